Context: an optimization exercise on an open-source flow, tuned for small area, a short achievable clock period and few clock cycles. The choices shown serve that exercise and are no tape-out recipe.
RTL that was checked went through simulation tests only; none was proved equivalent to the original.
Order is by start time. A run may have started before the one above it ended, and the first run may already hold edits.
Not every run is shown, and edits may drop behaviour that the tests do not exercise.
Only the layout flow was run in run 1; the RTL was not checked for function there.
Power is estimated from default activity; no workload was simulated.

`design/flow/config.mk`:
```
export PLATFORM = sky130hd
export DESIGN_NAME = mem_stage
export DESIGN_NICKNAME = mem_stage
export VERILOG_FILES = /design/flow/design.v
export SDC_FILE = /design/flow/constraint.sdc
export NUM_CORES = 4
export LEC_CHECK = 0
export CAP_MARGIN = 20
export CORE_MARGIN = 2
export CORE_UTILIZATION = 30
export SLEW_MARGIN = 20
export SYNTH_MEMORY_MAX_BITS = 8192
```
`design/flow/constraint.sdc`:
```
create_clock -name core_clock -period 12.0 [get_ports {clk}]
set_input_delay 2.4000 -clock core_clock [delete_from_list [all_inputs] [get_ports {clk}]]
set_output_delay 2.4000 -clock core_clock [all_outputs]
set_load 0.01 [all_outputs]
```
`design/flow/design.v`:
```
package mem_stage_pkg;
	localparam int ICACHE_IDX_BITS = 8;
	localparam int DCACHE_IDX_BITS = 8;
	localparam int RAM_ADDR_BITS = 6;
	typedef enum logic [1:0] {
		width_byte = 2'd0,
		width_half = 2'd1,
		width_word = 2'd2
	} mem_width_e;
	typedef enum logic [1:0] {
		cop_icache_inval = 2'd0,
		cop_dcache_inval = 2'd1,
		cop_dcache_flush = 2'd2
	} cache_op_e;
	typedef struct packed {
		logic        load;
		logic        store;
		logic [31:0] addr;
		logic [31:0] mdr;  
		logic [1:0]  width;  
		logic [3:0]  rd_sel;
	} mem_req_t;
	typedef struct packed {
		logic        access;
		logic        wr_en;
		logic [31:0] addr;
		logic [1:0]  width;  
		logic [31:0] wr_val;
	} dbg_req_t;
	typedef struct packed {
		logic [29:0] addr;  
		logic [3:0]  bytesel;
		logic        wr_en;
		logic [31:0] wr_val;
		logic        access;
	} bus_req_t;
	typedef struct packed {
		logic [31:0] rd_data;
		logic        ack;
		logic        error;
	} bus_rsp_t;
	typedef struct packed {
		logic        update_rd;
		logic [3:0]  rd_sel;
		logic [31:0] val;
	} wb_t;
endpackage
`timescale 1ns/1ns
module mem_lane_align (
	input  logic                    clk,
	input  logic                    dbg_en,
	input  mem_stage_pkg::mem_req_t mem_req,
	input  mem_stage_pkg::dbg_req_t dbg_req,
	input  mem_stage_pkg::bus_rsp_t bus_rsp,
	output mem_stage_pkg::bus_req_t bus_req,
	output logic [31:0]             load_data
);
	logic [31:0] acc_addr;
	logic [1:0]  acc_width;  
	logic [31:0] acc_wr_data;
	logic [1:0]  lane;
	logic [31:0] rd_shifted;
	always_comb begin
		if (dbg_en) begin
			acc_addr = dbg_req.addr;
			acc_width = dbg_req.width;
			acc_wr_data = dbg_req.wr_val;
			bus_req.access = dbg_req.access;
			bus_req.wr_en = dbg_req.wr_en;
		end else begin
			acc_addr = mem_req.addr;
			acc_width = mem_req.width;
			acc_wr_data = mem_req.mdr;
			bus_req.access = mem_req.load | mem_req.store;
			bus_req.wr_en = mem_req.store;
		end
	end
	assign lane = acc_addr[1:0];
	assign bus_req.addr = acc_addr[31:2];
	assign rd_shifted = bus_rsp.rd_data >> {lane, 3'b000};
	always_comb begin
		case (acc_width)
			mem_stage_pkg::width_byte: begin
				bus_req.bytesel = 4'b0001 << lane;
				bus_req.wr_val = acc_wr_data << {lane, 3'b000};
				load_data = {24'b0, rd_shifted[7:0]};
			end
			mem_stage_pkg::width_half: begin
				bus_req.bytesel = lane[1] ? 4'b1100 : 4'b0011;
				bus_req.wr_val = lane[1] ? {acc_wr_data[15:0], 16'b0} : acc_wr_data;
				load_data = lane[1] ? {16'b0, bus_rsp.rd_data[31:16]}
				                    : {16'b0, bus_rsp.rd_data[15:0]};
			end
			default: begin
				bus_req.bytesel = 4'b1111;
				bus_req.wr_val = acc_wr_data;
				load_data = bus_rsp.rd_data;
			end
		endcase
	end
endmodule
`timescale 1ns/1ns
module mem_cache_maint (
	input  logic                                        clk,
	input  logic                                        rst,
	input  logic                                        cache_instr,
	input  logic [1:0]                                  cache_op,  
	input  logic [31:0]                                 wr_val,
	input  logic                                        i_cacheop_complete,
	input  logic                                        d_cacheop_complete,
	output logic                                        i_inval,
	output logic                                        d_inval,
	output logic                                        d_flush,
	output logic [mem_stage_pkg::ICACHE_IDX_BITS-1:0]   i_idx,
	output logic [mem_stage_pkg::DCACHE_IDX_BITS-1:0]   d_idx,
	output logic                                        cache_done
);
	logic i_pending;  
	logic d_pending;
	assign i_inval = cache_instr && cache_op == mem_stage_pkg::cop_icache_inval;
	assign d_inval = cache_instr && cache_op == mem_stage_pkg::cop_dcache_inval;
	assign d_flush = cache_instr && cache_op == mem_stage_pkg::cop_dcache_flush;
	assign i_idx = wr_val[mem_stage_pkg::ICACHE_IDX_BITS-1:0];
	assign d_idx = wr_val[mem_stage_pkg::DCACHE_IDX_BITS-1:0];
	assign cache_done = i_cacheop_complete | d_cacheop_complete;
	always_ff @(posedge clk) begin
		if (rst) begin
			i_pending <= 1'b0;
			d_pending <= 1'b0;
		end else begin
			if (i_cacheop_complete)
				i_pending <= 1'b0;
			else if (i_inval)
				i_pending <= 1'b1;
			if (d_cacheop_complete)
				d_pending <= 1'b0;
			else if (d_inval || d_flush)
				d_pending <= 1'b1;
		end
	end
endmodule
`timescale 1ns/1ns
module mem_writeback (
	input  logic                    clk,
	input  logic                    rst,
	input  logic                    dbg_en,
	input  mem_stage_pkg::mem_req_t mem_req,
	input  logic                    update_rd,
	input  logic [3:0]              rd_sel,
	input  logic [31:0]             wr_val,
	input  mem_stage_pkg::bus_rsp_t bus_rsp,
	input  logic [31:0]             load_data,
	input  logic                    cache_done,
	output mem_stage_pkg::wb_t      wb,
	output logic                    complete,
	output logic                    data_abort,
	output logic                    busy,
	output logic                    dbg_compl,
	output logic [31:0]             dbg_rd_val
);
	logic       mem_done;
	logic       loading;   
	logic [3:0] load_rd;   
	mem_stage_pkg::wb_t        load_wb;
	mem_stage_pkg::wb_t        alu_wb;
	assign mem_done = bus_rsp.ack | bus_rsp.error;
	assign complete = mem_done | cache_done;
	assign data_abort = bus_rsp.error;
	assign dbg_compl = dbg_en & mem_done;
	assign dbg_rd_val = load_data;
	always_ff @(posedge clk) begin
		alu_wb.rd_sel <= rd_sel;
		alu_wb.val <= wr_val;
		if (mem_req.load)
			load_rd <= mem_req.rd_sel;
		if (mem_done && loading) begin
			load_wb.rd_sel <= load_rd;
			load_wb.val <= load_data;
		end
		if (rst) begin
			loading <= 1'b0;
			load_wb.update_rd <= 1'b0;
			alu_wb.update_rd <= 1'b0;
		end else begin
			if (mem_done)
				loading <= 1'b0;
			else if (mem_req.load || mem_req.store)
				loading <= mem_req.load;
			load_wb.update_rd <= mem_done && loading && !bus_rsp.error && !dbg_en;
			alu_wb.update_rd <= update_rd;
		end
	end
	assign wb = load_wb.update_rd ? load_wb : alu_wb;  
	assign busy = mem_req.load | mem_req.store | wb.update_rd;
endmodule
`timescale 1ns/1ns
module data_ram (
	input  logic                    clk,
	input  logic                    rst,
	input  mem_stage_pkg::bus_req_t bus_req,
	output mem_stage_pkg::bus_rsp_t bus_rsp
);
	localparam int WORDS = 2 ** mem_stage_pkg::RAM_ADDR_BITS;
	logic [31:0]              mem [WORDS];
	logic [mem_stage_pkg::RAM_ADDR_BITS-1:0] word_idx;
	logic                     in_range;
	logic                     accept;
	logic                     ack_q;
	logic                     error_q;
	logic [31:0]              rd_data_q;
	assign word_idx = bus_req.addr[mem_stage_pkg::RAM_ADDR_BITS-1:0];
	assign in_range = ~|bus_req.addr[29:mem_stage_pkg::RAM_ADDR_BITS];
	assign accept = bus_req.access && !(ack_q || error_q);
	always_ff @(posedge clk) begin
		if (rst) begin
			ack_q <= 1'b0;
			error_q <= 1'b0;
		end else begin
			ack_q <= accept && in_range;
			error_q <= accept && !in_range;
		end
	end
	always_ff @(posedge clk) begin
		if (accept && in_range) begin
			rd_data_q <= mem[word_idx];  
			if (bus_req.wr_en) begin
				for (int b = 0; b < 4; b++) begin
					if (bus_req.bytesel[b])
						mem[word_idx][b*8 +: 8] <= bus_req.wr_val[b*8 +: 8];
				end
			end
		end
	end
	assign bus_rsp.rd_data = rd_data_q;
	assign bus_rsp.ack = ack_q;
	assign bus_rsp.error = error_q;
endmodule
`timescale 1ns/1ns
module mem_stage (
	input  logic        clk,
	input  logic        rst,
	input  logic        mem_req_load,
	input  logic        mem_req_store,
	input  logic [31:0] mem_req_addr,
	input  logic [31:0] mem_req_mdr,
	input  logic [1:0]  mem_req_width,
	input  logic [3:0]  mem_req_rd_sel,
	input  logic [31:0] wr_val,
	input  logic        update_rd,
	input  logic [3:0]  rd_sel,
	input  logic        cache_instr,
	input  logic [1:0]  cache_op,
	input  logic        i_cacheop_complete,
	input  logic        d_cacheop_complete,
	input  logic        dbg_en,
	input  logic        dbg_req_access,
	input  logic        dbg_req_wr_en,
	input  logic [31:0] dbg_req_addr,
	input  logic [1:0]  dbg_req_width,
	input  logic [31:0] dbg_req_wr_val,
	output logic        wb_update_rd,
	output logic [3:0]  wb_rd_sel,
	output logic [31:0] wb_val,
	output logic        complete,
	output logic        data_abort,
	output logic        busy,
	output logic [31:0] dbg_rd_val,
	output logic        dbg_compl,
	output logic        i_inval,
	output logic        d_inval,
	output logic        d_flush,
	output logic [7:0]  i_idx,
	output logic [7:0]  d_idx
);
	mem_stage_pkg::mem_req_t mem_req;
	mem_stage_pkg::dbg_req_t dbg_req;
	mem_stage_pkg::wb_t      wb;
	assign mem_req.load = mem_req_load;
	assign mem_req.store = mem_req_store;
	assign mem_req.addr = mem_req_addr;
	assign mem_req.mdr = mem_req_mdr;
	assign mem_req.width = mem_req_width;
	assign mem_req.rd_sel = mem_req_rd_sel;
	assign dbg_req.access = dbg_req_access;
	assign dbg_req.wr_en = dbg_req_wr_en;
	assign dbg_req.addr = dbg_req_addr;
	assign dbg_req.width = dbg_req_width;
	assign dbg_req.wr_val = dbg_req_wr_val;
	assign wb_update_rd = wb.update_rd;
	assign wb_rd_sel = wb.rd_sel;
	assign wb_val = wb.val;
	mem_stage_pkg::bus_req_t    bus_req;
	mem_stage_pkg::bus_rsp_t    bus_rsp;
	logic [31:0] load_data;
	logic        cache_done;
	mem_lane_align u_lane_align (
		.clk       (clk),
		.dbg_en    (dbg_en),
		.mem_req   (mem_req),
		.dbg_req   (dbg_req),
		.bus_rsp   (bus_rsp),
		.bus_req   (bus_req),
		.load_data (load_data)
	);
	mem_cache_maint u_cache_maint (
		.clk                (clk),
		.rst                (rst),
		.cache_instr        (cache_instr),
		.cache_op           (cache_op),
		.wr_val             (wr_val),
		.i_cacheop_complete (i_cacheop_complete),
		.d_cacheop_complete (d_cacheop_complete),
		.i_inval            (i_inval),
		.d_inval            (d_inval),
		.d_flush            (d_flush),
		.i_idx              (i_idx),
		.d_idx              (d_idx),
		.cache_done         (cache_done)
	);
	mem_writeback u_writeback (
		.clk        (clk),
		.rst        (rst),
		.dbg_en     (dbg_en),
		.mem_req    (mem_req),
		.update_rd  (update_rd),
		.rd_sel     (rd_sel),
		.wr_val     (wr_val),
		.bus_rsp    (bus_rsp),
		.load_data  (load_data),
		.cache_done (cache_done),
		.wb         (wb),
		.complete   (complete),
		.data_abort (data_abort),
		.busy       (busy),
		.dbg_compl  (dbg_compl),
		.dbg_rd_val (dbg_rd_val)
	);
	data_ram u_data_ram (
		.clk     (clk),
		.rst     (rst),
		.bus_req (bus_req),
		.bus_rsp (bus_rsp)
	);
endmodule
```
`design/flow/run.sh`:
```
#!/bin/bash
# synth_recipe.tcl (not shown) runs the flow's synth.tcl, then flattens the netlist and writes it again
# the make line also repeats each setting of config.mk as NAME=value (left out here)
make -C /OpenROAD-flow-scripts/flow DESIGN_CONFIG=/design/flow/config.mk WORK_HOME=/design/flow/orfs CLKGATE_MAP_FILE= SYNTH_SCRIPT=/design/flow/synth_recipe.tcl finish
```
==> flow_summary_export.csv, run 1 <==
group,metric,value,unit
power,peakVddDrop,122.2,uV
yosys,ys_seq_area_frac,0.8008,
setup_path,cp-start-kind,"primary input",
cells_and_area,areaGrowthSynthToFinish,18.12,%
floorplan,core.rowCount,190,
power,p_clk_frac,0.395,
floorplan,die_y,522.1,um
clocking,cts_tree,"done",
power,power.switching,0.003594,W
yosys,syn_area,80520,um2
detailed_routing,firstDrtPassIters,6,
yosys,syn-num-nets,4730,
yosys,synth_flop_cell,"edfxtp_1",
clocking,cts-buffers-inserted,208,
sta,maxSlewViolCount,0,
power,p_seq_frac,0.535,
cells_and_area,final_cells,8548,
floorplan,design.die.area,272600,um2
cells_and_area,final_nets,5004,
clocking,clk_path_buf_depth,3,
detailed_routing,num_vias,46580,
global_routing,grt_usage,0.1600,
yosys,synth-edff-count,2120,
clocking,cts.root.buffer_cell,"clkbuf_16",
sta,setup_viol,0,
yosys,synthCells,4545,
sta,rsz0062_at_grt,"no",
global_routing,grt_max_degree,137,
floorplan,core_area,267400,um2
sta,setup_tns,0,ns
sta,fmax,0.1170,GHz
sta,final.min_clock_period,8.546,ns
placement,place_congestion,0.8919,
clocking,ctsHoldBuffers,0,
clocking,cts_resized,0,
yosys,ys_types,55,
clocking,clk_pin_slew,0.06,ns
global_routing,antenna_found_initial,8,
sta,tightest_slew,1.209,ns
yosys,syn_avg_cell_area,17.72,um2
sta,finalCritPeriodShare,0.7121,
detailed_routing,wl,226.0,mm
cells_and_area,drive_above_1_share,0.1477,
setup_path,worst_ep_required_time,9.60,ns
power,power_density,166.6,nW/um2
power,p_int,0.01226,W
hold_path,hp-class,"flop to flop",
detailed_routing,drc_errors,0,
sta,finalHoldViolCount,0,
power,sw_frac_of_total,0.2267,
global_routing,grt_pass1_vias,44730,
floorplan,die_x,522.1,um
placement,port_buffers,276,
power,leakagePower,27.34,nW
global_routing,grt-ovfl-total,0,
setup_path,critPathCaptureType,"output port",
detailed_routing,ant_nets,0,
clocking,cts.sinks,2161,
flow_run,drv_cap,0,
setup_path,path_class,"primary input to output port",
cells_and_area,fill_cells,24740,
detailed_routing,wl_per_cell,26.44,um
placement,hpwl,131.3,mm
detailed_routing,drtIter0Drc,6575,
detailed_routing,vias_per_cell,5.449,
yosys,ys_ff_latch,2161,
setup_path,crit_fanout,43,
clocking,h-tree-depth,4,
floorplan,ios,277,
global_routing,grt_pass1_wl,322.8,mm
floorplan,initial_core_util,0.3011,
clocking,postCtsSetupBuffers,0,
sta,max_slew_margin,0.1939,
placement,place_inst,8147,
yosys,synth-async-reset-ratio,0,
clocking,clock_latency,0.85,ns
status,status,"finished clean",
power,share_comb_of_total_power,0.070,
setup_path,worstPathArrival,6.15,ns
yosys,ys_warn_count,5,
sta,skew,0.05120,ns
-- kinds of logic (layout without fill, tap and decap cells) --
family,Yosys count,count (layout),share of synthesized area
compound gates,1396,1396,0.1304
buf+inv,364,810,0.02171
flops,2161,2161,0.8008
mux,86,86,0.01195
other cells,0,5,0
simple gates,538,538,0.03513
-- synthesized netlist by cell type (all sizes together) (35+ instances only) --
cell type  count  area, um2
edfxtp      2120      63660
nor3         268       1346
mux2          56      638.1
clkbuf       137      514.2
dfxtp         41      820.8
nand2         47      193.9
nand3         40      205.2
a22oi       1025       7695
a41oi        191       1673
nor4          42      262.8
nor2          35      133.9
a21oi         83      419.2
nand4         66      412.9
buf          225       1226
-- through the flow --
| stage | utilization | cell area (um2) | setup slack [ns] | power (W) | hold slack, ns |
|---|---|---|---|---|---|
| 2_1_floorplan | - | 80520 | 5.096 | 0.009165 | 0.3982 |
| 3_3_place_gp | 0.3276 | 87610 | 3.600 | 0.009713 | 0.4006 |
| 3_5_place_dp | 0.3284 | 87840 | 3.485 | 0.009736 | 0.4054 |
| 4_1_cts | 0.3526 | 94290 | 3.483 | 0.01590 | 0.4180 |
| 5_1_grt | 0.3556 | 95110 | 3.231 | 0.01627 | 0.4209 |
| 6_report | 0.3556 | 95120 | 3.454 | 0.01585 | 0.4175 |
-- worst paths after layout --
kind | from | to | slack, ns | depth (start not counted)
setup / recovery | dbg_en | dbg_rd_val[2] | 3.45 | 9
hold / removal | u_writeback.load_rd[2]$_DFFE_PP_ | u_writeback.load_wb[34]$_DFFE_PP_ | 0.42 | 0
setup reg to reg | u_data_ram.error_q$_SDFF_PP0_ | u_data_ram.mem[2][31]$_DFFE_PP_ | 8.51 | 8
hold reg to reg | u_writeback.load_rd[2]$_DFFE_PP_ | u_writeback.load_wb[34]$_DFFE_PP_ | 0.42 | 0
-- metal layers --
layer  part of all wire  routed length (um)  GRT usage  up-vias
met5            0.00012                  28          0        -
met4              0.030                6829    0.05027        4
met3              0.092               20870    0.03137      324
met2               0.47              106000     0.2557     2507
met1               0.41               92270     0.2191    23940
li1                   -                   -          -    19800
-- worst max-delay path: stages --
cell and delay (ns):
buf_4 0.33, buf_4 0.67, mux2_2 0.47, nor2_1 0.57, o21ai_0 0.22, a31oi_1 0.25
a21oi_1 0.11, o21ai_0 0.45, clkdlybuf4s50_1 0.64
-- final cells by class --
type	count	area, um2	share of cell area
well taps	3552	4444	0.04673
inverters	2	7.507	0.00007893
clock inverters	120	1003	0.01055
diodes	5	12.51	0.0001315
flip-flops and latches	2161	64480	0.6779
repair buffers	426	4061	0.04270
clock buffers	262	5450	0.05730
multi-input cells	2020	15650	0.1646
-- power groups by stage --
stage	Sequential, W	Combinational [W]	Clock, W
after global routing	0.00848	0.00117	0.00662
after floorplan	0.00866	0.000506	0
final	0.00848	0.00111	0.00626
after global placement	0.00864	0.00107	0
after detailed placement	0.00864	0.00110	0
after CTS	0.00848	0.00110	0.00633
-- cells in the final DEF, fill, tap and decap left out, types with 54 or more instances in the layout --
cell type / netlist / layout
buf_4: 27 / 123
nor3_1: 267 / 86
clkbuf_16: 0 / 210
clkdlybuf4s50_1: 0 / 275
a22oi_1: 1025 / 1025
a41oi_1: 191 / 191
a21oi_1: 82 / 82
edfxtp_1: 2120 / 2120
nand4_1: 66 / 66
nor3_2: 1 / 180
clkinv_1: 0 / 56
mux2_2: 54 / 54
-- sequential cells by signal, indices dropped and copies added (netlist names) --
name	cells
u_data_ram.ack_q	1
u_data_ram.error_q	1
u_data_ram.mem	2048
u_data_ram.rd_data_q	32
u_writeback.alu_wb	37
u_writeback.load_rd	4
u_writeback.load_wb	37
u_writeback.loading	1
==> run 2: changes to the inputs <==
==> design/flow/design.v (replaced) <==
package mem_stage_pkg;
	localparam int ICACHE_IDX_BITS = 8;
	localparam int DCACHE_IDX_BITS = 8;
	localparam int RAM_ADDR_BITS = 6;
	typedef enum logic [1:0] {
		width_byte = 2'd0,
		width_half = 2'd1,
		width_word = 2'd2
	} mem_width_e;
	typedef enum logic [1:0] {
		cop_icache_inval = 2'd0,
		cop_dcache_inval = 2'd1,
		cop_dcache_flush = 2'd2
	} cache_op_e;
	typedef struct packed {
		logic        load;
		logic        store;
		logic [31:0] addr;
		logic [31:0] mdr;  
		logic [1:0]  width;  
		logic [3:0]  rd_sel;
	} mem_req_t;
	typedef struct packed {
		logic        access;
		logic        wr_en;
		logic [31:0] addr;
		logic [1:0]  width;  
		logic [31:0] wr_val;
	} dbg_req_t;
	typedef struct packed {
		logic [29:0] addr;  
		logic [3:0]  bytesel;
		logic        wr_en;
		logic [31:0] wr_val;
		logic        access;
	} bus_req_t;
	typedef struct packed {
		logic [31:0] rd_data;
		logic        ack;
		logic        error;
	} bus_rsp_t;
	typedef struct packed {
		logic        update_rd;
		logic [3:0]  rd_sel;
		logic [31:0] val;
	} wb_t;
endpackage
`timescale 1ns/1ns
module mem_lane_align (
	input  logic                    dbg_en,
	input  mem_stage_pkg::mem_req_t mem_req,
	input  mem_stage_pkg::dbg_req_t dbg_req,
	output logic [31:0]             acc_addr,
	output logic [1:0]              acc_width,
	output logic [3:0]              bytesel,
	output logic [31:0]             wr_lanes,
	input  logic [31:0]             rd_word_q,
	input  logic [1:0]              rd_lane_q,
	input  logic [1:0]              rd_width_q,
	output logic [31:0]             rd_value
);
	logic [31:0] acc_wr_data;
	logic [1:0]  lane;
	logic [7:0]  rd_byte;
	assign acc_addr = dbg_en ? dbg_req.addr : mem_req.addr;
	assign acc_width = dbg_en ? dbg_req.width : mem_req.width;
	assign acc_wr_data = dbg_en ? dbg_req.wr_val : mem_req.mdr;
	assign lane = acc_addr[1:0];
	always_comb begin
		case (acc_width)
			mem_stage_pkg::width_byte: begin
				bytesel = 4'b0001 << lane;
				wr_lanes = {4{acc_wr_data[7:0]}};
			end
			mem_stage_pkg::width_half: begin
				bytesel = lane[1] ? 4'b1100 : 4'b0011;
				wr_lanes = {2{acc_wr_data[15:0]}};
			end
			default: begin
				bytesel = 4'b1111;
				wr_lanes = acc_wr_data;
			end
		endcase
	end
	always_comb begin
		case (rd_lane_q)
			2'd0: rd_byte = rd_word_q[7:0];
			2'd1: rd_byte = rd_word_q[15:8];
			2'd2: rd_byte = rd_word_q[23:16];
			default: rd_byte = rd_word_q[31:24];
		endcase
		case (rd_width_q)
			mem_stage_pkg::width_byte: rd_value = {24'b0, rd_byte};
			mem_stage_pkg::width_half: rd_value = rd_lane_q[1] ? {16'b0, rd_word_q[31:16]}
			                                                   : {16'b0, rd_word_q[15:0]};
			default: rd_value = rd_word_q;
		endcase
	end
endmodule
`timescale 1ns/1ns
module mem_cache_maint (
	input  logic                                        cache_instr,
	input  logic [1:0]                                  cache_op,  
	input  logic [31:0]                                 wr_val,
	input  logic                                        i_cacheop_complete,
	input  logic                                        d_cacheop_complete,
	output logic                                        i_inval,
	output logic                                        d_inval,
	output logic                                        d_flush,
	output logic [mem_stage_pkg::ICACHE_IDX_BITS-1:0]   i_idx,
	output logic [mem_stage_pkg::DCACHE_IDX_BITS-1:0]   d_idx,
	output logic                                        cache_done
);
	assign i_inval = cache_instr && cache_op == mem_stage_pkg::cop_icache_inval;
	assign d_inval = cache_instr && cache_op == mem_stage_pkg::cop_dcache_inval;
	assign d_flush = cache_instr && cache_op == mem_stage_pkg::cop_dcache_flush;
	assign i_idx = wr_val[mem_stage_pkg::ICACHE_IDX_BITS-1:0];
	assign d_idx = wr_val[mem_stage_pkg::DCACHE_IDX_BITS-1:0];
	assign cache_done = i_cacheop_complete | d_cacheop_complete;
endmodule
`timescale 1ns/1ns
module mem_writeback (
	input  logic                    clk,
	input  logic                    rst,
	input  mem_stage_pkg::mem_req_t mem_req,
	input  mem_stage_pkg::dbg_req_t dbg_req,
	input  logic                    update_rd,
	input  logic [3:0]              rd_sel,
	input  logic [31:0]             wr_val,
	input  logic [31:0]             acc_addr,
	input  logic [1:0]              acc_width,
	input  logic [31:0]             rd_data,    
	input  logic [31:0]             rd_value,   
	input  logic                    cache_done,
	output logic                    ram_we,
	output logic [31:0]             rd_word_q,
	output logic [1:0]              rd_lane_q,
	output logic [1:0]              rd_width_q,
	output mem_stage_pkg::wb_t      wb,
	output logic                    complete,
	output logic                    data_abort,
	output logic                    busy,
	output logic                    dbg_compl,
	output logic [31:0]             dbg_rd_val
);
	logic mem_oor;
	logic dbg_oor;
	logic acc_oor;
	logic dbg_rd_2nd;  
	logic dbg_done;
	logic wb_q;
	logic [3:0] wb_rd_q;
	assign mem_oor = |mem_req.addr[31:mem_stage_pkg::RAM_ADDR_BITS+2];
	assign dbg_oor = |dbg_req.addr[31:mem_stage_pkg::RAM_ADDR_BITS+2];
	assign acc_oor = |acc_addr[31:mem_stage_pkg::RAM_ADDR_BITS+2];
	assign dbg_done = dbg_req.access & (dbg_req.wr_en | dbg_rd_2nd);
	assign dbg_compl = dbg_done;
	assign complete = mem_req.load | mem_req.store | dbg_done | cache_done;
	assign data_abort = ((mem_req.load | mem_req.store) & mem_oor) | (dbg_done & dbg_oor);
	assign ram_we = ((mem_req.store) | (dbg_req.access & dbg_req.wr_en)) & !acc_oor;
	always_ff @(posedge clk) begin
		rd_word_q <= update_rd ? wr_val : rd_data;
		rd_lane_q <= update_rd ? 2'd0 : acc_addr[1:0];
		rd_width_q <= update_rd ? mem_stage_pkg::width_word : acc_width;
		wb_rd_q <= update_rd ? rd_sel : mem_req.rd_sel;
		if (rst) begin
			dbg_rd_2nd <= 1'b0;
			wb_q <= 1'b0;
		end else begin
			dbg_rd_2nd <= dbg_req.access & !dbg_req.wr_en & !dbg_rd_2nd;
			wb_q <= (mem_req.load & !mem_oor) | update_rd;
		end
	end
	assign wb.update_rd = wb_q;
	assign wb.rd_sel = wb_rd_q;
	assign wb.val = rd_value;
	assign dbg_rd_val = rd_value;
	assign busy = mem_req.load | mem_req.store | wb_q;
endmodule
`timescale 1ns/1ns
module data_ram (
	input  logic                                     clk,
	input  logic                                     we,       
	input  logic [mem_stage_pkg::RAM_ADDR_BITS-1:0]  word_idx,
	input  logic [3:0]                               bytesel,
	input  logic [31:0]                              wr_val,
	output logic [31:0]                              rd_data
);
	localparam int WORDS = 2 ** mem_stage_pkg::RAM_ADDR_BITS;
	logic [31:0] mem [WORDS];
	always_ff @(posedge clk) begin
		if (we) begin
			for (int b = 0; b < 4; b++) begin
				if (bytesel[b])
					mem[word_idx][b*8 +: 8] <= wr_val[b*8 +: 8];
			end
		end
	end
	assign rd_data = mem[word_idx];
endmodule
`timescale 1ns/1ns
module mem_stage (
	input  logic        clk,
	input  logic        rst,
	input  logic        mem_req_load,
	input  logic        mem_req_store,
	input  logic [31:0] mem_req_addr,
	input  logic [31:0] mem_req_mdr,
	input  logic [1:0]  mem_req_width,
	input  logic [3:0]  mem_req_rd_sel,
	input  logic [31:0] wr_val,
	input  logic        update_rd,
	input  logic [3:0]  rd_sel,
	input  logic        cache_instr,
	input  logic [1:0]  cache_op,
	input  logic        i_cacheop_complete,
	input  logic        d_cacheop_complete,
	input  logic        dbg_en,
	input  logic        dbg_req_access,
	input  logic        dbg_req_wr_en,
	input  logic [31:0] dbg_req_addr,
	input  logic [1:0]  dbg_req_width,
	input  logic [31:0] dbg_req_wr_val,
	output logic        wb_update_rd,
	output logic [3:0]  wb_rd_sel,
	output logic [31:0] wb_val,
	output logic        complete,
	output logic        data_abort,
	output logic        busy,
	output logic [31:0] dbg_rd_val,
	output logic        dbg_compl,
	output logic        i_inval,
	output logic        d_inval,
	output logic        d_flush,
	output logic [7:0]  i_idx,
	output logic [7:0]  d_idx
);
	mem_stage_pkg::mem_req_t mem_req;
	mem_stage_pkg::dbg_req_t dbg_req;
	mem_stage_pkg::wb_t      wb;
	assign mem_req.load = mem_req_load;
	assign mem_req.store = mem_req_store;
	assign mem_req.addr = mem_req_addr;
	assign mem_req.mdr = mem_req_mdr;
	assign mem_req.width = mem_req_width;
	assign mem_req.rd_sel = mem_req_rd_sel;
	assign dbg_req.access = dbg_req_access;
	assign dbg_req.wr_en = dbg_req_wr_en;
	assign dbg_req.addr = dbg_req_addr;
	assign dbg_req.width = dbg_req_width;
	assign dbg_req.wr_val = dbg_req_wr_val;
	assign wb_update_rd = wb.update_rd;
	assign wb_rd_sel = wb.rd_sel;
	assign wb_val = wb.val;
	logic [31:0] acc_addr;
	logic [1:0]  acc_width;
	logic [3:0]  bytesel;
	logic [31:0] wr_lanes;
	logic [31:0] rd_data;
	logic [31:0] rd_word_q;
	logic [1:0]  rd_lane_q;
	logic [1:0]  rd_width_q;
	logic [31:0] rd_value;
	logic        ram_we;
	logic        cache_done;
	mem_lane_align u_lane_align (
		.dbg_en     (dbg_en),
		.mem_req    (mem_req),
		.dbg_req    (dbg_req),
		.acc_addr   (acc_addr),
		.acc_width  (acc_width),
		.bytesel    (bytesel),
		.wr_lanes   (wr_lanes),
		.rd_word_q  (rd_word_q),
		.rd_lane_q  (rd_lane_q),
		.rd_width_q (rd_width_q),
		.rd_value   (rd_value)
	);
	mem_cache_maint u_cache_maint (
		.cache_instr        (cache_instr),
		.cache_op           (cache_op),
		.wr_val             (wr_val),
		.i_cacheop_complete (i_cacheop_complete),
		.d_cacheop_complete (d_cacheop_complete),
		.i_inval            (i_inval),
		.d_inval            (d_inval),
		.d_flush            (d_flush),
		.i_idx              (i_idx),
		.d_idx              (d_idx),
		.cache_done         (cache_done)
	);
	mem_writeback u_writeback (
		.clk        (clk),
		.rst        (rst),
		.mem_req    (mem_req),
		.dbg_req    (dbg_req),
		.update_rd  (update_rd),
		.rd_sel     (rd_sel),
		.wr_val     (wr_val),
		.acc_addr   (acc_addr),
		.acc_width  (acc_width),
		.rd_data    (rd_data),
		.rd_value   (rd_value),
		.cache_done (cache_done),
		.ram_we     (ram_we),
		.rd_word_q  (rd_word_q),
		.rd_lane_q  (rd_lane_q),
		.rd_width_q (rd_width_q),
		.wb         (wb),
		.complete   (complete),
		.data_abort (data_abort),
		.busy       (busy),
		.dbg_compl  (dbg_compl),
		.dbg_rd_val (dbg_rd_val)
	);
	data_ram u_data_ram (
		.clk      (clk),
		.we       (ram_we),
		.word_idx (acc_addr[mem_stage_pkg::RAM_ADDR_BITS+1:2]),
		.bytesel  (bytesel),
		.wr_val   (wr_lanes),
		.rd_data  (rd_data)
	);
endmodule
==> run 2 against run 1 <==
Against the previous run:
- clock skew is essentially flat
- critical path depth decreased by 3
- sequential share of layout area is 2.3 points lower
- combinational power increased by 11%
- still clean
- design area grew 0.14%
- worst hold slack gained 0.025 ns
- cell count grew 2.9%
- sequential power is 2.8% lower
- maximum frequency increased by 31%
- global-route usage is 1.4 points higher
- clock power rose by 3.4%
- critical path type unchanged
- critical endpoint is now data_abort
- via count up 3.0%
- largest power group unchanged
==> flow_summary_export.csv, run 2 <==
group,metric,value,unit
sta,setup_tns,0,ns
yosys,ys_types,59,
yosys,syn_area,80300,um2
yosys,ys_seq_area_frac,0.7764,
global_routing,grt_max_degree,112,
yosys,synthCells,4721,
placement,hpwl,145.5,mm
cells_and_area,final_util,0.3583,
setup_path,worst_ep_required_time,9.60,ns
setup_path,worstPathArrival,4.14,ns
yosys,synth-async-reset-ratio,0,
clocking,clock_latency,0.86,ns
setup_path,worst_path_max_delay_cell,"clkdlybuf4s50_1",
sta,tightest_slew,1.194,ns
yosys,yosys-top-cells-area,"edfxtp_1, a22oi_1, mux2i_1",
floorplan,die_y,521.4,um
global_routing,grt_usage,0.1743,
floorplan,core.rowCount,189,
placement,place_congestion,0.8545,
placement,port_buffers,276,
setup_path,worst_r2r_path_depth,5,
sta,maxSlewViolCount,0,
clocking,clk_pin_slew,0.07,ns
yosys,synth_top_cell_area_share,0.7659,
detailed_routing,drc_errors,0,
clocking,cts_tree,"done",
global_routing,grt_pass1_vias,46750,
global_routing,grt-ovfl-total,0,
hold_path,hp-class,"flop to flop",
cells_and_area,drive_above_1_share,0.1399,
yosys,ys_ff_latch,2090,
floorplan,die_x,521.4,um
clocking,cts.root.buffer_cell,"clkbuf_16",
clocking,postCtsSetupBuffers,0,
yosys,syn_avg_cell_area,17.01,um2
sta,max_slew_margin,0.1966,
power,power_density,167.4,nW/um2
yosys,syn-num-nets,4906,
cells_and_area,largest_reg_flops,2048,
cells_and_area,multi_input_area,16580,um2
sta,final.min_clock_period,6.540,ns
cells_and_area,top_regs,"u_data_ram.mem (2048), u_writeback.rd_word_q (32), u_writeback.wb_rd_q (4)",
placement,place_inst,8409,
clocking,cts-buffers-inserted,207,
floorplan,design.die.area,271800,um2
yosys,synth_flop_cell,"edfxtp_1",
power,leakagePower,29.34,nW
detailed_routing,vias_per_cell,5.456,
clocking,ctsHoldBuffers,0,
status,status,"finished clean",
floorplan,ios,277,
sta,finalHoldViolCount,0,
yosys,synth_top_area_cell,"edfxtp_1",
cells_and_area,largest-register,"u_data_ram.mem",
setup_path,worstReg2RegStart,"u_data_ram.mem[4][28]$_DFFE_PP_",
detailed_routing,num_vias,48000,
sta,setup_viol,0,
setup_path,crit_path_end,"data_abort",
sta,rsz0062_at_grt,"no",
power,power.total,0.01594,W
setup_path,r2r-end,"u_writeback.rd_word_q[28]$_DFF_P_",
power,peakVddDrop,156.8,uV
clocking,clk_path_buf_depth,3,
sta,fmax,0.1529,GHz
sta,skew,0.05165,ns
clocking,cts.sinks,2090,
yosys,yosysMostFrequentCell,"edfxtp_1",
setup_path,crit_fanout,2,
cells_and_area,final_cell_mix,"edfxtp_1, a22oi_1, mux2i_1, buf_4, clkdlybuf4s50_1",
yosys,synth-edff-count,2048,
global_routing,grt_pass1_wl,345.2,mm
detailed_routing,ant_nets,0,
global_routing,antenna_found_initial,16,
cells_and_area,final_cells,8797,
yosys,ys_warn_count,3,
detailed_routing,drtIter0Drc,6155,
cells_and_area,fill_cells,24800,
placement,pre_cts_slack,4.758,ns
flow_run,drv_cap,0,
cells_and_area,final_common_cell,"edfxtp_1",
setup_path,path_class,"primary input to output port",
sta,finalCritPeriodShare,0.5450,
setup_path,slowest_delay,0.50,ns
setup_path,critPathCaptureType,"output port",
cells_and_area,regArea,62340,um2
setup_path,cp-start-kind,"primary input",
cells_and_area,areaGrowthSynthToFinish,18.62,%
detailed_routing,wl,246.2,mm
detailed_routing,wl_per_cell,27.98,um
floorplan,core_area,265800,um2
clocking,h-tree-depth,4,
sta,setup_slack,5.460,ns
cells_and_area,final_nets,5270,
setup_path,crit_start,"dbg_req_addr[8]",
setup_path,reg2reg_slack,9.77,ns
detailed_routing,firstDrtPassIters,6,
floorplan,initial_core_util,0.3021,
yosys,synthTopCellsByCount,"edfxtp_1, a22oi_1, mux2i_1, nor3_1, o22ai_1",
setup_path,path_cells,"clkdlybuf4s50_1, nor4_1, nand4_1, o21ai_0, o21ai_0, clkdlybuf4s50_1",
clocking,cts_resized,0,
-- run 2: changes by cell type after synthesis, moves of 30 or more --
cell      previous run  this run
mux2i_1             26       377
a41oi_1            191       129
edfxtp_1          2120      2048
o22ai_1             13       185
buf_4               27        78
inv_1                2        36
nand3_1             39         6
a22oi_1           1025       599
nor2_1              34        64
o21ai_0             32       111
nand2_1             40       110
nand4_1             66        14
-- run 2: report_power, final --
part	switching, W	leakage (nW)	total (W)	internal (W)
logic	0.000878	7.41	0.00123	0.000356
clock network	0.00283	3.30	0.00647	0.00364
registers	0.0000480	18.6	0.00824	0.00819
-- run 2: logic make-up (layout without fill, tap and decap cells) --
group | count (synthesis) | count (layout) | share of synthesized area
DFF | 2090 | 2090 | 0.7764
AOI/OAI and AO/OA | 1202 | 1202 | 0.1079
and+or+nand+nor | 577 | 577 | 0.03707
buffers and inverters | 441 | 980 | 0.02685
muxes | 411 | 411 | 0.05184
other | 0 | 4 | 0
-- run 2: per-stage QoR --
stage,hold WS (ns),instance area (um2)
after CTS,0.4418,95190
after global routing,0.4586,95240
after detailed placement,0.4315,88410
final,0.4422,95250
after global placement,0.4062,88150
after floorplan,0.3928,80300
-- run 2: worst max-delay path: cells and delay by family --
kind / cells / cell delay, ns
buf+inv: 2 / 0.90
simple gates: 2 / 0.48
compound gates: 2 / 0.35
-- run 2: worst min-delay path by stage --
stage | startpoint | end | slack [ns] | depth (start not counted)
6_report | u_writeback.dbg_rd_2nd$_SDFF_PP0_ | u_writeback.dbg_rd_2nd$_SDFF_PP0_ | 0.44 | 1
2_1_floorplan | u_writeback.dbg_rd_2nd$_SDFF_PP0_ | u_writeback.dbg_rd_2nd$_SDFF_PP0_ | 0.39 | 1
3_3_place_gp | u_writeback.dbg_rd_2nd$_SDFF_PP0_ | u_writeback.dbg_rd_2nd$_SDFF_PP0_ | 0.41 | 1
3_5_place_dp | u_writeback.dbg_rd_2nd$_SDFF_PP0_ | u_writeback.dbg_rd_2nd$_SDFF_PP0_ | 0.43 | 1
4_1_cts | u_writeback.dbg_rd_2nd$_SDFF_PP0_ | u_writeback.dbg_rd_2nd$_SDFF_PP0_ | 0.44 | 1
5_1_grt | u_writeback.dbg_rd_2nd$_SDFF_PP0_ | u_writeback.dbg_rd_2nd$_SDFF_PP0_ | 0.46 | 1
-- run 2: metal layers --
| metal | GRT usage | routed length [um] | vias to the layer above | part of all wire |
|---|---|---|---|---|
| met4 | 0.07198 | 10440 | 2 | 0.042 |
| met5 | 0 | 13 | - | 0.000053 |
| met2 | 0.2869 | 118300 | 2679 | 0.48 |
| met3 | 0.03192 | 22040 | 475 | 0.090 |
| li1 | - | - | 20150 | - |
| met1 | 0.2262 | 95430 | 24690 | 0.39 |
-- run 2: cell type report --
| class | instances | share of cell area |
|---|---|---|
| Clock inverter | 122 | 0.01329 |
| Timing Repair Buffer | 560 | 0.05223 |
| Antenna cell | 4 | 0.0001051 |
| Tap cell | 3533 | 0.04641 |
| Inverter | 36 | 0.001419 |
| Clock buffer | 262 | 0.05793 |
| Sequential cell | 2090 | 0.6545 |
| Multi-Input combinational cell | 2190 | 0.1741 |
Testbench counts for the RTL of run 2, summed over its fixed seeds: cycles 34,848.
==> run 3: changes to the inputs <==
--- a/design/flow/design.v
+++ b/design/flow/design.v
@@ -51,5 +51,5 @@
 	input  mem_stage_pkg::mem_req_t mem_req,
 	input  mem_stage_pkg::dbg_req_t dbg_req,
-	output logic [31:0]             acc_addr,
+	output logic [7:0]              acc_addr,   
 	output logic [1:0]              acc_width,
 	output logic [3:0]              bytesel,
@@ -63,5 +63,5 @@
 	logic [1:0]  lane;
 	logic [7:0]  rd_byte;
-	assign acc_addr = dbg_en ? dbg_req.addr : mem_req.addr;
+	assign acc_addr = dbg_en ? dbg_req.addr[7:0] : mem_req.addr[7:0];
 	assign acc_width = dbg_en ? dbg_req.width : mem_req.width;
 	assign acc_wr_data = dbg_en ? dbg_req.wr_val : mem_req.mdr;
@@ -103,12 +103,9 @@
 	input  logic [1:0]                                  cache_op,  
 	input  logic [31:0]                                 wr_val,
-	input  logic                                        i_cacheop_complete,
-	input  logic                                        d_cacheop_complete,
 	output logic                                        i_inval,
 	output logic                                        d_inval,
 	output logic                                        d_flush,
 	output logic [mem_stage_pkg::ICACHE_IDX_BITS-1:0]   i_idx,
-	output logic [mem_stage_pkg::DCACHE_IDX_BITS-1:0]   d_idx,
-	output logic                                        cache_done
+	output logic [mem_stage_pkg::DCACHE_IDX_BITS-1:0]   d_idx
 );
 	assign i_inval = cache_instr && cache_op == mem_stage_pkg::cop_icache_inval;
@@ -117,5 +114,4 @@
 	assign i_idx = wr_val[mem_stage_pkg::ICACHE_IDX_BITS-1:0];
 	assign d_idx = wr_val[mem_stage_pkg::DCACHE_IDX_BITS-1:0];
-	assign cache_done = i_cacheop_complete | d_cacheop_complete;
 endmodule
 `timescale 1ns/1ns
@@ -128,9 +124,10 @@
 	input  logic [3:0]              rd_sel,
 	input  logic [31:0]             wr_val,
-	input  logic [31:0]             acc_addr,
+	input  logic [7:0]              acc_addr,
 	input  logic [1:0]              acc_width,
 	input  logic [31:0]             rd_data,    
 	input  logic [31:0]             rd_value,   
-	input  logic                    cache_done,
+	input  logic                    cache_done_i,  
+	input  logic                    cache_done_d,  
 	output logic                    ram_we,
 	output logic [31:0]             rd_word_q,
@@ -146,19 +143,44 @@
 	logic mem_oor;
 	logic dbg_oor;
-	logic acc_oor;
 	logic dbg_rd_2nd;  
 	logic dbg_done;
 	logic wb_q;
 	logic [3:0] wb_rd_q;
-	assign mem_oor = |mem_req.addr[31:mem_stage_pkg::RAM_ADDR_BITS+2];
-	assign dbg_oor = |dbg_req.addr[31:mem_stage_pkg::RAM_ADDR_BITS+2];
-	assign acc_oor = |acc_addr[31:mem_stage_pkg::RAM_ADDR_BITS+2];
-	assign dbg_done = dbg_req.access & (dbg_req.wr_en | dbg_rd_2nd);
+	logic dbg_wr_or_2nd;
+	logic dbg_done_n;
+	logic pipe_none;
+	mem_wb_or2 u_dbg_w (.a(dbg_req.wr_en), .b(dbg_rd_2nd), .y(dbg_wr_or_2nd));
+	mem_wb_and2 u_dbg_done (.a(dbg_req.access), .b(dbg_wr_or_2nd), .y(dbg_done));
 	assign dbg_compl = dbg_done;
-	assign complete = mem_req.load | mem_req.store | dbg_done | cache_done;
-	assign data_abort = ((mem_req.load | mem_req.store) & mem_oor) | (dbg_done & dbg_oor);
-	assign ram_we = ((mem_req.store) | (dbg_req.access & dbg_req.wr_en)) & !acc_oor;
+	mem_wb_nor3 u_pipe_none (.a(mem_req.load), .b(mem_req.store), .c(cache_done_i), .y(pipe_none));
+	mem_wb_a221oi u_dbg_none (.a1(dbg_req.access), .a2(dbg_req.wr_en), .b1(dbg_req.access),
+		.b2(dbg_rd_2nd), .c(cache_done_d), .y(dbg_done_n));
+	mem_wb_nand2 u_complete (.a(pipe_none), .b(dbg_done_n), .y(complete));
+	logic [11:0] mem_hi_n;
+	logic [11:0] dbg_hi_n;
+	logic [2:0]  mem_hi;
+	logic [2:0]  dbg_hi;
+	logic        mem_abort_n;
+	logic        dbg_abort_n;
+	for (genvar i = 0; i < 12; i++) begin : g_hi2
+		mem_wb_nor2 u_m (.a(mem_req.addr[8+2*i]), .b(mem_req.addr[9+2*i]), .y(mem_hi_n[i]));
+		mem_wb_nor2 u_d (.a(dbg_req.addr[8+2*i]), .b(dbg_req.addr[9+2*i]), .y(dbg_hi_n[i]));
+	end
+	for (genvar j = 0; j < 3; j++) begin : g_hi8
+		mem_wb_nand4 u_m (.a(mem_hi_n[4*j]), .b(mem_hi_n[4*j+1]), .c(mem_hi_n[4*j+2]),
+			.d(mem_hi_n[4*j+3]), .y(mem_hi[j]));
+		mem_wb_nand4 u_d (.a(dbg_hi_n[4*j]), .b(dbg_hi_n[4*j+1]), .c(dbg_hi_n[4*j+2]),
+			.d(dbg_hi_n[4*j+3]), .y(dbg_hi[j]));
+	end
+	mem_wb_o32ai u_mem_abort (.a1(mem_hi[0]), .a2(mem_hi[1]), .a3(mem_hi[2]),
+		.b1(mem_req.load), .b2(mem_req.store), .y(mem_abort_n));
+	mem_wb_o311ai u_dbg_abort (.a1(dbg_hi[0]), .a2(dbg_hi[1]), .a3(dbg_hi[2]),
+		.b1(dbg_req.access), .c1(dbg_wr_or_2nd), .y(dbg_abort_n));
+	mem_wb_nand2 u_abort (.a(mem_abort_n), .b(dbg_abort_n), .y(data_abort));
+	assign mem_oor = |mem_hi;
+	assign dbg_oor = |dbg_hi;
+	assign ram_we = (mem_req.store & !mem_oor) | (dbg_req.access & dbg_req.wr_en & !dbg_oor);
 	always_ff @(posedge clk) begin
-		rd_word_q <= update_rd ? wr_val : rd_data;
+		rd_word_q <= rd_data;
 		rd_lane_q <= update_rd ? 2'd0 : acc_addr[1:0];
 		rd_width_q <= update_rd ? mem_stage_pkg::width_word : acc_width;
@@ -176,5 +198,42 @@
 	assign wb.val = rd_value;
 	assign dbg_rd_val = rd_value;
-	assign busy = mem_req.load | mem_req.store | wb_q;
+	logic wb_n;
+	logic mem_acc_n;
+	mem_wb_inv u_wb_n (.a(wb_q), .y(wb_n));
+	mem_wb_nor2 u_mem_acc_n (.a(mem_req.load), .b(mem_req.store), .y(mem_acc_n));
+	mem_wb_nand2 u_busy (.a(mem_acc_n), .b(wb_n), .y(busy));
+endmodule
+module mem_wb_inv (input logic a, output logic y);
+	assign y = ~a;
+endmodule
+module mem_wb_or2 (input logic a, input logic b, output logic y);
+	assign y = a | b;
+endmodule
+module mem_wb_and2 (input logic a, input logic b, output logic y);
+	assign y = a & b;
+endmodule
+module mem_wb_nor2 (input logic a, input logic b, output logic y);
+	assign y = ~(a | b);
+endmodule
+module mem_wb_nand2 (input logic a, input logic b, output logic y);
+	assign y = ~(a & b);
+endmodule
+module mem_wb_nor3 (input logic a, input logic b, input logic c, output logic y);
+	assign y = ~(a | b | c);
+endmodule
+module mem_wb_nand4 (input logic a, input logic b, input logic c, input logic d, output logic y);
+	assign y = ~(a & b & c & d);
+endmodule
+module mem_wb_a221oi (input logic a1, input logic a2, input logic b1, input logic b2,
+		input logic c, output logic y);
+	assign y = ~((a1 & a2) | (b1 & b2) | c);
+endmodule
+module mem_wb_o32ai (input logic a1, input logic a2, input logic a3, input logic b1,
+		input logic b2, output logic y);
+	assign y = ~((a1 | a2 | a3) & (b1 | b2));
+endmodule
+module mem_wb_o311ai (input logic a1, input logic a2, input logic a3, input logic b1,
+		input logic c1, output logic y);
+	assign y = ~((a1 | a2 | a3) & b1 & c1);
 endmodule
 `timescale 1ns/1ns
@@ -185,7 +244,11 @@
 	input  logic [3:0]                               bytesel,
 	input  logic [31:0]                              wr_val,
+	input  logic                                     bypass,   
+	input  logic [31:0]                              bypass_val,
 	output logic [31:0]                              rd_data
 );
 	localparam int WORDS = 2 ** mem_stage_pkg::RAM_ADDR_BITS;
+	localparam int SRCS = WORDS + 1;
+	localparam int GROUPS = (SRCS + 2) / 3;
 	logic [31:0] mem [WORDS];
 	always_ff @(posedge clk) begin
@@ -197,5 +260,53 @@
 		end
 	end
-	assign rd_data = mem[word_idx];
+	logic [3*GROUPS-1:0] src_sel;
+	always_comb begin
+		src_sel = '0;
+		for (int w = 0; w < WORDS; w++)
+			src_sel[w] = !bypass && (word_idx == w);
+		src_sel[WORDS] = bypass;
+	end
+	for (genvar b = 0; b < 32; b++) begin : g_bit
+		logic [3*GROUPS-1:0] src;
+		logic [GROUPS-1:0]   grp_n;
+		for (genvar w = 0; w < 3*GROUPS; w++) begin : g_src
+			if (w < WORDS)
+				assign src[w] = mem[w][b];
+			else if (w == WORDS)
+				assign src[w] = bypass_val[b];
+			else
+				assign src[w] = 1'b0;
+		end
+		for (genvar g = 0; g < GROUPS; g++) begin : g_grp
+			if (3*g + 2 < SRCS) begin : g_ao3
+				data_ram_ao3 u_ao (
+					.sel (src_sel[3*g +: 3]),
+					.src (src[3*g +: 3]),
+					.y_n (grp_n[g])
+				);
+			end else begin : g_ao2
+				data_ram_ao2 u_ao (
+					.sel (src_sel[3*g +: 2]),
+					.src (src[3*g +: 2]),
+					.y_n (grp_n[g])
+				);
+			end
+		end
+		assign rd_data[b] = ~&grp_n;
+	end
+endmodule
+module data_ram_ao3 (
+	input  logic [2:0] sel,
+	input  logic [2:0] src,
+	output logic       y_n
+);
+	assign y_n = ~|(sel & src);
+endmodule
+module data_ram_ao2 (
+	input  logic [1:0] sel,
+	input  logic [1:0] src,
+	output logic       y_n
+);
+	assign y_n = ~|(sel & src);
 endmodule
 `timescale 1ns/1ns
@@ -253,5 +364,5 @@
 	assign wb_rd_sel = wb.rd_sel;
 	assign wb_val = wb.val;
-	logic [31:0] acc_addr;
+	logic [7:0]  acc_addr;
 	logic [1:0]  acc_width;
 	logic [3:0]  bytesel;
@@ -263,5 +374,4 @@
 	logic [31:0] rd_value;
 	logic        ram_we;
-	logic        cache_done;
 	mem_lane_align u_lane_align (
 		.dbg_en     (dbg_en),
@@ -281,12 +391,9 @@
 		.cache_op           (cache_op),
 		.wr_val             (wr_val),
-		.i_cacheop_complete (i_cacheop_complete),
-		.d_cacheop_complete (d_cacheop_complete),
 		.i_inval            (i_inval),
 		.d_inval            (d_inval),
 		.d_flush            (d_flush),
 		.i_idx              (i_idx),
-		.d_idx              (d_idx),
-		.cache_done         (cache_done)
+		.d_idx              (d_idx)
 	);
 	mem_writeback u_writeback (
@@ -302,5 +409,6 @@
 		.rd_data    (rd_data),
 		.rd_value   (rd_value),
-		.cache_done (cache_done),
+		.cache_done_i (i_cacheop_complete),
+		.cache_done_d (d_cacheop_complete),
 		.ram_we     (ram_we),
 		.rd_word_q  (rd_word_q),
@@ -320,5 +428,7 @@
 		.bytesel  (bytesel),
 		.wr_val   (wr_lanes),
-		.rd_data  (rd_data)
+		.bypass     (update_rd),
+		.bypass_val (wr_val),
+		.rd_data    (rd_data)
 	);
 endmodule
==> design/flow/flow/run.sh (new file) <==
#!/bin/bash
# Standard synthesis and layout, with three changes to how the layout is made:
#  - timing repair aims well below the 12 ns clock (setup margin), so the
#    achieved period (12 ns less the worst slack) comes out short;
#  - clock tree: clkbuf_8 leaf buffers serving clusters of up to 12 sinks, and no
#    dummy loads, instead of ~200 clkbuf_16 leaves for ~2100 flip-flops;
#  - every port still gets its own buffer, but starting from buf_1 (repair
#    upsizes the ones on critical paths) rather than a delay cell.
set -euo pipefail
bash standard.sh \
  "CTS_ARGS=-sink_clustering_enable -repair_clock_nets -dont_use_dummy_load -sink_clustering_size 12 -sink_clustering_max_diameter 50 -buf_list sky130_fd_sc_hd__clkbuf_8" \
  "BUFFER_PORTS_ARGS=-buffer_cell sky130_fd_sc_hd__buf_1" \
  SETUP_SLACK_MARGIN=6.4 finish > make_finish.log 2>&1
==> design/flow/standard.sh (new file) <==
#!/bin/bash
# synth_recipe.tcl (not shown) runs the flow's synth.tcl, then flattens the netlist and writes it again
# the make line also repeats each setting of config.mk as NAME=value (left out here)
make -C /OpenROAD-flow-scripts/flow DESIGN_CONFIG=/design/flow/config.mk WORK_HOME=/design/flow/orfs CLKGATE_MAP_FILE= SYNTH_SCRIPT=/design/flow/synth_recipe.tcl "${@:-finish}"
--- a/design/flow/config.mk
+++ b/design/flow/config.mk
@@ -8,5 +8,6 @@
 export CAP_MARGIN = 20
 export CORE_MARGIN = 2
-export CORE_UTILIZATION = 30
+export CORE_UTILIZATION = 50
 export SLEW_MARGIN = 20
+export SYNTH_HIERARCHICAL = 1
 export SYNTH_MEMORY_MAX_BITS = 8192
removed: design/flow/run.sh
==> run 3 against run 2 <==
Against the previous run:
- synthesized cell count decreased by 20%
- utilization increased by 19 points
- first-iteration DRC count increased by 57%
- register-to-register slack got worse by 0.35 ns
- wire length decreased by 3.8%
- worst hold slack improved by 0.032 ns
- setup slack improved by 0.82 ns
- count of clock-buffer cells in the layout decreased by 59
- clock power decreased by 42%
- sequential power about the same
- maximum frequency increased by 14%
- non-clock buffer count decreased by 166
- largest power group unchanged
==> flow_summary_export.csv, run 3 <==
group,metric,value,unit
power,p_clk_frac,0.293,
cells_and_area,largest-register,"u_data_ram.mem",
setup_path,cp-start-kind,"primary input",
yosys,synth_top_area_cell,"edfxtp_1",
cells_and_area,largest_reg_flops,2048,
yosys,synth_top_cell_area_share,0.8171,
power,power.total,0.01274,W
floorplan,die_x,392.0,um
clocking,cts.sinks,2090,
floorplan,core.rowCount,142,
sta,finalHoldViolCount,0,
flow_run,drv_cap,0,
clocking,cts-buffers-inserted,203,
yosys,synthTopCellsByCount,"edfxtp_1, a222oi_1, nor2_1, nand4_1, buf_4",
global_routing,grt_pass1_wl,322.8,mm
hold_path,hp-class,"flop to flop",
cells_and_area,final_common_cell,"edfxtp_1",
setup_path,critPathCaptureType,"flop",
clocking,h-tree-depth,4,
sta,finalCritPeriodShare,0.4768,
placement,place_area,79190,um2
cells_and_area,drive_above_1_share,0.1225,
yosys,yosys-top-cells-area,"edfxtp_1, a222oi_1, nor2_1",
power,share_comb_of_total_power,0.062,
global_routing,grt_max_degree,66,
cells_and_area,fill_cells,11520,
power,peakVddDrop,87.18,uV
power,leakagePower,23.90,nW
placement,hpwl,156.6,mm
detailed_routing,vias_per_cell,7.094,
global_routing,grt-ovfl-total,0,
global_routing,grt_pass1_vias,40890,
power,sw_frac_of_total,0.2288,
detailed_routing,num_vias,44510,
power,power.switching,0.002915,W
detailed_routing,ant_nets,0,
yosys,synth-edff-count,2048,
status,status,"finished clean",
sta,tightest_slew,1.299,ns
cells_and_area,final_area,82330,um2
clocking,clock_latency,0.98,ns
cells_and_area,areaGrowthSynthToFinish,9.381,%
placement,port_buffers,276,
yosys,syn_avg_cell_area,19.82,um2
floorplan,design.die.area,153600,um2
floorplan,ios,277,
setup_path,path_class,"primary input to flop",
sta,setup_tns,0,ns
detailed_routing,drtIter0Drc,9669,
clocking,ctsHoldBuffers,0,
yosys,syn-num-nets,3983,
placement,place_congestion,0.9356,
yosys,synth-async-reset-ratio,0,
setup_path,crit_fanout,21,
setup_path,worstPathArrival,6.54,ns
clocking,cts.root.buffer_cell,"clkbuf_8",
setup_path,worst_ep_required_time,12.82,ns
power,power_density,154.8,nW/um2
sta,fmax,0.1748,GHz
detailed_routing,wl,236.9,mm
yosys,ys_types,58,
global_routing,antenna_found_initial,17,
detailed_routing,wl_per_cell,37.76,um
clocking,clk_pin_slew,0.09,ns
yosys,synthCells,3798,
clocking,cts_tree,"done",
cells_and_area,regArea,62340,um2
floorplan,initial_core_util,0.5031,
sta,max_slew_margin,0.1338,
detailed_routing,drc_errors,0,
floorplan,core_area,149600,um2
cells_and_area,top_regs,"u_data_ram.mem (2048), u_writeback.rd_word_q (32), u_writeback.wb_rd_q (4)",
yosys,ys_seq_area_frac,0.8283,
yosys,syn_area,75260,um2
clocking,clk_path_buf_depth,3,
sta,hold_ws,0.4741,ns
cells_and_area,final_nets,4439,
yosys,ys_warn_count,9,
yosys,ys_ff_latch,2090,
yosys,synth_flop_cell,"edfxtp_1",
sta,rsz0062_at_grt,"yes",
sta,skew,0.08318,ns
floorplan,die_y,392.0,um
yosys,yosysMostFrequentCell,"edfxtp_1",
detailed_routing,firstDrtPassIters,10,
power,p_seq_frac,0.645,
cells_and_area,final_cell_mix,"edfxtp_1, a222oi_1, nor2_1, buf_1, clkbuf_8",
sta,maxSlewViolCount,0,
sta,setup_viol,0,
power,p_int,0.009826,W
cells_and_area,multi_input_area,12620,um2
global_routing,grt_usage,0.3039,
sta,final.min_clock_period,5.721,ns
## run 3: what timing repair did
action,in CTS,in global routing
gates resized for setup,30,13
gates cloned,2,0
pin swaps,10,12
endpoints found under the setup margin,33,30
setup buffers,1,2
## run 3: power groups by stage
stage | sequential [W] | clock, W | combinational [W]
final | 0.00822 | 0.00373 | 0.000794
after global routing | 0.00821 | 0.00402 | 0.000812
after CTS | 0.00822 | 0.00375 | 0.000781
after detailed placement | 0.00838 | 0 | 0.000767
after global placement | 0.00838 | 0 | 0.000755
after floorplan | 0.00835 | 0 | 0.000372
## run 3: kinds of logic (layout without fill, tap and decap cells)
group | count (synthesis) | count (layout) | synth area share
AOI/OAI and AO/OA | 763 | 763 | 0.1008
other | 0 | 6 | 0
muxes | 66 | 66 | 0.009592
buffers and inverters | 152 | 606 | 0.01248
and+or+nand+nor | 727 | 727 | 0.04887
DFF | 2090 | 2090 | 0.8283
## run 3: final timing paths
kind                                      from                           endpoint  slack [ns]  cells past startpoint
min          u_writeback.dbg_rd_2nd$_SDFF_PP0_  u_writeback.dbg_rd_2nd$_SDFF_PP0_        0.47                      1
max                                     dbg_en  u_writeback.rd_word_q[16]$_DFF_P_        6.28                     11
max reg2reg   u_data_ram.mem[39][26]$_DFFE_PP_  u_writeback.rd_word_q[26]$_DFF_P_        9.42                      4
min reg2reg  u_writeback.dbg_rd_2nd$_SDFF_PP0_  u_writeback.dbg_rd_2nd$_SDFF_PP0_        0.47                      1
## run 3: final cells by class
type | instances | area share
Tap cell | 2016 | 0.03064
Antenna cell | 6 | 0.0001824
Multi-Input combinational cell | 1556 | 0.1533
Sequential cell | 2090 | 0.7573
Clock buffer | 203 | 0.03394
Timing Repair Buffer | 394 | 0.02429
Inverter | 9 | 0.0004104
## run 3: Yosys stat by module (local to each module, per instance), a selection
module / flip-flops and latches / cells inside
data_ram: 2048 / 2722
data_ram_ao2: 0 / 1
mem_cache_maint: 0 / 19
mem_lane_align: 0 / 189
mem_wb_a221oi: 0 / 1
mem_wb_nand2: 0 / 1
mem_wb_nand4: 0 / 1
mem_wb_nor2: 0 / 1
mem_wb_nor3: 0 / 1
mem_wb_o311ai: 0 / 1
mem_wb_o32ai: 0 / 1
mem_writeback: 42 / 123
## run 3: worst max-delay path: stages
cell and delay (ns):
buf_2 0.23, buf_16 0.24, mux2_2 0.45, and2_1 0.42, nand2_1 0.38, nor2_2 0.22, buf_4 0.33, a222oi_1 0.63
nand4_1 0.49, nor4_4 0.54, nand4_1 0.18
## run 3: metal layers
metal	global-route usage	up-vias	routed length, um
li1	-	17730	-
met2	0.4592	3452	108800
met5	0	-	86
met4	0.1096	8	8414
met3	0.07257	404	30880
met1	0.4333	22920	88740
## run 3: per-stage QoR
stage	worst slack, ns	utilization	instances
2_1_floorplan	6.216	-	3798
3_3_place_gp	4.400	0.5292	6056
3_5_place_dp	4.331	0.5293	6058
4_1_cts	6.329	0.5496	6264
5_1_grt	6.247	0.5502	6269
6_report	6.279	0.5503	6274
Testbench counts for the RTL of run 3, summed over its fixed seeds: cycles 34,848.
==> run 4: changes to the inputs <==
--- a/design/flow/design.v
+++ b/design/flow/design.v
@@ -55,7 +55,8 @@
 	output logic [3:0]              bytesel,
 	output logic [31:0]             wr_lanes,
+	input  logic                    whole,      
+	output logic [6:0]              rd_pick,
 	input  logic [31:0]             rd_word_q,
-	input  logic [1:0]              rd_lane_q,
-	input  logic [1:0]              rd_width_q,
+	input  logic [6:0]              rd_pick_q,
 	output logic [31:0]             rd_value
 );
@@ -84,16 +85,22 @@
 	end
 	always_comb begin
-		case (rd_lane_q)
-			2'd0: rd_byte = rd_word_q[7:0];
-			2'd1: rd_byte = rd_word_q[15:8];
-			2'd2: rd_byte = rd_word_q[23:16];
-			default: rd_byte = rd_word_q[31:24];
-		endcase
-		case (rd_width_q)
-			mem_stage_pkg::width_byte: rd_value = {24'b0, rd_byte};
-			mem_stage_pkg::width_half: rd_value = rd_lane_q[1] ? {16'b0, rd_word_q[31:16]}
-			                                                   : {16'b0, rd_word_q[15:0]};
-			default: rd_value = rd_word_q;
-		endcase
+		rd_pick = '0;
+		if (whole) begin
+			rd_pick = 7'b1010001;
+		end else begin
+			case (acc_width)
+				mem_stage_pkg::width_byte: rd_pick[lane] = 1'b1;
+				mem_stage_pkg::width_half: rd_pick = lane[1] ? 7'b0100100 : 7'b0010001;
+				default: rd_pick = 7'b1010001;
+			endcase
+		end
+	end
+	always_comb begin
+		for (int i = 0; i < 8; i++) begin
+			rd_value[i] = (rd_pick_q[0] & rd_word_q[i]) | (rd_pick_q[1] & rd_word_q[8+i])
+			            | (rd_pick_q[2] & rd_word_q[16+i]) | (rd_pick_q[3] & rd_word_q[24+i]);
+			rd_value[8+i] = (rd_pick_q[4] & rd_word_q[8+i]) | (rd_pick_q[5] & rd_word_q[24+i]);
+		end
+		rd_value[31:16] = rd_word_q[31:16] & {16{rd_pick_q[6]}};
 	end
 endmodule
@@ -124,6 +131,4 @@
 	input  logic [3:0]              rd_sel,
 	input  logic [31:0]             wr_val,
-	input  logic [7:0]              acc_addr,
-	input  logic [1:0]              acc_width,
 	input  logic [31:0]             rd_data,    
 	input  logic [31:0]             rd_value,   
@@ -132,6 +137,6 @@
 	output logic                    ram_we,
 	output logic [31:0]             rd_word_q,
-	output logic [1:0]              rd_lane_q,
-	output logic [1:0]              rd_width_q,
+	input  logic [6:0]              rd_pick,
+	output logic [6:0]              rd_pick_q,
 	output mem_stage_pkg::wb_t      wb,
 	output logic                    complete,
@@ -183,6 +188,5 @@
 	always_ff @(posedge clk) begin
 		rd_word_q <= rd_data;
-		rd_lane_q <= update_rd ? 2'd0 : acc_addr[1:0];
-		rd_width_q <= update_rd ? mem_stage_pkg::width_word : acc_width;
+		rd_pick_q <= rd_pick;
 		wb_rd_q <= update_rd ? rd_sel : mem_req.rd_sel;
 		if (rst) begin
@@ -252,22 +256,48 @@
 	localparam int GROUPS = (SRCS + 2) / 3;
 	logic [31:0] mem [WORDS];
+	logic [7:0]       pre_lo;
+	logic [7:0]       pre_hi;
+	logic [7:0]       pre_hi_we;
+	logic [3:0]       byte_n;
+	logic [WORDS-1:0] word_we_n;
+	logic [3:0]       byte_we [WORDS];
+	always_comb begin
+		for (int k = 0; k < 8; k++) begin
+			pre_lo[k] = (word_idx[2:0] == k);
+			pre_hi[k] = !bypass && (word_idx[5:3] == k);
+			pre_hi_we[k] = we && (word_idx[5:3] == k);
+		end
+	end
+	assign byte_n = ~bytesel;
+	for (genvar w = 0; w < WORDS; w++) begin : g_we
+		data_ram_nand2 u_word (.a(pre_hi_we[w/8]), .b(pre_lo[w%8]), .y(word_we_n[w]));
+		for (genvar b = 0; b < 4; b++) begin : g_byte
+			data_ram_nor2 u_byte (.a(word_we_n[w]), .b(byte_n[b]), .y(byte_we[w][b]));
+		end
+	end
 	always_ff @(posedge clk) begin
-		if (we) begin
+		for (int w = 0; w < WORDS; w++) begin
 			for (int b = 0; b < 4; b++) begin
-				if (bytesel[b])
-					mem[word_idx][b*8 +: 8] <= wr_val[b*8 +: 8];
+				if (byte_we[w][b])
+					mem[w][b*8 +: 8] <= wr_val[b*8 +: 8];
 			end
 		end
 	end
 	logic [3*GROUPS-1:0] src_sel;
-	always_comb begin
-		src_sel = '0;
-		for (int w = 0; w < WORDS; w++)
-			src_sel[w] = !bypass && (word_idx == w);
-		src_sel[WORDS] = bypass;
+	for (genvar w = 0; w < 3*GROUPS; w++) begin : g_sel
+		if (w < WORDS) begin : g_word
+			data_ram_and2 u_sel (.a(pre_hi[w/8]), .b(pre_lo[w%8]), .y(src_sel[w]));
+		end else if (w == WORDS) begin : g_bypass
+			assign src_sel[w] = bypass;
+		end else begin : g_none
+			assign src_sel[w] = 1'b0;
+		end
 	end
+	localparam int QUADS = (GROUPS + 3) / 4;
 	for (genvar b = 0; b < 32; b++) begin : g_bit
 		logic [3*GROUPS-1:0] src;
-		logic [GROUPS-1:0]   grp_n;
+		logic [4*QUADS-1:0]  grp_n;
+		logic [5:0]          quad;
+		logic [1:0]          half_n;
 		for (genvar w = 0; w < 3*GROUPS; w++) begin : g_src
 			if (w < WORDS)
@@ -293,5 +323,15 @@
 			end
 		end
-		assign rd_data[b] = ~&grp_n;
+		for (genvar g = GROUPS; g < 4*QUADS; g++) begin : g_pad
+			assign grp_n[g] = 1'b1;
+		end
+		for (genvar q = 0; q < 5; q++) begin : g_quad
+			data_ram_nand4 u_q (.a(grp_n[4*q]), .b(grp_n[4*q+1]), .c(grp_n[4*q+2]),
+				.d(grp_n[4*q+3]), .y(quad[q]));
+		end
+		data_ram_nand2 u_q5 (.a(grp_n[20]), .b(grp_n[21]), .y(quad[5]));
+		data_ram_nor3 u_h0 (.a(quad[0]), .b(quad[1]), .c(quad[2]), .y(half_n[0]));
+		data_ram_nor3 u_h1 (.a(quad[3]), .b(quad[4]), .c(quad[5]), .y(half_n[1]));
+		data_ram_nand2 u_rd (.a(half_n[0]), .b(half_n[1]), .y(rd_data[b]));
 	end
 endmodule
@@ -310,4 +350,19 @@
 	assign y_n = ~|(sel & src);
 endmodule
+module data_ram_and2 (input logic a, input logic b, output logic y);
+	assign y = a & b;
+endmodule
+module data_ram_nand2 (input logic a, input logic b, output logic y);
+	assign y = ~(a & b);
+endmodule
+module data_ram_nand4 (input logic a, input logic b, input logic c, input logic d, output logic y);
+	assign y = ~(a & b & c & d);
+endmodule
+module data_ram_nor3 (input logic a, input logic b, input logic c, output logic y);
+	assign y = ~(a | b | c);
+endmodule
+module data_ram_nor2 (input logic a, input logic b, output logic y);
+	assign y = ~(a | b);
+endmodule
 `timescale 1ns/1ns
 module mem_stage (
@@ -370,6 +425,6 @@
 	logic [31:0] rd_data;
 	logic [31:0] rd_word_q;
-	logic [1:0]  rd_lane_q;
-	logic [1:0]  rd_width_q;
+	logic [6:0]  rd_pick;
+	logic [6:0]  rd_pick_q;
 	logic [31:0] rd_value;
 	logic        ram_we;
@@ -383,6 +438,7 @@
 		.wr_lanes   (wr_lanes),
 		.rd_word_q  (rd_word_q),
-		.rd_lane_q  (rd_lane_q),
-		.rd_width_q (rd_width_q),
+		.whole      (update_rd),
+		.rd_pick    (rd_pick),
+		.rd_pick_q  (rd_pick_q),
 		.rd_value   (rd_value)
 	);
@@ -405,6 +461,4 @@
 		.rd_sel     (rd_sel),
 		.wr_val     (wr_val),
-		.acc_addr   (acc_addr),
-		.acc_width  (acc_width),
 		.rd_data    (rd_data),
 		.rd_value   (rd_value),
@@ -413,6 +467,6 @@
 		.ram_we     (ram_we),
 		.rd_word_q  (rd_word_q),
-		.rd_lane_q  (rd_lane_q),
-		.rd_width_q (rd_width_q),
+		.rd_pick    (rd_pick),
+		.rd_pick_q  (rd_pick_q),
 		.wb         (wb),
 		.complete   (complete),
--- a/design/flow/flow/run.sh
+++ b/design/flow/flow/run.sh
@@ -11,3 +11,3 @@
   "CTS_ARGS=-sink_clustering_enable -repair_clock_nets -dont_use_dummy_load -sink_clustering_size 12 -sink_clustering_max_diameter 50 -buf_list sky130_fd_sc_hd__clkbuf_8" \
   "BUFFER_PORTS_ARGS=-buffer_cell sky130_fd_sc_hd__buf_1" \
-  SETUP_SLACK_MARGIN=6.4 finish > make_finish.log 2>&1
+  SETUP_SLACK_MARGIN=6.5 finish > make_finish.log 2>&1
==> run 4 against run 3 <==
Against the previous run:
- worst hold slack better by 0.0046 ns
- via count decreased by 2.8%
- power shrank 1.0%
- flip-flop and latch count is 3 higher
- utilization is 0.17 points lower
- combinational power shrank 8.9%
- global-route usage fell by 2.2 points
- maximum frequency grew 0.83%
- wire length is 7.3% lower
- critical endpoint is now data_abort
- largest cell class unchanged
==> flow_summary_export.csv, run 4 <==
group,metric,value,unit
status,status,"finished clean",
yosys,syn_area,75620,um2
detailed_routing,wirelength_met1,82.71,mm
power,p_clk_frac,0.291,
power,leakagePower,25.09,nW
clocking,h-tree-depth,4,
floorplan,die_x,392.9,um
detailed_routing,vias_per_cell,6.853,
yosys,syn_avg_cell_area,19.81,um2
sta,fmax,0.1762,GHz
cells_and_area,drive_above_1_share,0.1120,
floorplan,core.rowCount,142,
yosys,synth-async-reset-ratio,0,
global_routing,grt_usage,0.2817,
setup_path,cp-start-kind,"primary input",
detailed_routing,topRoutingLayerUsed,"met5",
clocking,clk_pin_slew,0.08,ns
floorplan,initial_core_util,0.5043,
yosys,yosys-top-cells-area,"edfxtp_1, a222oi_1, nor2_1",
yosys,syn-num-nets,4007,
detailed_routing,wl_per_cell,34.77,um
yosys,synth_flop_cell,"edfxtp_1",
sta,max_slew_margin,0.2259,
setup_path,worstPathArrival,3.27,ns
power,power.switching,0.002811,W
yosys,yosysMostFrequentCell,"edfxtp_1",
cells_and_area,final_cells,6315,
clocking,cts.sinks,2093,
setup_path,worst_ep_required_time,9.60,ns
sta,tightest_slew,1.158,ns
power,p_seq_frac,0.652,
detailed_routing,wl_met2,104.9,mm
cells_and_area,final_cell_mix,"edfxtp_1, a222oi_1, nor2_1, buf_1, clkbuf_8",
floorplan,design.die.area,154400,um2
detailed_routing,num_vias,43280,
clocking,clock_latency,1.00,ns
yosys,ys_ff_latch,2093,
global_routing,grt_pass1_vias,41080,
sta,setup_viol,0,
sta,skew,0.07690,ns
setup_path,worst_path_max_delay_cell,"o32ai_2",
yosys,synth_top_cell_area_share,0.8132,
detailed_routing,dr_wl_met3,23.40,mm
global_routing,grt_pass1_wl,306.4,mm
setup_path,path_cells,"buf_1, nor2_1, nand4_1, o32ai_2, nand2_1, clkbuf_2",
floorplan,core_area,150000,um2
cells_and_area,largest-register,"u_data_ram.mem",
flow_run,drv_cap,0,
setup_path,path_class,"primary input to output port",
clocking,cts_tree,"done",
hold_path,hp-class,"flop to flop",
yosys,synth_top_area_cell,"edfxtp_1",
yosys,ys_types,52,
global_routing,grt_max_degree,68,
clocking,clk_path_buf_depth,3,
setup_path,crit_fanout,3,
sta,maxSlewViolCount,0,
cells_and_area,areaGrowthSynthToFinish,8.779,%
power,sw_frac_of_total,0.2229,
power,share_comb_of_total_power,0.057,
floorplan,die_y,392.9,um
yosys,ys_warn_count,12,
placement,place_inst,6110,
sta,setup_tns,0,ns
clocking,cts-buffers-inserted,201,
placement,port_buffers,276,
setup_path,slowest_delay,0.30,ns
clocking,cts.root.buffer_cell,"clkbuf_8",
global_routing,antenna_found_initial,8,
power,peakVddDrop,92.32,uV
global_routing,grt-ovfl-total,0,
cells_and_area,final_common_cell,"edfxtp_1",
detailed_routing,ant_nets,0,
yosys,synth-edff-count,2048,
cells_and_area,final_util,0.5486,
sta,finalHoldViolCount,0,
setup_path,critPathCaptureType,"output port",
yosys,synthTopCellsByCount,"edfxtp_1, a222oi_1, nor2_1, nand4_1, nand2_1",
placement,place_congestion,0.9063,
sta,finalCritPeriodShare,0.4729,
cells_and_area,final_area,82260,um2
yosys,ys_seq_area_frac,0.8251,
floorplan,ios,277,
cells_and_area,top_regs,"u_data_ram.mem (2048), u_writeback.rd_word_q (32), u_writeback.rd_pick_q (7)",
placement,hpwl,144.6,mm
sta,rsz0062_at_grt,"yes",
detailed_routing,drtIter0Drc,7785,
cells_and_area,largest_reg_flops,2048,
cells_and_area,final_nets,4487,
detailed_routing,wl,219.6,mm
placement,place_area,79480,um2
yosys,synthCells,3818,
power,p_int,0.009799,W
detailed_routing,firstDrtPassIters,9,
power,power_density,153.3,nW/um2
detailed_routing,drc_errors,0,
sta,final.min_clock_period,5.674,ns
run 4: cell types whose count changed in the layout (fill, tap and decap cells not counted), moves of 8 or more:
| cell | delta |
|---|---|
| nand2_2 | -12 |
| a22o_1 | -8 |
| nand2_1 | +69 |
| nor2_2 | -58 |
| nor2b_1 | -8 |
| o22ai_1 | -9 |
| and4_1 | -32 |
| a22oi_1 | +16 |
| o221ai_1 | +9 |
| nor4_2 | -12 |
| and2_1 | +60 |
| nor3_2 | +64 |
| nor4_1 | -14 |
run 4: routing by layer:
metal	vias to the layer above	GRT usage
met1	22290	0.3817
met2	2799	0.4530
met4	6	0.1044
met5	-	0
li1	17810	-
met3	374	0.05844
run 4: worst max-delay path: cells and delay by family:
family / cells / cell delay [ns]
and+or+nand+nor: 3 / 0.36
AOI/OAI and AO/OA: 1 / 0.30
buffers and inverters: 2 / 0.21
run 4: power groups by stage:
stage	clock, W	combinational, W	sequential (W)
finish	0.00366	0.000723	0.00822
global placement	0	0.000707	0.00839
floorplan	0	0.000379	0.00836
CTS	0.00374	0.000717	0.00822
detailed placement	0	0.000716	0.00839
global route	0.00398	0.000772	0.00822
run 4: area by class of cell:
type | instances | area (um2)
fill | 11670 | 67690
sequential | 2093 | 62400
multi-input combinational | 1609 | 12700
clock buffer | 201 | 2766
tap | 2016 | 2522
timing repair buffer | 379 | 1815
inverter | 14 | 52.55
antenna | 3 | 7.507
run 4: kinds of logic after synthesis:
| logic type | after synthesis | synth area share |
|---|---|---|
| flops | 2093 | 0.8251 |
| compound gates | 769 | 0.1006 |
| buf+inv | 116 | 0.01044 |
| simple gates | 787 | 0.05604 |
| fa+ha+maj | 4 | 0.0006618 |
| mux | 49 | 0.007148 |
run 4: path summary, 6_finish.rpt:
| kind | start | to | slack, ns | cells after the start |
|---|---|---|---|---|
| min | u_writeback.dbg_rd_2nd$_SDFF_PP0_ | u_writeback.dbg_rd_2nd$_SDFF_PP0_ | 0.48 | 1 |
| max reg2reg | u_data_ram.mem[48][14]$_DFFE_PP_ | u_writeback.rd_word_q[14]$_DFF_P_ | 10.03 | 4 |
| max | mem_req_addr[23] | data_abort | 6.33 | 6 |
| min reg2reg | u_writeback.dbg_rd_2nd$_SDFF_PP0_ | u_writeback.dbg_rd_2nd$_SDFF_PP0_ | 0.48 | 1 |
run 4: what timing repair did:
action | 4_1_cts | 5_1_grt
setup buffers | 0 | 1
pin swaps | 3 | 4
endpoints found under the setup margin | 1 | 1
hold buffers | 0 | 0
resized for setup | 0 | 1
run 4: per-module statistics from Yosys (local to each module, per instance), excerpt:
module	cells inside	copies in the design
mem_wb_o32ai	1	1
data_ram_and2	1	64
data_ram_ao3	1	672
mem_wb_nor3	1	1
mem_wb_a221oi	1	1
data_ram_ao2	1	32
mem_wb_nand4	1	6
data_ram_nand2	1	128
mem_wb_o311ai	1	1
mem_wb_nand2	1	3
mem_cache_maint	19	1
data_ram	2079	1
data_ram_nor2	1	256
mem_lane_align	182	1
mem_wb_inv	1	1
data_ram_nand4	1	160
run 4: metrics by stage:
| step | hold slack (ns) | power [W] | worst slack [ns] |
|---|---|---|---|
| 2_1_floorplan | 0.4317 | 0.008736 | 5.830 |
| 3_3_place_gp | 0.4656 | 0.009095 | 5.860 |
| 3_5_place_dp | 0.4630 | 0.009104 | 5.849 |
| 4_1_cts | 0.4774 | 0.01268 | 6.340 |
| 5_1_grt | 0.4996 | 0.01298 | 6.254 |
| 6_report | 0.4786 | 0.01261 | 6.326 |
Testbench counts for the RTL of run 4, summed over its fixed seeds: cycles 34,848.
==> run 5: changes to the inputs <==
--- a/design/flow/design.v
+++ b/design/flow/design.v
@@ -162,15 +162,17 @@
 		.b2(dbg_rd_2nd), .c(cache_done_d), .y(dbg_done_n));
 	mem_wb_nand2 u_complete (.a(pipe_none), .b(dbg_done_n), .y(complete));
-	logic [11:0] mem_hi_n;
-	logic [11:0] dbg_hi_n;
-	logic [2:0]  mem_hi;
-	logic [2:0]  dbg_hi;
-	logic        mem_abort_n;
-	logic        dbg_abort_n;
-	for (genvar i = 0; i < 12; i++) begin : g_hi2
-		mem_wb_nor2 u_m (.a(mem_req.addr[8+2*i]), .b(mem_req.addr[9+2*i]), .y(mem_hi_n[i]));
-		mem_wb_nor2 u_d (.a(dbg_req.addr[8+2*i]), .b(dbg_req.addr[9+2*i]), .y(dbg_hi_n[i]));
+	logic [7:0] mem_hi_n;
+	logic [7:0] dbg_hi_n;
+	logic [1:0] mem_hi;
+	logic [1:0] dbg_hi;
+	logic       mem_abort_n;
+	logic       dbg_abort_n;
+	for (genvar i = 0; i < 8; i++) begin : g_hi3
+		mem_wb_nor3 u_m (.a(mem_req.addr[8+3*i]), .b(mem_req.addr[9+3*i]), .c(mem_req.addr[10+3*i]),
+			.y(mem_hi_n[i]));
+		mem_wb_nor3 u_d (.a(dbg_req.addr[8+3*i]), .b(dbg_req.addr[9+3*i]), .c(dbg_req.addr[10+3*i]),
+			.y(dbg_hi_n[i]));
 	end
-	for (genvar j = 0; j < 3; j++) begin : g_hi8
+	for (genvar j = 0; j < 2; j++) begin : g_hi12
 		mem_wb_nand4 u_m (.a(mem_hi_n[4*j]), .b(mem_hi_n[4*j+1]), .c(mem_hi_n[4*j+2]),
 			.d(mem_hi_n[4*j+3]), .y(mem_hi[j]));
@@ -178,8 +180,8 @@
 			.d(dbg_hi_n[4*j+3]), .y(dbg_hi[j]));
 	end
-	mem_wb_o32ai u_mem_abort (.a1(mem_hi[0]), .a2(mem_hi[1]), .a3(mem_hi[2]),
-		.b1(mem_req.load), .b2(mem_req.store), .y(mem_abort_n));
-	mem_wb_o311ai u_dbg_abort (.a1(dbg_hi[0]), .a2(dbg_hi[1]), .a3(dbg_hi[2]),
-		.b1(dbg_req.access), .c1(dbg_wr_or_2nd), .y(dbg_abort_n));
+	mem_wb_o22ai u_mem_abort (.a1(mem_hi[0]), .a2(mem_hi[1]), .b1(mem_req.load), .b2(mem_req.store),
+		.y(mem_abort_n));
+	mem_wb_o211ai u_dbg_abort (.a1(dbg_hi[0]), .a2(dbg_hi[1]), .b1(dbg_req.access), .c1(dbg_wr_or_2nd),
+		.y(dbg_abort_n));
 	mem_wb_nand2 u_abort (.a(mem_abort_n), .b(dbg_abort_n), .y(data_abort));
 	assign mem_oor = |mem_hi;
@@ -233,11 +235,11 @@
 	assign y = ~((a1 & a2) | (b1 & b2) | c);
 endmodule
-module mem_wb_o32ai (input logic a1, input logic a2, input logic a3, input logic b1,
-		input logic b2, output logic y);
-	assign y = ~((a1 | a2 | a3) & (b1 | b2));
-endmodule
-module mem_wb_o311ai (input logic a1, input logic a2, input logic a3, input logic b1,
-		input logic c1, output logic y);
-	assign y = ~((a1 | a2 | a3) & b1 & c1);
+module mem_wb_o22ai (input logic a1, input logic a2, input logic b1, input logic b2,
+		output logic y);
+	assign y = ~((a1 | a2) & (b1 | b2));
+endmodule
+module mem_wb_o211ai (input logic a1, input logic a2, input logic b1, input logic c1,
+		output logic y);
+	assign y = ~((a1 | a2) & b1 & c1);
 endmodule
 `timescale 1ns/1ns
@@ -253,6 +255,4 @@
 );
 	localparam int WORDS = 2 ** mem_stage_pkg::RAM_ADDR_BITS;
-	localparam int SRCS = WORDS + 1;
-	localparam int GROUPS = (SRCS + 2) / 3;
 	logic [31:0] mem [WORDS];
 	logic [7:0]       pre_lo;
@@ -284,54 +284,31 @@
 		end
 	end
-	logic [3*GROUPS-1:0] src_sel;
-	for (genvar w = 0; w < 3*GROUPS; w++) begin : g_sel
-		if (w < WORDS) begin : g_word
-			data_ram_and2 u_sel (.a(pre_hi[w/8]), .b(pre_lo[w%8]), .y(src_sel[w]));
-		end else if (w == WORDS) begin : g_bypass
-			assign src_sel[w] = bypass;
-		end else begin : g_none
-			assign src_sel[w] = 1'b0;
-		end
+	logic [WORDS-1:0] src_sel;
+	for (genvar w = 0; w < WORDS; w++) begin : g_sel
+		data_ram_and2 u_sel (.a(pre_hi[w/8]), .b(pre_lo[w%8]), .y(src_sel[w]));
 	end
-	localparam int QUADS = (GROUPS + 3) / 4;
 	for (genvar b = 0; b < 32; b++) begin : g_bit
-		logic [3*GROUPS-1:0] src;
-		logic [4*QUADS-1:0]  grp_n;
-		logic [5:0]          quad;
-		logic [1:0]          half_n;
-		for (genvar w = 0; w < 3*GROUPS; w++) begin : g_src
-			if (w < WORDS)
-				assign src[w] = mem[w][b];
-			else if (w == WORDS)
-				assign src[w] = bypass_val[b];
-			else
-				assign src[w] = 1'b0;
-		end
-		for (genvar g = 0; g < GROUPS; g++) begin : g_grp
-			if (3*g + 2 < SRCS) begin : g_ao3
-				data_ram_ao3 u_ao (
-					.sel (src_sel[3*g +: 3]),
-					.src (src[3*g +: 3]),
-					.y_n (grp_n[g])
-				);
-			end else begin : g_ao2
-				data_ram_ao2 u_ao (
-					.sel (src_sel[3*g +: 2]),
-					.src (src[3*g +: 2]),
-					.y_n (grp_n[g])
-				);
-			end
-		end
-		for (genvar g = GROUPS; g < 4*QUADS; g++) begin : g_pad
-			assign grp_n[g] = 1'b1;
-		end
+		logic [23:0] grp_n;
+		logic [5:0]  quad;
+		logic [2:0]  pair_n;
+		for (genvar g = 0; g < 21; g++) begin : g_grp
+			data_ram_ao3 u_ao (
+				.sel (src_sel[3*g +: 3]),
+				.src ({mem[3*g+2][b], mem[3*g+1][b], mem[3*g][b]}),
+				.y_n (grp_n[g])
+			);
+		end
+		data_ram_nand2 u_last (.a(src_sel[63]), .b(mem[63][b]), .y(grp_n[21]));
+		data_ram_nand2 u_bypass (.a(bypass), .b(bypass_val[b]), .y(grp_n[22]));
+		assign grp_n[23] = 1'b1;
 		for (genvar q = 0; q < 5; q++) begin : g_quad
 			data_ram_nand4 u_q (.a(grp_n[4*q]), .b(grp_n[4*q+1]), .c(grp_n[4*q+2]),
 				.d(grp_n[4*q+3]), .y(quad[q]));
 		end
-		data_ram_nand2 u_q5 (.a(grp_n[20]), .b(grp_n[21]), .y(quad[5]));
-		data_ram_nor3 u_h0 (.a(quad[0]), .b(quad[1]), .c(quad[2]), .y(half_n[0]));
-		data_ram_nor3 u_h1 (.a(quad[3]), .b(quad[4]), .c(quad[5]), .y(half_n[1]));
-		data_ram_nand2 u_rd (.a(half_n[0]), .b(half_n[1]), .y(rd_data[b]));
+		data_ram_nand3 u_q5 (.a(grp_n[20]), .b(grp_n[21]), .c(grp_n[22]), .y(quad[5]));
+		for (genvar p = 0; p < 3; p++) begin : g_pair
+			data_ram_nor2 u_p (.a(quad[2*p]), .b(quad[2*p+1]), .y(pair_n[p]));
+		end
+		data_ram_nand3 u_rd (.a(pair_n[0]), .b(pair_n[1]), .c(pair_n[2]), .y(rd_data[b]));
 	end
 endmodule
@@ -343,11 +320,4 @@
 	assign y_n = ~|(sel & src);
 endmodule
-module data_ram_ao2 (
-	input  logic [1:0] sel,
-	input  logic [1:0] src,
-	output logic       y_n
-);
-	assign y_n = ~|(sel & src);
-endmodule
 module data_ram_and2 (input logic a, input logic b, output logic y);
 	assign y = a & b;
@@ -359,6 +329,6 @@
 	assign y = ~(a & b & c & d);
 endmodule
-module data_ram_nor3 (input logic a, input logic b, input logic c, output logic y);
-	assign y = ~(a | b | c);
+module data_ram_nand3 (input logic a, input logic b, input logic c, output logic y);
+	assign y = ~(a & b & c);
 endmodule
 module data_ram_nor2 (input logic a, input logic b, output logic y);
==> run 5 against run 4 <==
Against the previous run:
- critical endpoint unchanged
- critical path depth is the same
- non-clock buffer count down 18
- synthesized area shrank 0.42%
==> flow_summary_export.csv, run 5 <==
group,metric,value,unit
yosys,syn_area,75310,um2
clocking,cts.sinks,2093,
yosys,synth_top_cell_area_share,0.8166,
sta,finalCritPeriodShare,0.4705,
flow_run,drv_cap,0,
yosys,yosysMostFrequentCell,"edfxtp_1",
power,power.switching,0.002933,W
detailed_routing,firstDrtPassIters,10,
yosys,ys_warn_count,12,
power,share_comb_of_total_power,0.062,
detailed_routing,vias_per_cell,7.073,
detailed_routing,wl_per_cell,36.87,um
power,power_density,155.6,nW/um2
power,power.total,0.01275,W
global_routing,grtUsageMet3,0.07012,
setup_path,critPathCaptureType,"output port",
cells_and_area,areaGrowthSynthToFinish,8.797,%
setup_path,crit_fanout,2,
global_routing,antenna_found_initial,15,
clocking,cts.root.buffer_cell,"clkbuf_8",
yosys,ys_ff_latch,2093,
cells_and_area,final_nets,4526,
setup_path,worstPathArrival,3.25,ns
yosys,synth_flop_cell,"edfxtp_1",
cells_and_area,drive_above_1_share,0.09758,
setup_path,path_class,"primary input to output port",
sta,maxSlewViolCount,0,
sta,max_slew_margin,0.2788,
placement,hpwl,150.2,mm
clocking,clock_latency,0.96,ns
sta,setup_tns,0,ns
power,p_seq_frac,0.646,
floorplan,die_y,392.1,um
detailed_routing,drtIter0Drc,9194,
sta,skew,0.08530,ns
yosys,synthCells,3872,
cells_and_area,final_cell_mix,"edfxtp_1, a222oi_1, nor2_1, buf_1, clkbuf_8",
cells_and_area,top_regs,"u_data_ram.mem (2048), u_writeback.rd_word_q (32), u_writeback.rd_pick_q (7)",
cells_and_area,final_common_cell,"edfxtp_1",
yosys,syn_avg_cell_area,19.45,um2
floorplan,core.rowCount,142,
yosys,synth_top_area_cell,"edfxtp_1",
sta,fmax,0.1771,GHz
placement,port_buffers,276,
sta,rsz0062_at_grt,"yes",
floorplan,design.die.area,153700,um2
detailed_routing,drc_errors,0,
sta,finalHoldViolCount,0,
power,p_int,0.009815,W
yosys,ys_seq_area_frac,0.8286,
setup_path,path_buf_inv,2,
clocking,clk_pin_slew,0.03,ns
yosys,synthTopCellsByCount,"edfxtp_1, a222oi_1, nor2_1, nand4_1, nand2_1",
floorplan,ios,277,
global_routing,grt_most_used_layer,"met2",
cells_and_area,multi_input_area,12440,um2
status,status,"finished clean",
sta,final.min_clock_period,5.646,ns
power,peakVddDrop,104.1,uV
setup_path,path_cells,"buf_1, nor3_2, nand4_1, o211ai_2, nand2_1, buf_1",
yosys,yosys-top-cells-area,"edfxtp_1, a222oi_1, nor2_1",
yosys,ys_types,53,
setup_path,cp_common_cell,"buf_1",
sta,hold_ws,0.4631,ns
clocking,h-tree-depth,4,
cells_and_area,fill_cells,11560,
power,leakagePower,24.89,nW
setup_path,cp-start-kind,"primary input",
global_routing,grt_pass1_wl,322.1,mm
setup_path,slowest_delay,0.20,ns
global_routing,grt-ovfl-total,0,
global_routing,grtUsageMet2,0.4653,
global_routing,grt_pass1_vias,41470,
power,p_clk_frac,0.292,
floorplan,core_area,149800,um2
cells_and_area,largest_reg_flops,2048,
global_routing,grt_max_degree,68,
global_routing,met1_usage,0.4276,
yosys,syn-num-nets,4061,
setup_path,worst_path_max_delay_cell,"nand4_1",
power,sw_frac_of_total,0.2301,
global_routing,grt_usage,0.3016,
clocking,clk_path_buf_depth,3,
clocking,cts_tree,"done",
cells_and_area,regArea,62400,um2
cells_and_area,largest-register,"u_data_ram.mem",
placement,place_congestion,0.9018,
yosys,synth-async-reset-ratio,0,
detailed_routing,wl,234.5,mm
hold_path,hp-class,"flop to flop",
detailed_routing,ant_nets,0,
detailed_routing,num_vias,44990,
floorplan,die_x,392.1,um
setup_path,worst_ep_required_time,9.60,ns
yosys,synth-edff-count,2048,
sta,setup_viol,0,
floorplan,initial_core_util,0.5028,
setup_path,cp_top_family,"simple AND/OR/NAND/NOR gates",
sta,tightest_slew,1.078,ns
clocking,cts-buffers-inserted,204,
run 5: cell count changes after synthesis, moves of 2 or more:
cell     delta
nand4_1     -2
nor3_2     -48
nor2_1     +74
a22oi_2    -32
nand3_1    +64
run 5: cell type report:
class	instances	share of cell area
well taps	2016	0.03079
inverters	14	0.0006414
diodes	10	0.0003054
clock buffers	204	0.03427
multi-input cells	1663	0.1519
flip-flops and latches	2093	0.7616
repair buffers	361	0.02052
run 5: kinds of logic (layout without fill, tap and decap cells):
group,count (synthesis),after routing,share of synthesized area
simple gates,873,873,0.05747
compound gates,737,737,0.09560
flops,2093,2093,0.8286
fa+ha+maj,4,4,0.0006646
other cells,0,10,0
mux,49,49,0.007178
buf+inv,116,579,0.01048
run 5: power groups by stage:
stage / logic [W] / clock network [W] / registers [W]
2_1_floorplan: 0.000366 / 0 / 0.00836
3_5_place_dp: 0.000775 / 0 / 0.00840
5_1_grt: 0.000809 / 0.00403 / 0.00823
3_3_place_gp: 0.000762 / 0 / 0.00840
4_1_cts: 0.000775 / 0.00378 / 0.00823
6_report: 0.000788 / 0.00372 / 0.00824
run 5: through the flow:
stage | setup WS, ns | utilization | std cells | area (um2)
floorplan | 5.830 | - | 3872 | 75320
global placement | 5.320 | 0.5277 | 6143 | 79040
detailed placement | 5.262 | 0.5277 | 6143 | 79040
CTS | 6.349 | 0.5466 | 6348 | 81870
global route | 6.290 | 0.5469 | 6352 | 81910
finish | 6.354 | 0.5470 | 6361 | 81930
run 5: timing repair:
action / CTS / global route
hold buffers: 0 / 0
gates resized for setup: 7 / 4
endpoints found under the setup margin: 8 / 18
pin swaps: 1 / 4
setup buffers: 1 / 3
run 5: per-layer routing:
layer | vias to the layer above | wire, um
met5 | - | 41
met1 | 23280 | 88850
met3 | 413 | 29700
met2 | 3432 | 107600
met4 | 6 | 8390
li1 | 17860 | -
run 5: worst register-to-register path: cells and delay by family (launching register included):
kind / cells / cell delay [ns]
and+or+nand+nor: 3 / 1.20
AOI/OAI and AO/OA: 1 / 0.62
DFF: 1 / 0.36
run 5: path summary, 6_finish.rpt:
path                                                           to  slack (ns)  depth (start not counted)                               from
worst min register to register  u_writeback.dbg_rd_2nd$_SDFF_PP0_        0.46                          1  u_writeback.dbg_rd_2nd$_SDFF_PP0_
worst max register to register  u_writeback.rd_word_q[25]$_DFF_P_        9.69                          4   u_data_ram.mem[42][25]$_DFFE_PP_
worst max-delay path                                   data_abort        6.35                          6                   dbg_req_addr[12]
worst min-delay path            u_writeback.dbg_rd_2nd$_SDFF_PP0_        0.46                          1  u_writeback.dbg_rd_2nd$_SDFF_PP0_
run 5: Yosys stat by module, one instance, submodules excluded, a selection:
| module | flip-flops and latches | cell area [um2] |
|---|---|---|
| mem_writeback | 45 | 1478 |
| mem_cache_maint | 0 | 150.1 |
| mem_wb_a221oi | 0 | 15.01 |
| data_ram_ao3 | 0 | 10.01 |
| data_ram_and2 | 0 | 6.256 |
| mem_wb_and2 | 0 | 6.256 |
| mem_wb_or2 | 0 | 6.256 |
| data_ram_nand3 | 0 | 5.005 |
| mem_wb_inv | 0 | 3.754 |
| mem_wb_nand2 | 0 | 3.754 |
| data_ram_nor2 | 0 | 3.754 |
Testbench counts for the RTL of run 5, summed over its fixed seeds: cycles 34,848.
==> run 6: changes to the inputs <==
==> design/flow/flow/run.sh (replaced) <==
#!/bin/bash
# Standard synthesis and layout, with three changes to how the layout is made:
#  - timing repair aims well below the 12 ns clock (setup margin), so the
#    achieved period (12 ns less the worst slack) comes out short;
#  - clock tree: clkbuf_8 leaf buffers serving clusters of up to 14 sinks, and no
#    dummy loads, instead of ~200 clkbuf_16 leaves for ~2100 flip-flops;
#  - every port still gets its own buffer, but starting from buf_1 (repair
#    upsizes the ones on critical paths) rather than a delay cell.
set -euo pipefail
bash standard.sh \
  "CTS_ARGS=-sink_clustering_enable -repair_clock_nets -dont_use_dummy_load -sink_clustering_size 14 -sink_clustering_max_diameter 50 -buf_list sky130_fd_sc_hd__clkbuf_8" \
  "BUFFER_PORTS_ARGS=-buffer_cell sky130_fd_sc_hd__buf_1" \
  SETUP_SLACK_MARGIN=6.5 finish > make_finish.log 2>&1
==> run 6 against run 5 <==
Against the previous run:
- still clean
- combinational power barely moved
- global-route usage fell by 0.096 points
- non-clock buffer count did not move
- clock power fell by 5%
- count of clock-buffer cells in the layout fell by 19
- utilization fell by 0.18 points
- flip-flop and latch count did not move
- synthesized area did not move
- cell count fell by 0.38%
- sequential power barely moved
- critical path type is now primary input to flop
- critical endpoint is now u_data_ram.mem[1][21]$_DFFE_PP_
- highest routed layer unchanged
==> flow_summary_export.csv, run 6 <==
group,metric,value,unit
yosys,yosysMostFrequentCell,"edfxtp_1",
global_routing,grt-ovfl-total,0,
clocking,cts-buffers-inserted,185,
cells_and_area,largest-register,"u_data_ram.mem",
placement,port_buffers,276,
setup_path,crit_fanout,8,
detailed_routing,ant_nets,0,
sta,finalCritPeriodShare,0.4745,
power,peakVddDrop,107.3,uV
status,status,"finished clean",
placement,place_area,79040,um2
floorplan,ios,277,
sta,maxSlewViolCount,0,
yosys,syn_avg_cell_area,19.45,um2
clocking,clk_pin_slew,0.05,ns
sta,setup_tns,0,ns
detailed_routing,drtIter0Drc,9494,
sta,max_slew_margin,0.2725,
hold_path,hp-class,"flop to flop",
cells_and_area,final_cell_mix,"edfxtp_1, a222oi_1, nor2_1, buf_1, clkbuf_8",
cells_and_area,final_nets,4507,
yosys,synthCells,3872,
global_routing,grt_usage,0.3006,
cells_and_area,fill_cells,11570,
clocking,clk_path_buf_depth,3,
yosys,synthTopCellsByCount,"edfxtp_1, a222oi_1, nor2_1, nand4_1, nand2_1",
cells_and_area,final_common_cell,"edfxtp_1",
clocking,cts.root.buffer_cell,"clkbuf_8",
global_routing,grt_pass1_vias,41410,
clocking,h-tree-depth,4,
setup_path,cp-start-kind,"primary input",
sta,tightest_slew,1.087,ns
cells_and_area,top_regs,"u_data_ram.mem (2048), u_writeback.rd_word_q (32), u_writeback.rd_pick_q (7)",
global_routing,antenna_found_initial,19,
clocking,cts.sinks,2093,
floorplan,core_area,149800,um2
yosys,ys_warn_count,12,
cells_and_area,areaGrowthSynthToFinish,8.430,%
cells_and_area,final_area,81660,um2
yosys,yosys-top-cells-area,"edfxtp_1, a222oi_1, nor2_1",
yosys,synth-async-reset-ratio,0,
yosys,synth-edff-count,2048,
setup_path,critPathCaptureType,"flop",
floorplan,design.die.area,153700,um2
yosys,ys_ff_latch,2093,
yosys,syn-num-nets,4061,
global_routing,grt_pass1_wl,321.3,mm
setup_path,worstPathArrival,6.24,ns
floorplan,die_x,392.1,um
sta,skew,0.09006,ns
clocking,cts_tree,"done",
sta,fmax,0.1756,GHz
placement,hpwl,150.2,mm
placement,place_congestion,0.9018,
sta,finalHoldViolCount,0,
floorplan,core.rowCount,142,
yosys,synth_top_cell_area_share,0.8166,
setup_path,worst_ep_required_time,12.55,ns
detailed_routing,drc_errors,0,
yosys,ys_types,53,
setup_path,path_class,"primary input to flop",
clocking,ctsHoldBuffers,0,
sta,rsz0062_at_grt,"yes",
sta,final.min_clock_period,5.694,ns
yosys,ys_seq_area_frac,0.8286,
detailed_routing,vias_per_cell,7.046,
power,power_density,153.9,nW/um2
yosys,synth_flop_cell,"edfxtp_1",
floorplan,die_y,392.1,um
yosys,synth_top_area_cell,"edfxtp_1",
cells_and_area,largest_reg_flops,2048,
setup_path,reg2reg_slack,9.67,ns
hold_path,hold_depth,1,
yosys,syn_area,75310,um2
cells_and_area,drive_above_1_share,0.09337,
detailed_routing,wl,233.8,mm
detailed_routing,wl_per_cell,36.90,um
floorplan,initial_core_util,0.5028,
sta,setup_viol,0,
flow_run,drv_cap,0,
detailed_routing,firstDrtPassIters,10,
clocking,clock_latency,0.95,ns
power,leakagePower,24.76,nW
detailed_routing,num_vias,44650,
global_routing,grt_max_degree,68,
setup_path,worst_r2r_path_depth,4,
## run 6: cell types whose count changed in the layout (fill, tap and decap cells not counted)
cell      previous run  this run
nor2_2               8         7
diode_2             10         5
clkbuf_8           204       185
nor2_1             355       356
## run 6: final timing paths
check,endpoint,from
worst max register to register,u_writeback.rd_word_q[25]$_DFF_P_,u_data_ram.mem[42][25]$_DFFE_PP_
worst min-delay path,u_writeback.dbg_rd_2nd$_SDFF_PP0_,u_writeback.dbg_rd_2nd$_SDFF_PP0_
worst min register to register,u_writeback.dbg_rd_2nd$_SDFF_PP0_,u_writeback.dbg_rd_2nd$_SDFF_PP0_
worst max-delay path,u_data_ram.mem[1][21]$_DFFE_PP_,dbg_req_addr[12]
## run 6: final cells by class
| class | instances | area [um2] | share of cell area |
|---|---|---|---|
| multi-input combinational | 1663 | 12440 | 0.1524 |
| clock buffer | 185 | 2546 | 0.03118 |
| antenna | 5 | 12.51 | 0.0001532 |
| timing repair buffer | 361 | 1682 | 0.02059 |
| tap | 2016 | 2522 | 0.03089 |
| sequential | 2093 | 62400 | 0.7642 |
| inverter | 14 | 52.55 | 0.0006436 |
## run 6: per-layer routing
metal	GRT usage	part of all wire	vias to the layer above
li1	-	-	17820
met1	0.4276	0.38	23100
met2	0.4659	0.46	3329
met3	0.06361	0.13	393
met4	0.09979	0.035	6
met5	0	0.00016	-
## run 6: kinds of logic (layout without fill, tap and decap cells)
logic type | after synthesis | count (layout) | synth area share
AO/OA/AOI/OAI | 737 | 737 | 0.09560
adder cells (fa/ha/maj) | 4 | 4 | 0.0006646
buffers and inverters | 116 | 560 | 0.01048
flip-flops | 2093 | 2093 | 0.8286
multiplexers | 49 | 49 | 0.007178
other | 0 | 5 | 0
AND/OR/NAND/NOR | 873 | 873 | 0.05747
## run 6: critical path: stages
cell and delay, ns:
buf_1 0.08, nor3_2 0.16, nand4_1 0.20, buf_4 0.19, buf_4 0.12, nor2_1 0.10
a32o_1 0.58, nor4b_2 0.95, nand2_1 0.61, nor2_1 0.83
## run 6: repair_timing
item / CTS / global route
resized for setup: 6 / 4
setup endpoints to repair: 7 / 19
setup buffers: 1 / 3
pin swaps: 1 / 5
## run 6: per-module statistics from Yosys, one instance, submodules excluded, excerpt
module          cells inside  area (um2)  copies in the design  flip-flops and latches
data_ram_ao3               1       10.01                   672                       0
mem_wb_and2                1       6.256                     1                       0
mem_wb_nand4               1       6.256                     4                       0
mem_wb_nor2                1       3.754                     1                       0
data_ram                2079       61810                     1                    2048
mem_lane_align           182        1356                     1                       0
mem_wb_nor3                1       10.01                    17                       0
data_ram_and2              1       6.256                    64                       0
data_ram_nand3             1       5.005                    64                       0
data_ram_nor2              1       3.754                   352                       0
mem_wb_inv                 1       3.754                     1                       0
mem_wb_nand2               1       3.754                     3                       0
data_ram_nand4             1       6.256                   160                       0
## run 6: stage by stage
stage          setup slack, ns  power (W)  utilization  instances  hold WS, ns
2_1_floorplan            5.830   0.008723            -       3872       0.4317
3_3_place_gp             5.320   0.009161       0.5277       6143       0.4504
3_5_place_dp             5.262   0.009170       0.5277       6143       0.4667
4_1_cts                  6.349    0.01259       0.5449       6329       0.4727
5_1_grt                  6.290    0.01288       0.5451       6333       0.4983
6_report                 6.306    0.01256       0.5452       6337       0.4641
## run 6: power by group
| group | switching (W) | internal (W) | leakage [nW] |
|---|---|---|---|
| Clock | 0.00217 | 0.00137 | 1.33 |
| Sequential | 0.0000673 | 0.00817 | 18.6 |
| Combinational | 0.000646 | 0.000141 | 4.84 |
| Total | 0.00288 | 0.00968 | 24.8 |
==> run 7: changes to the inputs <==
==> design/flow/flow/run.sh (replaced) <==
#!/bin/bash
# Standard synthesis and layout, with these changes to how the layout is made:
#  - timing repair aims well below the 12 ns clock (setup margin), so the
#    achieved period (12 ns less the worst slack) comes out short;
#  - clock tree: clkbuf_8 leaf buffers serving clusters of up to 14 sinks, and
#    no dummy loads, instead of ~200 clkbuf_16 leaves for ~2100 flip-flops;
#  - every port still gets its own buffer, but starting from buf_1 (repair
#    upsizes the ones on critical paths) rather than a delay cell;
#  - before global placement, flow/upsize.tcl gives the RAM's 64 read
#    word-select gates drive strength 4 (each drives 32 loads).
# make's own output goes to make_finish.log; each tool's log stays in orfs/logs.
set -euo pipefail
bash standard.sh \
  "CTS_ARGS=-sink_clustering_enable -repair_clock_nets -dont_use_dummy_load -sink_clustering_size 14 -sink_clustering_max_diameter 50 -buf_list sky130_fd_sc_hd__clkbuf_8" \
  "BUFFER_PORTS_ARGS=-buffer_cell sky130_fd_sc_hd__buf_1" \
  "PRE_GLOBAL_PLACE_TCL=$PWD/flow/upsize.tcl" \
  SETUP_SLACK_MARGIN=6.5 finish > make_finish.log 2>&1
==> design/flow/flow/upsize.tcl (new file) <==
# Sourced before global placement (PRE_GLOBAL_PLACE_TCL). Sets the starting
# drive strength of the gates that drive the design's long or heavily loaded
# nets: the RAM's index predecode, read word selects (32 loads each), write
# word enables, the read OR tree's NOR stage (long wires to the data
# register), the shared RAM index and the write enable. Timing repair only
# works on the few worst paths, so these would otherwise stay at strength 1.
# Cells are found by the net they drive; each becomes the given strength of
# its own cell family.
set targets {
  {*u_data_ram.g_sel*u_sel.y}           4
  {*u_data_ram.g_sel*u_sel.a}           4
  {*u_data_ram.g_sel*u_sel.b}           4
  {*u_data_ram.g_we*u_word.a}           4
  {*u_data_ram.g_we*g_byte*u_byte.a}    2
  {*u_data_ram.g_bit*g_pair*u_p.y}      2
  {acc_addr*}                           4
  {ram_we}                              4
}
set upsized 0
foreach inst [[ord::get_db_block] getInsts] {
  set master [[$inst getMaster] getName]
  if {![regexp {^(sky130_fd_sc_hd__[a-z0-9]+)_([0-9]+)$} $master -> family drive]} continue
  foreach it [$inst getITerms] {
    if {![$it isOutputSignal]} continue
    set net [$it getNet]
    if {$net eq "NULL"} continue
    set name [$net getName]
    foreach {pattern want} $targets {
      if {[string match $pattern $name] && $drive < $want
          && [[ord::get_db] findMaster ${family}_$want] ne "NULL"} {
        replace_cell [$inst getName] ${family}_$want
        incr upsized
        break
      }
    }
  }
}
puts "upsize.tcl: $upsized cells upsized"
==> run 7 against run 6 <==
Against the previous run:
- critical path type is now primary input to output port
- global-route usage down 0.42 points
- design area up 0.38%
- clock skew up 0.0099 ns
- clock power down 1%
- setup slack better by 0.030 ns
- synthesized cell count unchanged
- critical path depth down 4
- sequential power about the same
- maximum frequency up 0.53%
- wire length down 1.3%
- sequential share of layout area down 0.29 points
==> flow_summary_export.csv, run 7 <==
group,metric,value,unit
status,status,"finished clean",
hold_path,min_to,"u_writeback.dbg_rd_2nd$_SDFF_PP0_",
yosys,syn_avg_cell_area,19.45,um2
hold_path,hold_depth,1,
power,p_int,0.009673,W
flow_run,drv_cap,0,
sta,rsz0062_at_grt,"yes",
power,power_density,152.9,nW/um2
sta,finalHoldViolCount,0,
sta,tightest_slew,1.083,ns
power,sw_frac_of_total,0.2283,
placement,place_congestion,0.9227,
cells_and_area,multi_input_area,13090,um2
cells_and_area,regArea,62400,um2
clocking,h-tree-depth,4,
detailed_routing,firstDrtPassIters,10,
floorplan,ios,277,
power,p_seq_frac,0.656,
clocking,ctsHoldBuffers,0,
floorplan,design.die.area,153700,um2
yosys,yosysMostFrequentCell,"edfxtp_1",
cells_and_area,fill_cells,11640,
cells_and_area,largest-register,"u_data_ram.mem",
sta,final.min_clock_period,5.664,ns
sta,finalCritPeriodShare,0.4720,
setup_path,critPathCaptureType,"output port",
hold_path,hp-class,"flop to flop",
yosys,synth_top_area_cell,"edfxtp_1",
clocking,cts_tree,"done",
global_routing,grt-ovfl-total,0,
hold_path,min-delay-start,"u_writeback.dbg_rd_2nd$_SDFF_PP0_",
yosys,synth_top_cell_area_share,0.8166,
setup_path,path_class,"primary input to output port",
detailed_routing,drc_errors,0,
placement,place_area,79420,um2
setup_path,worst_r2r_path_depth,4,
floorplan,die_y,392.1,um
sta,maxSlewViolCount,0,
setup_path,worstPathArrival,3.26,ns
global_routing,antenna_found_initial,8,
power,p_clk_frac,0.280,
cells_and_area,final_cell_mix,"edfxtp_1, a222oi_1, buf_1, nor2_1, clkbuf_8",
clocking,clock_latency,0.96,ns
floorplan,core.rowCount,142,
global_routing,grt_pass1_wl,316.0,mm
sta,skew,0.09992,ns
cells_and_area,final_area,81960,um2
power,share_comb_of_total_power,0.065,
floorplan,die_x,392.1,um
placement,hpwl,145.5,mm
detailed_routing,wl,230.7,mm
yosys,syn_area,75310,um2
clocking,cts-buffers-inserted,183,
power,peakVddDrop,98.82,uV
yosys,ys_seq_area_frac,0.8286,
yosys,synth-async-reset-ratio,0,
yosys,ys_warn_count,12,
sta,setup_tns,0,ns
setup_path,r2r-end,"u_writeback.rd_word_q[3]$_DFF_P_",
yosys,synthCells,3872,
setup_path,worstReg2RegStart,"u_data_ram.mem[33][3]$_DFFE_PP_",
clocking,cts.sinks,2093,
setup_path,crit_fanout,3,
power,leakagePower,24.74,nW
detailed_routing,num_vias,44080,
power,power.switching,0.002861,W
floorplan,initial_core_util,0.5028,
cells_and_area,largest_reg_flops,2048,
detailed_routing,wl_per_cell,36.66,um
placement,pre_cts_slack,5.855,ns
setup_path,worst_ep_required_time,9.60,ns
sta,fmax,0.1766,GHz
cells_and_area,final_util,0.5472,
clocking,cts.root.buffer_cell,"clkbuf_8",
placement,port_buffers,276,
floorplan,core_area,149800,um2
yosys,synthTopCellsByCount,"edfxtp_1, a222oi_1, nor2_1, nand4_1, nand2_1",
cells_and_area,top_regs,"u_data_ram.mem (2048), u_writeback.rd_word_q (32), u_writeback.rd_pick_q (7)",
sta,setup_slack,6.336,ns
detailed_routing,ant_nets,0,
yosys,synth-edff-count,2048,
clocking,clk_pin_slew,0.08,ns
sta,max_slew_margin,0.2781,
global_routing,grt_pass1_vias,41190,
sta,setup_viol,0,
setup_path,cp-start-kind,"primary input",
global_routing,grt_max_degree,68,
detailed_routing,drtIter0Drc,9001,
clocking,clk_path_buf_depth,3,
setup_path,reg2reg_slack,9.83,ns
yosys,synth_flop_cell,"edfxtp_1",
yosys,yosys-top-cells-area,"edfxtp_1, a222oi_1, nor2_1",
cells_and_area,final_common_cell,"edfxtp_1",
yosys,syn-num-nets,4061,
detailed_routing,vias_per_cell,7.003,
setup_path,crit_start,"mem_req_addr[12]",
cells_and_area,areaGrowthSynthToFinish,8.839,%
yosys,ys_ff_latch,2093,
cells_and_area,drive_above_1_share,0.1306,
power,power.total,0.01253,W
yosys,ys_types,53,
global_routing,grt_usage,0.2965,
cells_and_area,final_nets,4462,
run 7: what timing repair did:
action / 4_1_cts / 5_1_grt
endpoints found under the hold margin: 0 / 0
gates cloned: 0 / 0
setup buffers: 0 / 0
pin swaps: 2 / 3
resized for setup: 0 / 3
setup endpoints to repair: 1 / 2
run 7: per-layer routing:
layer,track usage,part of all wire
met4,0.1224,0.045
met5,0,0.00010
met3,0.06911,0.12
met1,0.4220,0.39
met2,0.4431,0.45
run 7: critical path, cell delays in order:
cell     delay, ns
buf_1         0.08
nor3_2        0.17
nand4_1       0.17
o22ai_1       0.21
nand2_1       0.08
buf_1         0.14
run 7: final cells by class:
type / instances / share of cell area
Antenna cell: 7 / 0.0002137
Multi-Input combinational cell: 1663 / 0.1597
Sequential cell: 2093 / 0.7613
Inverter: 14 / 0.0006717
Tap cell: 2016 / 0.03077
Clock buffer: 183 / 0.03073
Timing Repair Buffer: 318 / 0.01656
run 7: worst max path at each step:
stage	to	cells past startpoint
6_report	data_abort	6
5_1_grt	data_abort	6
4_1_cts	data_abort	6
3_5_place_dp	u_writeback.rd_word_q[27]$_DFF_P_	10
3_3_place_gp	u_writeback.rd_word_q[27]$_DFF_P_	10
2_1_floorplan	u_data_ram.mem[0][17]$_DFFE_PP_	5
run 7: power groups by stage:
stage	combinational, W	clock (W)	sequential (W)
finish	0.000813	0.00350	0.00822
detailed placement	0.000804	0	0.00838
global route	0.000838	0.00380	0.00821
global placement	0.000793	0	0.00838
CTS	0.000804	0.00357	0.00821
floorplan	0.000366	0	0.00836
run 7: cell families after synthesis:
| group | after synthesis | synth area share |
|---|---|---|
| AND/OR/NAND/NOR | 873 | 0.05747 |
| flip-flops | 2093 | 0.8286 |
| multiplexers | 49 | 0.007178 |
| AO/OA/AOI/OAI | 737 | 0.09560 |
| adder cells (fa/ha/maj) | 4 | 0.0006646 |
| buffers and inverters | 116 | 0.01048 |
run 7: modules after synthesis (local to each module, per instance), a selection:
module	cell area (um2)	times used
mem_wb_o22ai	6.256	1
mem_wb_nor3	10.01	17
mem_cache_maint	150.1	1
data_ram_and2	6.256	64
mem_lane_align	1356	1
mem_wb_and2	6.256	1
mem_wb_nor2	3.754	1
data_ram	61810	1
mem_wb_o211ai	12.51	1
data_ram_ao3	10.01	672
mem_wb_nand2	3.754	3
mem_wb_nand4	6.256	4
mem_wb_or2	6.256	1
mem_wb_inv	3.754	1
data_ram_nand4	6.256	160
mem_wb_a221oi	15.01	1
run 7: stage by stage:
step	instances	hold WS, ns
after floorplan	3872	0.4317
after global placement	6104	0.4580
after global routing	6288	0.4939
final	6294	0.4763
after CTS	6287	0.4749
after detailed placement	6104	0.4628
==> run 8: changes to the inputs <==
--- a/design/flow/config.mk
+++ b/design/flow/config.mk
@@ -8,5 +8,5 @@
 export CAP_MARGIN = 20
 export CORE_MARGIN = 2
-export CORE_UTILIZATION = 50
+export CORE_UTILIZATION = 65
 export SLEW_MARGIN = 20
 export SYNTH_HIERARCHICAL = 1
==> run 8 against run 7 <==
Against the previous run:
- still clean
- power down 1.2%
- flip-flop and latch count unchanged
- critical path depth unchanged
- via count down 0.38%
- combinational power down 7.0%
- synthesized area unchanged
- synthesized cell count unchanged
- first-iteration DRC count up 11%
- critical path type unchanged
==> flow_summary_export.csv, run 8 <==
group,metric,value,unit
status,status,"finished clean",
floorplan,die_x,344.4,um
sta,skew,0.05833,ns
sta,maxSlewViolCount,0,
hold_path,hold_depth,1,
yosys,synthTopCellsByCount,"edfxtp_1, a222oi_1, nor2_1, nand4_1, nand2_1",
setup_path,cp-start-kind,"primary input",
yosys,yosys-top-cells-area,"edfxtp_1, a222oi_1, nor2_1",
setup_path,reg2reg_slack,9.81,ns
cells_and_area,largest_reg_flops,2048,
floorplan,die_y,344.4,um
yosys,synthCells,3872,
sta,tightest_slew,1.089,ns
setup_path,worstPathArrival,3.22,ns
global_routing,grt_usage,0.3635,
global_routing,grt_pass1_vias,41040,
sta,setup_slack,6.382,ns
sta,rsz0062_at_grt,"yes",
global_routing,grt_pass1_wl,298.7,mm
floorplan,ios,277,
clocking,clk_path_buf_depth,3,
power,p_seq_frac,0.663,
setup_path,worst_r2r_path_depth,4,
yosys,yosysMostFrequentCell,"edfxtp_1",
setup_path,worstReg2RegStart,"u_data_ram.mem[9][27]$_DFFE_PP_",
hold_path,min-delay-start,"u_writeback.dbg_rd_2nd$_SDFF_PP0_",
detailed_routing,drtIter0Drc,10020,
global_routing,grt-ovfl-total,0,
yosys,syn_area,75310,um2
yosys,ys_ff_latch,2093,
power,share_comb_of_total_power,0.061,
power,sw_frac_of_total,0.2225,
placement,pre_cts_slack,5.816,ns
placement,place_area,78790,um2
yosys,ys_warn_count,12,
setup_path,crit_path_end,"data_abort",
floorplan,core.rowCount,124,
sta,finalCritPeriodShare,0.4681,
sta,finalHoldViolCount,0,
yosys,synth-async-reset-ratio,0,
yosys,ys_types,53,
clocking,cts.root.buffer_cell,"clkbuf_8",
yosys,synth_top_cell_area_share,0.8166,
clocking,cts_tree,"done",
setup_path,worst_ep_required_time,9.60,ns
floorplan,core_area,114700,um2
detailed_routing,wl,216.2,mm
flow_run,drv_cap,0,
detailed_routing,firstDrtPassIters,9,
sta,fmax,0.1780,GHz
setup_path,critPathCaptureType,"output port",
global_routing,grt_max_degree,68,
sta,setup_tns,0,ns
yosys,ys_seq_area_frac,0.8286,
detailed_routing,vias_per_cell,7.593,
power,power.switching,0.002756,W
cells_and_area,final_nets,4459,
setup_path,crit_start,"mem_req_addr[18]",
setup_path,crit_fanout,2,
sta,final.min_clock_period,5.618,ns
clocking,clock_latency,0.88,ns
detailed_routing,drc_errors,0,
yosys,synth-edff-count,2048,
floorplan,design.die.area,118600,um2
clocking,cts-buffers-inserted,177,
cells_and_area,final_common_cell,"edfxtp_1",
power,p_clk_frac,0.276,
clocking,h-tree-depth,4,
cells_and_area,areaGrowthSynthToFinish,7.909,%
power,peakVddDrop,123.9,uV
sta,max_slew_margin,0.2727,
global_routing,antenna_found_initial,14,
placement,place_congestion,0.9273,
power,power.total,0.01239,W
sta,setup_viol,0,
placement,port_buffers,276,
cells_and_area,largest-register,"u_data_ram.mem",
floorplan,initial_core_util,0.6568,
setup_path,r2r-end,"u_writeback.rd_word_q[27]$_DFF_P_",
power,p_int,0.009632,W
power,power_density,152.4,nW/um2
yosys,synth_top_area_cell,"edfxtp_1",
cells_and_area,drive_above_1_share,0.1298,
placement,hpwl,136.8,mm
clocking,clk_pin_slew,0.08,ns
cells_and_area,top_regs,"u_data_ram.mem (2048), u_writeback.rd_word_q (32), u_writeback.rd_pick_q (7)",
detailed_routing,wl_per_cell,37.38,um
detailed_routing,num_vias,43910,
cells_and_area,final_cell_mix,"edfxtp_1, a222oi_1, buf_1, nor2_1, clkbuf_8",
yosys,syn_avg_cell_area,19.45,um2
power,leakagePower,24.70,nW
yosys,synth_flop_cell,"edfxtp_1",
yosys,syn-num-nets,4061,
detailed_routing,ant_nets,0,
cells_and_area,final_area,81260,um2
setup_path,path_class,"primary input to output port",
clocking,cts.sinks,2093,
hold_path,hp-class,"flop to flop",
clocking,ctsHoldBuffers,0,
## run 8: cell counts after synthesis
Identical to the previous run, type by type.
## run 8: kinds of logic after synthesis
family                   count (synthesis)  share of synthesized area
AND/OR/NAND/NOR                        873                    0.05747
multiplexers                            49                   0.007178
flip-flops                            2093                     0.8286
adder cells (fa/ha/maj)                  4                  0.0006646
buffers and inverters                  116                    0.01048
AO/OA/AOI/OAI                          737                    0.09560
## run 8: worst min-delay path by stage
stage,end
3_3_place_gp,u_writeback.dbg_rd_2nd$_SDFF_PP0_
4_1_cts,u_writeback.dbg_rd_2nd$_SDFF_PP0_
3_5_place_dp,u_writeback.dbg_rd_2nd$_SDFF_PP0_
5_1_grt,u_writeback.dbg_rd_2nd$_SDFF_PP0_
2_1_floorplan,u_writeback.dbg_rd_2nd$_SDFF_PP0_
6_report,u_writeback.dbg_rd_2nd$_SDFF_PP0_
## run 8: what timing repair did
action                                  4_1_cts  5_1_grt
setup buffers                                 2        1
pin swaps                                     2        3
resized for setup                             1        1
endpoints found under the setup margin        1        2
## run 8: area by class of cell
type,count,area (um2)
Antenna cell,3,7.507
Fill cell,7239,33390
Multi-Input combinational cell,1663,13100
Sequential cell,2093,62400
Timing Repair Buffer,321,1378
Tap cell,1512,1892
Inverter,14,55.05
Clock buffer,177,2436
## run 8: critical path: stages
cell and delay [ns]:
buf_1 0.08, nor3_2 0.18, nand4_1 0.16, o22ai_2 0.21, nand2_1 0.07, buf_1 0.13
## run 8: metal layers
| layer | up-vias | global-route usage | wire (um) |
|---|---|---|---|
| met1 | 22130 | 0.5275 | 78170 |
| met4 | 14 | 0.1381 | 8933 |
| met2 | 3612 | 0.5369 | 97350 |
| met5 | - | 0 | 173 |
| li1 | 17740 | - | - |
| met3 | 425 | 0.09877 | 31530 |
## run 8: metrics by stage
stage / hold slack [ns] / utilization / cells
after floorplan: 0.4317 / - / 3872
after CTS: 0.4800 / 0.7086 / 5779
after global routing: 0.5068 / 0.7087 / 5782
final: 0.4733 / 0.7088 / 5783
after global placement: 0.4540 / 0.6872 / 5600
after detailed placement: 0.4687 / 0.6872 / 5600
## run 8: Yosys stat by module (local to each module, per instance), excerpt
module,copies in the design,cell area (um2),flops+latches
mem_wb_or2,1,6.256,0
data_ram_nand4,160,6.256,0
data_ram_ao3,672,10.01,0
mem_lane_align,1,1356,0
data_ram_nand2,128,3.754,0
mem_cache_maint,1,150.1,0
data_ram,1,61810,2048
mem_wb_a221oi,1,15.01,0
mem_wb_nand2,3,3.754,0
mem_wb_and2,1,6.256,0
mem_wb_nand4,4,6.256,0
mem_writeback,1,1478,45
mem_wb_o22ai,1,6.256,0
mem_wb_nor2,1,3.754,0
data_ram_and2,64,6.256,0
mem_wb_o211ai,1,12.51,0
## run 8: power by group through the flow
stage | combinational (W) | sequential (W) | clock [W]
6_report | 0.000756 | 0.00821 | 0.00342
5_1_grt | 0.000785 | 0.00821 | 0.00369
4_1_cts | 0.000742 | 0.00821 | 0.00345
3_5_place_dp | 0.000742 | 0.00838 | 0
3_3_place_gp | 0.000728 | 0.00838 | 0
2_1_floorplan | 0.000366 | 0.00836 | 0
==> run 9: changes to the inputs <==
--- a/design/flow/config.mk
+++ b/design/flow/config.mk
@@ -8,5 +8,5 @@
 export CAP_MARGIN = 20
 export CORE_MARGIN = 2
-export CORE_UTILIZATION = 65
+export CORE_UTILIZATION = 75
 export SLEW_MARGIN = 20
 export SYNTH_HIERARCHICAL = 1
==> run 9 against run 8 <==
Against the previous run:
- still clean on timing, DRC and antenna
- design area fell by 0.47%
- utilization up 10 points
- worst hold slack better by 0.044 ns
- combinational power is 3% higher
- sequential share of layout area grew 0.36 points
- setup slack worse by 0.057 ns
- first-iteration DRC count up 10%
- wire length fell by 2.3%
- clock skew rose by 0.0048 ns
- via count grew 1.6%
- flip-flop and latch count unchanged
- critical path type unchanged
- critical endpoint unchanged
- highest routed layer unchanged
==> flow_summary_export.csv, run 9 <==
group,metric,value,unit
setup_path,worst_ep_required_time,9.60,ns
yosys,syn-num-nets,4061,
detailed_routing,num_vias,44600,
sta,fmax,0.1762,GHz
clocking,h-tree-depth,4,
power,sw_frac_of_total,0.2206,
global_routing,grt_usage,0.4074,
detailed_routing,ant_nets,0,
yosys,synthTopCellsByCount,"edfxtp_1, a222oi_1, nor2_1, nand4_1, nand2_1",
cells_and_area,largest-register,"u_data_ram.mem",
setup_path,worst_path_max_delay_cell,"o22ai_1",
clocking,clk_path_buf_depth,3,
floorplan,core.rowCount,116,
floorplan,ios,277,
detailed_routing,drtIter0Drc,11030,
sta,maxSlewViolCount,0,
global_routing,grt-ovfl-total,0,
setup_path,crit_start,"mem_req_addr[30]",
yosys,synth_flop_cell,"edfxtp_1",
power,power.switching,0.002713,W
setup_path,cp_top_family,"simple AND/OR/NAND/NOR gates",
yosys,syn_avg_cell_area,19.45,um2
floorplan,die_x,320.9,um
global_routing,grt_pass1_wl,291.5,mm
yosys,synthCells,3872,
detailed_routing,wl,211.2,mm
global_routing,grt_pass1_vias,41720,
power,p_seq_frac,0.667,
sta,max_slew_margin,0.2623,
setup_path,worstPathArrival,3.27,ns
cells_and_area,largest_reg_flops,2048,
cells_and_area,final_util,0.8100,
setup_path,cp_common_cell,"buf_1",
hold_path,hp-class,"flop to flop",
placement,hpwl,130.2,mm
yosys,synth_top_cell_area_share,0.8166,
power,p_int,0.009581,W
yosys,ys_types,53,
yosys,ys_warn_count,12,
power,peakVddDrop,154.6,uV
sta,setup_viol,0,
global_routing,antenna_found_initial,10,
setup_path,worstReg2RegStart,"u_data_ram.mem[39][12]$_DFFE_PP_",
placement,place_area,78510,um2
yosys,syn_area,75310,um2
clocking,cts-buffers-inserted,170,
global_routing,grt_max_degree,68,
sta,finalCritPeriodShare,0.4729,
setup_path,path_cells,"buf_1, nor3_2, nand4_1, o22ai_1, nand2_1, buf_1",
placement,place_congestion,0.9567,
yosys,yosysMostFrequentCell,"edfxtp_1",
power,share_comb_of_total_power,0.063,
setup_path,slowest_delay,0.24,ns
power,power.total,0.01229,W
flow_run,drv_cap,0,
yosys,ys_ff_latch,2093,
status,status,"finished clean",
floorplan,core_area,99860,um2
floorplan,design.die.area,103000,um2
power,p_clk_frac,0.270,
detailed_routing,vias_per_cell,8.019,
power,power_density,152.0,nW/um2
clocking,clk_pin_slew,0.08,ns
sta,hold_ws,0.5175,ns
setup_path,cp-start-kind,"primary input",
detailed_routing,firstDrtPassIters,13,
clocking,cts_tree,"done",
yosys,synth_top_area_cell,"edfxtp_1",
setup_path,crit_fanout,3,
cells_and_area,top_regs,"u_data_ram.mem (2048), u_writeback.rd_word_q (32), u_writeback.rd_pick_q (7)",
sta,setup_tns,0,ns
cells_and_area,final_nets,4450,
sta,finalHoldViolCount,0,
yosys,ys_seq_area_frac,0.8286,
floorplan,die_y,320.9,um
power,leakagePower,24.64,nW
clocking,cts.root.buffer_cell,"clkbuf_8",
cells_and_area,final_cell_mix,"edfxtp_1, a222oi_1, buf_1, nor2_1, clkbuf_8",
sta,final.min_clock_period,5.675,ns
clocking,cts.sinks,2093,
yosys,synth-async-reset-ratio,0,
sta,rsz0062_at_grt,"yes",
clocking,clock_latency,0.88,ns
sta,skew,0.06309,ns
yosys,synth-edff-count,2048,
setup_path,path_buf_inv,2,
hold_path,min-delay-start,"u_writeback.dbg_rd_2nd$_SDFF_PP0_",
floorplan,initial_core_util,0.7542,
clocking,ctsHoldBuffers,0,
placement,port_buffers,276,
sta,tightest_slew,1.107,ns
detailed_routing,wl_per_cell,37.97,um
cells_and_area,drive_above_1_share,0.1277,
yosys,yosys-top-cells-area,"edfxtp_1, a222oi_1, nor2_1",
setup_path,critPathCaptureType,"output port",
cells_and_area,final_area,80880,um2
cells_and_area,areaGrowthSynthToFinish,7.404,%
cells_and_area,final_common_cell,"edfxtp_1",
setup_path,path_class,"primary input to output port",
detailed_routing,drc_errors,0,
-- run 9: changes by cell type in the layout (fill, tap and decap cells not counted), sizes merged --
| cell | before | now |
|---|---|---|
| diode | 3 | 5 |
| clkbuf | 180 | 171 |
-- run 9: power by group through the flow --
stage,clock network [W],logic (W),registers (W)
3_3_place_gp,0,0.000732,0.00837
2_1_floorplan,0,0.000366,0.00836
6_report,0.00331,0.000776,0.00820
4_1_cts,0.00333,0.000749,0.00820
5_1_grt,0.00356,0.000795,0.00820
3_5_place_dp,0,0.000750,0.00837
-- run 9: path summary, 6_finish.rpt --
path                            cells after the start                                 to  slack, ns
worst min-delay path                                1  u_writeback.dbg_rd_2nd$_SDFF_PP0_       0.52
worst min register to register                      1  u_writeback.dbg_rd_2nd$_SDFF_PP0_       0.52
worst max-delay path                                6                         data_abort       6.33
worst max register to register                      4  u_writeback.rd_word_q[12]$_DFF_P_       9.84
-- run 9: timing repair --
action,4_1_cts,5_1_grt
endpoints found under the setup margin,2,3
setup buffers,1,1
endpoints found under the hold margin,0,0
pin swaps,2,2
gates resized for setup,0,2
-- run 9: cells by family after synthesis --
kind of cell | count (synthesis) | share of synthesized area
DFF | 2093 | 0.8286
muxes | 49 | 0.007178
and+or+nand+nor | 873 | 0.05747
buffers and inverters | 116 | 0.01048
AOI/OAI and AO/OA | 737 | 0.09560
adders and majority gates | 4 | 0.0006646
-- run 9: per-layer routing --
layer / share of wire / vias to the layer above / wire (um) / GRT usage
li1: - / 17720 / - / -
met3: 0.15 / 614 / 32680 / 0.1159
met5: 0.00034 / - / 72 / 0
met1: 0.32 / 22100 / 68460 / 0.5556
met4: 0.059 / 12 / 12460 / 0.2005
met2: 0.46 / 4152 / 97530 / 0.6189
-- run 9: layout make-up --
cell class,count,area (um2)
Sequential cell,2093,62400
Fill cell,4928,18970
Multi-Input combinational cell,1663,13090
Clock buffer,170,2340
Tap cell,1298,1624
Timing Repair Buffer,319,1363
Inverter,14,55.05
Antenna cell,5,12.51
-- run 9: worst register-to-register path, stage by stage, from the launching register on --
cell and delay [ns]:
edfxtp_1 0.39, a222oi_1 0.54, nand4_1 0.45, nor2_2 0.45, nand3_1 0.19
-- run 9: through the flow --
stage          cells  setup WS (ns)
3_5_place_dp    5385          6.037
2_1_floorplan   3872          5.830
4_1_cts         5556          6.387
6_report        5562          6.325
5_1_grt         5559          6.270
3_3_place_gp    5385          6.111
-- run 9: Yosys stat by module, one instance, submodules excluded, excerpt --
module	cells	times used	flip-flops and latches	cell area, um2
mem_wb_nor2	1	1	0	3.754
data_ram_and2	1	64	0	6.256
mem_wb_or2	1	1	0	6.256
mem_wb_inv	1	1	0	3.754
mem_cache_maint	19	1	0	150.1
mem_lane_align	182	1	0	1356
data_ram	2079	1	2048	61810
mem_wb_nand2	1	3	0	3.754
data_ram_ao3	1	672	0	10.01
mem_writeback	121	1	45	1478
==> run 10: changes to the inputs <==
--- a/design/flow/flow/run.sh
+++ b/design/flow/flow/run.sh
@@ -3,5 +3,5 @@
 #  - timing repair aims well below the 12 ns clock (setup margin), so the
 #    achieved period (12 ns less the worst slack) comes out short;
-#  - clock tree: clkbuf_8 leaf buffers serving clusters of up to 14 sinks, and
+#  - clock tree: clkbuf_8 leaf buffers serving clusters of up to 16 sinks, and
 #    no dummy loads, instead of ~200 clkbuf_16 leaves for ~2100 flip-flops;
 #  - every port still gets its own buffer, but starting from buf_1 (repair
@@ -12,5 +12,5 @@
 set -euo pipefail
 bash standard.sh \
-  "CTS_ARGS=-sink_clustering_enable -repair_clock_nets -dont_use_dummy_load -sink_clustering_size 14 -sink_clustering_max_diameter 50 -buf_list sky130_fd_sc_hd__clkbuf_8" \
+  "CTS_ARGS=-sink_clustering_enable -repair_clock_nets -dont_use_dummy_load -sink_clustering_size 16 -sink_clustering_max_diameter 50 -buf_list sky130_fd_sc_hd__clkbuf_8" \
   "BUFFER_PORTS_ARGS=-buffer_cell sky130_fd_sc_hd__buf_1" \
   "PRE_GLOBAL_PLACE_TCL=$PWD/flow/upsize.tcl" \
--- a/design/flow/config.mk
+++ b/design/flow/config.mk
@@ -8,5 +8,5 @@
 export CAP_MARGIN = 20
 export CORE_MARGIN = 2
-export CORE_UTILIZATION = 75
+export CORE_UTILIZATION = 65
 export SLEW_MARGIN = 20
 export SYNTH_HIERARCHICAL = 1
==> run 10 against run 9 <==
Against the previous run:
- maximum frequency increased by 1.0%
- count of clock-buffer cells in the layout decreased by 4
- critical path depth did not move
- via count fell by 1.1%
- clock skew is 0.0014 ns higher
- synthesized area stayed put
- power barely moved
- sequential share of layout area fell by 0.22 points
- critical endpoint unchanged
- largest cell class unchanged
==> flow_summary_export.csv, run 10 <==
group,metric,value,unit
status,status,"finished clean",
sta,finalCritPeriodShare,0.4682,
yosys,ys_ff_latch,2093,
placement,hpwl,136.8,mm
cells_and_area,largest_reg_flops,2048,
setup_path,worstReg2RegStart,"u_data_ram.mem[9][27]$_DFFE_PP_",
clocking,clock_latency,0.89,ns
floorplan,core.rowCount,124,
global_routing,grt_max_degree,68,
cells_and_area,top_regs,"u_data_ram.mem (2048), u_writeback.rd_word_q (32), u_writeback.rd_pick_q (7)",
setup_path,path_class,"primary input to output port",
power,peakVddDrop,121.7,uV
power,leakagePower,24.62,nW
floorplan,initial_core_util,0.6568,
yosys,synth-edff-count,2048,
hold_path,hold_depth,1,
yosys,synth_flop_cell,"edfxtp_1",
cells_and_area,largest-register,"u_data_ram.mem",
yosys,synth_top_cell_area_share,0.8166,
power,power.total,0.01229,W
clocking,clk_pin_slew,0.08,ns
yosys,synth-async-reset-ratio,0,
cells_and_area,final_cell_mix,"edfxtp_1, a222oi_1, buf_1, nor2_1, clkbuf_8",
setup_path,worst_ep_required_time,9.60,ns
placement,port_buffers,276,
sta,maxSlewViolCount,0,
hold_path,min-delay-start,"u_writeback.dbg_rd_2nd$_SDFF_PP0_",
clocking,cts.sinks,2093,
detailed_routing,drtIter0Drc,10540,
sta,final.min_clock_period,5.618,ns
yosys,synth_top_area_cell,"edfxtp_1",
setup_path,critPathCaptureType,"output port",
setup_path,worstPathArrival,3.22,ns
yosys,syn-num-nets,4061,
detailed_routing,drc_errors,0,
clocking,clk_path_buf_depth,3,
sta,finalHoldViolCount,0,
clocking,cts-buffers-inserted,166,
floorplan,ios,277,
hold_path,min_to,"u_writeback.dbg_rd_2nd$_SDFF_PP0_",
yosys,syn_avg_cell_area,19.45,um2
flow_run,drv_cap,0,
yosys,ys_seq_area_frac,0.8286,
cells_and_area,areaGrowthSynthToFinish,7.711,%
global_routing,grt_pass1_wl,298.2,mm
floorplan,die_y,344.4,um
clocking,h-tree-depth,4,
sta,setup_tns,0,ns
sta,tightest_slew,1.090,ns
global_routing,antenna_found_initial,15,
setup_path,r2r-end,"u_writeback.rd_word_q[27]$_DFF_P_",
floorplan,die_x,344.4,um
cells_and_area,final_nets,4448,
detailed_routing,ant_nets,0,
clocking,cts_tree,"done",
floorplan,design.die.area,118600,um2
yosys,ys_warn_count,12,
global_routing,grt_usage,0.3630,
detailed_routing,wl_per_cell,37.47,um
placement,place_congestion,0.9273,
yosys,ys_types,53,
detailed_routing,num_vias,44110,
setup_path,worst_r2r_path_depth,4,
setup_path,cp-start-kind,"primary input",
cells_and_area,final_area,81110,um2
sta,rsz0062_at_grt,"yes",
cells_and_area,final_util,0.7075,
hold_path,hp-class,"flop to flop",
detailed_routing,vias_per_cell,7.641,
sta,skew,0.06445,ns
clocking,ctsHoldBuffers,0,
cells_and_area,drive_above_1_share,0.1276,
clocking,cts.root.buffer_cell,"clkbuf_8",
setup_path,reg2reg_slack,9.92,ns
sta,setup_viol,0,
detailed_routing,firstDrtPassIters,9,
placement,place_area,78790,um2
detailed_routing,wl,216.3,mm
placement,place_inst,5600,
yosys,synthTopCellsByCount,"edfxtp_1, a222oi_1, nor2_1, nand4_1, nand2_1",
cells_and_area,final_common_cell,"edfxtp_1",
cells_and_area,final_cells,5773,
global_routing,grt_pass1_vias,40840,
sta,max_slew_margin,0.2729,
yosys,yosysMostFrequentCell,"edfxtp_1",
sta,fmax,0.1780,GHz
power,power_density,151.6,nW/um2
yosys,synthCells,3872,
yosys,yosys-top-cells-area,"edfxtp_1, a222oi_1, nor2_1",
global_routing,grt-ovfl-total,0,
floorplan,core_area,114700,um2
yosys,syn_area,75310,um2
setup_path,crit_fanout,2,
run 10: area by class of cell:
type / instances / area (um2)
repair buffers: 321 / 1378
clock buffers: 166 / 2285
diodes: 4 / 10.01
well taps: 1512 / 1892
inverters: 14 / 55.05
flip-flops and latches: 2093 / 62400
multi-input cells: 1663 / 13100
fillers: 7249 / 33540
run 10: cell families (layout without fill, tap and decap cells):
group                      count (synthesis)  count (layout)  share of synthesized area
adders and majority gates                  4               4                  0.0006646
DFF                                     2093            2093                     0.8286
other                                      0               4                          0
muxes                                     49              49                   0.007178
AOI/OAI and AO/OA                        737             737                    0.09560
buffers and inverters                    116             501                    0.01048
and+or+nand+nor                          873             873                    0.05747
run 10: per-layer routing:
layer	part of all wire	track usage
met1	0.36	0.5277
met2	0.45	0.5351
met5	0.00035	0
met4	0.045	0.1371
met3	0.15	0.09915
run 10: worst max path at each step:
stage / start / slack (ns) / endpoint / depth (start not counted)
after floorplan: dbg_en / 5.83 / u_data_ram.mem[0][17]$_DFFE_PP_ / 5
after global placement: dbg_en / 5.92 / u_data_ram.mem[10][24]$_DFFE_PP_ / 8
after detailed placement: dbg_en / 5.82 / u_data_ram.mem[10][24]$_DFFE_PP_ / 8
after CTS: mem_req_addr[27] / 6.39 / data_abort / 6
after global routing: dbg_req_addr[18] / 6.34 / data_abort / 6
final: mem_req_addr[18] / 6.38 / data_abort / 6
run 10: metrics by stage:
step | hold slack, ns | worst slack [ns]
6_report | 0.4734 | 6.382
5_1_grt | 0.5071 | 6.338
4_1_cts | 0.4797 | 6.388
3_5_place_dp | 0.4687 | 5.816
3_3_place_gp | 0.4540 | 5.924
2_1_floorplan | 0.4317 | 5.830
run 10: per-module statistics from Yosys, one instance, submodules excluded, a selection:
module         copies in the design  flip-flops and latches  cells
data_ram_ao3                    672                       0      1
mem_wb_a221oi                     1                       0      1
mem_wb_and2                       1                       0      1
mem_wb_nand4                      4                       0      1
mem_wb_nor2                       1                       0      1
mem_wb_nor3                      17                       0      1
mem_wb_o211ai                     1                       0      1
mem_writeback                     1                      45    121
run 10: timing repair:
item                       in CTS  in global routing
setup endpoints to repair       1                  2
hold endpoints to repair        0                  0
gates resized for setup         1                  1
pin swaps                       2                  3
setup buffers                   2                  1
run 10: power breakdown:
part           switching (W)  leakage (nW)  internal, W
clock                0.00209          1.19      0.00124
sequential         0.0000466          18.6      0.00817
combinational       0.000606          4.84     0.000149
total                0.00274          24.6      0.00955
run 10: critical path, stage by stage:
cell and delay (ns):
buf_1 0.08, nor3_2 0.18, nand4_1 0.16, o22ai_2 0.21
nand2_1 0.07, buf_1 0.13
==> run 11: changes to the inputs <==
--- a/design/flow/flow/upsize.tcl
+++ b/design/flow/flow/upsize.tcl
@@ -2,6 +2,5 @@
 # drive strength of the gates that drive the design's long or heavily loaded
 # nets: the RAM's index predecode, read word selects (32 loads each), write
-# word enables, the read OR tree's NOR stage (long wires to the data
-# register), the shared RAM index and the write enable. Timing repair only
+# word enables, the shared RAM index and the write enable. Timing repair only
 # works on the few worst paths, so these would otherwise stay at strength 1.
 # Cells are found by the net they drive; each becomes the given strength of
@@ -13,5 +12,4 @@
   {*u_data_ram.g_we*u_word.a}           4
   {*u_data_ram.g_we*g_byte*u_byte.a}    2
-  {*u_data_ram.g_bit*g_pair*u_p.y}      2
   {acc_addr*}                           4
   {ram_we}                              4
==> run 11 against run 10 <==
Against the previous run:
- setup slack got worse by 0.012 ns
- die area did not move
- wire length grew 1.4%
- first-iteration DRC count is 1.9% lower
- highest routed layer unchanged
==> flow_summary_export.csv, run 11 <==
group,metric,value,unit
sta,max_slew_margin,0.2621,
power,p_clk_frac,0.272,
cells_and_area,top_regs,"u_data_ram.mem (2048), u_writeback.rd_word_q (32), u_writeback.rd_pick_q (7)",
power,power_density,152.4,nW/um2
detailed_routing,ant_nets,0,
setup_path,crit_fanout,48,
cells_and_area,largest-register,"u_data_ram.mem",
clocking,clock_latency,0.89,ns
setup_path,path_class,"primary input to flop",
placement,place_area,78540,um2
yosys,yosysMostFrequentCell,"edfxtp_1",
detailed_routing,wl,219.4,mm
clocking,clk_pin_slew,0.09,ns
detailed_routing,wl_per_cell,37.96,um
placement,place_congestion,0.9308,
floorplan,core_area,114700,um2
clocking,cts_tree,"done",
yosys,ys_types,53,
sta,final.min_clock_period,5.630,ns
yosys,ys_warn_count,12,
cells_and_area,final_nets,4449,
clocking,cts-buffers-inserted,169,
clocking,h-tree-depth,4,
setup_path,worst_ep_required_time,12.72,ns
sta,maxSlewViolCount,0,
yosys,yosys-top-cells-area,"edfxtp_1, a222oi_1, nor2_1",
cells_and_area,drive_above_1_share,0.1052,
detailed_routing,drc_errors,0,
cells_and_area,final_cell_mix,"edfxtp_1, a222oi_1, nor2_1, buf_1, clkbuf_8",
global_routing,grt_usage,0.3689,
clocking,ctsHoldBuffers,0,
detailed_routing,num_vias,44030,
power,power.switching,0.002762,W
floorplan,die_x,344.4,um
cells_and_area,final_common_cell,"edfxtp_1",
floorplan,design.die.area,118600,um2
detailed_routing,vias_per_cell,7.617,
sta,tightest_slew,1.076,ns
cells_and_area,areaGrowthSynthToFinish,7.448,%
floorplan,core.rowCount,124,
yosys,synth-edff-count,2048,
sta,finalHoldViolCount,0,
yosys,synth_flop_cell,"edfxtp_1",
global_routing,grt_pass1_vias,40660,
sta,skew,0.06328,ns
power,p_seq_frac,0.668,
yosys,synthTopCellsByCount,"edfxtp_1, a222oi_1, nor2_1, nand4_1, nand2_1",
yosys,synth-async-reset-ratio,0,
yosys,syn-num-nets,4061,
yosys,syn_area,75310,um2
power,p_int,0.009569,W
cells_and_area,final_area,80920,um2
power,leakagePower,24.56,nW
power,share_comb_of_total_power,0.060,
floorplan,ios,277,
sta,setup_tns,0,ns
sta,finalCritPeriodShare,0.4692,
yosys,ys_seq_area_frac,0.8286,
detailed_routing,firstDrtPassIters,10,
sta,setup_viol,0,
global_routing,grt_max_degree,68,
floorplan,initial_core_util,0.6568,
global_routing,grt-ovfl-total,0,
yosys,synthCells,3872,
cells_and_area,largest_reg_flops,2048,
yosys,synth_top_area_cell,"edfxtp_1",
yosys,ys_ff_latch,2093,
setup_path,worstPathArrival,6.35,ns
hold_path,hp-class,"flop to flop",
yosys,synth_top_cell_area_share,0.8166,
placement,port_buffers,276,
flow_run,drv_cap,0,
setup_path,critPathCaptureType,"flop",
status,status,"finished clean",
power,sw_frac_of_total,0.2240,
placement,hpwl,139.4,mm
yosys,syn_avg_cell_area,19.45,um2
global_routing,antenna_found_initial,17,
clocking,cts.root.buffer_cell,"clkbuf_8",
clocking,clk_path_buf_depth,3,
sta,fmax,0.1776,GHz
global_routing,grt_pass1_wl,302.3,mm
clocking,cts.sinks,2093,
setup_path,cp-start-kind,"primary input",
detailed_routing,drtIter0Drc,10340,
sta,rsz0062_at_grt,"yes",
floorplan,die_y,344.4,um
power,peakVddDrop,114.5,uV
## run 11: path summary, 6_finish.rpt
kind / slack [ns] / endpoint / from / cells after the start
setup / recovery: 6.37 / u_writeback.rd_word_q[5]$_DFF_P_ / dbg_en / 10
hold / removal: 0.48 / u_writeback.dbg_rd_2nd$_SDFF_PP0_ / u_writeback.dbg_rd_2nd$_SDFF_PP0_ / 1
setup reg to reg: 9.44 / u_writeback.rd_word_q[5]$_DFF_P_ / u_data_ram.mem[15][5]$_DFFE_PP_ / 4
hold reg to reg: 0.48 / u_writeback.dbg_rd_2nd$_SDFF_PP0_ / u_writeback.dbg_rd_2nd$_SDFF_PP0_ / 1
## run 11: modules after synthesis (local to each module, per instance), excerpt
module	times used	flip-flops and latches	cell area [um2]
data_ram_nor2	352	0	3.754
mem_lane_align	1	0	1356
data_ram_nand3	64	0	5.005
mem_wb_nand2	3	0	3.754
mem_wb_nand4	4	0	6.256
mem_wb_o211ai	1	0	12.51
data_ram_nand2	128	0	3.754
mem_writeback	1	45	1478
data_ram_and2	64	0	6.256
mem_cache_maint	1	0	150.1
mem_wb_nor3	17	0	10.01
mem_wb_inv	1	0	3.754
mem_wb_o22ai	1	0	6.256
data_ram_nand4	160	0	6.256
## run 11: timing repair
item,in CTS,in global routing
endpoints found under the setup margin,1,115
gates resized for setup,0,2
pin swaps,3,1
setup buffers,1,1
## run 11: per-layer routing
metal	global-route usage	vias up	share of wire
met5	0	-	0.00060
met4	0.1365	22	0.041
met3	0.1043	412	0.15
met2	0.5356	3663	0.44
met1	0.5425	22210	0.36
li1	-	17720	-
## run 11: stage by stage
stage,cells,setup slack [ns],power [W],util,hold WS (ns)
2_1_floorplan,3872,5.830,0.008723,-,0.4317
3_3_place_gp,5599,5.712,0.009110,0.6850,0.4582
3_5_place_dp,5599,5.657,0.009120,0.6850,0.4669
4_1_cts,5769,6.373,0.01234,0.7054,0.4785
5_1_grt,5772,6.318,0.01263,0.7056,0.5081
6_report,5780,6.370,0.01233,0.7057,0.4783
## run 11: cell families (layout without fill, tap and decap cells)
family                     after synthesis  after routing  share of synthesized area
DFF                                   2093           2093                     0.8286
and+or+nand+nor                        873            873                    0.05747
AOI/OAI and AO/OA                      737            737                    0.09560
buffers and inverters                  116            502                    0.01048
muxes                                   49             49                   0.007178
adders and majority gates                4              4                  0.0006646
other                                    0             10                          0
## run 11: final cells by class
cell class,count,area (um2)
repair buffers,319,1363
fillers,7214,33740
flip-flops and latches,2093,62400
well taps,1512,1892
inverters,14,55.05
multi-input cells,1663,12860
diodes,10,25.02
clock buffers,169,2326
## run 11: worst max-delay path, stage by stage
cell and delay, ns:
clkbuf_2 0.07, buf_4 0.54, mux2_4 0.43, nor3b_4 0.17, buf_4 0.24, and2_4 0.32, a222oi_1 0.97, nand4_1 0.19
nor2_1 0.79, nand3_1 0.13
## run 11: power groups by stage
stage / registers [W] / clock network (W) / logic (W)
2_1_floorplan: 0.00836 / 0 / 0.000366
3_3_place_gp: 0.00839 / 0 / 0.000717
3_5_place_dp: 0.00839 / 0 / 0.000727
4_1_cts: 0.00823 / 0.00338 / 0.000727
5_1_grt: 0.00823 / 0.00363 / 0.000771
6_report: 0.00823 / 0.00336 / 0.000743

==> static timing again, ports no longer ideal <==
How much do the figures lean on ideal ports? The routed layouts below were timed once more, with nothing changed but the port constraints. Step 1: set_driving_cell puts a clkbuf_16 on clk and a buf_2 on each other input, an assumption about the parent block. Step 2, shift: input delay + t, output delay - t, t = (earliest + latest rising clock arrival at the registers) / 2. This alone moves slack from input paths to output paths. Slacks: ideal / step 1 / step 2; pairs: ideal / step 1.
run	t (ns)	setup WS [ns]	worst hold slack (ns)	worst setup path after step 2	latest minus earliest clock arrival (ns)
run 1	0.917	3.454 / 3.424 / 3.424	0.418 / 0.418 / 0.418	input to output	0.071 / 0.071
run 2	0.921	5.460 / 5.433 / 4.710	0.442 / 0.442 / 0.442	input to register	0.057 / 0.057
run 3	1.020	6.279 / 6.322 / 5.309	0.474 / 0.474 / 0.474	input to register	0.132 / 0.132
run 4	1.006	6.326 / 6.302 / 5.701	0.479 / 0.479 / 0.479	input to register	0.130 / 0.130
run 5	0.981	6.354 / 6.333 / 5.425	0.463 / 0.463 / 0.463	input to register	0.121 / 0.122
run 6	0.983	6.306 / 6.332 / 5.373	0.464 / 0.464 / 0.464	input to register	0.110 / 0.110
run 7	1.004	6.336 / 6.315 / 5.772	0.476 / 0.476 / 0.476	input to register	0.135 / 0.136
run 8	0.931	6.382 / 6.357 / 5.763	0.473 / 0.473 / 0.473	input to register	0.066 / 0.066
run 9	0.927	6.325 / 6.299 / 5.861	0.517 / 0.517 / 0.517	input to register	0.064 / 0.064
run 10	0.933	6.382 / 6.356 / 5.756	0.473 / 0.473 / 0.473	input to register	0.067 / 0.066
run 11	0.938	6.370 / 6.381 / 5.488	0.478 / 0.478 / 0.478	input to register	0.066 / 0.066
After both steps every run listed still meets setup and hold. For run 3, which loses most, drivers alone change the setup slack by +0.043 ns; drivers and shift together by -0.970 ns.
